This design comes from an exercise in tuning for small area, a short achievable clock period and few clock cycles on the open sky130 flow, not from production work. RTL that was checked went through simulation tests only; none was proved equivalent to the original. Runs are listed by start time; runs that overlapped did not see each other's results, and the first one shown may already differ from the original design. The series may have gaps, and a smaller design here may also do less where the tests do not look. For runs 2 to 8, 12, 16, 18, 19 and 22, only the layout was checked, not whether the RTL still works. Power is estimated from default activity; no workload was simulated.

$ cat flow/config.mk
export PLATFORM = sky130hd
export DESIGN_NAME = db_req_top
export DESIGN_NICKNAME = db_req_top
export VERILOG_FILES = /design/flow/design.v
export SDC_FILE = /design/flow/constraint.sdc
export NUM_CORES = 4
export LEC_CHECK = 0
export CAP_MARGIN = 20
export CORE_MARGIN = 2
export CORE_UTILIZATION = 40
export SLEW_MARGIN = 20
$ cat flow/constraint.sdc
create_clock -name core_clock -period 5.0 [get_ports {log_clk}]
set_input_delay 1.0000 -clock core_clock [delete_from_list [all_inputs] [get_ports {log_clk}]]
set_output_delay 1.0000 -clock core_clock [all_outputs]
set_load 0.01 [all_outputs]
$ cat flow/design.v
package srio_req_pkg;
    localparam logic [3:0] FTYPE_DOORBELL = 4'hA;
    localparam logic [3:0] FTYPE_NWRITE   = 4'h5;
    localparam logic [3:0] TTYPE_NWRITE   = 4'h4;
    localparam logic [1:0] REQ_PRIO       = 2'd1;
    localparam logic [15:0] INFO_TARGET_READY = 16'h0100;
    localparam logic [15:0] INFO_TARGET_BUSY  = 16'h01FF;
    localparam logic [15:0] INFO_SELF_CHECK   = 16'h0101;
    localparam logic [15:0] INFO_INTEG_BASE   = 16'h0200;
    localparam int TARGET_STRIDE_SHIFT = 20;
    typedef enum logic [2:0] {
        IDLE,
        DB_REQ,
        DB_RESP,
        NWR,
        INTEG_DB_REQ,
        WAIT_ACK
    } ctrl_state_e;
    typedef enum logic [1:0] {
        REQ_SELF_DB,
        REQ_NWR,
        REQ_INTEG_DB
    } ireq_kind_e;
    typedef enum logic [1:0] {
        ERR_NONE          = 2'd0,
        ERR_DB_NO_RESP    = 2'd1,
        ERR_INTEG_NO_RESP = 2'd2
    } err_type_e;
endpackage
`timescale 1ns/1ps
module user_data_fifo #(
    parameter int FIFO_DEPTH = 32
) (
    input  logic        log_clk,
    input  logic        log_rst,
    input  logic        wr_valid_i,
    input  logic [63:0] wr_data_i,
    input  logic [7:0]  wr_keep_i,
    input  logic        wr_last_i,
    input  logic        rd_pop_i,
    output logic        wr_ready_o,
    output logic [63:0] rd_data_o,
    output logic [7:0]  rd_keep_o,
    output logic        rd_last_o,
    output logic        rd_empty_o
);
    localparam int AW = $clog2(FIFO_DEPTH);
    logic [63:0] data_mem [FIFO_DEPTH];
    logic [7:0]  keep_mem [FIFO_DEPTH];
    logic        last_mem [FIFO_DEPTH];
    logic [AW-1:0] wr_ptr;
    logic [AW-1:0] rd_ptr;
    logic [AW:0]   count;
    logic          full;
    logic          push;
    assign full       = (count == FIFO_DEPTH[AW:0]);
    assign rd_empty_o = (count == '0);
    assign wr_ready_o = !full || rd_pop_i;
    assign push       = wr_valid_i && wr_ready_o;
    assign rd_data_o = data_mem[rd_ptr];
    assign rd_keep_o = keep_mem[rd_ptr];
    assign rd_last_o = last_mem[rd_ptr];
    always_ff @(posedge log_clk or posedge log_rst) begin
        if (log_rst) begin
            wr_ptr <= '0;
            rd_ptr <= '0;
            count  <= '0;
        end else begin
            if (push) wr_ptr <= wr_ptr + 1'b1;
            if (rd_pop_i) rd_ptr <= rd_ptr + 1'b1;
            case ({push, rd_pop_i})
                2'b10:   count <= count + 1'b1;
                2'b01:   count <= count - 1'b1;
                default: count <= count;
            endcase
        end
    end
    always_ff @(posedge log_clk) begin
        if (push) begin
            data_mem[wr_ptr] <= wr_data_i;
            keep_mem[wr_ptr] <= wr_keep_i;
            last_mem[wr_ptr] <= wr_last_i;
        end
    end
endmodule
`timescale 1ns/1ps
module iresp_decoder (
    input  logic        log_clk,
    input  logic        log_rst,
    input  logic [15:0] target_id_i,
    input  logic        iresp_tvalid_i,
    input  logic [63:0] iresp_tdata_i,
    input  logic [31:0] iresp_tuser_i,
    output logic        rsp_ready_o,
    output logic        rsp_busy_o,
    output logic        rsp_confirm_o,
    output logic        target_sel_o,
    output logic [15:0] integ_info_o
);
    logic [3:0]  rsp_ftype;
    logic [15:0] rsp_src_id;
    logic [15:0] rsp_info;
    logic        rsp_hit;
    assign rsp_ftype  = iresp_tdata_i[55:52];
    assign rsp_info   = iresp_tdata_i[31:16];
    assign rsp_src_id = iresp_tuser_i[31:16];
    assign rsp_hit = iresp_tvalid_i && (rsp_ftype == srio_req_pkg::FTYPE_DOORBELL) &&
                     (rsp_src_id == target_id_i);
    assign rsp_ready_o   = rsp_hit && (rsp_info == srio_req_pkg::INFO_TARGET_READY);
    assign rsp_busy_o    = rsp_hit && (rsp_info == srio_req_pkg::INFO_TARGET_BUSY);
    assign rsp_confirm_o = rsp_hit && (rsp_info == integ_info_o);
    assign integ_info_o = srio_req_pkg::INFO_INTEG_BASE | {15'd0, !target_sel_o};
    always_ff @(posedge log_clk or posedge log_rst) begin
        if (log_rst) begin
            target_sel_o <= 1'b0;
        end else if (rsp_confirm_o) begin
            target_sel_o <= !target_sel_o;
        end
    end
endmodule
`timescale 1ns/1ps
module ireq_builder (
    input  logic                     log_clk,
    input  logic                     log_rst,
    input  logic                     req_start_i,
    input  srio_req_pkg::ireq_kind_e req_kind_i,
    input  logic [15:0]              src_id_i,
    input  logic [15:0]              des_id_i,
    input  logic                     target_sel_i,
    input  logic [15:0]              integ_info_i,
    input  logic                     ireq_tready_i,
    input  logic [63:0]              fifo_data_i,
    input  logic [7:0]               fifo_keep_i,
    input  logic                     fifo_last_i,
    input  logic                     fifo_empty_i,
    output logic                     req_done_o,
    output logic                     fifo_pop_o,
    output logic                     ireq_tvalid_o,
    output logic [63:0]              ireq_tdata_o,
    output logic [7:0]               ireq_tkeep_o,
    output logic                     ireq_tlast_o,
    output logic [31:0]              ireq_tuser_o
);
    logic        slot_free;
    logic        nwr_start;
    logic        db_start;
    logic        nwr_active;
    logic        hdr_pending;
    logic        hdr_now;
    logic [15:0] db_info;
    logic [63:0] db_beat;
    logic [63:0] nwr_hdr;
    assign slot_free = !ireq_tvalid_o || ireq_tready_i;
    assign nwr_start = req_start_i && (req_kind_i == srio_req_pkg::REQ_NWR);
    assign db_start  = req_start_i && (req_kind_i != srio_req_pkg::REQ_NWR);
    assign hdr_now   = hdr_pending || nwr_start;
    assign db_info = (req_kind_i == srio_req_pkg::REQ_INTEG_DB) ? integ_info_i : srio_req_pkg::INFO_SELF_CHECK;
    assign db_beat = {8'h00, srio_req_pkg::FTYPE_DOORBELL, 4'h0, 1'b0, srio_req_pkg::REQ_PRIO, 1'b0, 12'h000,
                      db_info, 16'h0000};
    assign nwr_hdr = {7'h00, target_sel_i, srio_req_pkg::FTYPE_NWRITE, srio_req_pkg::TTYPE_NWRITE, 1'b0, srio_req_pkg::REQ_PRIO, 1'b0,
                      fifo_data_i[7:0], 2'b00, {33'd0, target_sel_i} << srio_req_pkg::TARGET_STRIDE_SHIFT};
    assign fifo_pop_o   = (nwr_active || nwr_start) && slot_free && !fifo_empty_i;
    assign req_done_o   = ireq_tvalid_o && ireq_tready_i && ireq_tlast_o;
    assign ireq_tuser_o = {src_id_i, des_id_i};
    always_ff @(posedge log_clk or posedge log_rst) begin
        if (log_rst) begin
            nwr_active    <= 1'b0;
            hdr_pending   <= 1'b0;
            ireq_tvalid_o <= 1'b0;
            ireq_tlast_o  <= 1'b0;
        end else begin
            if (nwr_start) begin
                nwr_active  <= 1'b1;
                hdr_pending <= 1'b1;
            end
            if (fifo_pop_o) begin
                ireq_tvalid_o <= 1'b1;
                ireq_tlast_o  <= fifo_last_i;
                hdr_pending   <= 1'b0;
                nwr_active    <= !fifo_last_i;
            end else if (db_start) begin
                ireq_tvalid_o <= 1'b1;
                ireq_tlast_o  <= 1'b1;
            end else if (slot_free) begin
                ireq_tvalid_o <= 1'b0;
                ireq_tlast_o  <= 1'b0;
            end
        end
    end
    always_ff @(posedge log_clk) begin
        if (fifo_pop_o) begin
            ireq_tdata_o <= hdr_now ? nwr_hdr : fifo_data_i;
            ireq_tkeep_o <= hdr_now ? 8'hFF : fifo_keep_i;
        end else if (db_start) begin
            ireq_tdata_o <= db_beat;
            ireq_tkeep_o <= 8'hFF;
        end
    end
endmodule
`timescale 1ns/1ps
module req_ctrl_fsm #(
    parameter int TIMEOUT_CYCLES = 1024
) (
    input  logic                     log_clk,
    input  logic                     log_rst,
    input  logic                     self_check_i,
    input  logic                     nwr_req_i,
    input  logic                     link_initialized_i,
    input  logic                     req_done_i,
    input  logic                     rsp_ready_i,
    input  logic                     rsp_busy_i,
    input  logic                     rsp_confirm_i,
    output logic                     req_start_o,
    output srio_req_pkg::ireq_kind_e req_kind_o,
    output logic                     rapidio_ready_o,
    output logic                     nwr_ready_o,
    output logic                     nwr_busy_o,
    output logic                     nwr_ack_done_o,
    output logic                     error_o,
    output srio_req_pkg::err_type_e  error_type_o
);
    localparam int CNT_W = $clog2(TIMEOUT_CYCLES + 1);
    srio_req_pkg::ctrl_state_e      state;
    srio_req_pkg::ctrl_state_e      state_next;
    logic [CNT_W-1:0] wait_cnt;
    logic             wait_state;
    logic             cnt_expired;
    logic             db_timeout;
    logic             ack_timeout;
    assign wait_state  = (state == srio_req_pkg::DB_RESP) || (state == srio_req_pkg::WAIT_ACK);
    assign cnt_expired = (wait_cnt == CNT_W'(TIMEOUT_CYCLES));
    assign db_timeout  = (state == srio_req_pkg::DB_RESP) && cnt_expired && !rsp_ready_i && !rsp_busy_i;
    assign ack_timeout = (state == srio_req_pkg::WAIT_ACK) && cnt_expired && !rsp_confirm_i;
    assign error_o      = db_timeout || ack_timeout;
    assign error_type_o = db_timeout  ? srio_req_pkg::ERR_DB_NO_RESP :
                          ack_timeout ? srio_req_pkg::ERR_INTEG_NO_RESP : srio_req_pkg::ERR_NONE;
    assign rapidio_ready_o = !((state == srio_req_pkg::DB_REQ) || (state == srio_req_pkg::NWR) || (state == srio_req_pkg::INTEG_DB_REQ));
    always_comb begin
        state_next = state;
        case (state)
            srio_req_pkg::IDLE: begin
                if (link_initialized_i && self_check_i) begin
                    state_next = srio_req_pkg::DB_REQ;
                end else if (link_initialized_i && nwr_req_i) begin
                    state_next = srio_req_pkg::NWR;
                end
            end
            srio_req_pkg::DB_REQ: if (req_done_i) state_next = srio_req_pkg::DB_RESP;
            srio_req_pkg::DB_RESP: begin
                if (rsp_ready_i || rsp_busy_i || db_timeout) begin
                    state_next = srio_req_pkg::IDLE;
                end
            end
            srio_req_pkg::NWR: if (req_done_i) state_next = srio_req_pkg::INTEG_DB_REQ;
            srio_req_pkg::INTEG_DB_REQ: if (req_done_i) state_next = srio_req_pkg::WAIT_ACK;
            srio_req_pkg::WAIT_ACK: if (rsp_confirm_i || ack_timeout) state_next = srio_req_pkg::IDLE;
            default: state_next = srio_req_pkg::IDLE;
        endcase
    end
    always_ff @(posedge log_clk or posedge log_rst) begin
        if (log_rst) begin
            state          <= srio_req_pkg::IDLE;
            wait_cnt       <= '0;
            req_start_o    <= 1'b0;
            req_kind_o     <= srio_req_pkg::REQ_SELF_DB;
            nwr_ready_o    <= 1'b0;
            nwr_busy_o     <= 1'b0;
            nwr_ack_done_o <= 1'b0;
        end else begin
            state <= state_next;
            wait_cnt <= wait_state ? wait_cnt + 1'b1 : '0;
            req_start_o <= 1'b0;
            if (state == srio_req_pkg::IDLE && state_next == srio_req_pkg::DB_REQ) begin
                req_start_o <= 1'b1;
                req_kind_o  <= srio_req_pkg::REQ_SELF_DB;
            end else if (state == srio_req_pkg::IDLE && state_next == srio_req_pkg::NWR) begin
                req_start_o <= 1'b1;
                req_kind_o  <= srio_req_pkg::REQ_NWR;
            end else if (state == srio_req_pkg::NWR && state_next == srio_req_pkg::INTEG_DB_REQ) begin
                req_start_o <= 1'b1;
                req_kind_o  <= srio_req_pkg::REQ_INTEG_DB;
            end
            if (state == srio_req_pkg::DB_RESP && rsp_ready_i) begin
                nwr_ready_o <= 1'b1;
                nwr_busy_o  <= 1'b0;
            end else if (state == srio_req_pkg::DB_RESP && rsp_busy_i) begin
                nwr_ready_o <= 1'b0;
                nwr_busy_o  <= 1'b1;
            end else if (error_o || (state == srio_req_pkg::IDLE && state_next == srio_req_pkg::NWR)) begin
                nwr_ready_o <= 1'b0;
            end
            nwr_ack_done_o <= (state == srio_req_pkg::WAIT_ACK) && rsp_confirm_i;
        end
    end
endmodule
`timescale 1ns/1ps
module db_req_top #(
    parameter int TIMEOUT_CYCLES = 1024,
    parameter int FIFO_DEPTH     = 32
) (
    input  logic                    log_clk,
    input  logic                    log_rst,
    input  logic [15:0]             src_id_i,
    input  logic [15:0]             des_id_i,
    input  logic [15:0]             target_id_i,
    input  logic                    self_check_i,
    input  logic                    nwr_req_i,
    input  logic                    link_initialized_i,
    output logic                    rapidio_ready_o,
    output logic                    nwr_ready_o,
    output logic                    nwr_busy_o,
    output logic                    nwr_ack_done_o,
    output logic                    error_o,
    output srio_req_pkg::err_type_e error_type_o,
    input  logic                    user_tvalid_i,
    output logic                    user_tready_o,
    input  logic [63:0]             user_tdata_i,
    input  logic [7:0]              user_tkeep_i,
    input  logic                    user_tlast_i,
    output logic                    ireq_tvalid_o,
    input  logic                    ireq_tready_i,
    output logic [63:0]             ireq_tdata_o,
    output logic [7:0]              ireq_tkeep_o,
    output logic                    ireq_tlast_o,
    output logic [31:0]             ireq_tuser_o,
    input  logic                    iresp_tvalid_i,
    input  logic [63:0]             iresp_tdata_i,
    input  logic [31:0]             iresp_tuser_i
);
    logic        req_start;
    srio_req_pkg::ireq_kind_e  req_kind;
    logic        req_done;
    logic        rsp_ready;
    logic        rsp_busy;
    logic        rsp_confirm;
    logic        target_sel;
    logic [15:0] integ_info;
    logic        fifo_pop;
    logic [63:0] fifo_data;
    logic [7:0]  fifo_keep;
    logic        fifo_last;
    logic        fifo_empty;
    req_ctrl_fsm #(
        .TIMEOUT_CYCLES(TIMEOUT_CYCLES)
    ) u_ctrl (
        .log_clk           (log_clk),
        .log_rst           (log_rst),
        .self_check_i      (self_check_i),
        .nwr_req_i         (nwr_req_i),
        .link_initialized_i(link_initialized_i),
        .req_done_i        (req_done),
        .rsp_ready_i       (rsp_ready),
        .rsp_busy_i        (rsp_busy),
        .rsp_confirm_i     (rsp_confirm),
        .req_start_o       (req_start),
        .req_kind_o        (req_kind),
        .rapidio_ready_o   (rapidio_ready_o),
        .nwr_ready_o       (nwr_ready_o),
        .nwr_busy_o        (nwr_busy_o),
        .nwr_ack_done_o    (nwr_ack_done_o),
        .error_o           (error_o),
        .error_type_o      (error_type_o)
    );
    ireq_builder u_build (
        .log_clk      (log_clk),
        .log_rst      (log_rst),
        .req_start_i  (req_start),
        .req_kind_i   (req_kind),
        .src_id_i     (src_id_i),
        .des_id_i     (des_id_i),
        .target_sel_i (target_sel),
        .integ_info_i (integ_info),
        .ireq_tready_i(ireq_tready_i),
        .fifo_data_i  (fifo_data),
        .fifo_keep_i  (fifo_keep),
        .fifo_last_i  (fifo_last),
        .fifo_empty_i (fifo_empty),
        .req_done_o   (req_done),
        .fifo_pop_o   (fifo_pop),
        .ireq_tvalid_o(ireq_tvalid_o),
        .ireq_tdata_o (ireq_tdata_o),
        .ireq_tkeep_o (ireq_tkeep_o),
        .ireq_tlast_o (ireq_tlast_o),
        .ireq_tuser_o (ireq_tuser_o)
    );
    user_data_fifo #(
        .FIFO_DEPTH(FIFO_DEPTH)
    ) u_fifo (
        .log_clk   (log_clk),
        .log_rst   (log_rst),
        .wr_valid_i(user_tvalid_i),
        .wr_data_i (user_tdata_i),
        .wr_keep_i (user_tkeep_i),
        .wr_last_i (user_tlast_i),
        .rd_pop_i  (fifo_pop),
        .wr_ready_o(user_tready_o),
        .rd_data_o (fifo_data),
        .rd_keep_o (fifo_keep),
        .rd_last_o (fifo_last),
        .rd_empty_o(fifo_empty)
    );
    iresp_decoder u_resp (
        .log_clk       (log_clk),
        .log_rst       (log_rst),
        .target_id_i   (target_id_i),
        .iresp_tvalid_i(iresp_tvalid_i),
        .iresp_tdata_i (iresp_tdata_i),
        .iresp_tuser_i (iresp_tuser_i),
        .rsp_ready_o   (rsp_ready),
        .rsp_busy_o    (rsp_busy),
        .rsp_confirm_o (rsp_confirm),
        .target_sel_o  (target_sel),
        .integ_info_o  (integ_info)
    );
endmodule
$ cat flow/run.sh
#!/bin/bash
# synth_recipe.tcl (not shown) runs the flow's synth.tcl, then flattens the netlist and writes it again
# the make line also repeats each setting of config.mk as NAME=value (left out here)
make -C /OpenROAD-flow-scripts/flow DESIGN_CONFIG=/design/flow/config.mk WORK_HOME=/design/flow/orfs CLKGATE_MAP_FILE= SYNTH_SCRIPT=/design/flow/synth_recipe.tcl finish
==> flow_summary.ini, run 1 <==
[detailed_routing]
top_layer = met5
vias_per_cell = 5.60
wl_met3_microns = 16000
met2WireLength_microns = 110000
ant_nets = 0
drc = 0
routed_wl_microns = 228000
routedWlPerCell_microns = 29.5
drt-met1-wl_microns = 96400
drt_iter0_drc = 4542
drtPass1Iterations = 7
via_count = 43300

[global_routing]
grtUsageTotal_pct = 19.0
grt_overflow_total = 0
grt_pass1_wl_microns = 324000
antenna_found_initial = 29
grt_pass1_vias = 44500
grt_max_degree = 81

[floorplan]
coreArea_sq_um = 235000
die_h_microns = 489
row_count = 178
fp.dieW_microns = 489
dieArea_sq_um = 239000
pin_count = 339
start_util_pct = 40.1

[clock_network]
numCtsBuffers = 237
cts_max_path_buffers = 3
clkSinkCount = 2449
clock_latency_ns = 0.89
clockRootBuffer = clkbuf_16
htree_num_levels = 4
cts_hold_buf = 0
cts_resized = 0
post-cts-setup-buffers = 0
cts_tree = built
path_clk_slew_ns = 0.06

[setup_path]
cp-end-kind = output port
cp.arrival_ns = 3.44
required_ns = 4.00
startpoint_type = primary input
r2r-start = u_fifo.rd_ptr[0]
cp-startpoint = iresp_tdata_i[27]
crit_type = in -> out
cp_max_fo = 3

[sta]
hold_slack_ns = 0.515
max_slew_margin_pct = 25.8
slew_viol_final = 0
finalCritPeriodShare_pct = 88.9
fin_crit_ns = 4.44
hold_viol_final = 0
worstMarginPinSlew_ns = 1.11
grt_setup_unrepaired = false
setup-violations-final = 0
worst_slack_ns = 0.557
clock_skew_ns = 0.0486
max_freq_ghz = 0.225

[synthesis]
synth_nets = 4243
synth_flop_cell = edfxtp_1
synth_warnings = 4
yosysUniqueCellTypes = 57
synth_edf_count = 2408
synthCells = 4006
synth.avg_cell_area_sq_um = 23.5
synthesis.area_sq_um = 94100
ys_ff_latch = 2449
seq_area_frac_synth_pct = 78.0
synthArstFlopShare_pct = 1.67

[placement]
port_buffers = 214
hpwl_microns = 123000
gp_congestion = 0.742
place_ws_ns = 0.557

[outcome]
status = no timing/DRC/antenna violations

[hold_path]
hold_start = u_build.nwr_active
hold_class = reg -> reg

[layout]
drive_gt1_share_pct = 26.6
nets = 4608
nFillCells = 19100
area_delta_synth_final_pct = 15.5

[job]
drv_cap = 0

[power]
power_density_nw_per_um2 = 532
peakVddDrop_uv = 396
leakagePower_nw = 33.6
registers in the layout, summed over array words and instances (netlist names), 2 cells and up:
signal                flops
u_ctrl.state              3
u_fifo.rd_ptr             5
u_fifo.count              6
u_fifo.last_mem          32
u_ctrl.wait_cnt          11
u_fifo.data_mem        2048
u_fifo.keep_mem         256
u_build.ireq_tkeep_o      8
u_build.ireq_tdata_o     64
u_ctrl.req_kind_o         2
u_fifo.wr_ptr             5
stage by stage:
| step | util (%) | power, mW | cells | setup TNS, ns | area (sq um) |
|---|---|---|---|---|---|
| floorplan | - | 35.9 | 4006 | -1148.62 | 94100 |
| global placement | 43.2 | 41.2 | 7281 | 0 | 101000 |
| detailed placement | 43.2 | 41.3 | 7281 | 0 | 101000 |
| CTS | 46.4 | 58.6 | 7720 | 0 | 109000 |
| global route | 46.3 | 60.3 | 7726 | 0 | 109000 |
| finish | 46.3 | 57.9 | 7730 | 0 | 109000 |
cells in the mapped netlist, types with 4 or more instances:
cell type / n / area, sq um
edfxtp_1: 2408 / 72300
mux4_2: 664 / 15000
mux2i_1: 144 / 1440
buf_2: 103 / 515
nor2_1: 96 / 360
buf_4: 70 / 526
a21oi_1: 64 / 320
nand2_1: 59 / 221
a211oi_1: 49 / 368
clkbuf_1: 42 / 158
dfrtp_1: 41 / 1030
nor2b_1: 39 / 244
xnor2_1: 31 / 272
o21ai_0: 17 / 85.1
inv_1: 16 / 60.1
nand3_1: 14 / 70.1
a22oi_1: 12 / 90.1
buf_1: 12 / 45.0
ha_1: 11 / 138
nand4_1: 10 / 62.6
buf_6: 9 / 101
o211ai_1: 9 / 67.6
xor2_1: 9 / 78.8
nor3_1: 7 / 35.0
nand2b_1: 6 / 37.5
o22ai_1: 6 / 37.5
and3_1: 5 / 31.3
nand3b_1: 5 / 37.5
nor4_1: 4 / 25.0
o21ai_1: 4 / 20.0
or2_2: 4 / 25.0
where the power goes:
part / switching, mW / internal (mW) / leakage (nW)
Sequential: 0.787 / 24.1 / 22.2
Clock: 7.72 / 9.61 / 3.64
Combinational: 8.31 / 7.34 / 7.77
worst paths after layout:
kind / end / slack, ns / cells after the start
min reg2reg: u_build.nwr_active / 0.51 / 2
max reg2reg: u_build.ireq_tdata_o[40] / 1.15 / 7
max in group asynchronous: u_fifo.rd_ptr[2] / 3.91 / 3
min in group asynchronous: u_build.ireq_tlast_o / 0.59 / 3
max: error_o / 0.56 / 7
min: u_build.nwr_active / 0.51 / 2
logic make-up (layout without fill, tap and decap cells):
group                    Yosys count  in the layout  synth area share (%)
AO/OA/AOI/OAI                    176            176                  1.18
XOR/XNOR                          40             40                 0.372
adder cells (fa/ha/maj)           12             12                 0.168
buffers and inverters            253            818                  1.50
flip-flops                      2449           2449                  78.0
multiplexers                     810            810                  17.5
other                              0              9                     0
AND/OR/NAND/NOR                  266            266                  1.37
layer usage:
metal / up-vias / global-route usage [%]
met2: 1554 / 30.5
met1: 23600 / 26.6
met4: 20 / 5.24
met3: 358 / 3.84
met5: - / 0
li1: 17800 / -
cell type report:
cell class                      count  area (sq um)  area share, %
Timing Repair Buffer              362          4170           3.84
Antenna cell                        9          22.5         0.0207
Sequential cell                  2449         73400           67.5
Clock buffer                      294          6170           5.67
Multi-Input combinational cell   1304         19600           18.0
Tap cell                         3150          3940           3.63
Inverter                           17          66.3         0.0610
Clock inverter                    145          1380           1.27
cell usage in the layout (no fill, tap or decap), types with 9 or more instances in the layout:
cell type	Yosys	final
buf_12	0	86
a21oi_1	64	63
clkinv_2	0	38
bufinv_16	0	16
xor2_1	9	9
mux4_2	664	664
edfxtp_1	2408	2408
nand2_1	59	57
buf_4	70	61
clkinvlp_4	0	9
a211oi_1	49	49
nand3_1	14	14
ha_1	11	11
nand4_1	10	10
dfrtp_1	41	36
o21ai_0	17	17
buf_2	103	32
nor2_1	96	63
nor2_4	0	32
clkbuf_1	42	56
nor2b_1	39	39
clkinv_1	0	62
clkdlybuf4s50_1	0	182
mux2i_1	144	144
a22oi_1	12	12
inv_1	16	15
clkinv_16	0	9
diode_2	0	9
o211ai_1	9	9
clkbuf_16	0	238
xnor2_1	31	31
critical path: stages:
cell and delay, ns:
clkdlybuf4s50_1 0.42, nor4_1 0.50, nand4_1 0.22, nor4b_1 0.42
a31o_2 0.26, a31oi_1 0.14, clkdlybuf4s50_1 0.51
Testbench counts, summed over its fixed seeds: cycles 31,084.
==> run 2, diff against run 1 <==
==> flow/design.v (replaced) <==
package srio_req_pkg;
    localparam logic [3:0] FTYPE_DOORBELL = 4'hA;
    localparam logic [3:0] FTYPE_NWRITE   = 4'h5;
    localparam logic [3:0] TTYPE_NWRITE   = 4'h4;
    localparam logic [1:0] REQ_PRIO       = 2'd1;
    localparam logic [15:0] INFO_TARGET_READY = 16'h0100;
    localparam logic [15:0] INFO_TARGET_BUSY  = 16'h01FF;
    localparam logic [15:0] INFO_SELF_CHECK   = 16'h0101;
    localparam logic [15:0] INFO_INTEG_BASE   = 16'h0200;
    typedef enum logic [1:0] {
        ERR_NONE          = 2'd0,
        ERR_DB_NO_RESP    = 2'd1,
        ERR_INTEG_NO_RESP = 2'd2
    } err_type_e;
endpackage
`timescale 1ns/1ps
module user_data_fifo (
    input  logic        log_clk,
    input  logic        log_rst,
    input  logic        wr_valid_i,
    input  logic [63:0] wr_data_i,
    input  logic [7:0]  wr_keep_i,
    input  logic        wr_last_i,
    input  logic        h_consume_i,    
    output logic        wr_ready_o,
    output logic [72:0] h_o,            
    output logic        h_valid_o,
    output logic        h_valid_next_o
);
    localparam int N = 31;
    logic [72:0] mem [N];
    logic [4:0]  wr_ptr;
    logic [N-1:0] rd_oh;
    logic [72:0] rd_data;
    logic [4:0]  cnt;
    logic [4:0]  cnt_next;
    logic        ram_empty;
    logic        in_desc;
    logic        push;
    logic        h_load;
    logic [72:0] wdata;
    assign push   = wr_valid_i && wr_ready_o;
    assign h_load = !ram_empty && (!h_valid_o || h_consume_i);
    assign wdata = in_desc ?
        {wr_last_i, 8'hFF, 8'h00, srio_req_pkg::FTYPE_NWRITE, srio_req_pkg::TTYPE_NWRITE, 1'b0,
         srio_req_pkg::REQ_PRIO, 1'b0, wr_data_i[7:0], 2'b00, 34'd0} :
        {wr_last_i, wr_keep_i, wr_data_i};
    assign cnt_next       = cnt + {4'd0, push} - {4'd0, h_load};
    assign h_valid_next_o = h_load || (h_valid_o && !h_consume_i);
    always_ff @(posedge log_clk) begin
        if (wr_ready_o) mem[wr_ptr] <= wdata;
    end
    always_comb begin
        rd_data = '0;
        for (int i = 0; i < N; i++) rd_data = rd_data | (mem[i] & {73{rd_oh[i]}});
    end
    always_ff @(posedge log_clk) begin
        if (h_load) h_o <= rd_data;
    end
    always_ff @(posedge log_clk or posedge log_rst) begin
        if (log_rst) begin
            wr_ptr     <= '0;
            rd_oh      <= N'(1);
            cnt        <= '0;
            ram_empty  <= 1'b1;
            wr_ready_o <= 1'b1;
            h_valid_o  <= 1'b0;
            in_desc    <= 1'b1;
        end else begin
            if (push) begin
                wr_ptr  <= (wr_ptr == 5'(N - 1)) ? 5'd0 : wr_ptr + 5'd1;
                in_desc <= wr_last_i;
            end
            if (h_load) rd_oh <= {rd_oh[N-2:0], rd_oh[N-1]};
            cnt        <= cnt_next;
            ram_empty  <= (cnt_next == 5'd0);
            wr_ready_o <= (cnt_next != 5'(N));
            h_valid_o  <= h_valid_next_o;
        end
    end
endmodule
`timescale 1ns/1ps
module iresp_decoder (
    input  logic        log_clk,
    input  logic        log_rst,
    input  logic [15:0] target_id_i,
    input  logic        iresp_tvalid_i,
    input  logic [63:0] iresp_tdata_i,
    input  logic [31:0] iresp_tuser_i,
    output logic        rsp_sc_o,        
    output logic        rsp_ready_o,     
    output logic        rsp_confirm_o,
    output logic        target_sel_o,
    output logic        target_sel_next_o
);
    logic [15:0] info;
    logic        hit;
    assign info = iresp_tdata_i[31:16];
    assign hit  = iresp_tvalid_i && (iresp_tdata_i[55:52] == srio_req_pkg::FTYPE_DOORBELL) &&
                  (iresp_tuser_i[31:16] == target_id_i);
    assign rsp_sc_o      = hit && (info[15:8] == 8'h01) && (info[7:0] == 8'h00 || info[7:0] == 8'hFF);
    assign rsp_ready_o   = !info[0];
    assign rsp_confirm_o = hit && (info[15:1] == 15'h0100) && (info[0] == !target_sel_o);
    assign target_sel_next_o = target_sel_o ^ rsp_confirm_o;
    always_ff @(posedge log_clk or posedge log_rst) begin
        if (log_rst) target_sel_o <= 1'b0;
        else         target_sel_o <= target_sel_next_o;
    end
endmodule
`timescale 1ns/1ps
module ireq_builder (
    input  logic [72:0] h_i,
    input  logic        db_i,
    input  logic        db_sc_i,
    input  logic        db_int_i,
    input  logic        db_bit0_i,
    input  logic        hdr_sel_i,
    input  logic [15:0] src_id_i,
    input  logic [15:0] des_id_i,
    output logic [63:0] ireq_tdata_o,
    output logic [7:0]  ireq_tkeep_o,
    output logic        ireq_tlast_o,
    output logic [31:0] ireq_tuser_o
);
    localparam logic [63:0] DB_ONES = {8'h00, srio_req_pkg::FTYPE_DOORBELL, 4'h0, 1'b0,
                                       srio_req_pkg::REQ_PRIO, 1'b0, 12'h000, 16'h0000, 16'h0000};
    logic [63:0] over;
    always_comb begin
        over     = DB_ONES & {64{db_i}};
        over[56] = hdr_sel_i;    
        over[20] = hdr_sel_i;    
        over[24] = db_sc_i;      
        over[25] = db_int_i;     
        over[16] = db_bit0_i;
    end
    assign ireq_tdata_o = (h_i[63:0] & ~{64{db_i}}) | over;
    assign ireq_tkeep_o = h_i[71:64] | {8{db_i}};
    assign ireq_tlast_o = h_i[72] | db_i;
    assign ireq_tuser_o = {src_id_i, des_id_i};
endmodule
`timescale 1ns/1ps
module req_ctrl_fsm #(
    parameter int TIMEOUT_CYCLES = 1024
) (
    input  logic                     log_clk,
    input  logic                     log_rst,
    input  logic                     self_check_i,
    input  logic                     nwr_req_i,
    input  logic                     link_initialized_i,
    input  logic                     ireq_tready_i,
    input  logic                     h_last_i,
    input  logic                     h_valid_next_i,
    input  logic                     rsp_sc_i,
    input  logic                     rsp_ready_i,
    input  logic                     rsp_confirm_i,
    input  logic                     target_sel_next_i,
    output logic                     h_consume_o,
    output logic                     ireq_tvalid_o,
    output logic                     db_o,         
    output logic                     db_sc_o,      
    output logic                     db_int_o,     
    output logic                     db_bit0_o,    
    output logic                     hdr_sel_o,    
    output logic                     rapidio_ready_o,
    output logic                     nwr_ready_o,
    output logic                     nwr_busy_o,
    output logic                     nwr_ack_done_o,
    output logic                     error_o,
    output srio_req_pkg::err_type_e  error_type_o
);
    localparam int CNT_W = $clog2(TIMEOUT_CYCLES);
    logic st_idle, st_scdb, st_hdr, st_data, st_idb, st_wsc, st_wint;
    logic idle_n, scdb_n, hdr_n, data_n, idb_n, wsc_n, wint_n;
    logic [CNT_W-1:0] cnt;
    logic tmo_sc, tmo_int;
    logic take, take_sc, take_nwr;
    logic hs, beat_hs, last_hs;
    logic res_sc, res_int;
    logic err_sc, err_int;
    assign take     = st_idle && link_initialized_i && (self_check_i || nwr_req_i);
    assign take_sc  = take && self_check_i;
    assign take_nwr = take && !self_check_i;
    assign hs          = ireq_tvalid_o && ireq_tready_i;
    assign beat_hs     = hs && (st_hdr || st_data);
    assign last_hs     = beat_hs && h_last_i;
    assign h_consume_o = beat_hs;
    assign err_sc  = tmo_sc && !rsp_sc_i;
    assign err_int = tmo_int && !rsp_confirm_i;
    assign error_o      = err_sc || err_int;
    assign error_type_o = srio_req_pkg::err_type_e'({err_int, err_sc});
    assign res_sc  = st_wsc && (rsp_sc_i || tmo_sc);
    assign res_int = st_wint && (rsp_confirm_i || tmo_int);
    assign idle_n = (st_idle && !take) || res_sc || res_int;
    assign scdb_n = take_sc || (st_scdb && !hs);
    assign hdr_n  = take_nwr || (st_hdr && !hs);
    assign data_n = (beat_hs && !h_last_i) || (st_data && !hs);
    assign idb_n  = last_hs || (st_idb && !hs);
    assign wsc_n  = (st_scdb && hs) || (st_wsc && !res_sc);
    assign wint_n = (st_idb && hs) || (st_wint && !res_int);
    always_ff @(posedge log_clk or posedge log_rst) begin
        if (log_rst) begin
            st_idle         <= 1'b1;
            st_scdb         <= 1'b0;
            st_hdr          <= 1'b0;
            st_data         <= 1'b0;
            st_idb          <= 1'b0;
            st_wsc          <= 1'b0;
            st_wint         <= 1'b0;
            cnt             <= '0;
            tmo_sc          <= 1'b0;
            tmo_int         <= 1'b0;
            ireq_tvalid_o   <= 1'b0;
            db_o            <= 1'b0;
            db_sc_o         <= 1'b0;
            db_int_o        <= 1'b0;
            db_bit0_o       <= 1'b0;
            hdr_sel_o       <= 1'b0;
            rapidio_ready_o <= 1'b1;
            nwr_ready_o     <= 1'b0;
            nwr_busy_o      <= 1'b0;
            nwr_ack_done_o  <= 1'b0;
        end else begin
            st_idle <= idle_n;
            st_scdb <= scdb_n;
            st_hdr  <= hdr_n;
            st_data <= data_n;
            st_idb  <= idb_n;
            st_wsc  <= wsc_n;
            st_wint <= wint_n;
            cnt     <= (st_wsc || st_wint) ? cnt + 1'b1 : '0;
            tmo_sc  <= st_wsc  && !rsp_sc_i      && (cnt == CNT_W'(TIMEOUT_CYCLES - 1));
            tmo_int <= st_wint && !rsp_confirm_i && (cnt == CNT_W'(TIMEOUT_CYCLES - 1));
            ireq_tvalid_o   <= scdb_n || idb_n || ((hdr_n || data_n) && h_valid_next_i);
            db_o            <= scdb_n || idb_n;
            db_sc_o         <= scdb_n;
            db_int_o        <= idb_n;
            db_bit0_o       <= scdb_n || (idb_n && (st_idb ? db_bit0_o : !target_sel_next_i));
            hdr_sel_o       <= hdr_n && (st_hdr ? hdr_sel_o : target_sel_next_i);
            rapidio_ready_o <= !(scdb_n || hdr_n || data_n || idb_n);
            if (st_wsc && rsp_sc_i) begin
                nwr_ready_o <= rsp_ready_i;
                nwr_busy_o  <= !rsp_ready_i;
            end else if (error_o || take_nwr) begin
                nwr_ready_o <= 1'b0;
            end
            nwr_ack_done_o <= st_wint && rsp_confirm_i;
        end
    end
endmodule
`timescale 1ns/1ps
module db_req_top #(
    parameter int TIMEOUT_CYCLES = 1024,
    parameter int FIFO_DEPTH     = 32
) (
    input  logic                    log_clk,
    input  logic                    log_rst,
    input  logic [15:0]             src_id_i,
    input  logic [15:0]             des_id_i,
    input  logic [15:0]             target_id_i,
    input  logic                    self_check_i,
    input  logic                    nwr_req_i,
    input  logic                    link_initialized_i,
    output logic                    rapidio_ready_o,
    output logic                    nwr_ready_o,
    output logic                    nwr_busy_o,
    output logic                    nwr_ack_done_o,
    output logic                    error_o,
    output srio_req_pkg::err_type_e error_type_o,
    input  logic                    user_tvalid_i,
    output logic                    user_tready_o,
    input  logic [63:0]             user_tdata_i,
    input  logic [7:0]              user_tkeep_i,
    input  logic                    user_tlast_i,
    output logic                    ireq_tvalid_o,
    input  logic                    ireq_tready_i,
    output logic [63:0]             ireq_tdata_o,
    output logic [7:0]              ireq_tkeep_o,
    output logic                    ireq_tlast_o,
    output logic [31:0]             ireq_tuser_o,
    input  logic                    iresp_tvalid_i,
    input  logic [63:0]             iresp_tdata_i,
    input  logic [31:0]             iresp_tuser_i
);
    logic [72:0] h;
    logic        h_valid;
    logic        h_valid_next;
    logic        h_consume;
    logic        rsp_sc;
    logic        rsp_ready;
    logic        rsp_confirm;
    logic        target_sel;
    logic        target_sel_next;
    logic        db, db_sc, db_int, db_bit0, hdr_sel;
    req_ctrl_fsm #(
        .TIMEOUT_CYCLES(TIMEOUT_CYCLES)
    ) u_ctrl (
        .log_clk           (log_clk),
        .log_rst           (log_rst),
        .self_check_i      (self_check_i),
        .nwr_req_i         (nwr_req_i),
        .link_initialized_i(link_initialized_i),
        .ireq_tready_i     (ireq_tready_i),
        .h_last_i          (h[72]),
        .h_valid_next_i    (h_valid_next),
        .rsp_sc_i          (rsp_sc),
        .rsp_ready_i       (rsp_ready),
        .rsp_confirm_i     (rsp_confirm),
        .target_sel_next_i (target_sel_next),
        .h_consume_o       (h_consume),
        .ireq_tvalid_o     (ireq_tvalid_o),
        .db_o              (db),
        .db_sc_o           (db_sc),
        .db_int_o          (db_int),
        .db_bit0_o         (db_bit0),
        .hdr_sel_o         (hdr_sel),
        .rapidio_ready_o   (rapidio_ready_o),
        .nwr_ready_o       (nwr_ready_o),
        .nwr_busy_o        (nwr_busy_o),
        .nwr_ack_done_o    (nwr_ack_done_o),
        .error_o           (error_o),
        .error_type_o      (error_type_o)
    );
    ireq_builder u_build (
        .h_i         (h),
        .db_i        (db),
        .db_sc_i     (db_sc),
        .db_int_i    (db_int),
        .db_bit0_i   (db_bit0),
        .hdr_sel_i   (hdr_sel),
        .src_id_i    (src_id_i),
        .des_id_i    (des_id_i),
        .ireq_tdata_o(ireq_tdata_o),
        .ireq_tkeep_o(ireq_tkeep_o),
        .ireq_tlast_o(ireq_tlast_o),
        .ireq_tuser_o(ireq_tuser_o)
    );
    user_data_fifo u_fifo (
        .log_clk       (log_clk),
        .log_rst       (log_rst),
        .wr_valid_i    (user_tvalid_i),
        .wr_data_i     (user_tdata_i),
        .wr_keep_i     (user_tkeep_i),
        .wr_last_i     (user_tlast_i),
        .h_consume_i   (h_consume),
        .wr_ready_o    (user_tready_o),
        .h_o           (h),
        .h_valid_o     (h_valid),
        .h_valid_next_o(h_valid_next)
    );
    iresp_decoder u_resp (
        .log_clk          (log_clk),
        .log_rst          (log_rst),
        .target_id_i      (target_id_i),
        .iresp_tvalid_i   (iresp_tvalid_i),
        .iresp_tdata_i    (iresp_tdata_i),
        .iresp_tuser_i    (iresp_tuser_i),
        .rsp_sc_o         (rsp_sc),
        .rsp_ready_o      (rsp_ready),
        .rsp_confirm_o    (rsp_confirm),
        .target_sel_o     (target_sel),
        .target_sel_next_o(target_sel_next)
    );
endmodule
==> run 2 against run 1 <==
  * Area after synthesis is 7.7% lower
  * Non-clock buffer count is 38 higher
  * Sequential power is 6% higher
  * First-iteration DRC count is 94% higher
  * Cell count is 2.8% higher
  * Synthesized cell count is 14% higher
  * Still clean on timing, DRC and antenna
  * Clock power is 2% lower
==> flow_summary.ini, run 2 <==
[floorplan]
fp.dieW_microns = 470
die_h_microns = 470
pin_count = 339
start_util_pct = 40.1
dieArea_sq_um = 221000
coreArea_sq_um = 217000
row_count = 171

[synthesis]
yosysUniqueCellTypes = 49
synth_edf_count = 2336
synth.avg_cell_area_sq_um = 19.0
seq_area_frac_synth_pct = 82.9
synthCells = 4577
synth_top_cells_by_area = edfxtp_1, a22oi_1, dfrtp_1, a22o_1, a221oi_1
synth_warnings = 4
synthArstFlopShare_pct = 3.03
ys_ff_latch = 2409
synth_top_area_cell = edfxtp_1
synth_nets = 4813
synth.most_common_cell = edfxtp_1
synth_top_area_share_pct = 80.8
synth_flop_cell = edfxtp_1
synth.top_cells.by_count = edfxtp_1, a22oi_1, nand3_1
synthesis.area_sq_um = 86800

[hold_path]
hold_class = reg -> reg
hold_start = u_ctrl.cnt[0]
hold_path_depth = 1
min_to = u_ctrl.cnt[0]

[power]
p_int_mw = 36.0
power_frac_comb_pct = 10.7
seq_power_share_pct = 54.3
power_density_nw_per_um2 = 481
leakagePower_nw = 32.1
p_switching_mw = 12.4
clkPwrFrac_pct = 35.0
power_mw = 48.4
switching_share_pct = 25.7
peakVddDrop_uv = 446

[sta]
finalCritPeriodShare_pct = 94.1
hold_slack_ns = 0.451
tns_ns = 0
hold_viol_final = 0
clock_skew_ns = 0.0357
max_slew_margin_pct = 18.5
grt_setup_unrepaired = false
slew_viol_final = 0
worst_slack_ns = 0.297
setup-violations-final = 0
max_freq_ghz = 0.213
fin_crit_ns = 4.70
worstMarginPinSlew_ns = 1.22

[setup_path]
cp.arrival_ns = 3.70
cp-end-kind = output port
r2r-start = u_fifo.wr_ptr[0]
startpoint_type = primary input
rr_worst_depth = 5
rrSetupSlack_ns = 1.89
rr_endpoint = u_fifo.mem[14][43]
required_ns = 4.00
cp_max_fo = 6
crit_type = in -> out

[clock_network]
post-cts-setup-buffers = 0
htree_num_levels = 4
cts_max_path_buffers = 3
cts_tree = built
path_clk_slew_ns = 0.06
numCtsBuffers = 224
clockRootBuffer = clkbuf_16
cts_resized = 0
clock_latency_ns = 0.87
cts_hold_buf = 0
clkSinkCount = 2409

[layout]
area_delta_synth_final_pct = 16.0
drive_gt1_share_pct = 12.8
largest_register = u_fifo.mem
largest_reg_flops = 2263
fin_cells = 7949
post-route-util_pct = 46.5
largestRegisters = u_fifo.mem: 2263 flops, u_fifo.h_o: 73 flops, u_fifo.rd_oh: 31 flops
final_area_sq_um = 101000
final_common_cell = edfxtp_1
layout_common_cells = edfxtp_1, a22oi_1, nand3_1, clkbuf_16, clkdlybuf4s50_1
nets = 5133

[placement]
place_ws_ns = 0.303
dpl_cell_area_sq_um = 93500
hpwl_microns = 143000
port_buffers = 214
dp.cells = 7525
gp_congestion = 0.787

[job]
drv_cap = 0

[global_routing]
grtUsageMet3_pct = 4.69
global_route.usage.met2_pct = 41.9
grt_pass1_vias = 48800
grt_overflow_total = 0
grt_pass1_wl_microns = 402000
grtUsageTotal_pct = 26.0
antenna_found_initial = 1
use_met1_pct = 36.1
grt-busiest-layer = met2
grt_max_degree = 105

[detailed_routing]
drt_iter0_drc = 8823
drtPass1Iterations = 8
routedWlPerCell_microns = 37.2
via_count = 51500
vias_per_cell = 6.48
ant_nets = 0
drc = 0
routed_wl_microns = 296000

[outcome]
status = no timing/DRC/antenna violations
[run 2: changes by cell type in the layout (fill, tap and decap cells not counted), sizes merged, moves of 71 or more]
cell	before	now
a22oi	12	728
mux4	664	0
nand3	14	233
a221oi	0	147
a22o	1	148
mux2i	144	0
a222oi	0	73
or4	1	74
edfxtp	2408	2336
nor2b	39	111
nand4	10	81
[run 2: per-layer routing]
layer | share of wire [%] | wire length (microns)
met2 | 47 | 140000
met3 | 12 | 34100
met5 | 0 | 0
met4 | 3.1 | 9290
met1 | 38 | 113000
[run 2: logic make-up (layout without fill, tap and decap cells)]
kind of cell,count (synthesis),in the layout,share of synthesized area [%]
adder cells (fa/ha/maj),11,11,0.167
flip-flops,2409,2409,82.9
other,0,3,0
AND/OR/NAND/NOR,632,632,4.17
AO/OA/AOI/OAI,1128,1128,10.4
buffers and inverters,326,841,1.56
XOR/XNOR,29,29,0.293
multiplexers,42,42,0.545
[run 2: final cells by class]
class / instances / area [sq um]
fill: 18200 / 116000
sequential: 2409 / 72100
multi-input combinational: 1842 / 13800
clock buffer: 279 / 5940
timing repair buffer: 400 / 4000
tap: 2854 / 3570
clock inverter: 142 / 1250
inverter: 20 / 76.3
antenna: 3 / 7.51
[run 2: worst max-delay path: stages]
cell and delay [ns]:
clkdlybuf4s50_1 0.59, nand4_1 0.13, or2_0 0.21, a211o_1 0.29, or4_1 0.55, and2_1 0.19
or2_1 0.25, clkdlybuf4s50_1 0.49
[run 2: worst max-delay path by stage]
stage	slack, ns	to	depth (start not counted)	from
floorplan	0.15	u_fifo.wr_ptr[3]	6	u_fifo.wr_ready_o
global placement	0.26	error_o	8	iresp_tdata_i[16]
detailed placement	0.30	error_o	8	iresp_tdata_i[16]
CTS	0.28	error_o	8	iresp_tdata_i[16]
global route	0.19	error_o	8	iresp_tdata_i[16]
finish	0.30	error_o	8	iresp_tdata_i[16]
[run 2: power by group through the flow]
stage                     clock (mW)  combinational [mW]  sequential, mW
after floorplan                    0                2.10            26.6
after global placement             0                5.04            26.6
after detailed placement           0                5.15            26.7
after CTS                       17.0                5.16            26.3
after global routing            17.8                5.39            26.4
final                           16.9                5.20            26.3
==> run 3, diff against run 2 <==
--- a/flow/config.mk
+++ b/flow/config.mk
@@ -10,2 +10,3 @@
 export CORE_UTILIZATION = 40
+export SETUP_SLACK_MARGIN = 2.3
 export SLEW_MARGIN = 20
==> run 3 against run 2 <==
  * Worst setup slack improved by 0.89 ns
  * Worst hold slack improved by 0.024 ns
  * Core utilization increased by 1.4 points
  * Via count rose by 2.4%
  * Non-clock buffer count grew 129
  * Critical endpoint unchanged
  * Largest power group unchanged
==> flow_summary.ini, run 3 <==
[outcome]
status = no timing/DRC/antenna violations

[detailed_routing]
routed_wl_microns = 316000
vias_per_cell = 6.52
drt_iter0_drc = 10400
drc = 0
drtPass1Iterations = 8
via_count = 52700
ant_nets = 0
routedWlPerCell_microns = 39.1

[layout]
nets = 5264
area_delta_synth_final_pct = 19.4
final_common_cell = edfxtp_1
largestRegisters = u_fifo.mem: 2263 flops, u_fifo.h_o: 73 flops, u_fifo.rd_oh: 31 flops
layout_common_cells = edfxtp_1, a22oi_1, nand3_1, clkbuf_16, a22o_1
fin_cells = 8090
final_area_sq_um = 104000
largest_reg_flops = 2263
largest_register = u_fifo.mem
drive_gt1_share_pct = 19.1

[synthesis]
synthArstFlopShare_pct = 3.03
synth_warnings = 4
synth.most_common_cell = edfxtp_1
synth_top_area_share_pct = 80.8
yosysUniqueCellTypes = 49
ys_ff_latch = 2409
synth_top_area_cell = edfxtp_1
synth_top_cells_by_area = edfxtp_1, a22oi_1, dfrtp_1, a22o_1, a221oi_1
synth.avg_cell_area_sq_um = 19.0
synth.top_cells.by_count = edfxtp_1, a22oi_1, nand3_1
synth_nets = 4813
seq_area_frac_synth_pct = 82.9
synth_edf_count = 2336
synthCells = 4577
synth_flop_cell = edfxtp_1
synthesis.area_sq_um = 86800

[clock_network]
clkSinkCount = 2409
path_clk_slew_ns = 0.06
cts_tree = built
clockRootBuffer = clkbuf_16
clock_latency_ns = 0.88
cts_max_path_buffers = 3
cts_hold_buf = 0
numCtsBuffers = 226
htree_num_levels = 4

[sta]
grt_setup_unrepaired = true
worstMarginPinSlew_ns = 1.16
hold_viol_final = 0
hold_slack_ns = 0.474
tns_ns = 0
fin_crit_ns = 3.82
max_freq_ghz = 0.262
finalCritPeriodShare_pct = 76.3
setup-violations-final = 0
max_slew_margin_pct = 22.1
slew_viol_final = 0
clock_skew_ns = 0.0484

[global_routing]
grt_pass1_wl_microns = 422000
grtUsageTotal_pct = 27.7
grt_overflow_total = 0
antenna_found_initial = 11
grt_pass1_vias = 49400
grt_max_degree = 105

[power]
power_density_nw_per_um2 = 480
peakVddDrop_uv = 381
leakagePower_nw = 33.8
power_mw = 49.7

[floorplan]
pin_count = 339
die_h_microns = 470
dieArea_sq_um = 221000
start_util_pct = 40.1
row_count = 171
fp.dieW_microns = 470
coreArea_sq_um = 217000

[placement]
port_buffers = 214
hpwl_microns = 141000
dp.cells = 7502
dpl_cell_area_sq_um = 93500
gp_congestion = 0.773

[setup_path]
max_stage_delay_ns = 0.52
startpoint_type = primary input
rr_endpoint = u_fifo.h_o[59]
required_ns = 4.00
crit_type = in -> out
cp-end-kind = output port
crit_chain = clkbuf_4, nand4_1, or2_1, a211o_1, or4_4, and2_4, or2_4, buf_6
rr_worst_depth = 4
cp_max_fo = 6
critPathSlowestCell = or4_4
rrSetupSlack_ns = 2.26
critPathBufInv = 2
path_delay_family = simple AND/OR/NAND/NOR gates
r2r-start = u_fifo.rd_oh[4]
cp.arrival_ns = 2.82

[hold_path]
hold_start = u_ctrl.cnt[0]
hold_path_depth = 1
min_to = u_ctrl.cnt[0]
hold_class = reg -> reg

[job]
drv_cap = 0
run 3: cell counts after synthesis:
Identical to the previous run, type by type.
run 3: worst max path at each step:
stage                            startpoint  endpoint  slack (ns)  cells past startpoint
after CTS                 iresp_tdata_i[21]   error_o        1.18                      8
final                     iresp_tdata_i[16]   error_o        1.18                      8
after floorplan           iresp_tdata_i[22]   error_o        1.36                      7
after global routing      iresp_tdata_i[16]   error_o        1.12                      8
after detailed placement  iresp_tdata_i[16]   error_o        0.30                      8
after global placement    iresp_tdata_i[16]   error_o        0.27                      8
run 3: through the flow:
stage          utilization [%]  worst slack (ns)
2_1_floorplan                -              1.36
3_3_place_gp              43.2             0.268
3_5_place_dp              43.2             0.302
4_1_cts                   47.4              1.18
5_1_grt                   47.9              1.12
6_report                  47.9              1.18
run 3: worst reg2reg max path, cell delays in order (launching register included):
cell	delay, ns
dfrtp_4	0.71
buf_4	0.47
a222oi_1	0.43
nand3_1	0.14
or4_1	0.68
run 3: layout make-up:
type | count | area (sq um)
clock inverter | 143 | 1430
clock buffer | 277 | 5920
inverter | 20 | 88.8
tap | 2854 | 3570
timing repair buffer | 529 | 6180
antenna | 16 | 40.0
sequential | 2409 | 72100
multi-input combinational | 1842 | 14300
fill | 17900 | 113000
run 3: logic make-up (layout without fill, tap and decap cells):
kind of cell | Yosys count | in the layout | synth area share, %
compound gates | 1128 | 1128 | 10.4
simple gates | 632 | 632 | 4.17
buf+inv | 326 | 969 | 1.56
flops | 2409 | 2409 | 82.9
other cells | 0 | 16 | 0
mux | 42 | 42 | 0.545
fa+ha+maj | 11 | 11 | 0.167
xor+xnor | 29 | 29 | 0.293
run 3: timing repair:
action / 4_1_cts / 5_1_grt
pin swaps: 50 / 26
setup endpoints to repair: 852 / 230
gates resized for setup: 638 / 138
cloned: 8 / 0
setup buffers: 83 / 58
run 3: where the power goes:
group / total [mW] / switching, mW / internal (mW)
registers: 26.3 / 0.665 / 25.6
logic: 6.26 / 4.72 / 1.54
clock network: 17.2 / 7.60 / 9.61
run 3: layer usage:
| layer | track usage, % | vias up | part of all wire, % |
|---|---|---|---|
| li1 | - | 20200 | - |
| met1 | 37.6 | 27700 | 37 |
| met2 | 44.0 | 4128 | 47 |
| met3 | 5.55 | 699 | 12 |
| met4 | 10.6 | 4 | 4.2 |
| met5 | 0 | - | 0.011 |
==> run 4, diff against run 3 <==
--- a/flow/design.v
+++ b/flow/design.v
@@ -54,6 +54,6 @@
         rd_data = '0;
-        for (int i = 0; i < N; i++) rd_data = rd_data | (mem[i] & {73{rd_oh[i]}});
+        for (int i = 0; i < N; i++) rd_data = rd_data | (mem[i] & {73{rd_oh[i] && !ram_empty}});
     end
     always_ff @(posedge log_clk) begin
-        if (h_load) h_o <= rd_data;
+        if (!h_valid_o || h_consume_i) h_o <= rd_data;
     end
@@ -92,4 +92,8 @@
     output logic        rsp_confirm_o,
+    input  logic        tmo_sc_i,        
+    input  logic        tmo_int_i,       
     output logic        target_sel_o,
-    output logic        target_sel_next_o
+    output logic        target_sel_next_o,
+    output logic        error_o,
+    output srio_req_pkg::err_type_e error_type_o
 );
@@ -103,2 +107,7 @@
     assign rsp_confirm_o = hit && (info[15:1] == 15'h0100) && (info[0] == !target_sel_o);
+    logic err_sc, err_int;
+    assign err_sc       = tmo_sc_i && !rsp_sc_o;
+    assign err_int      = tmo_int_i && !rsp_confirm_o;
+    assign error_o      = err_sc || err_int;
+    assign error_type_o = srio_req_pkg::err_type_e'({err_int, err_sc});
     assign target_sel_next_o = target_sel_o ^ rsp_confirm_o;
@@ -124,14 +133,17 @@
 );
-    localparam logic [63:0] DB_ONES = {8'h00, srio_req_pkg::FTYPE_DOORBELL, 4'h0, 1'b0,
-                                       srio_req_pkg::REQ_PRIO, 1'b0, 12'h000, 16'h0000, 16'h0000};
-    logic [63:0] over;
     always_comb begin
-        over     = DB_ONES & {64{db_i}};
-        over[56] = hdr_sel_i;    
-        over[20] = hdr_sel_i;    
-        over[24] = db_sc_i;      
-        over[25] = db_int_i;     
-        over[16] = db_bit0_i;
+        ireq_tdata_o = h_i[63:0];
+        ireq_tdata_o[55]    = h_i[55] | db_i;
+        ireq_tdata_o[54]    = h_i[54] & !db_i;
+        ireq_tdata_o[53]    = h_i[53] | db_i;
+        ireq_tdata_o[52]    = h_i[52] & !db_i;
+        ireq_tdata_o[50]    = h_i[50] & !db_i;
+        ireq_tdata_o[45]    = h_i[45] | db_i;
+        ireq_tdata_o[43:36] = h_i[43:36] & ~{8{db_i}};
+        ireq_tdata_o[56]    = h_i[56] | hdr_sel_i;
+        ireq_tdata_o[20]    = h_i[20] | hdr_sel_i;
+        ireq_tdata_o[25]    = h_i[25] | db_int_i;
+        ireq_tdata_o[24]    = h_i[24] | db_sc_i;
+        ireq_tdata_o[16]    = h_i[16] | db_bit0_i;
     end
-    assign ireq_tdata_o = (h_i[63:0] & ~{64{db_i}}) | over;
     assign ireq_tkeep_o = h_i[71:64] | {8{db_i}};
@@ -167,4 +179,5 @@
     output logic                     nwr_ack_done_o,
-    output logic                     error_o,
-    output srio_req_pkg::err_type_e  error_type_o
+    input  logic                     error_i,
+    output logic                     tmo_sc_o,
+    output logic                     tmo_int_o
 );
@@ -178,3 +191,2 @@
     logic res_sc, res_int;
-    logic err_sc, err_int;
     assign take     = st_idle && link_initialized_i && (self_check_i || nwr_req_i);
@@ -186,6 +198,4 @@
     assign h_consume_o = beat_hs;
-    assign err_sc  = tmo_sc && !rsp_sc_i;
-    assign err_int = tmo_int && !rsp_confirm_i;
-    assign error_o      = err_sc || err_int;
-    assign error_type_o = srio_req_pkg::err_type_e'({err_int, err_sc});
+    assign tmo_sc_o  = tmo_sc;
+    assign tmo_int_o = tmo_int;
     assign res_sc  = st_wsc && (rsp_sc_i || tmo_sc);
@@ -242,3 +252,3 @@
                 nwr_busy_o  <= !rsp_ready_i;
-            end else if (error_o || take_nwr) begin
+            end else if (error_i || take_nwr) begin
                 nwr_ready_o <= 1'b0;
@@ -292,2 +302,3 @@
     logic        target_sel_next;
+    logic        tmo_sc, tmo_int;
     logic        db, db_sc, db_int, db_bit0, hdr_sel;
@@ -319,4 +330,5 @@
         .nwr_ack_done_o    (nwr_ack_done_o),
-        .error_o           (error_o),
-        .error_type_o      (error_type_o)
+        .error_i           (error_o),
+        .tmo_sc_o          (tmo_sc),
+        .tmo_int_o         (tmo_int)
     );
@@ -359,4 +371,8 @@
         .rsp_confirm_o    (rsp_confirm),
+        .tmo_sc_i         (tmo_sc),
+        .tmo_int_i        (tmo_int),
         .target_sel_o     (target_sel),
-        .target_sel_next_o(target_sel_next)
+        .target_sel_next_o(target_sel_next),
+        .error_o          (error_o),
+        .error_type_o     (error_type_o)
     );
--- a/flow/config.mk
+++ b/flow/config.mk
@@ -10,3 +10,4 @@
 export CORE_UTILIZATION = 40
-export SETUP_SLACK_MARGIN = 2.3
+export SETUP_SLACK_MARGIN = 2.0
 export SLEW_MARGIN = 20
+export SYNTH_HIERARCHICAL = 1
==> run 4 against run 3 <==
  * Count of clock-buffer cells in the layout is 7 lower
  * Sequential share of layout area is 1.6 points higher
  * Cell area decreased by 2.3%
  * Global-route usage shrank 1.5 points
  * Critical path depth down 1
  * Register-to-register slack got worse by 0.38 ns
  * Sequential power hardly changed
  * Largest cell class unchanged
  * Combinational power decreased by 24%
  * Via count fell by 1.9%
==> flow_summary.ini, run 4 <==
[job]
drv_cap = 0

[setup_path]
cp-end-kind = output port
rr_worst_depth = 5
r2r-start = u_fifo.rd_oh[15]
crit_chain = dlygate4sd2_1, nor4_2, nand2_1, nor3b_2, a41oi_2, or2_1, buf_2
rrSetupSlack_ns = 1.88
cp.arrival_ns = 2.46
critPathSlowestCell = nor4_2
cp_max_fo = 2
required_ns = 4.00
max_stage_delay_ns = 0.29
startpoint_type = primary input
rr_endpoint = u_fifo.h_o[43]
crit_type = in -> out

[placement]
hpwl_microns = 142000
gp_congestion = 0.786
port_buffers = 214
dp.cells = 7554

[layout]
largest_reg_flops = 2263
nFillCells = 18000
nets = 5217
layout_common_cells = edfxtp_1, a22oi_1, clkbuf_16, buf_4, nand4_1
largest_register = u_fifo.mem
area_delta_synth_final_pct = 15.8
fin_cells = 8027
area.sequential_sq_um = 72100
drive_gt1_share_pct = 14.8
largestRegisters = u_fifo.mem: 2263 flops, u_fifo.h_o: 73 flops, u_fifo.rd_oh: 31 flops
multi_input_area_sq_um = 14100
final_common_cell = edfxtp_1

[clock_network]
clkSinkCount = 2409
cts_tree = built
cts_max_path_buffers = 3
path_clk_slew_ns = 0.06
numCtsBuffers = 224
clock_latency_ns = 0.90
htree_num_levels = 4
cts_hold_buf = 0
clockRootBuffer = clkbuf_16

[synthesis]
synth.most_common_cell = edfxtp_1
synth_top_area_cell = edfxtp_1
synthCells = 4659
synth_warnings = 10
synth_top_cells_by_area = edfxtp_1, a22oi_1, dfrtp_1, nand4_1, a221oi_1
synth_nets = 4895
yosysUniqueCellTypes = 57
synth.avg_cell_area_sq_um = 18.8
synth.top_cells.by_count = edfxtp_1, a22oi_1, nand4_1
synthArstFlopShare_pct = 3.03
seq_area_frac_synth_pct = 82.3
synth_flop_cell = edfxtp_1
synth_edf_count = 2336
ys_ff_latch = 2409
synthesis.area_sq_um = 87500
synth_top_area_share_pct = 80.2

[detailed_routing]
ant_nets = 0
drc = 0
routed_wl_microns = 299000
vias_per_cell = 6.44
via_count = 51700
drtPass1Iterations = 8
drt_iter0_drc = 9486
routedWlPerCell_microns = 37.3

[hold_path]
hold_class = in -> async

[sta]
hold_viol_final = 0
clock_skew_ns = 0.0415
slew_viol_final = 0
max_slew_margin_pct = 13.0
max_freq_ghz = 0.289
fin_crit_ns = 3.46
tns_ns = 0
setup-violations-final = 0
grt_setup_unrepaired = true
worstMarginPinSlew_ns = 1.31
finalCritPeriodShare_pct = 69.3

[power]
leakagePower_nw = 31.5
peakVddDrop_uv = 421
power_density_nw_per_um2 = 471
power_mw = 47.7

[global_routing]
antenna_found_initial = 10
grt_overflow_total = 0
grt_pass1_vias = 49500
grt_pass1_wl_microns = 406000
grt_max_degree = 75
grtUsageTotal_pct = 26.2

[floorplan]
start_util_pct = 40.3
fp.dieW_microns = 472
die_h_microns = 472
pin_count = 339
row_count = 171
coreArea_sq_um = 217000
dieArea_sq_um = 222000

[outcome]
status = no timing/DRC/antenna violations
## run 4: cell count changes after synthesis, sizes merged, moves of 35 or more
cell | previous run | this run
a21oi | 4 | 61
a22o | 148 | 113
a22oi | 728 | 796
buf | 113 | 315
clkbuf | 193 | 38
nand3 | 233 | 62
nand4 | 81 | 169
nor2 | 48 | 145
nor2b | 111 | 67
or4 | 74 | 2
## run 4: where the power goes
part	leakage, nW	internal (mW)	switching [mW]	total (mW)
Sequential	22.0	25.4	0.621	26.1
Clock	3.48	9.27	7.62	16.9
Combinational	5.97	0.715	4.06	4.78
## run 4: cell families (layout without fill, tap and decap cells)
group	count (synthesis)	in the layout	synth area share, %
buffers and inverters	377	888	2.28
adder cells (fa/ha/maj)	11	11	0.166
flip-flops	2409	2409	82.3
XOR/XNOR	24	24	0.240
AO/OA/AOI/OAI	1211	1211	10.7
AND/OR/NAND/NOR	586	586	3.74
other	0	3	0
multiplexers	41	41	0.528
## run 4: metal layers
metal / share of wire (%) / routed length, microns / vias to the layer above / track usage [%]
li1: - / - / 20100 / -
met1: 37 / 111000 / 27100 / 35.7
met2: 47 / 141000 / 3933 / 42.3
met3: 12 / 35900 / 624 / 4.92
met4: 3.7 / 10900 / 6 / 8.83
met5: 0.012 / 35 / - / 0
## run 4: worst max-delay path by stage
stage	startpoint	end	slack [ns]	cells past startpoint
final	iresp_tdata_i[23]	error_o	1.54	7
after global placement	iresp_tdata_i[27]	error_o	0.76	7
after floorplan	ireq_tready_i	u_fifo.ram_empty	1.10	14
after detailed placement	iresp_tdata_i[29]	error_o	0.76	7
after global routing	iresp_tdata_i[17]	error_o	1.46	7
after CTS	iresp_tuser_i[21]	error_o	1.50	7
## run 4: modules after synthesis, one instance, submodules excluded, excerpt
module	cells	area, sq um	flops+latches
ireq_builder	107	778	0
user_data_fifo	4390	85100	2381
iresp_decoder	51	418	1
## run 4: repair_timing
item	in CTS	in global routing
setup buffers	43	9
gates resized for setup	254	38
endpoints found under the hold margin	0	0
pin swaps	50	20
setup endpoints to repair	215	75
## run 4: critical path: cells and delay by family
family | cells | cell delay [ns]
AND/OR/NAND/NOR | 4 | 0.90
buffers and inverters | 2 | 0.40
AO/OA/AOI/OAI | 1 | 0.15
## run 4: final cells by class
class / count / share of cell area, %
diodes: 3 / 0.00741
clock buffers: 270 / 5.77
clock inverters: 145 / 1.30
inverters: 24 / 0.0889
multi-input cells: 1873 / 13.9
flip-flops and latches: 2409 / 71.2
well taps: 2854 / 3.53
repair buffers: 449 / 4.23
## run 4: metrics by stage
stage	instance area, sq um	setup slack [ns]	hold slack, ns	util, %
floorplan	87700	1.10	0.452	-
global placement	93400	0.765	0.474	43.0
detailed placement	93500	0.759	0.480	43.0
CTS	101000	1.50	0.300	46.5
global route	101000	1.46	0.364	46.6
finish	101000	1.54	0.349	46.6
==> run 5, diff against run 4 <==
--- a/flow/config.mk
+++ b/flow/config.mk
@@ -12,2 +12 @@
 export SLEW_MARGIN = 20
-export SYNTH_HIERARCHICAL = 1
==> run 5 against run 4 <==
  * Still clean
  * Combinational power grew 22%
  * Fmax grew 0.19%
  * Worst setup slack gained 0.0066 ns
  * Flip-flop and latch count is the same
  * Synthesized cell count shrank 0.73%
  * Sequential share of layout area shrank 0.50 points
  * Global-route usage grew 1.7 points
  * Worst hold slack gained 0.11 ns
  * Clock power shrank 4%
  * Die area is essentially flat
  * Critical path depth is the same
  * Highest routed layer unchanged
==> flow_summary.ini, run 5 <==
[outcome]
status = no timing/DRC/antenna violations

[synthesis]
synth.avg_cell_area_sq_um = 18.9
synth.most_common_cell = edfxtp_1
synthCells = 4625
synth.top_cells.by_count = edfxtp_1, a22oi_1, a22o_1
synth_top_area_cell = edfxtp_1
synth_top_cells_by_area = edfxtp_1, a22oi_1, dfrtp_1, a22o_1, a221oi_1
synthArstFlopShare_pct = 3.03
synth_xor_area_share_pct = 0.291
synth_mux_area_share_pct = 0.533
synthesis.area_sq_um = 87400
synth-simple-area-share_pct = 3.60
seq_area_frac_synth_pct = 82.4
synth_comb_area_leader = compound AO/OA/AOI/OAI gates
synth_top_area_share_pct = 80.3
synth_compound_area_share_pct = 11.0
synth_edf_count = 2336
ys_ff_latch = 2409
yosysUniqueCellTypes = 56
synthAdderAreaFrac_pct = 0.166
synth_nets = 4861
synth_flop_cell = edfxtp_1
synth_warnings = 4

[power]
leakagePower_nw = 32.1
power_density_nw_per_um2 = 475
peakVddDrop_uv = 356
power_mw = 48.4

[layout]
layout_common_cells = edfxtp_1, a22oi_1, clkbuf_16, buf_4, a22o_1
drive_gt1_share_pct = 17.0
fin_cells = 7994
nets = 5196
largestRegisters = u_fifo.mem: 2263 flops, u_fifo.h_o: 73 flops, u_fifo.rd_oh: 31 flops
largest_reg_flops = 2263
area_delta_synth_final_pct = 16.7
final_area_sq_um = 102000
final_common_cell = edfxtp_1
post-route-util_pct = 47.0
largest_register = u_fifo.mem
nFillCells = 17900

[setup_path]
cp_max_fo = 2
path_delay_family = simple AND/OR/NAND/NOR gates
cp-end-kind = output port
critPathSlowestCell = dlygate4sd2_1
crit_chain = dlygate4sd2_1, nor4b_4, nand3b_1, nor2_2, a31oi_2, a21o_1, buf_2
required_ns = 4.00
critPathBufInv = 2
cp.arrival_ns = 2.46
startpoint_type = primary input
crit_type = in -> out
max_stage_delay_ns = 0.34

[global_routing]
grt_overflow_total = 0
antenna_found_initial = 17
grt_pass1_vias = 49600
grt_pass1_wl_microns = 426000
grtUsageTotal_pct = 27.9
grt_max_degree = 74

[floorplan]
row_count = 171
fp.dieW_microns = 471
start_util_pct = 40.2
pin_count = 339
die_h_microns = 471
coreArea_sq_um = 217000
dieArea_sq_um = 222000

[clock_network]
cts_tree = built
clkSinkCount = 2409
numCtsBuffers = 215
clockRootBuffer = clkbuf_16
clock_latency_ns = 0.87
cts_max_path_buffers = 3
htree_num_levels = 4
path_clk_slew_ns = 0.06

[detailed_routing]
vias_per_cell = 6.66
top_layer = met5
drt-met1-wl_microns = 114000
routedWlPerCell_microns = 40.0
drt_iter0_drc = 10900
met2WireLength_microns = 145000
wl_met3_microns = 47600
ant_nets = 0
routed_wl_microns = 320000
drc = 0
via_count = 53300
drtPass1Iterations = 8

[sta]
max_freq_ghz = 0.289
worstMarginPinSlew_ns = 1.23
max_slew_margin_pct = 17.9
grt_setup_unrepaired = true
worst_slack_ns = 1.54
slew_viol_final = 0
tns_ns = 0
hold_viol_final = 0
finalCritPeriodShare_pct = 69.1
clock_skew_ns = 0.0282
hold_slack_ns = 0.462
fin_crit_ns = 3.46
setup-violations-final = 0

[placement]
dp.cells = 7522
place_ws_ns = 0.723
dpl_cell_area_sq_um = 93900
gp_congestion = 0.871
port_buffers = 214
hpwl_microns = 167000

[job]
drv_cap = 0

[hold_path]
hold_class = reg -> reg
## run 5: worst reg2reg max path, cell delays in order (launching register included)
cell and delay (ns):
dfrtp_4 0.84, nor2b_2 0.97, buf_4 0.41, a22o_1 0.19, a221oi_1 0.05, o211ai_1 0.38
## run 5: metal layers
| metal | up-vias | track usage, % |
|---|---|---|
| li1 | 20100 | - |
| met1 | 27800 | 38.4 |
| met2 | 4737 | 43.4 |
| met3 | 674 | 6.56 |
| met4 | 6 | 10.3 |
| met5 | - | 0 |
## run 5: power by group
part	switching, mW	internal (mW)
Combinational	4.77	1.04
Sequential	0.678	25.7
Clock	7.28	8.97
## run 5: final timing paths
kind	end	start	depth (start not counted)	slack, ns
worst max register to register	u_fifo.h_o[3]	u_fifo.rd_oh[7]	5	1.87
worst min-delay path	u_ctrl.cnt[0]	u_ctrl.cnt[0]	1	0.46
min in group asynchronous	u_ctrl.tmo_int	log_rst	2	0.66
worst max-delay path	error_o	iresp_tdata_i[24]	7	1.54
max in group asynchronous	u_fifo.ram_empty	log_rst	3	3.36
worst min register to register	u_ctrl.cnt[0]	u_ctrl.cnt[0]	1	0.46
## run 5: layout make-up
class | count | area (sq um) | share of cell area (%)
Clock inverter | 110 | 972 | 0.953
Multi-Input combinational cell | 1838 | 14600 | 14.3
Antenna cell | 8 | 20.0 | 0.0196
Sequential cell | 2409 | 72100 | 70.7
Tap cell | 2854 | 3570 | 3.50
Timing Repair Buffer | 478 | 4900 | 4.81
Inverter | 18 | 70.1 | 0.0687
Clock buffer | 279 | 5770 | 5.66
## run 5: logic make-up (layout without fill, tap and decap cells)
| group | Yosys count | count (layout) |
|---|---|---|
| buffers and inverters | 378 | 885 |
| xor gates and xnor gates | 29 | 29 |
| AOI/OAI and AO/OA | 1203 | 1203 |
| DFF | 2409 | 2409 |
| other | 0 | 8 |
| and+or+nand+nor | 554 | 554 |
| adders and majority gates | 11 | 11 |
| muxes | 41 | 41 |
## run 5: repair_timing
item | in CTS | in global routing
hold buffers | 0 | 0
setup endpoints to repair | 96 | 65
setup buffers | 53 | 20
gates cloned | 0 | 0
gates resized for setup | 292 | 55
pin swaps | 44 | 15
==> run 6, diff against run 5 <==
--- a/flow/design.v
+++ b/flow/design.v
@@ -107,7 +107,15 @@
     assign rsp_confirm_o = hit && (info[15:1] == 15'h0100) && (info[0] == !target_sel_o);
-    logic err_sc, err_int;
-    assign err_sc       = tmo_sc_i && !rsp_sc_o;
-    assign err_int      = tmo_int_i && !rsp_confirm_o;
-    assign error_o      = err_sc || err_int;
-    assign error_type_o = srio_req_pkg::err_type_e'({err_int, err_sc});
+    iresp_err_tree u_err (
+        .valid_i  (iresp_tvalid_i),
+        .ftype_i  (iresp_tdata_i[55:52]),
+        .src_i    (iresp_tuser_i[31:16]),
+        .tgt_i    (target_id_i),
+        .info_i   (info),
+        .sel_i    (target_sel_o),
+        .tmo_sc_i (tmo_sc_i),
+        .tmo_int_i(tmo_int_i),
+        .error_o  (error_o),
+        .err_sc_o (error_type_o[0]),
+        .err_int_o(error_type_o[1])
+    );
     assign target_sel_next_o = target_sel_o ^ rsp_confirm_o;
@@ -118,2 +126,61 @@
 endmodule
+module iresp_err_tree (
+    input  logic        valid_i,
+    input  logic [3:0]  ftype_i,
+    input  logic [15:0] src_i,
+    input  logic [15:0] tgt_i,
+    input  logic [15:0] info_i,
+    input  logic        sel_i,
+    input  logic        tmo_sc_i,
+    input  logic        tmo_int_i,
+    output logic        error_o,
+    output logic        err_sc_o,
+    output logic        err_int_o
+);
+    logic [15:0] x;        
+    logic [7:1]  xl;       
+    logic        xn0;      
+    logic [3:0]  g;
+    logic        g_ft, g_hi, g_sc2, g_lo1, g_lo2, g_int2, g_int3, g_int4;
+    logic        b_src, b_com, b_sc, b_int;
+    logic        e_sc_n, e_int_n;
+    for (genvar i = 0; i < 16; i++) begin : g_x
+        gate_xor2 u (.a(src_i[i]), .b(tgt_i[i]), .y(x[i]));
+    end
+    for (genvar j = 1; j < 8; j++) begin : g_xl
+        gate_xor2 u (.a(info_i[j]), .b(info_i[0]), .y(xl[j]));
+    end
+    gate_xnor2 u_xn0 (.a(info_i[0]), .b(sel_i), .y(xn0));
+    for (genvar k = 0; k < 4; k++) begin : g_g
+        gate_nor4 u (.a(x[4*k]), .b(x[4*k+1]), .c(x[4*k+2]), .d(x[4*k+3]), .y(g[k]));
+    end
+    gate_nor4bb u_ft  (.a(ftype_i[2]), .b(ftype_i[0]), .c_n(ftype_i[3]), .d_n(ftype_i[1]), .y(g_ft));
+    gate_nor4   u_hi  (.a(info_i[15]), .b(info_i[14]), .c(info_i[13]), .d(info_i[12]), .y(g_hi));
+    gate_nor4b  u_sc2 (.a(info_i[11]), .b(info_i[10]), .c(info_i[9]), .d_n(info_i[8]), .y(g_sc2));
+    gate_nor4   u_lo1 (.a(xl[7]), .b(xl[6]), .c(xl[5]), .d(xl[4]), .y(g_lo1));
+    gate_nor3   u_lo2 (.a(xl[3]), .b(xl[2]), .c(xl[1]), .y(g_lo2));
+    gate_nor4b  u_i2  (.a(info_i[11]), .b(info_i[10]), .c(info_i[8]), .d_n(info_i[9]), .y(g_int2));
+    gate_nor4   u_i3  (.a(info_i[7]), .b(info_i[6]), .c(info_i[5]), .d(info_i[4]), .y(g_int3));
+    gate_nor4   u_i4  (.a(info_i[3]), .b(info_i[2]), .c(info_i[1]), .d(xn0), .y(g_int4));
+    gate_nand4 u_bsrc (.a(g[0]), .b(g[1]), .c(g[2]), .d(g[3]), .y(b_src));
+    gate_nand3 u_bcom (.a(g_ft), .b(valid_i), .c(g_hi), .y(b_com));
+    gate_nand3 u_bsc  (.a(g_sc2), .b(g_lo1), .c(g_lo2), .y(b_sc));
+    gate_nand3 u_bint (.a(g_int2), .b(g_int3), .c(g_int4), .y(b_int));
+    gate_o31ai u_esc  (.a1(b_src), .a2(b_com), .a3(b_sc), .b1(tmo_sc_i), .y(e_sc_n));
+    gate_o31ai u_eint (.a1(b_src), .a2(b_com), .a3(b_int), .b1(tmo_int_i), .y(e_int_n));
+    gate_nand2 u_err  (.a(e_sc_n), .b(e_int_n), .y(error_o));
+    gate_inv   u_tsc  (.a(e_sc_n), .y(err_sc_o));
+    gate_inv   u_tint (.a(e_int_n), .y(err_int_o));
+endmodule
+module gate_inv    (input logic a, output logic y); assign y = !a; endmodule
+module gate_xor2   (input logic a, b, output logic y); assign y = a ^ b; endmodule
+module gate_xnor2  (input logic a, b, output logic y); assign y = !(a ^ b); endmodule
+module gate_nand2  (input logic a, b, output logic y); assign y = !(a && b); endmodule
+module gate_nand3  (input logic a, b, c, output logic y); assign y = !(a && b && c); endmodule
+module gate_nand4  (input logic a, b, c, d, output logic y); assign y = !(a && b && c && d); endmodule
+module gate_nor3   (input logic a, b, c, output logic y); assign y = !(a || b || c); endmodule
+module gate_nor4   (input logic a, b, c, d, output logic y); assign y = !(a || b || c || d); endmodule
+module gate_nor4b  (input logic a, b, c, d_n, output logic y); assign y = !(a || b || c || !d_n); endmodule
+module gate_nor4bb (input logic a, b, c_n, d_n, output logic y); assign y = !(a || b || !c_n || !d_n); endmodule
+module gate_o31ai  (input logic a1, a2, a3, b1, output logic y); assign y = !((a1 || a2 || a3) && b1); endmodule
 `timescale 1ns/1ps
@@ -121,3 +188,3 @@
     input  logic [72:0] h_i,
-    input  logic        db_i,
+    input  logic [2:0]  db_i,
     input  logic        db_sc_i,
@@ -135,9 +202,9 @@
         ireq_tdata_o = h_i[63:0];
-        ireq_tdata_o[55]    = h_i[55] | db_i;
-        ireq_tdata_o[54]    = h_i[54] & !db_i;
-        ireq_tdata_o[53]    = h_i[53] | db_i;
-        ireq_tdata_o[52]    = h_i[52] & !db_i;
-        ireq_tdata_o[50]    = h_i[50] & !db_i;
-        ireq_tdata_o[45]    = h_i[45] | db_i;
-        ireq_tdata_o[43:36] = h_i[43:36] & ~{8{db_i}};
+        ireq_tdata_o[55]    = h_i[55] | db_i[0];
+        ireq_tdata_o[54]    = h_i[54] & !db_i[0];
+        ireq_tdata_o[53]    = h_i[53] | db_i[0];
+        ireq_tdata_o[52]    = h_i[52] & !db_i[0];
+        ireq_tdata_o[50]    = h_i[50] & !db_i[0];
+        ireq_tdata_o[45]    = h_i[45] | db_i[0];
+        ireq_tdata_o[43:36] = h_i[43:36] & ~{8{db_i[1]}};
         ireq_tdata_o[56]    = h_i[56] | hdr_sel_i;
@@ -148,4 +215,4 @@
     end
-    assign ireq_tkeep_o = h_i[71:64] | {8{db_i}};
-    assign ireq_tlast_o = h_i[72] | db_i;
+    assign ireq_tkeep_o = h_i[71:64] | {8{db_i[2]}};
+    assign ireq_tlast_o = h_i[72] | db_i[0];
     assign ireq_tuser_o = {src_id_i, des_id_i};
@@ -170,3 +237,3 @@
     output logic                     ireq_tvalid_o,
-    output logic                     db_o,         
+    output logic [2:0]               db_o,         
     output logic                     db_sc_o,      
@@ -209,2 +276,5 @@
     assign wint_n = (st_idb && hs) || (st_wint && !res_int);
+    ctl_flop u_db0 (.log_clk(log_clk), .log_rst(log_rst), .d_i(scdb_n || idb_n), .q_o(db_o[0]));
+    ctl_flop u_db1 (.log_clk(log_clk), .log_rst(log_rst), .d_i(scdb_n || idb_n), .q_o(db_o[1]));
+    ctl_flop u_db2 (.log_clk(log_clk), .log_rst(log_rst), .d_i(scdb_n || idb_n), .q_o(db_o[2]));
     always_ff @(posedge log_clk or posedge log_rst) begin
@@ -222,3 +292,2 @@
             ireq_tvalid_o   <= 1'b0;
-            db_o            <= 1'b0;
             db_sc_o         <= 1'b0;
@@ -243,3 +312,2 @@
             ireq_tvalid_o   <= scdb_n || idb_n || ((hdr_n || data_n) && h_valid_next_i);
-            db_o            <= scdb_n || idb_n;
             db_sc_o         <= scdb_n;
@@ -259,2 +327,13 @@
 endmodule
+module ctl_flop (
+    input  logic log_clk,
+    input  logic log_rst,
+    input  logic d_i,
+    output logic q_o
+);
+    always_ff @(posedge log_clk or posedge log_rst) begin
+        if (log_rst) q_o <= 1'b0;
+        else         q_o <= d_i;
+    end
+endmodule
 `timescale 1ns/1ps
@@ -303,3 +382,4 @@
     logic        tmo_sc, tmo_int;
-    logic        db, db_sc, db_int, db_bit0, hdr_sel;
+    logic [2:0]  db;
+    logic        db_sc, db_int, db_bit0, hdr_sel;
     req_ctrl_fsm #(
--- a/flow/config.mk
+++ b/flow/config.mk
@@ -10,3 +10,6 @@
 export CORE_UTILIZATION = 40
+export CTS_CLUSTER_DIAMETER = 100
+export CTS_CLUSTER_SIZE = 30
 export SETUP_SLACK_MARGIN = 2.0
 export SLEW_MARGIN = 20
+export SYNTH_HIERARCHICAL = 1
==> run 6 against run 5 <==
  * Still clean
  * Synthesized cell count increased by 1.6%
  * Sequential share of layout area increased by 3.7 points
  * Die area is 0.49% higher
  * Clock power down 41%
  * Total power decreased by 17%
  * First-iteration DRC count down 23%
  * Core utilization fell by 2.4 points
  * Wire length fell by 7.1%
  * Largest cell class unchanged
==> flow_summary.ini, run 6 <==
[detailed_routing]
drc = 0
drt_iter0_drc = 8459
routedWlPerCell_microns = 38.2
drtPass1Iterations = 6
via_count = 50800
routed_wl_microns = 297000
vias_per_cell = 6.54
ant_nets = 0

[outcome]
status = no timing/DRC/antenna violations

[clock_network]
htree_num_levels = 3
cts_max_path_buffers = 3
numCtsBuffers = 91
clock_latency_ns = 0.82
clkSinkCount = 2411
cts_tree = built
path_clk_slew_ns = 0.12
clockRootBuffer = clkbuf_16

[power]
peakVddDrop_uv = 480
leakagePower_nw = 29.2
power_mw = 40.4
power_density_nw_per_um2 = 417

[sta]
clock_skew_ns = 0.0610
hold_slack_ns = 0.502
hold_viol_final = 0
max_slew_margin_pct = 21.7
max_freq_ghz = 0.286
worstMarginPinSlew_ns = 1.17
slew_viol_final = 0
setup-violations-final = 0
grt_setup_unrepaired = true
tns_ns = 0
fin_crit_ns = 3.49
finalCritPeriodShare_pct = 69.9
worst_slack_ns = 1.51

[floorplan]
row_count = 171
die_h_microns = 473
start_util_pct = 40.4
coreArea_sq_um = 218000
pin_count = 339
fp.dieW_microns = 473
dieArea_sq_um = 223000

[synthesis]
synth_nets = 4936
synth_warnings = 11
synth_top_area_cell = edfxtp_1
synth.most_common_cell = edfxtp_1
synth_edf_count = 2336
synth.avg_cell_area_sq_um = 18.7
synth_top_area_share_pct = 79.9
synthArstFlopShare_pct = 3.11
seq_area_frac_synth_pct = 82.0
yosysUniqueCellTypes = 57
synthCells = 4700
synthesis.area_sq_um = 87800
ys_ff_latch = 2411
synth.top_cells.by_count = edfxtp_1, a22oi_1, nand4_1
synth_top_cells_by_area = edfxtp_1, a22oi_1, dfrtp_1, nand4_1, a221oi_1
synth_flop_cell = edfxtp_1

[placement]
gp_congestion = 0.764
dpl_cell_area_sq_um = 93800
place_ws_ns = 0.557
port_buffers = 214
hpwl_microns = 143000
dp.cells = 7594

[setup_path]
crit_type = in -> out
cp-end-kind = output port
crit_chain = buf_8, xor2_4, nor4_4, nand4_1, buf_6, o31ai_4, buf_4, nand2_2, buf_6
cp.arrival_ns = 2.49
critPathSlowestCell = nor4_4
startpoint_type = primary input
path_common_cell = buf_6
cp_max_fo = 2
max_stage_delay_ns = 0.33
critPathBufInv = 4
path_delay_family = buffers and inverters
required_ns = 4.00

[layout]
final_area_sq_um = 97000
fin_cells = 7771
largest_register = u_fifo.mem
drive_gt1_share_pct = 10.8
multi_input_area_sq_um = 14400
post-route-util_pct = 44.6
area_delta_synth_final_pct = 10.4
layout_common_cells = edfxtp_1, a22oi_1, nand4_1, buf_4, clkdlybuf4s50_1
largest_reg_flops = 2263
nFillCells = 18400
area.sequential_sq_um = 72200
final_common_cell = edfxtp_1
nets = 5102
largestRegisters = u_fifo.mem: 2263 flops, u_fifo.h_o: 73 flops, u_fifo.rd_oh: 31 flops

[global_routing]
grt_pass1_vias = 48400
grt_overflow_total = 0
grt_pass1_wl_microns = 401000
grtUsageTotal_pct = 25.9
grt_max_degree = 74
antenna_found_initial = 9

[hold_path]
hold_class = reg -> reg

[job]
drv_cap = 0
==> run 6: final cells by class <==
class | instances | share of cell area [%]
diodes | 4 | 0.0103
clock buffers | 129 | 2.52
clock inverters | 11 | 0.208
inverters | 27 | 0.105
multi-input cells | 1913 | 14.9
flip-flops and latches | 2411 | 74.4
well taps | 2854 | 3.68
repair buffers | 422 | 4.16
==> run 6: kinds of logic after synthesis <==
kind of cell | Yosys count | synth area share (%)
buf+inv | 376 | 2.24
compound gates | 1211 | 10.7
mux | 41 | 0.526
fa+ha+maj | 11 | 0.165
xor+xnor | 48 | 0.479
simple gates | 602 | 3.86
flops | 2411 | 82.0
==> run 6: where the power goes <==
group | switching (mW) | internal, mW
registers | 0.615 | 25.4
clock network | 6.03 | 3.57
logic | 4.09 | 0.693
total | 10.7 | 29.7
==> run 6: Yosys stat by module, one instance, submodules excluded, a selection <==
module,flops+latches,copies in the design
gate_nand3,0,3
gate_xnor2,0,1
gate_o31ai,0,2
ireq_builder,0,1
gate_nor3,0,1
gate_inv,0,2
gate_xor2,0,23
gate_nor4b,0,2
gate_nand4,0,1
==> run 6: worst register-to-register path, stage by stage (launching register included) <==
cell	delay [ns]
dfrtp_4	1.19
buf_4	0.59
a222oi_1	0.21
nand3_1	0.13
nor2_1	0.04
a21oi_1	0.56
==> run 6: repair_timing <==
action / in CTS / in global routing
setup buffers: 21 / 12
pin swaps: 32 / 15
resized for setup: 254 / 51
hold buffers: 0 / 0
endpoints found under the setup margin: 81 / 143
==> run 6: routing by layer <==
metal | global-route usage, % | part of all wire, % | up-vias
li1 | - | - | 19700
met1 | 35.4 | 38 | 26900
met2 | 41.8 | 47 | 3664
met3 | 4.63 | 11 | 555
met4 | 8.86 | 3.7 | 8
met5 | 0 | 0.017 | -
==> run 6: final timing paths <==
check                      cells past startpoint                end              start  slack [ns]
max reg2reg                                    5      u_fifo.h_o[5]   u_fifo.rd_oh[13]        1.95
min reg2reg                                    2  u_ctrl.nwr_busy_o  u_ctrl.nwr_busy_o        0.50
max                                            9            error_o     target_id_i[0]        1.51
min in group asynchronous                      2   u_ctrl.u_db1.q_o            log_rst        0.71
min                                            2  u_ctrl.nwr_busy_o  u_ctrl.nwr_busy_o        0.50
max in group asynchronous                      3  u_fifo.wr_ready_o            log_rst        3.37
==> run 7, diff against run 6 <==
--- a/flow/config.mk
+++ b/flow/config.mk
@@ -11,3 +11,3 @@
 export CTS_CLUSTER_DIAMETER = 100
-export CTS_CLUSTER_SIZE = 30
+export CTS_CLUSTER_SIZE = 24
 export SETUP_SLACK_MARGIN = 2.0
==> run 7 against run 6 <==
  * Cell count is 0.26% higher
  * Still clean
  * Area after synthesis stayed put
  * Register-to-register slack worse by 0.05 ns
  * Cell area is 0.39% higher
  * Count of clock-buffer cells in the layout is 31 higher
  * Clock power is 7% higher
  * Total power is 1.8% higher
==> flow_summary.ini, run 7 <==
[outcome]
status = no timing/DRC/antenna violations

[setup_path]
crit_type = in -> out
crit_chain = buf_8, xor2_4, nor4_4, nand4_1, buf_6, o31ai_4, buf_4, nand2_2, buf_6
cp-end-kind = output port
required_ns = 4.00
critPathSlowestCell = nor4_4
rr_worst_depth = 5
cp.arrival_ns = 2.50
startpoint_type = primary input
cp_max_fo = 2
max_stage_delay_ns = 0.33
path_common_cell = buf_6

[hold_path]
hold_path_depth = 2
hold_class = reg -> reg

[layout]
multi_input_area_sq_um = 14400
area.sequential_sq_um = 72200
drive_gt1_share_pct = 11.0
nets = 5116
nFillCells = 18300
layout_common_cells = edfxtp_1, a22oi_1, nand4_1, buf_4, clkdlybuf4s50_1
largest_reg_flops = 2263
post-route-util_pct = 44.7
final_common_cell = edfxtp_1
area_delta_synth_final_pct = 10.9
largest_register = u_fifo.mem
largestRegisters = u_fifo.mem: 2263 flops, u_fifo.h_o: 73 flops, u_fifo.rd_oh: 31 flops

[sta]
tns_ns = 0
max_freq_ghz = 0.286
max_slew_margin_pct = 23.0
grt_setup_unrepaired = true
setup-violations-final = 0
hold_viol_final = 0
slew_viol_final = 0
hold_slack_ns = 0.498
clock_skew_ns = 0.0551
fin_crit_ns = 3.50
worstMarginPinSlew_ns = 1.16
finalCritPeriodShare_pct = 69.9

[synthesis]
synth.avg_cell_area_sq_um = 18.7
synth_nets = 4936
synth.top_cells.by_count = edfxtp_1, a22oi_1, nand4_1
synth_compound_area_share_pct = 10.7
synth.most_common_cell = edfxtp_1
synth_top_cells_by_area = edfxtp_1, a22oi_1, dfrtp_1, nand4_1, a221oi_1
synthCells = 4700
synthAdderAreaFrac_pct = 0.165
ys_ff_latch = 2411
synth_top_area_share_pct = 79.9
synthArstFlopShare_pct = 3.11
yosysUniqueCellTypes = 57
synth_edf_count = 2336
synth_comb_area_leader = compound AO/OA/AOI/OAI gates
synth_xor_area_share_pct = 0.479
synth_mux_area_share_pct = 0.526
seq_area_frac_synth_pct = 82.0
synthesis.area_sq_um = 87800
synth-simple-area-share_pct = 3.86
synth_flop_cell = edfxtp_1
synth_top_area_cell = edfxtp_1
synth_warnings = 11

[placement]
port_buffers = 214
gp_congestion = 0.764
hpwl_microns = 143000

[detailed_routing]
vias_per_cell = 6.54
via_count = 50900
drc = 0
routedWlPerCell_microns = 38.2
routed_wl_microns = 297000
ant_nets = 0
drtPass1Iterations = 6
drt_iter0_drc = 8352

[floorplan]
row_count = 171
dieArea_sq_um = 223000
coreArea_sq_um = 218000
fp.dieW_microns = 473
pin_count = 339
start_util_pct = 40.4
die_h_microns = 473

[clock_network]
clkSinkCount = 2411
clock_latency_ns = 0.82
cts_tree = built
cts_hold_buf = 0
clockRootBuffer = clkbuf_16
numCtsBuffers = 110
htree_num_levels = 3
cts_max_path_buffers = 3
path_clk_slew_ns = 0.10

[power]
peakVddDrop_uv = 482
leakagePower_nw = 29.4
power_density_nw_per_um2 = 423

[global_routing]
grt_overflow_total = 0
grt_max_degree = 74
grt_pass1_wl_microns = 403000
grt_pass1_vias = 48700
antenna_found_initial = 12
grtUsageTotal_pct = 26.0

[job]
drv_cap = 0
## run 7: cells by family (layout without fill, tap and decap cells)
logic type                 count (synthesis)  count (layout)
DFF                                     2411            2411
AOI/OAI and AO/OA                       1211            1211
and+or+nand+nor                          602             602
buffers and inverters                    376             609
xor gates and xnor gates                  48              48
muxes                                     41              41
adders and majority gates                 11              11
other                                      0               4
## run 7: per-stage QoR
stage	instances	setup WS (ns)	area (sq um)	total power [mW]
6_report	7791	1.50	97300	41.1
2_1_floorplan	4700	1.10	88000	28.3
3_5_place_dp	7594	0.557	93800	31.1
5_1_grt	7790	1.45	97300	42.1
3_3_place_gp	7593	0.532	93700	30.9
4_1_cts	7779	1.47	97100	41.0
## run 7: worst paths after layout
kind,slack [ns],startpoint,to
worst min register to register,0.50,u_ctrl.nwr_busy_o,u_ctrl.nwr_busy_o
max in group asynchronous,3.39,log_rst,u_fifo.wr_ready_o
worst min-delay path,0.50,u_ctrl.nwr_busy_o,u_ctrl.nwr_busy_o
min in group asynchronous,0.70,log_rst,u_ctrl.u_db0.q_o
worst max-delay path,1.50,target_id_i[0],error_o
worst max register to register,1.90,u_fifo.rd_oh[13],u_fifo.h_o[5]
## run 7: modules after synthesis (local to each module, per instance), excerpt
module | flip-flops and latches | cell area (sq um) | times used | cells inside
gate_nand2 | 0 | 3.75 | 1 | 1
gate_nand3 | 0 | 5.00 | 3 | 1
gate_nand4 | 0 | 6.26 | 1 | 1
gate_nor3 | 0 | 10.0 | 1 | 1
gate_nor4 | 0 | 12.5 | 8 | 1
gate_nor4bb | 0 | 12.5 | 1 | 1
gate_xnor2 | 0 | 8.76 | 1 | 1
ireq_builder | 0 | 753 | 1 | 105
iresp_decoder | 1 | 328 | 1 | 44
user_data_fifo | 2381 | 85100 | 1 | 4390
## run 7: critical path, delay by kind of cell
family | cells | cell delay, ns
xor+xnor | 1 | 0.18
simple gates | 3 | 0.53
compound gates | 1 | 0.25
buf+inv | 4 | 0.55
## run 7: final cells by class
type,count,share of cell area [%]
Inverter,27,0.104
Tap cell,2854,3.67
Clock inverter,5,0.0913
Sequential cell,2411,74.1
Timing Repair Buffer,417,4.08
Multi-Input combinational cell,1913,14.8
Clock buffer,160,3.09
Antenna cell,4,0.0103
## run 7: what timing repair did
item | CTS | global route
setup endpoints to repair | 68 | 81
resized for setup | 255 | 48
cloned | 0 | 0
pin swaps | 32 | 14
setup buffers | 20 | 8
## run 7: power by group
group	total [mW]	switching [mW]	internal, mW	leakage [nW]
registers	26.0	0.616	25.4	22.0
logic	4.77	4.09	0.689	5.91
clock network	10.3	6.10	4.24	1.48
total	41.1	10.8	30.3	29.4
## run 7: layer usage
| metal | GRT usage, % | up-vias | part of all wire (%) |
|---|---|---|---|
| met5 | 0 | - | 0.016 |
| met4 | 9.78 | 8 | 3.9 |
| met3 | 4.77 | 573 | 11 |
| met2 | 41.7 | 3643 | 47 |
| met1 | 35.3 | 26900 | 38 |
| li1 | - | 19800 | - |
==> run 8, diff against run 7 <==
--- a/flow/design.v
+++ b/flow/design.v
@@ -141,3 +141,3 @@
     logic [7:1]  xl;       
-    logic        xn0;      
+    logic        ok0;      
     logic [3:0]  g;
@@ -152,3 +152,3 @@
     end
-    gate_xnor2 u_xn0 (.a(info_i[0]), .b(sel_i), .y(xn0));
+    gate_xor2 u_ok0 (.a(info_i[0]), .b(sel_i), .y(ok0));
     for (genvar k = 0; k < 4; k++) begin : g_g
@@ -163,3 +163,3 @@
     gate_nor4   u_i3  (.a(info_i[7]), .b(info_i[6]), .c(info_i[5]), .d(info_i[4]), .y(g_int3));
-    gate_nor4   u_i4  (.a(info_i[3]), .b(info_i[2]), .c(info_i[1]), .d(xn0), .y(g_int4));
+    gate_nor3   u_i4  (.a(info_i[3]), .b(info_i[2]), .c(info_i[1]), .y(g_int4));
     gate_nand4 u_bsrc (.a(g[0]), .b(g[1]), .c(g[2]), .d(g[3]), .y(b_src));
@@ -167,3 +167,3 @@
     gate_nand3 u_bsc  (.a(g_sc2), .b(g_lo1), .c(g_lo2), .y(b_sc));
-    gate_nand3 u_bint (.a(g_int2), .b(g_int3), .c(g_int4), .y(b_int));
+    gate_nand4 u_bint (.a(g_int2), .b(g_int3), .c(g_int4), .d(ok0), .y(b_int));
     gate_o31ai u_esc  (.a1(b_src), .a2(b_com), .a3(b_sc), .b1(tmo_sc_i), .y(e_sc_n));
@@ -176,3 +176,2 @@
 module gate_xor2   (input logic a, b, output logic y); assign y = a ^ b; endmodule
-module gate_xnor2  (input logic a, b, output logic y); assign y = !(a ^ b); endmodule
 module gate_nand2  (input logic a, b, output logic y); assign y = !(a && b); endmodule
==> run 8 against run 7 <==
  * Critical path type unchanged
  * Area after synthesis about the same
  * Fmax decreased by 0.16%
  * Wire length about the same
  * Core utilization increased by 0.074 points
  * Largest cell class unchanged
  * Still clean
==> flow_summary.ini, run 8 <==
[outcome]
status = no timing/DRC/antenna violations

[synthesis]
synth.top_cells.by_count = edfxtp_1, a22oi_1, nand4_1
synth_top_cells_by_area = edfxtp_1, a22oi_1, dfrtp_1, nand4_1, a221oi_1
ys_ff_latch = 2411
synth_flop_cell = edfxtp_1
synth_top_area_cell = edfxtp_1
synthArstFlopShare_pct = 3.11
synthesis.area_sq_um = 87800
synth_edf_count = 2336
synth.avg_cell_area_sq_um = 18.7
synthCells = 4700
synth_top_area_share_pct = 79.9
synth_warnings = 11
synth.most_common_cell = edfxtp_1
synth_nets = 4936
yosysUniqueCellTypes = 57
seq_area_frac_synth_pct = 82.0

[power]
power_frac_comb_pct = 11.6
leakagePower_nw = 29.4
p_int_mw = 30.3
seq_power_share_pct = 63.0
power_density_nw_per_um2 = 424
p_switching_mw = 11.0
clkPwrFrac_pct = 25.4
switching_share_pct = 26.6
peakVddDrop_uv = 347

[global_routing]
antenna_found_initial = 5
grt_max_degree = 75
grtUsageTotal_pct = 25.9
grt_pass1_vias = 48500
grt_overflow_total = 0
grt_pass1_wl_microns = 402000

[setup_path]
startpoint_type = primary input
cp-end-kind = output port
required_ns = 4.00
rrSetupSlack_ns = 1.95
cp.arrival_ns = 2.50
crit_type = in -> out
cp_max_fo = 2

[job]
drv_cap = 0

[floorplan]
dieArea_sq_um = 223000
coreArea_sq_um = 218000
row_count = 171
fp.dieW_microns = 473
start_util_pct = 40.4
pin_count = 339
die_h_microns = 473

[placement]
port_buffers = 214
gp_congestion = 0.769
dp.cells = 7590
hpwl_microns = 142000

[clock_network]
path_clk_slew_ns = 0.10
htree_num_levels = 3
clock_latency_ns = 0.84
cts_tree = built
clkSinkCount = 2411
cts_max_path_buffers = 3
numCtsBuffers = 112
clockRootBuffer = clkbuf_16

[layout]
drive_gt1_share_pct = 10.9
nets = 5110
area.sequential_sq_um = 72200
area_delta_synth_final_pct = 11.0
largest_reg_flops = 2263
fin_cells = 7792
layout_common_cells = edfxtp_1, a22oi_1, nand4_1, buf_4, clkdlybuf4s50_1
final_common_cell = edfxtp_1
nFillCells = 18400
post-route-util_pct = 44.8
multi_input_area_sq_um = 14400
largest_register = u_fifo.mem
largestRegisters = u_fifo.mem: 2263 flops, u_fifo.h_o: 73 flops, u_fifo.rd_oh: 31 flops

[detailed_routing]
drt_iter0_drc = 9010
routedWlPerCell_microns = 38.2
vias_per_cell = 6.53
drc = 0
ant_nets = 0
via_count = 50900
routed_wl_microns = 297000
drtPass1Iterations = 6

[sta]
slew_viol_final = 0
grt_setup_unrepaired = true
fin_crit_ns = 3.50
setup-violations-final = 0
max_slew_margin_pct = 20.0
tns_ns = 0
finalCritPeriodShare_pct = 70.0
clock_skew_ns = 0.0551
worstMarginPinSlew_ns = 1.20
max_freq_ghz = 0.286
hold_viol_final = 0

[hold_path]
hold_class = in -> async
run 8: changes by cell type after synthesis:
cell     previous run  this run
nor3_2              1         2
xnor2_1            10         9
nand4_1           169       170
nand3_1            63        62
xor2_1             38        39
nor4_2              8         7
run 8: critical path: stages:
cell	delay, ns
buf_8	0.10
xor2_2	0.17
nor4_2	0.34
nand4_1	0.26
o31ai_4	0.33
buf_6	0.14
nand2_4	0.05
buf_6	0.11
run 8: Yosys stat by module (local to each module, per instance), a selection:
module,times used,cells inside
ctl_flop,3,2
gate_inv,2,1
gate_nand2,1,1
gate_nand3,2,1
gate_nand4,2,1
gate_nor3,2,1
gate_nor4,7,1
gate_nor4b,2,1
gate_nor4bb,1,1
gate_o31ai,2,1
gate_xor2,24,1
ireq_builder,1,105
iresp_decoder,1,44
user_data_fifo,1,4390
run 8: logic make-up (layout without fill, tap and decap cells):
group / Yosys count / in the layout / synth area share, %
AOI/OAI and AO/OA: 1211 / 1211 / 10.7
xor gates and xnor gates: 48 / 48 / 0.479
adders and majority gates: 11 / 11 / 0.165
buffers and inverters: 376 / 609 / 2.24
DFF: 2411 / 2411 / 82.0
muxes: 41 / 41 / 0.526
other: 0 / 5 / 0
and+or+nand+nor: 602 / 602 / 3.86
run 8: worst paths after layout:
kind	startpoint	end	cells past startpoint
worst max-delay path	iresp_tuser_i[29]	error_o	8
worst min-delay path	log_rst	u_ctrl.u_db0.q_o	2
worst max register to register	u_fifo.rd_oh[14]	u_fifo.h_o[40]	5
worst min register to register	u_ctrl.cnt[0]	u_ctrl.cnt[0]	1
max in group asynchronous	log_rst	u_fifo.wr_ready_o	3
min in group core_clock	u_ctrl.cnt[0]	u_ctrl.cnt[0]	1
run 8: cell type report:
class | instances | share of cell area, %
Timing Repair Buffer | 409 | 4.19
Antenna cell | 5 | 0.0128
Clock inverter | 13 | 0.210
Multi-Input combinational cell | 1913 | 14.8
Clock buffer | 160 | 3.06
Inverter | 27 | 0.104
Sequential cell | 2411 | 74.0
Tap cell | 2854 | 3.66
run 8: routing by layer:
| layer | up-vias | wire length (microns) | part of all wire [%] | track usage [%] |
|---|---|---|---|---|
| li1 | 19800 | - | - | - |
| met1 | 26900 | 111000 | 37 | 35.2 |
| met2 | 3647 | 143000 | 48 | 43.0 |
| met3 | 541 | 33900 | 11 | 4.11 |
| met4 | 0 | 9850 | 3.3 | 7.77 |
| met5 | - | 0 | 0 | 0 |
run 8: through the flow:
step / cell area (sq um) / setup slack [ns] / hold WS (ns) / power, mW
6_report: 97500 / 1.50 / 0.494 / 41.3
3_5_place_dp: 94000 / 0.499 / 0.488 / 31.1
5_1_grt: 97500 / 1.42 / 0.510 / 42.3
3_3_place_gp: 93900 / 0.506 / 0.474 / 30.9
4_1_cts: 97400 / 1.53 / 0.446 / 41.2
2_1_floorplan: 88000 / 1.10 / 0.455 / 28.3
run 8: power groups by stage:
stage / logic (mW) / registers [mW] / clock network [mW]
final: 4.80 / 26.0 / 10.5
after global routing: 4.90 / 26.2 / 11.2
after CTS: 4.63 / 26.0 / 10.6
after detailed placement: 4.62 / 26.5 / 0
after global placement: 4.53 / 26.4 / 0
after floorplan: 2.01 / 26.3 / 0
run 8: repair_timing:
item                                    CTS  global route
setup buffers                            14             9
endpoints found under the setup margin   35            11
hold buffers                              0             0
resized for setup                       258            32
hold endpoints to repair                  0             0
pin swaps                                29            14
==> run 9, diff against run 8 <==
--- a/flow/design.v
+++ b/flow/design.v
@@ -140,8 +140,11 @@
     logic [15:0] x;        
+    logic [7:0]  p;        
+    logic [1:0]  b_src;    
     logic [7:1]  xl;       
     logic        ok0;      
-    logic [3:0]  g;
     logic        g_ft, g_hi, g_sc2, g_lo1, g_lo2, g_int2, g_int3, g_int4;
-    logic        b_src, b_com, b_sc, b_int;
-    logic        e_sc_n, e_int_n;
+    logic        b_com, b_sc, b_int;
+    logic [2:0]  g_all;    
+    logic        g_sel, g_sc, g_int;
+    logic        tmo_any_n, tmo_sc_n, tmo_int_n;
     for (genvar i = 0; i < 16; i++) begin : g_x
@@ -153,4 +156,4 @@
     gate_xor2 u_ok0 (.a(info_i[0]), .b(sel_i), .y(ok0));
-    for (genvar k = 0; k < 4; k++) begin : g_g
-        gate_nor4 u (.a(x[4*k]), .b(x[4*k+1]), .c(x[4*k+2]), .d(x[4*k+3]), .y(g[k]));
+    for (genvar k = 0; k < 8; k++) begin : g_p
+        gate_nor2 u (.a(x[2*k]), .b(x[2*k+1]), .y(p[k]));
     end
@@ -164,3 +167,4 @@
     gate_nor3   u_i4  (.a(info_i[3]), .b(info_i[2]), .c(info_i[1]), .y(g_int4));
-    gate_nand4 u_bsrc (.a(g[0]), .b(g[1]), .c(g[2]), .d(g[3]), .y(b_src));
+    gate_nand4 u_bs0  (.a(p[0]), .b(p[1]), .c(p[2]), .d(p[3]), .y(b_src[0]));
+    gate_nand4 u_bs1  (.a(p[4]), .b(p[5]), .c(p[6]), .d(p[7]), .y(b_src[1]));
     gate_nand3 u_bcom (.a(g_ft), .b(valid_i), .c(g_hi), .y(b_com));
@@ -168,7 +172,14 @@
     gate_nand4 u_bint (.a(g_int2), .b(g_int3), .c(g_int4), .d(ok0), .y(b_int));
-    gate_o31ai u_esc  (.a1(b_src), .a2(b_com), .a3(b_sc), .b1(tmo_sc_i), .y(e_sc_n));
-    gate_o31ai u_eint (.a1(b_src), .a2(b_com), .a3(b_int), .b1(tmo_int_i), .y(e_int_n));
-    gate_nand2 u_err  (.a(e_sc_n), .b(e_int_n), .y(error_o));
-    gate_inv   u_tsc  (.a(e_sc_n), .y(err_sc_o));
-    gate_inv   u_tint (.a(e_int_n), .y(err_int_o));
+    for (genvar n = 0; n < 3; n++) begin : g_a
+        gate_nor3 u (.a(b_src[0]), .b(b_src[1]), .c(b_com), .y(g_all[n]));
+    end
+    gate_a22oi u_gsel (.a1(tmo_sc_i), .a2(b_sc), .b1(tmo_int_i), .b2(b_int), .y(g_sel));
+    gate_inv   u_gsc  (.a(b_sc), .y(g_sc));
+    gate_inv   u_gint (.a(b_int), .y(g_int));
+    gate_nor2  u_tany (.a(tmo_sc_i), .b(tmo_int_i), .y(tmo_any_n));
+    gate_inv   u_tsc  (.a(tmo_sc_i), .y(tmo_sc_n));
+    gate_inv   u_tint (.a(tmo_int_i), .y(tmo_int_n));
+    gate_a21oi u_err  (.a1(g_all[0]), .a2(g_sel), .b1(tmo_any_n), .y(error_o));
+    gate_a21oi u_esc  (.a1(g_all[1]), .a2(g_sc), .b1(tmo_sc_n), .y(err_sc_o));
+    gate_a21oi u_eint (.a1(g_all[2]), .a2(g_int), .b1(tmo_int_n), .y(err_int_o));
 endmodule
@@ -176,3 +187,3 @@
 module gate_xor2   (input logic a, b, output logic y); assign y = a ^ b; endmodule
-module gate_nand2  (input logic a, b, output logic y); assign y = !(a && b); endmodule
+module gate_nor2   (input logic a, b, output logic y); assign y = !(a || b); endmodule
 module gate_nand3  (input logic a, b, c, output logic y); assign y = !(a && b && c); endmodule
@@ -183,3 +194,4 @@
 module gate_nor4bb (input logic a, b, c_n, d_n, output logic y); assign y = !(a || b || !c_n || !d_n); endmodule
-module gate_o31ai  (input logic a1, a2, a3, b1, output logic y); assign y = !((a1 || a2 || a3) && b1); endmodule
+module gate_a21oi  (input logic a1, a2, b1, output logic y); assign y = !((a1 && a2) || b1); endmodule
+module gate_a22oi  (input logic a1, a2, b1, b2, output logic y); assign y = !((a1 && a2) || (b1 && b2)); endmodule
 `timescale 1ns/1ps
==> run 9 against run 8 <==
  * Still clean on timing, DRC and antenna
  * Die area barely moved
  * Core utilization fell by 0.20 points
  * Wire length fell by 0.54%
  * Critical path type unchanged
  * Largest cell class unchanged
  * Largest power group unchanged
==> flow_summary.ini, run 9 <==
[sta]
clock_skew_ns = 0.0779
grt_setup_unrepaired = true
hold_viol_final = 0
fin_crit_ns = 3.17
max_slew_margin_pct = 18.2
setup-violations-final = 0
slew_viol_final = 0
tns_ns = 0
finalCritPeriodShare_pct = 63.4
max_freq_ghz = 0.316
worstMarginPinSlew_ns = 1.23
worst_slack_ns = 1.83

[layout]
area_delta_synth_final_pct = 11.2
final_common_cell = edfxtp_1
largest_register = u_fifo.mem
largestRegisters = u_fifo.mem: 2263 flops, u_fifo.h_o: 73 flops, u_fifo.rd_oh: 31 flops
layout_common_cells = edfxtp_1, a22oi_1, nand4_1, buf_4, clkdlybuf4s50_1
fin_cells = 7836
nets = 5138
largest_reg_flops = 2263
drive_gt1_share_pct = 11.3

[synthesis]
yosysUniqueCellTypes = 58
synthCells = 4712
synth_edf_count = 2336
synth_top_cells_by_area = edfxtp_1, a22oi_1, dfrtp_1, nand4_1, a221oi_1
synth_top_area_share_pct = 79.8
synth_nets = 4948
synth_flop_cell = edfxtp_1
synthArstFlopShare_pct = 3.11
seq_area_frac_synth_pct = 82.0
synthesis.area_sq_um = 87900
synth.avg_cell_area_sq_um = 18.6
synth_top_area_cell = edfxtp_1
synth.most_common_cell = edfxtp_1
synth.top_cells.by_count = edfxtp_1, a22oi_1, nand4_1
ys_ff_latch = 2411
synth_warnings = 11

[global_routing]
grt_overflow_total = 0
grtUsageTotal_pct = 25.6
grt_pass1_vias = 48400
antenna_found_initial = 10
grt_pass1_wl_microns = 398000
grt_max_degree = 64

[power]
power_density_nw_per_um2 = 424
p_int_mw = 30.5
peakVddDrop_uv = 366
seq_power_share_pct = 62.8
switching_share_pct = 26.5
leakagePower_nw = 29.7
p_switching_mw = 11.0
power_frac_comb_pct = 11.5
clkPwrFrac_pct = 25.7

[setup_path]
max_stage_delay_ns = 0.20
cp.arrival_ns = 2.17
crit_type = in -> out
cp-end-kind = output port
critPathBufInv = 3
startpoint_type = primary input
required_ns = 4.00
path_delay_family = buffers and inverters
critPathSlowestCell = clkdlybuf4s15_1
crit_chain = clkdlybuf4s15_1, xor2_1, nor2_1, nand4_1, buf_6, nor3_4, a21oi_2, buf_2
cp_max_fo = 3

[detailed_routing]
drtPass1Iterations = 9
vias_per_cell = 6.50
drt_iter0_drc = 9110
routedWlPerCell_microns = 37.7
ant_nets = 0
via_count = 50900
drc = 0
routed_wl_microns = 296000

[floorplan]
dieArea_sq_um = 223000
pin_count = 339
coreArea_sq_um = 219000
start_util_pct = 40.1
row_count = 172
die_h_microns = 473
fp.dieW_microns = 473

[clock_network]
numCtsBuffers = 113
htree_num_levels = 3
cts_hold_buf = 0
cts_max_path_buffers = 3
clkSinkCount = 2411
cts_tree = built
clockRootBuffer = clkbuf_16
path_clk_slew_ns = 0.10
clock_latency_ns = 0.85

[placement]
gp_congestion = 0.767
port_buffers = 214
hpwl_microns = 143000
place_ws_ns = 0.749
dp.cells = 7617

[hold_path]
hold_class = in -> reg

[outcome]
status = no timing/DRC/antenna violations

[job]
drv_cap = 0
## run 9: cell families (layout without fill, tap and decap cells)
group	count (synthesis)	after routing	synth area share, %
DFF	2411	2411	82.0
AOI/OAI and AO/OA	1213	1213	10.7
and+or+nand+nor	610	610	3.88
buffers and inverters	378	630	2.25
xor gates and xnor gates	48	48	0.479
muxes	41	41	0.526
adders and majority gates	11	11	0.165
other	0	1	0
## run 9: metal layers
layer,GRT usage [%],vias up,part of all wire [%]
met5,0,-,0.011
met3,4.13,522,11
met2,41.8,3681,47
met1,34.9,26900,38
li1,-,19900,-
met4,8.67,6,3.8
## run 9: cell type report
cell class,count,area [sq um]
Fill cell,18700,121000
Sequential cell,2411,72200
Multi-Input combinational cell,1923,14400
Timing Repair Buffer,424,4160
Tap cell,2871,3590
Clock buffer,165,3040
Clock inverter,12,253
Inverter,29,109
Antenna cell,1,2.50
## run 9: timing repair
item	4_1_cts	5_1_grt
pin swaps	33	18
setup buffers	21	17
gates resized for setup	297	22
endpoints found under the setup margin	39	220
## run 9: per-stage QoR
step                utilization, %  power (mW)  cell area [sq um]  hold WS [ns]
finish                        44.6        41.4              97700         0.468
detailed placement            42.8        31.1              93900         0.490
CTS                           44.4        41.3              97400         0.438
global placement              42.8        30.9              93900         0.476
global route                  44.6        42.4              97700         0.475
floorplan                        -        28.3              88100         0.455
## run 9: worst paths after layout
kind                                   start  cells past startpoint  slack [ns]           endpoint
min in group asynchronous            log_rst                      2        0.65   u_ctrl.u_db0.q_o
max in group asynchronous            log_rst                      3        3.12  u_fifo.wr_ready_o
max reg2reg                  u_fifo.rd_oh[7]                      5        2.00     u_fifo.h_o[40]
min                        iresp_tdata_i[16]                      3        0.47  u_ctrl.nwr_busy_o
min reg2reg                    u_ctrl.cnt[0]                      1        0.50      u_ctrl.cnt[0]
max                           target_id_i[4]                      8        1.83            error_o
## run 9: per-module statistics from Yosys (local to each module, per instance), a selection
module          cell area, sq um  cells  times used
ctl_flop                    28.8      2           3
gate_nand4                  6.26      1           3
gate_a22oi                  12.5      1           1
gate_nor4                   12.5      1           3
gate_nor4b                  15.0      1           2
user_data_fifo             85100   4390           1
iresp_decoder                328     44           1
gate_a21oi                  8.76      1           3
gate_nor3                   10.0      1           5
## run 9: worst register-to-register path: stages, from the launching register on
cell,delay (ns)
dfrtp_4,1.25
buf_4,0.58
a22oi_1,0.17
nand4_1,0.14
nor2_1,0.07
a21oi_1,0.49
## run 9: power groups by stage
stage	logic [mW]	clock network, mW	registers, mW
2_1_floorplan	2.01	0	26.3
3_3_place_gp	4.51	0	26.4
3_5_place_dp	4.59	0	26.5
4_1_cts	4.60	10.7	26.0
5_1_grt	4.84	11.4	26.2
6_report	4.75	10.7	26.0
Testbench counts for the RTL of run 9, summed over its fixed seeds: cycles 25,119.
==> run 10, diff against run 9 <==
==> flow/flow/run.sh (new file) <==
#!/bin/bash
# The standard layout (standard.sh), with plain buffers instead of delay
# cells on the ports. Make's output goes to flow_make.log; the ORFS steps keep
# their own logs under orfs/logs.
set -euo pipefail
bash standard.sh "BUFFER_PORTS_ARGS=-buffer_cell sky130_fd_sc_hd__buf_2" finish > flow_make.log 2>&1
==> flow/standard.sh (new file) <==
#!/bin/bash
# synth_recipe.tcl (not shown) runs the flow's synth.tcl, then flattens the netlist and writes it again
# the make line also repeats each setting of config.mk as NAME=value (left out here)
make -C /OpenROAD-flow-scripts/flow DESIGN_CONFIG=/design/flow/config.mk WORK_HOME=/design/flow/orfs CLKGATE_MAP_FILE= SYNTH_SCRIPT=/design/flow/synth_recipe.tcl "${@:-finish}"
removed: flow/run.sh
==> run 10 against run 9 <==
  * Still clean
  * Register-to-register slack lost 0.09 ns
  * Count of clock-buffer cells in the layout decreased by 1
  * Worst hold slack worse by 0.37 ns
  * Clock power is essentially flat
  * First-iteration DRC count rose by 3.0%
  * Largest cell class unchanged
==> flow_summary.ini, run 10 <==
[floorplan]
fp.dieW_microns = 473
row_count = 172
pin_count = 339
die_h_microns = 473
dieArea_sq_um = 223000
coreArea_sq_um = 219000
start_util_pct = 40.1

[placement]
port_buffers = 214
hpwl_microns = 143000
dp.cells = 7613
gp_congestion = 0.776

[synthesis]
ys_ff_latch = 2411
synth_top_cells_by_area = edfxtp_1, a22oi_1, dfrtp_1, nand4_1, a221oi_1
synth_top_area_cell = edfxtp_1
synthArstFlopShare_pct = 3.11
synth_flop_cell = edfxtp_1
synth_nets = 4948
synth.top_cells.by_count = edfxtp_1, a22oi_1, nand4_1
synthCells = 4712
synth_edf_count = 2336
synth_warnings = 11
synth.most_common_cell = edfxtp_1
synthesis.area_sq_um = 87900
seq_area_frac_synth_pct = 82.0
synth.avg_cell_area_sq_um = 18.6
yosysUniqueCellTypes = 58
synth_top_area_share_pct = 79.8

[detailed_routing]
drt_iter0_drc = 9379
via_count = 51000
vias_per_cell = 6.51
drc = 0
ant_nets = 0
routedWlPerCell_microns = 37.9
routed_wl_microns = 297000
drtPass1Iterations = 6

[job]
drv_cap = 0

[setup_path]
required_ns = 4.00
crit_type = in -> out
cp-end-kind = output port
cp_max_fo = 4
startpoint_type = primary input
cp.arrival_ns = 2.25

[clock_network]
clockRootBuffer = clkbuf_16
cts_tree = built
cts_max_path_buffers = 3
htree_num_levels = 3
numCtsBuffers = 112
cts_hold_buf = 0
clkSinkCount = 2411
path_clk_slew_ns = 0.10
clock_latency_ns = 0.83

[hold_path]
hold_class = in -> async

[layout]
fin_cells = 7838
layout_common_cells = edfxtp_1, a22oi_1, buf_2, nand4_1, buf_4
nets = 5142
largest_register = u_fifo.mem
area_delta_synth_final_pct = 10.3
drive_gt1_share_pct = 14.5
largestRegisters = u_fifo.mem: 2263 flops, u_fifo.h_o: 73 flops, u_fifo.rd_oh: 31 flops
largest_reg_flops = 2263
final_common_cell = edfxtp_1

[sta]
tns_ns = 0
clock_skew_ns = 0.0602
fin_crit_ns = 3.25
hold_viol_final = 0
max_slew_margin_pct = 18.1
max_freq_ghz = 0.307
slew_viol_final = 0
finalCritPeriodShare_pct = 65.1
setup-violations-final = 0
grt_setup_unrepaired = true
worstMarginPinSlew_ns = 1.23

[power]
power_mw = 41.4
peakVddDrop_uv = 436
power_density_nw_per_um2 = 427
leakagePower_nw = 29.5

[global_routing]
grt_overflow_total = 0
antenna_found_initial = 16
grt_pass1_wl_microns = 399000
grt_max_degree = 74
grt_pass1_vias = 48000
grtUsageTotal_pct = 25.7

[outcome]
status = no timing/DRC/antenna violations
-- run 10: cell count changes in the layout (fill, tap and decap cells not counted), sizes merged, moves of 2 or more --
cell / delta
clkbuf: -4
dlygate4sd2: -23
clkdlybuf4s15: -9
clkinv: -2
buf: +170
clkdlybuf4s50: -129
-- run 10: kinds of logic after synthesis --
| kind of cell | share of synthesized area (%) |
|---|---|
| fa+ha+maj | 0.165 |
| flops | 82.0 |
| buf+inv | 2.25 |
| xor+xnor | 0.479 |
| compound gates | 10.7 |
| mux | 0.526 |
| simple gates | 3.88 |
-- run 10: final cells by class --
| class | instances | area (sq um) |
|---|---|---|
| diodes | 2 | 5.00 |
| clock buffers | 164 | 3060 |
| clock inverters | 9 | 141 |
| fillers | 18600 | 122000 |
| inverters | 29 | 111 |
| multi-input cells | 1923 | 14400 |
| flip-flops and latches | 2411 | 72200 |
| well taps | 2871 | 3590 |
| repair buffers | 429 | 3470 |
-- run 10: layer usage --
metal | GRT usage (%) | vias up | routed length (microns)
li1 | - | 19900 | -
met3 | 3.97 | 504 | 32400
met5 | 0 | - | 92
met1 | 35.2 | 27000 | 113000
met4 | 7.78 | 14 | 10100
met2 | 42.3 | 3578 | 142000
-- run 10: final timing paths --
| path | slack (ns) | to | startpoint | cells after the start |
|---|---|---|---|---|
| setup / recovery | 1.75 | error_o | iresp_tdata_i[22] | 7 |
| hold / removal | 0.1 | u_resp.target_sel_o | log_rst | 2 |
| setup reg to reg | 1.91 | u_fifo.h_o[40] | u_fifo.rd_oh[30] | 5 |
| max in group asynchronous | 3.92 | u_fifo.rd_oh[17] | log_rst | 3 |
| hold reg to reg | 0.49 | u_ctrl.nwr_busy_o | u_ctrl.nwr_busy_o | 2 |
| min in group core_clock | 0.49 | u_fifo.wr_ptr[1] | user_tvalid_i | 3 |
-- run 10: critical path, cell delays in order --
cell and delay (ns):
buf_6 0.11, xor2_2 0.17, nor4_2 0.35, nand3_1 0.17
a22oi_2 0.20, a21oi_2 0.10, buf_2 0.15
-- run 10: modules after synthesis, one instance, submodules excluded, a selection --
module / times used / cell area [sq um] / flops+latches / cells
iresp_decoder: 1 / 328 / 1 / 44
ctl_flop: 3 / 28.8 / 1 / 2
gate_nand4: 3 / 6.26 / 0 / 1
gate_nor2: 9 / 3.75 / 0 / 1
gate_a21oi: 3 / 8.76 / 0 / 1
user_data_fifo: 1 / 85100 / 2381 / 4390
gate_xor2: 24 / 8.76 / 0 / 1
gate_nor4b: 2 / 15.0 / 0 / 1
gate_a22oi: 1 / 12.5 / 0 / 1
ireq_builder: 1 / 753 / 0 / 105
gate_nor4: 3 / 12.5 / 0 / 1
gate_nor3: 5 / 10.0 / 0 / 1
-- run 10: per-stage QoR --
stage | util (%) | hold slack (ns) | area (sq um) | worst slack [ns]
floorplan | - | 0.455 | 88100 | 1.10
global placement | 42.4 | 0.473 | 92900 | 1.29
detailed placement | 42.4 | 0.481 | 92900 | 1.29
CTS | 44.0 | 0.0524 | 96400 | 1.79
global route | 44.2 | 0.0873 | 96900 | 1.76
finish | 44.2 | 0.0983 | 96900 | 1.75
-- run 10: repair_timing --
| action | in CTS | in global routing |
|---|---|---|
| endpoints found under the setup margin | 135 | 173 |
| pin swaps | 22 | 27 |
| setup buffers | 24 | 23 |
| gates resized for setup | 25 | 21 |
-- run 10: where the power goes --
group	internal (mW)	total [mW]	switching, mW
registers	25.4	26.0	0.630
clock network	4.30	10.5	6.24
logic	0.726	4.82	4.09
==> run 11, diff against run 10 <==
--- a/flow/design.v
+++ b/flow/design.v
@@ -144,3 +144,3 @@
     logic        ok0;      
-    logic        g_ft, g_hi, g_sc2, g_lo1, g_lo2, g_int2, g_int3, g_int4;
+    logic        g_ft, g_hi, g_sca, g_scb, g_scc, g_scd, g_int2, g_int3, g_int4;
     logic        b_com, b_sc, b_int;
@@ -161,5 +161,6 @@
     gate_nor4   u_hi  (.a(info_i[15]), .b(info_i[14]), .c(info_i[13]), .d(info_i[12]), .y(g_hi));
-    gate_nor4b  u_sc2 (.a(info_i[11]), .b(info_i[10]), .c(info_i[9]), .d_n(info_i[8]), .y(g_sc2));
-    gate_nor4   u_lo1 (.a(xl[7]), .b(xl[6]), .c(xl[5]), .d(xl[4]), .y(g_lo1));
-    gate_nor3   u_lo2 (.a(xl[3]), .b(xl[2]), .c(xl[1]), .y(g_lo2));
+    gate_nor3b  u_sca (.a(xl[7]), .b(xl[6]), .c_n(info_i[8]), .y(g_sca));
+    gate_nor2   u_scb (.a(xl[5]), .b(xl[4]), .y(g_scb));
+    gate_nor3   u_scc (.a(xl[3]), .b(xl[2]), .c(info_i[10]), .y(g_scc));
+    gate_nor3   u_scd (.a(xl[1]), .b(info_i[9]), .c(info_i[11]), .y(g_scd));
     gate_nor4b  u_i2  (.a(info_i[11]), .b(info_i[10]), .c(info_i[8]), .d_n(info_i[9]), .y(g_int2));
@@ -170,3 +171,3 @@
     gate_nand3 u_bcom (.a(g_ft), .b(valid_i), .c(g_hi), .y(b_com));
-    gate_nand3 u_bsc  (.a(g_sc2), .b(g_lo1), .c(g_lo2), .y(b_sc));
+    gate_nand4 u_bsc  (.a(g_sca), .b(g_scb), .c(g_scc), .d(g_scd), .y(b_sc));
     gate_nand4 u_bint (.a(g_int2), .b(g_int3), .c(g_int4), .d(ok0), .y(b_int));
@@ -192,2 +193,3 @@
 module gate_nor4   (input logic a, b, c, d, output logic y); assign y = !(a || b || c || d); endmodule
+module gate_nor3b  (input logic a, b, c_n, output logic y); assign y = !(a || b || !c_n); endmodule
 module gate_nor4b  (input logic a, b, c, d_n, output logic y); assign y = !(a || b || c || !d_n); endmodule
==> flow/run.sh (new file) <==
#!/bin/bash
# synth_recipe.tcl (not shown) runs the flow's synth.tcl, then flattens the netlist and writes it again
# the make line also repeats each setting of config.mk as NAME=value (left out here)
make -C /OpenROAD-flow-scripts/flow DESIGN_CONFIG=/design/flow/config.mk WORK_HOME=/design/flow/orfs CLKGATE_MAP_FILE= SYNTH_SCRIPT=/design/flow/synth_recipe.tcl finish
removed: flow/flow/run.sh
removed: flow/standard.sh
==> run 11 against run 10 <==
  * Clock power about the same
  * Area after synthesis did not move
  * Critical endpoint unchanged
  * Flip-flop and latch count is the same
  * Largest cell class unchanged
  * Still clean
  * First-iteration DRC count shrank 6.6%
  * Die area did not move
  * Sequential power is essentially flat
==> flow_summary.ini, run 11 <==
[outcome]
status = no timing/DRC/antenna violations

[global_routing]
antenna_found_initial = 10
grt_overflow_total = 0
grt_pass1_wl_microns = 399000
grt_pass1_vias = 48400
grt_max_degree = 72
grtUsageTotal_pct = 25.7

[power]
power_mw = 41.4
power_density_nw_per_um2 = 424
peakVddDrop_uv = 392
leakagePower_nw = 29.7

[setup_path]
required_ns = 4.00
critPathSlowestCell = clkdlybuf4s15_1
max_stage_delay_ns = 0.24
startpoint_type = primary input
crit_chain = clkdlybuf4s15_1, xor2_1, nor2_1, nand4_1, a22oi_2, a21oi_2, buf_2
cp_max_fo = 4
path_delay_family = buffers and inverters
cp-end-kind = output port
crit_type = in -> out
critPathBufInv = 2
cp.arrival_ns = 2.22

[synthesis]
synth_warnings = 11
synthArstFlopShare_pct = 3.11
synth_top_area_share_pct = 79.8
synthCells = 4713
synth.most_common_cell = edfxtp_1
synth_edf_count = 2336
synth_top_area_cell = edfxtp_1
synth_top_cells_by_area = edfxtp_1, a22oi_1, dfrtp_1, nand4_1, a221oi_1
synth.avg_cell_area_sq_um = 18.6
yosysUniqueCellTypes = 59
seq_area_frac_synth_pct = 82.0
ys_ff_latch = 2411
synth_nets = 4949
synth_flop_cell = edfxtp_1
synth.top_cells.by_count = edfxtp_1, a22oi_1, nand4_1
synthesis.area_sq_um = 87900

[floorplan]
dieArea_sq_um = 223000
row_count = 172
coreArea_sq_um = 219000
pin_count = 339
fp.dieW_microns = 473
die_h_microns = 473
start_util_pct = 40.1

[layout]
drive_gt1_share_pct = 11.7
area_delta_synth_final_pct = 11.3
final_common_cell = edfxtp_1
largestRegisters = u_fifo.mem: 2263 flops, u_fifo.h_o: 73 flops, u_fifo.rd_oh: 31 flops
nets = 5150
layout_common_cells = edfxtp_1, a22oi_1, nand4_1, buf_4, clkdlybuf4s50_1
largest_register = u_fifo.mem
largest_reg_flops = 2263

[placement]
port_buffers = 214
gp_congestion = 0.781
hpwl_microns = 144000

[clock_network]
clkSinkCount = 2411
clockRootBuffer = clkbuf_16
htree_num_levels = 3
clock_latency_ns = 0.83
cts_max_path_buffers = 3
numCtsBuffers = 112
path_clk_slew_ns = 0.09
cts_tree = built

[detailed_routing]
vias_per_cell = 6.50
ant_nets = 0
routed_wl_microns = 296000
routedWlPerCell_microns = 37.6
drtPass1Iterations = 8
drc = 0
via_count = 51100
drt_iter0_drc = 8763

[sta]
grt_setup_unrepaired = true
max_slew_margin_pct = 17.9
max_freq_ghz = 0.310
finalCritPeriodShare_pct = 64.4
clock_skew_ns = 0.0660
tns_ns = 0
hold_viol_final = 0
slew_viol_final = 0
setup-violations-final = 0
fin_crit_ns = 3.22
worstMarginPinSlew_ns = 1.23

[job]
drv_cap = 0

[hold_path]
hold_class = reg -> reg
==> run 11: through the flow <==
step           instance area [sq um]  std cells  hold WS, ns  util (%)  setup slack [ns]
2_1_floorplan                  88100       4713        0.455         -              1.10
3_3_place_gp                   94000       7620        0.474      42.9             0.752
3_5_place_dp                   94000       7620        0.509      42.9             0.729
4_1_cts                        97600       7837        0.519      44.5              1.72
5_1_grt                        97800       7856        0.540      44.6              1.71
6_report                       97800       7856        0.518      44.6              1.78
==> run 11: metal layers <==
metal | GRT usage, % | vias to the layer above | part of all wire (%)
met1 | 35.2 | 27000 | 38
met5 | 0 | - | 0.0091
met2 | 42.2 | 3717 | 47
met4 | 8.01 | 4 | 3.5
met3 | 4.07 | 535 | 11
li1 | - | 19900 | -
==> run 11: worst paths after layout <==
| path | cells after the start | slack (ns) | endpoint | startpoint |
|---|---|---|---|---|
| setup / recovery | 7 | 1.78 | error_o | iresp_tdata_i[21] |
| hold / removal | 1 | 0.52 | u_ctrl.cnt[0] | u_ctrl.cnt[0] |
| setup reg to reg | 5 | 1.95 | u_fifo.h_o[40] | u_fifo.rd_oh[26] |
| hold reg to reg | 1 | 0.52 | u_ctrl.cnt[0] | u_ctrl.cnt[0] |
| max in group asynchronous | 3 | 3.20 | u_fifo.wr_ptr[1] | log_rst |
| min in group asynchronous | 2 | 0.70 | u_ctrl.u_db0.q_o | log_rst |
==> run 11: logic make-up after synthesis <==
family                   after synthesis  synth area share (%)
adder cells (fa/ha/maj)               11                 0.165
flip-flops                          2411                  82.0
XOR/XNOR                              48                 0.479
multiplexers                          41                 0.526
AND/OR/NAND/NOR                      611                  3.88
buffers and inverters                378                  2.25
AO/OA/AOI/OAI                       1213                  10.7
==> run 11: where the power goes <==
group	total, mW	internal (mW)	switching [mW]
combinational	4.83	0.768	4.06
clock	10.5	4.33	6.21
sequential	26.1	25.4	0.662
total	41.4	30.5	10.9
==> run 11: timing repair <==
action | in CTS | in global routing
setup endpoints to repair | 179 | 91
resized for setup | 291 | 24
setup buffers | 37 | 13
pin swaps | 38 | 16
hold buffers | 0 | 0
==> run 11: Yosys stat by module (local to each module, per instance), a selection <==
| module | cells | cell area [sq um] | copies in the design |
|---|---|---|---|
| gate_nor4bb | 1 | 12.5 | 1 |
| iresp_decoder | 44 | 328 | 1 |
| gate_a22oi | 1 | 12.5 | 1 |
| ctl_flop | 2 | 28.8 | 3 |
| ireq_builder | 105 | 753 | 1 |
| gate_inv | 1 | 3.75 | 4 |
| gate_nand4 | 1 | 6.26 | 4 |
| gate_nor2 | 1 | 3.75 | 10 |
| gate_xor2 | 1 | 8.76 | 24 |
| gate_nor3 | 1 | 10.0 | 6 |
| gate_nor4 | 1 | 12.5 | 2 |
| gate_nor4b | 1 | 15.0 | 1 |
| gate_nor3b | 1 | 12.5 | 1 |
| user_data_fifo | 4390 | 85100 | 1 |
| gate_a21oi | 1 | 8.76 | 3 |
| gate_nand3 | 1 | 5.00 | 1 |
==> run 11: layout make-up <==
type / instances / area [sq um]
fillers: 18700 / 121000
flip-flops and latches: 2411 / 72200
multi-input cells: 1924 / 14400
repair buffers: 436 / 4260
well taps: 2871 / 3590
clock buffers: 167 / 3010
clock inverters: 13 / 200
inverters: 29 / 109
diodes: 5 / 12.5
Testbench counts for the RTL of run 11, summed over its fixed seeds: cycles 25,119.
==> run 12, diff against run 11 <==
--- a/flow/design.v
+++ b/flow/design.v
@@ -31,2 +31,4 @@
     logic [72:0] mem [N];
+    logic [N-1:0] wen;
+    logic [N-1:0] wen_n;
     logic [4:0]  wr_ptr;
@@ -49,4 +51,8 @@
     assign h_valid_next_o = h_load || (h_valid_o && !h_consume_i);
-    always_ff @(posedge log_clk) begin
-        if (wr_ready_o) mem[wr_ptr] <= wdata;
+    for (genvar i = 0; i < N; i++) begin : g_row
+        logic [72:0] d;
+        assign wen[i]   = wr_ready_o && (wr_ptr == 5'(i));
+        assign wen_n[i] = !(wr_ready_o && (wr_ptr == 5'(i)));
+        fifo_row_hold u_hold (.w_i(wdata), .q_i(mem[i]), .en_i(wen[i]), .en_n_i(wen_n[i]), .d_o(d));
+        fifo_row_reg  u_reg  (.log_clk(log_clk), .d_i(d), .q_o(mem[i]));
     end
@@ -81,2 +87,18 @@
 endmodule
+module fifo_row_hold (
+    input  logic [72:0] w_i,
+    input  logic [72:0] q_i,
+    input  logic        en_i,
+    input  logic        en_n_i,
+    output logic [72:0] d_o
+);
+    assign d_o = (w_i & {73{en_i}}) | (q_i & {73{en_n_i}});
+endmodule
+module fifo_row_reg (
+    input  logic        log_clk,
+    input  logic [72:0] d_i,
+    output logic [72:0] q_o
+);
+    always_ff @(posedge log_clk) q_o <= d_i;
+endmodule
 `timescale 1ns/1ps
==> flow/flow/run.sh (new file) <==
#!/bin/bash
# The standard layout (standard.sh), with plain buffers instead of delay
# cells on the ports. Make's output goes to flow_make.log; the ORFS steps keep
# their own logs under orfs/logs.
set -euo pipefail
bash standard.sh "BUFFER_PORTS_ARGS=-buffer_cell sky130_fd_sc_hd__buf_2" finish > flow_make.log 2>&1
==> flow/standard.sh (new file) <==
#!/bin/bash
# synth_recipe.tcl (not shown) runs the flow's synth.tcl, then flattens the netlist and writes it again
# the make line also repeats each setting of config.mk as NAME=value (left out here)
make -C /OpenROAD-flow-scripts/flow DESIGN_CONFIG=/design/flow/config.mk WORK_HOME=/design/flow/orfs CLKGATE_MAP_FILE= SYNTH_SCRIPT=/design/flow/synth_recipe.tcl "${@:-finish}"
removed: flow/run.sh
==> run 12 against run 11 <==
  * Still clean
  * Fmax shrank 0.20%
  * Non-clock buffer count grew 22
  * Total power grew 39%
  * Via count grew 51%
  * Critical endpoint is now u_fifo.h_o[69]
  * Largest cell class unchanged
  * Largest power group unchanged
  * Highest routed layer unchanged
==> flow_summary.ini, run 12 <==
[outcome]
status = no timing/DRC/antenna violations

[detailed_routing]
routedWlPerCell_microns = 41.8
wl_met3_microns = 64700
via_count = 77200
drt-met1-wl_microns = 160000
top_layer = met5
ant_nets = 0
drc = 0
drtPass1Iterations = 9
met2WireLength_microns = 176000
drt_iter0_drc = 15900
vias_per_cell = 7.48
routed_wl_microns = 431000

[placement]
hpwl_microns = 205000
gp_congestion = 0.848
port_buffers = 214
dp.cells = 10100

[synthesis]
synth_top_cells_by_area = dfxtp_1, a22o_1, a22oi_1, buf_6, edfxtp_1
yosysUniqueCellTypes = 60
ys_ff_latch = 2411
synth_top_area_cell = dfxtp_1
synth_warnings = 13
synthesis.area_sq_um = 90900
seq_area_frac_synth_pct = 54.3
synthCells = 7530
synthArstFlopShare_pct = 3.11
synth.most_common_cell = a22o_1
synth_top_area_share_pct = 49.8
synth.top_cells.by_count = a22o_1, dfxtp_1, a22oi_1
synth_flop_cell = dfxtp_1
synth_nets = 7767
synth.avg_cell_area_sq_um = 12.1
synth_edf_count = 73

[clock_network]
htree_num_levels = 3
cts_tree = built
numCtsBuffers = 114
clkSinkCount = 2411
clockRootBuffer = clkbuf_16
path_clk_slew_ns = 0.10
cts_max_path_buffers = 3
cts_hold_buf = 0
clock_latency_ns = 0.84

[sta]
max_freq_ghz = 0.310
grt_setup_unrepaired = true
hold_viol_final = 0
finalCritPeriodShare_pct = 64.6
clock_skew_ns = 0.0578
hold_slack_ns = 0.0555
slew_viol_final = 0
fin_crit_ns = 3.23
setup-violations-final = 0
max_slew_margin_pct = 13.2
worstMarginPinSlew_ns = 1.30
tns_ns = 0

[layout]
largest_reg_flops = 2263
layout_common_cells = a22o_1, dfxtp_1, a22oi_1, buf_2, nand4_1
post-route-util_pct = 42.1
area.sequential_sq_um = 49500
multi_input_area_sq_um = 34700
drive_gt1_share_pct = 12.8
final_common_cell = a22o_1
fin_cells = 10300
largest_register = u_fifo.g_row.u_reg.q_o
nets = 7498
nFillCells = 21100
area_delta_synth_final_pct = 5.02
largestRegisters = u_fifo.g_row.u_reg.q_o: 2263 flops, u_fifo.h_o: 73 flops, u_fifo.rd_oh: 31 flops

[setup_path]
critPathBufInv = 1
cp-end-kind = flop
crit_chain = buf_12, a22oi_1, and3_1, a41oi_1
rr_worst_depth = 4
cp_max_fo = 40
rrSetupSlack_ns = 1.77
rr_endpoint = u_fifo.h_o[69]
path_delay_family = flip-flops
cp.arrival_ns = 3.73
r2r-start = u_fifo.rd_oh[29]
required_ns = 5.50
max_stage_delay_ns = 1.20
crit_type = reg -> reg
startpoint_type = flop
critPathSlowestCell = dfrtp_4

[power]
power_density_nw_per_um2 = 603
power_mw = 57.6
leakagePower_nw = 37.1
peakVddDrop_uv = 485

[floorplan]
row_count = 175
fp.dieW_microns = 481
die_h_microns = 481
pin_count = 339
start_util_pct = 40.1
dieArea_sq_um = 231000
coreArea_sq_um = 227000

[global_routing]
grt_pass1_wl_microns = 581000
grtUsageTotal_pct = 35.0
grt_max_degree = 74
antenna_found_initial = 30
grt_pass1_vias = 71900
grt_overflow_total = 0

[hold_path]
hold_class = in -> async

[job]
drv_cap = 0
-- run 12: worst max-delay path by stage --
stage,from,to,slack (ns),cells after the start
2_1_floorplan,ireq_tready_i,u_fifo.ram_empty,1.12,14
6_report,u_fifo.rd_oh[29],u_fifo.h_o[69],1.77,4
3_3_place_gp,ireq_tready_i,u_fifo.ram_empty,1.44,13
3_5_place_dp,u_fifo.wr_ptr[1],u_fifo.g_row[13].u_reg.q_o[58],1.43,6
4_1_cts,iresp_tdata_i[23],error_o,1.90,7
5_1_grt,iresp_tdata_i[30],error_o,1.79,6
-- run 12: logic make-up after synthesis --
logic type,after synthesis,synth area share [%]
AOI/OAI and AO/OA,3473,32.2
DFF,2411,54.3
buffers and inverters,896,8.42
and+or+nand+nor,649,3.96
xor gates and xnor gates,48,0.462
muxes,41,0.508
adders and majority gates,12,0.173
-- run 12: final cells by class --
cell class	instances	share of cell area, %
multi-input cells	4230	36.3
repair buffers	458	4.14
clock buffers	148	3.25
flip-flops and latches	2411	51.8
diodes	15	0.0393
clock inverters	7	0.141
inverters	46	0.308
well taps	3009	3.94
-- run 12: stage by stage --
stage / worst slack (ns) / instance area [sq um]
3_3_place_gp: 1.44 / 91100
6_report: 1.77 / 95500
2_1_floorplan: 1.12 / 91000
5_1_grt: 1.79 / 95500
4_1_cts: 1.90 / 95000
3_5_place_dp: 1.43 / 91200
-- run 12: what timing repair did --
item | in CTS | in global routing
pin swaps | 35 | 14
gates cloned | 8 | 0
resized for setup | 69 | 27
setup buffers | 9 | 24
setup endpoints to repair | 1407 | 572
-- run 12: power breakdown --
part | internal, mW | switching [mW]
registers | 26.8 | 4.37
logic | 6.41 | 8.97
clock network | 4.41 | 6.59
total | 37.7 | 19.9
-- run 12: worst register-to-register path, stage by stage (launching register included) --
cell	delay, ns
dfrtp_4	1.20
buf_12	0.48
a22oi_1	0.18
and3_1	0.26
a41oi_1	0.78
-- run 12: Yosys stat by module (local to each module, per instance), a selection --
module	copies in the design	cell area [sq um]
gate_inv	4	3.75
gate_nor3b	1	12.5
ireq_builder	1	753
gate_nand3	1	5.00
gate_nand4	4	6.26
gate_nor2	10	3.75
user_data_fifo	1	17400
gate_nor4	2	12.5
ctl_flop	3	28.8
gate_nor4b	1	15.0
iresp_decoder	1	328
gate_nor4bb	1	12.5
gate_a21oi	3	8.76
fifo_row_hold	31	823
-- run 12: metal layers --
metal / global-route usage [%] / vias up
li1: - / 29200
met1: 46.0 / 38600
met2: 50.3 / 7623
met3: 11.1 / 1805
met4: 20.2 / 30
met5: 0.104 / -
==> run 13, diff against run 12 <==
--- a/flow/design.v
+++ b/flow/design.v
@@ -31,4 +31,2 @@
     logic [72:0] mem [N];
-    logic [N-1:0] wen;
-    logic [N-1:0] wen_n;
     logic [4:0]  wr_ptr;
@@ -51,8 +49,4 @@
     assign h_valid_next_o = h_load || (h_valid_o && !h_consume_i);
-    for (genvar i = 0; i < N; i++) begin : g_row
-        logic [72:0] d;
-        assign wen[i]   = wr_ready_o && (wr_ptr == 5'(i));
-        assign wen_n[i] = !(wr_ready_o && (wr_ptr == 5'(i)));
-        fifo_row_hold u_hold (.w_i(wdata), .q_i(mem[i]), .en_i(wen[i]), .en_n_i(wen_n[i]), .d_o(d));
-        fifo_row_reg  u_reg  (.log_clk(log_clk), .d_i(d), .q_o(mem[i]));
+    always_ff @(posedge log_clk) begin
+        if (wr_ready_o) mem[wr_ptr] <= wdata;
     end
@@ -87,18 +81,2 @@
 endmodule
-module fifo_row_hold (
-    input  logic [72:0] w_i,
-    input  logic [72:0] q_i,
-    input  logic        en_i,
-    input  logic        en_n_i,
-    output logic [72:0] d_o
-);
-    assign d_o = (w_i & {73{en_i}}) | (q_i & {73{en_n_i}});
-endmodule
-module fifo_row_reg (
-    input  logic        log_clk,
-    input  logic [72:0] d_i,
-    output logic [72:0] q_o
-);
-    always_ff @(posedge log_clk) q_o <= d_i;
-endmodule
 `timescale 1ns/1ps
--- a/flow/config.mk
+++ b/flow/config.mk
@@ -9,3 +9,3 @@
 export CORE_MARGIN = 2
-export CORE_UTILIZATION = 40
+export CORE_UTILIZATION = 55
 export CTS_CLUSTER_DIAMETER = 100
==> run 13 against run 12 <==
  * Clock power down 5%
  * Still clean on timing, DRC and antenna
  * Sequential share of layout area up 23 points
  * Flip-flop and latch count unchanged
  * Worst hold slack better by 0.11 ns
  * Via count down 34%
  * Highest routed layer is now met4
==> flow_summary.ini, run 13 <==
[synthesis]
synth_top_area_share_pct = 79.8
seq_area_frac_synth_pct = 82.0
synth_edf_count = 2336
synth_top_cells_by_area = edfxtp_1, a22oi_1, dfrtp_1, nand4_1, a221oi_1
synth.most_common_cell = edfxtp_1
synthesis.area_sq_um = 87900
synth_warnings = 11
synth.avg_cell_area_sq_um = 18.6
synth_flop_cell = edfxtp_1
synth_nets = 4949
synth_top_area_cell = edfxtp_1
synthCells = 4713
synth.top_cells.by_count = edfxtp_1, a22oi_1, nand4_1
ys_ff_latch = 2411
synthArstFlopShare_pct = 3.11
yosysUniqueCellTypes = 59

[setup_path]
critPathSlowestCell = a22oi_2
rr_worst_depth = 5
required_ns = 4.00
cp.arrival_ns = 2.16
rrSetupSlack_ns = 1.97
cp_max_fo = 3
rr_endpoint = u_fifo.h_o[72]
critPathBufInv = 2
startpoint_type = primary input
r2r-start = u_fifo.rd_oh[26]
crit_path_end = error_o
crit_type = in -> out
cp-startpoint = iresp_tdata_i[23]
max_stage_delay_ns = 0.28
path_delay_family = compound AO/OA/AOI/OAI gates
cp-end-kind = output port
crit_chain = buf_8, xor2_2, nor3b_2, nand4_1, a22oi_2, a21oi_4, buf_6
cp.depth = 7

[floorplan]
row_count = 146
start_util_pct = 55.4
dieArea_sq_um = 163000
coreArea_sq_um = 159000
fp.dieW_microns = 404
die_h_microns = 404
pin_count = 339

[detailed_routing]
met2WireLength_microns = 135000
ant_nets = 0
drt_iter0_drc = 9739
vias_per_cell = 7.27
wl_met3_microns = 37600
via_count = 51200
top_layer = met4
drt-met1-wl_microns = 110000
drc = 0
drtPass1Iterations = 8
routedWlPerCell_microns = 41.4
routed_wl_microns = 292000

[layout]
layout_common_cells = edfxtp_1, a22oi_1, buf_2, nand4_1, buf_4
largestRegisters = u_fifo.mem: 2263 flops, u_fifo.h_o: 73 flops, u_fifo.rd_oh: 31 flops
largest_reg_flops = 2263
largest_register = u_fifo.mem
nets = 5144
area.sequential_sq_um = 72200
area_delta_synth_final_pct = 9.06
drive_gt1_share_pct = 14.2
final_common_cell = edfxtp_1
multi_input_area_sq_um = 14300
nFillCells = 11500

[sta]
grt_setup_unrepaired = true
hold_slack_ns = 0.161
setup-violations-final = 0
worst_slack_ns = 1.84
worstMarginPinSlew_ns = 1.22
finalCritPeriodShare_pct = 63.2
tns_ns = 0
clock_skew_ns = 0.0466
max_freq_ghz = 0.317
fin_crit_ns = 3.16
max_slew_margin_pct = 19.0
slew_viol_final = 0
hold_viol_final = 0

[clock_network]
htree_num_levels = 3
path_clk_slew_ns = 0.10
numCtsBuffers = 111
cts_max_path_buffers = 3
clock_latency_ns = 0.79
clockRootBuffer = clkbuf_16
clkSinkCount = 2411
cts_tree = built

[outcome]
status = no timing/DRC/antenna violations

[hold_path]
hold_class = in -> async

[power]
power_mw = 41.2
leakagePower_nw = 29.4
peakVddDrop_uv = 571
power_density_nw_per_um2 = 430

[job]
drv_cap = 0

[global_routing]
antenna_found_initial = 10
grt_max_degree = 74
grt_pass1_wl_microns = 395000
grtUsageTotal_pct = 35.4
grt_pass1_vias = 48200
grt_overflow_total = 0

[placement]
place_ws_ns = 1.25
port_buffers = 214
gp_congestion = 0.776
hpwl_microns = 142000
[run 13: cell count changes after synthesis, sizes merged, moves of 32 or more]
| cell | delta |
|---|---|
| a22o | -2244 |
| a22oi | -38 |
| buf | -483 |
| dfxtp | -2263 |
| edfxtp | +2263 |
| nand2 | -32 |
[run 13: worst min path at each step]
stage                            from  depth (start not counted)                 to
global placement    u_ctrl.nwr_busy_o                          2  u_ctrl.nwr_busy_o
finish                        log_rst                          2   u_ctrl.u_db2.q_o
detailed placement  u_ctrl.nwr_busy_o                          2  u_ctrl.nwr_busy_o
floorplan               u_ctrl.cnt[0]                          1      u_ctrl.cnt[0]
CTS                           log_rst                          2   u_ctrl.u_db0.q_o
global route                  log_rst                          2   u_ctrl.u_db1.q_o
[run 13: power breakdown]
| group | switching [mW] | internal [mW] | total (mW) |
|---|---|---|---|
| registers | 0.639 | 25.4 | 26.0 |
| logic | 4.02 | 0.732 | 4.75 |
| clock network | 6.12 | 4.29 | 10.4 |
[run 13: per-module statistics from Yosys (local to each module, per instance), a selection]
module	flip-flops and latches	cells	cell area [sq um]	times used
user_data_fifo	2381	4390	85100	1
ireq_builder	0	105	753	1
iresp_decoder	1	44	328	1
gate_nor4b	0	1	15.0	1
gate_nor3b	0	1	12.5	1
gate_nor4	0	1	12.5	2
gate_nor4bb	0	1	12.5	1
gate_a22oi	0	1	12.5	1
gate_nor3	0	1	10.0	6
gate_a21oi	0	1	8.76	3
gate_xor2	0	1	8.76	24
gate_nand4	0	1	6.26	4
[run 13: through the flow]
| step | utilization (%) | instance area, sq um | cells |
|---|---|---|---|
| final | 60.4 | 95800 | 7049 |
| after floorplan | - | 88100 | 4713 |
| after global placement | 58.1 | 92100 | 6833 |
| after CTS | 60.3 | 95600 | 7027 |
| after detailed placement | 58.1 | 92100 | 6834 |
| after global routing | 60.4 | 95800 | 7047 |
[run 13: repair_timing]
action | CTS | global route
hold buffers | 0 | 0
setup buffers | 17 | 15
pin swaps | 18 | 7
setup endpoints to repair | 81 | 106
gates resized for setup | 42 | 4
endpoints found under the hold margin | 0 | 0
[run 13: layer usage]
layer,vias up,track usage (%)
li1,19900,-
met1,27000,51.6
met2,3932,55.8
met3,456,6.45
met4,0,9.34
met5,-,0
[run 13: cell families after synthesis]
kind of cell | synth area share (%)
compound gates | 10.7
xor+xnor | 0.479
fa+ha+maj | 0.165
buf+inv | 2.25
flops | 82.0
mux | 0.526
simple gates | 3.88
[run 13: final cells by class]
type	instances	area share, %
Antenna cell	6	0.0157
Inverter	29	0.114
Tap cell	2072	2.71
Clock inverter	5	0.0692
Timing Repair Buffer	431	3.65
Sequential cell	2411	75.3
Clock buffer	171	3.22
Multi-Input combinational cell	1924	14.9
[run 13: worst reg2reg max path: stages (launching register included)]
cell and delay [ns]:
dfrtp_4 1.24, buf_4 0.57, a22oi_1 0.14, nand4_1 0.18, nor2_1 0.06, a21oi_1 0.53
Testbench counts for the RTL of run 13, summed over its fixed seeds: cycles 25,119.
==> run 14, diff against run 13 <==
--- a/flow/config.mk
+++ b/flow/config.mk
@@ -9,3 +9,3 @@
 export CORE_MARGIN = 2
-export CORE_UTILIZATION = 55
+export CORE_UTILIZATION = 40
 export CTS_CLUSTER_DIAMETER = 100
==> run 14 against run 13 <==
  * Largest cell class unchanged
  * Fmax grew 1.3%
  * Cell area grew 0.92%
  * Clock power is essentially flat
  * Flip-flop and latch count unchanged
  * Critical endpoint unchanged
  * Count of clock-buffer cells in the layout is 3 lower
==> flow_summary.ini, run 14 <==
[outcome]
status = no timing/DRC/antenna violations

[clock_network]
path_clk_slew_ns = 0.09
clkSinkCount = 2411
cts_max_path_buffers = 3
cts_tree = built
clockRootBuffer = clkbuf_16
clock_latency_ns = 0.84
numCtsBuffers = 112
htree_num_levels = 3

[global_routing]
grtUsageTotal_pct = 25.8
grt_max_degree = 66
grt_overflow_total = 0
antenna_found_initial = 10
grt_pass1_vias = 48200
grt_pass1_wl_microns = 400000

[setup_path]
path_delay_family = simple AND/OR/NAND/NOR gates
critPathBufInv = 2
cp-end-kind = output port
cp_max_fo = 3
rr_worst_depth = 4
required_ns = 4.00
crit_chain = buf_8, xor2_4, nor2_4, nand4_1, nor3_2, a21oi_2, buf_2
cp.arrival_ns = 2.12
r2r-start = u_fifo.rd_oh[8]
startpoint_type = primary input
cp.depth = 7
cp-startpoint = iresp_tuser_i[22]
max_stage_delay_ns = 0.24
critPathSlowestCell = nor3_2
crit_type = in -> out

[synthesis]
ys_ff_latch = 2411
synth.most_common_cell = edfxtp_1
synth_nets = 4949
synthCells = 4713
yosysUniqueCellTypes = 59
synth_flop_cell = edfxtp_1
synth_top_area_cell = edfxtp_1
synth_top_cells_by_area = edfxtp_1, a22oi_1, dfrtp_1, nand4_1, a221oi_1
synth.avg_cell_area_sq_um = 18.6
synthesis.area_sq_um = 87900
seq_area_frac_synth_pct = 82.0
synth_top_area_share_pct = 79.8
synthArstFlopShare_pct = 3.11
synth.top_cells.by_count = edfxtp_1, a22oi_1, nand4_1
synth_warnings = 11
synth_edf_count = 2336

[job]
drv_cap = 0

[detailed_routing]
drt_iter0_drc = 8713
drtPass1Iterations = 6
drc = 0
ant_nets = 0
vias_per_cell = 6.52
routed_wl_microns = 297000
via_count = 51100
routedWlPerCell_microns = 37.9

[sta]
max_slew_margin_pct = 22.1
max_freq_ghz = 0.321
hold_slack_ns = 0.0756
finalCritPeriodShare_pct = 62.4
grt_setup_unrepaired = true
worstMarginPinSlew_ns = 1.17
setup-violations-final = 0
slew_viol_final = 0
clock_skew_ns = 0.0607
hold_viol_final = 0
fin_crit_ns = 3.12
tns_ns = 0
worst_slack_ns = 1.88

[layout]
nFillCells = 18800
largest_reg_flops = 2263
largest_register = u_fifo.mem
post-route-util_pct = 44.1
drive_gt1_share_pct = 14.3
fin_cells = 7838
nets = 5135
area_delta_synth_final_pct = 10.1
largestRegisters = u_fifo.mem: 2263 flops, u_fifo.h_o: 73 flops, u_fifo.rd_oh: 31 flops
final_common_cell = edfxtp_1
final_area_sq_um = 96700
layout_common_cells = edfxtp_1, a22oi_1, buf_2, nand4_1, buf_4

[placement]
port_buffers = 214
dp.cells = 7618
gp_congestion = 0.773
place_ws_ns = 1.50
dpl_cell_area_sq_um = 92900
hpwl_microns = 144000

[power]
power_mw = 41.3
seq_power_share_pct = 63.0
leakagePower_nw = 29.4
power_density_nw_per_um2 = 427
peakVddDrop_uv = 299
switching_share_pct = 26.5
p_int_mw = 30.4
clkPwrFrac_pct = 25.3
p_switching_mw = 10.9
power_frac_comb_pct = 11.6

[floorplan]
die_h_microns = 473
pin_count = 339
fp.dieW_microns = 473
start_util_pct = 40.1
row_count = 172
coreArea_sq_um = 219000
dieArea_sq_um = 223000

[hold_path]
hold_class = in -> async
[run 14: cell counts after synthesis]
No cell type changed its count.
[run 14: final cells by class]
cell class / count / area (sq um) / area share, %
inverter: 29 / 109 / 0.113
clock inverter: 11 / 169 / 0.175
multi-input combinational: 1924 / 14400 / 14.9
clock buffer: 168 / 3010 / 3.12
tap: 2871 / 3590 / 3.71
timing repair buffer: 421 / 3280 / 3.39
antenna: 3 / 7.51 / 0.00776
sequential: 2411 / 72200 / 74.6
[run 14: final timing paths]
kind | to | slack, ns
max | error_o | 1.88
min | u_ctrl.u_db1.q_o | 0.08
max reg2reg | u_fifo.h_o[1] | 1.92
min reg2reg | u_ctrl.cnt[0] | 0.49
max in group asynchronous | u_fifo.rd_oh[10] | 3.96
min in group core_clock | u_ctrl.st_idle | 0.47
[run 14: metal layers]
| layer | global-route usage [%] | up-vias | share of wire, % |
|---|---|---|---|
| met5 | 0 | - | 0.021 |
| met4 | 8.05 | 10 | 3.2 |
| met3 | 4.10 | 507 | 12 |
| met2 | 42.3 | 3648 | 48 |
| met1 | 35.4 | 27100 | 38 |
| li1 | - | 19900 | - |
[run 14: cell families after synthesis]
group / count (synthesis) / synth area share (%)
compound gates: 1213 / 10.7
xor+xnor: 48 / 0.479
fa+ha+maj: 11 / 0.165
buf+inv: 378 / 2.25
flops: 2411 / 82.0
mux: 41 / 0.526
simple gates: 611 / 3.88
[run 14: power by group through the flow]
stage / sequential, mW / clock [mW] / combinational (mW)
2_1_floorplan: 26.3 / 0 / 2.01
3_3_place_gp: 26.4 / 0 / 4.48
3_5_place_dp: 26.5 / 0 / 4.59
4_1_cts: 26.0 / 10.5 / 4.61
5_1_grt: 26.2 / 11.2 / 4.92
6_report: 26.0 / 10.5 / 4.81
[run 14: repair_timing]
action                                  4_1_cts  5_1_grt
setup buffers                                 4       33
endpoints found under the setup margin       20      219
pin swaps                                    15       20
hold buffers                                  0        0
resized for setup                            24       15
[run 14: Yosys stat by module, one instance, submodules excluded, a selection]
module,cells inside,flip-flops and latches,times used,area (sq um)
ireq_builder,105,0,1,753
gate_nor4b,1,0,1,15.0
gate_nor4,1,0,2,12.5
gate_nand3,1,0,1,5.00
gate_a22oi,1,0,1,12.5
iresp_decoder,44,1,1,328
gate_nor3,1,0,6,10.0
gate_nor2,1,0,10,3.75
gate_xor2,1,0,24,8.76
gate_a21oi,1,0,3,8.76
user_data_fifo,4390,2381,1,85100
ctl_flop,2,1,3,28.8
==> run 15, diff against run 14 <==
--- a/flow/config.mk
+++ b/flow/config.mk
@@ -12,3 +12,3 @@
 export CTS_CLUSTER_SIZE = 24
-export SETUP_SLACK_MARGIN = 2.0
+export SETUP_SLACK_MARGIN = 2.4
 export SLEW_MARGIN = 20
==> run 15 against run 14 <==
  * Total power about the same
  * Largest power group unchanged
  * Worst setup slack got worse by 0.012 ns
  * Count of clock-buffer cells in the layout decreased by 6
  * Highest routed layer unchanged
  * Cell area rose by 1.3%
  * Flip-flop and latch count unchanged
  * Combinational power increased by 1%
  * Via count up 1.8%
  * Sequential share of layout area shrank 0.97 points
  * Largest cell class unchanged
  * Wire length is 5.1% higher
  * Cell count increased by 0.73%
  * First-iteration DRC count increased by 7.0%
  * Critical path depth is the same
==> flow_summary.ini, run 15 <==
[layout]
largest_register = u_fifo.mem
nets = 5192
layout_common_cells = edfxtp_1, a22oi_1, buf_2, buf_4, nand4_1
nFillCells = 18600
largestRegisters = u_fifo.mem: 2263 flops, u_fifo.h_o: 73 flops, u_fifo.rd_oh: 31 flops
final_common_cell = edfxtp_1
area_delta_synth_final_pct = 11.5
final_area_sq_um = 98000
drive_gt1_share_pct = 15.6
largest_reg_flops = 2263

[setup_path]
cp.arrival_ns = 2.13
crit_chain = buf_8, buf_4, nor4_2, nand4_1, a22oi_2, a21oi_2, buf_2
cp-end-kind = output port
crit_type = in -> out
cp-startpoint = iresp_tdata_i[23]
cp_max_fo = 3
required_ns = 4.00
max_stage_delay_ns = 0.25
startpoint_type = primary input
r2r-start = u_ctrl.st_hdr
critPathSlowestCell = nor4_2

[synthesis]
synth_edf_count = 2336
seq_area_frac_synth_pct = 82.0
synth.avg_cell_area_sq_um = 18.6
synthArstFlopShare_pct = 3.11
synth_top_cells_by_area = edfxtp_1, a22oi_1, dfrtp_1, nand4_1, a221oi_1
yosysUniqueCellTypes = 59
synth_top_area_share_pct = 79.8
synth_warnings = 11
synth.most_common_cell = edfxtp_1
synthesis.area_sq_um = 87900
ys_ff_latch = 2411
synth.top_cells.by_count = edfxtp_1, a22oi_1, nand4_1
synth_nets = 4949
synth_top_area_cell = edfxtp_1
synthCells = 4713
synth_flop_cell = edfxtp_1

[floorplan]
fp.dieW_microns = 473
start_util_pct = 40.1
die_h_microns = 473
pin_count = 339
coreArea_sq_um = 219000
dieArea_sq_um = 223000
row_count = 172

[power]
p_int_mw = 30.4
power_density_nw_per_um2 = 422
switching_share_pct = 26.5
p_switching_mw = 11.0
peakVddDrop_uv = 464
clkPwrFrac_pct = 25.3
seq_power_share_pct = 63.0
power_frac_comb_pct = 11.8
power_mw = 41.3
leakagePower_nw = 30.0

[global_routing]
antenna_found_initial = 18
grt_pass1_vias = 49000
grt_overflow_total = 0
grtUsageTotal_pct = 26.8
grt_pass1_wl_microns = 413000
grt_max_degree = 63

[sta]
finalCritPeriodShare_pct = 62.6
grt_setup_unrepaired = true
max_freq_ghz = 0.319
slew_viol_final = 0
hold_viol_final = 0
worstMarginPinSlew_ns = 1.20
setup-violations-final = 0
max_slew_margin_pct = 20.1
clock_skew_ns = 0.0576
fin_crit_ns = 3.13
tns_ns = 0

[placement]
gp_congestion = 0.778
port_buffers = 214
dpl_cell_area_sq_um = 92900
hpwl_microns = 143000

[clock_network]
htree_num_levels = 3
clock_latency_ns = 0.83
path_clk_slew_ns = 0.10
cts_tree = built
clockRootBuffer = clkbuf_16
cts_max_path_buffers = 3
clkSinkCount = 2411
numCtsBuffers = 111

[detailed_routing]
vias_per_cell = 6.59
drc = 0
routed_wl_microns = 312000
drtPass1Iterations = 8
routedWlPerCell_microns = 39.6
ant_nets = 0
drt_iter0_drc = 9325
via_count = 52000

[job]
drv_cap = 0

[outcome]
status = no timing/DRC/antenna violations

[hold_path]
hold_class = in -> async
[run 15: cell counts after synthesis]
Identical to the previous run, type by type.
[run 15: Yosys stat by module, one instance, submodules excluded, excerpt]
module	copies in the design	cells inside
user_data_fifo	1	4390
ireq_builder	1	105
gate_nor4b	1	1
gate_nor3b	1	1
gate_nor4bb	1	1
gate_nor3	6	1
gate_xor2	24	1
gate_nand4	4	1
gate_inv	4	1
[run 15: cell families after synthesis]
family | count (synthesis) | synth area share, %
mux | 41 | 0.526
flops | 2411 | 82.0
fa+ha+maj | 11 | 0.165
compound gates | 1213 | 10.7
simple gates | 611 | 3.88
buf+inv | 378 | 2.25
xor+xnor | 48 | 0.479
[run 15: repair_timing]
action	in CTS	in global routing
hold buffers	0	0
resized for setup	90	42
setup buffers	63	20
gates cloned	2	1
pin swaps	52	19
endpoints found under the setup margin	812	375
[run 15: worst paths after layout]
| path | cells past startpoint | to | slack (ns) |
|---|---|---|---|
| hold reg to reg | 2 | u_ctrl.nwr_busy_o | 0.51 |
| setup reg to reg | 12 | u_fifo.ram_empty | 2.27 |
| setup / recovery | 7 | error_o | 1.87 |
| max in group asynchronous | 3 | u_fifo.rd_oh[26] | 3.95 |
| hold / removal | 2 | u_resp.target_sel_o | 0.08 |
| min in group core_clock | 4 | u_ctrl.st_idle | 0.49 |
[run 15: cell type report]
| type | count | area, sq um | share of cell area [%] |
|---|---|---|---|
| Timing Repair Buffer | 478 | 4460 | 4.55 |
| Tap cell | 2871 | 3590 | 3.67 |
| Multi-Input combinational cell | 1925 | 14500 | 14.8 |
| Antenna cell | 9 | 22.5 | 0.0230 |
| Clock inverter | 10 | 179 | 0.183 |
| Clock buffer | 162 | 2990 | 3.05 |
| Sequential cell | 2411 | 72200 | 73.6 |
| Inverter | 29 | 109 | 0.111 |
[run 15: worst max-delay path: cells and delay by family]
kind / cells / cell delay [ns]
buffers and inverters: 3 / 0.38
AOI/OAI and AO/OA: 2 / 0.28
and+or+nand+nor: 2 / 0.45
[run 15: routing by layer]
metal  wire length, microns  share of wire, %  track usage [%]  up-vias
met5                    176             0.056                0        -
met4                  15700               5.0             11.3       24
met3                  38100                12             4.64      723
met2                 146000                47             43.3     4035
met1                 113000                36             35.9    27300
li1                       -                 -                -    20000
[run 15: per-stage QoR]
step           worst slack [ns]  util [%]  cells  hold slack, ns
6_report                   1.87      44.7   7895          0.0797
2_1_floorplan              1.10         -   4713           0.455
3_5_place_dp               1.52      42.4   7628           0.478
3_3_place_gp               1.53      42.4   7627           0.471
4_1_cts                    1.84      44.5   7865          0.0372
5_1_grt                    1.80      44.7   7889          0.0774
[run 15: power groups by stage]
stage	clock network, mW	registers [mW]	logic (mW)
2_1_floorplan	0	26.3	2.02
3_3_place_gp	0	26.4	4.41
3_5_place_dp	0	26.5	4.51
4_1_cts	10.4	26.0	4.65
5_1_grt	11.1	26.1	4.96
6_report	10.4	26.0	4.87
==> run 16, diff against run 15 <==
--- a/flow/design.v
+++ b/flow/design.v
@@ -31,4 +31,7 @@
     logic [72:0] mem [N];
-    logic [4:0]  wr_ptr;
-    logic [N-1:0] rd_oh;
+    logic [N-1:0] wen;
+    logic [N-1:0] wen_n;
+    logic [N-1:0] wr_oh;    
+    logic [N-1:0] rd_sel;   
+    logic [N-1:0] rd_pos;
     logic [72:0] rd_data;
@@ -49,4 +52,8 @@
     assign h_valid_next_o = h_load || (h_valid_o && !h_consume_i);
-    always_ff @(posedge log_clk) begin
-        if (wr_ready_o) mem[wr_ptr] <= wdata;
+    for (genvar i = 0; i < N; i++) begin : g_row
+        logic [72:0] d;
+        assign wen[i]   = wr_ready_o && wr_oh[i];
+        assign wen_n[i] = !(wr_ready_o && wr_oh[i]);
+        fifo_row_hold u_hold (.w_i(wdata), .q_i(mem[i]), .en_i(wen[i]), .en_n_i(wen_n[i]), .d_o(d));
+        fifo_row_reg  u_reg  (.log_clk(log_clk), .d_i(d), .q_o(mem[i]));
     end
@@ -54,4 +61,5 @@
         rd_data = '0;
-        for (int i = 0; i < N; i++) rd_data = rd_data | (mem[i] & {73{rd_oh[i] && !ram_empty}});
+        for (int i = 0; i < N; i++) rd_data = rd_data | (mem[i] & {73{rd_sel[i]}});
     end
+    assign rd_pos = rd_sel | (wr_oh & {N{ram_empty}});
     always_ff @(posedge log_clk) begin
@@ -61,4 +69,4 @@
         if (log_rst) begin
-            wr_ptr     <= '0;
-            rd_oh      <= N'(1);
+            wr_oh      <= N'(1);
+            rd_sel     <= '0;
             cnt        <= '0;
@@ -70,6 +78,8 @@
             if (push) begin
-                wr_ptr  <= (wr_ptr == 5'(N - 1)) ? 5'd0 : wr_ptr + 5'd1;
+                wr_oh   <= {wr_oh[N-2:0], wr_oh[N-1]};
                 in_desc <= wr_last_i;
             end
-            if (h_load) rd_oh <= {rd_oh[N-2:0], rd_oh[N-1]};
+            if (cnt_next == 5'd0) rd_sel <= '0;
+            else if (h_load)      rd_sel <= {rd_sel[N-2:0], rd_sel[N-1]};
+            else                  rd_sel <= rd_pos;
             cnt        <= cnt_next;
@@ -81,2 +91,18 @@
 endmodule
+module fifo_row_hold (
+    input  logic [72:0] w_i,
+    input  logic [72:0] q_i,
+    input  logic        en_i,
+    input  logic        en_n_i,
+    output logic [72:0] d_o
+);
+    assign d_o = (w_i & {73{en_i}}) | (q_i & {73{en_n_i}});
+endmodule
+module fifo_row_reg (
+    input  logic        log_clk,
+    input  logic [72:0] d_i,
+    output logic [72:0] q_o
+);
+    always_ff @(posedge log_clk) q_o <= d_i;
+endmodule
 `timescale 1ns/1ps
--- a/flow/config.mk
+++ b/flow/config.mk
@@ -12,3 +12,3 @@
 export CTS_CLUSTER_SIZE = 24
-export SETUP_SLACK_MARGIN = 2.4
+export SETUP_SLACK_MARGIN = 2.0
 export SLEW_MARGIN = 20
==> run 16 against run 15 <==
  * Count of clock-buffer cells in the layout is 11 lower
  * Non-clock buffer count is 10 lower
  * Still clean
  * Area after synthesis is 5.0% higher
  * Flip-flop and latch count is 26 higher
  * Total power is 5.8% lower
  * Combinational power is 45% higher
  * Register-to-register slack worse by 0.40 ns
  * Worst setup slack worse by 0.030 ns
  * Highest routed layer unchanged
  * Largest power group unchanged
  * Worst hold slack better by 0.082 ns
  * Wire length is 39% higher
==> flow_summary.ini, run 16 <==
[setup_path]
rrSetupSlack_ns = 1.87
max_stage_delay_ns = 0.28
r2r-start = u_fifo.wr_ready_o
startpoint_type = primary input
required_ns = 4.00
rr_worst_depth = 5
crit_chain = buf_6, xor2_1, nor2_1, nand4_1, nor3_2, a21oi_2, buf_2
crit_type = in -> out
cp-startpoint = target_id_i[7]
cp.arrival_ns = 2.16
cp-end-kind = output port
rr_endpoint = u_fifo.g_row[20].u_reg.q_o[22]
crit_path_end = error_o
cp_max_fo = 3
critPathSlowestCell = nor3_2

[power]
clkPwrFrac_pct = 27.8
power_frac_comb_pct = 18.1
peakVddDrop_uv = 668
power_density_nw_per_um2 = 402
leakagePower_nw = 36.1
seq_power_share_pct = 54.1
switching_share_pct = 34.6
p_int_mw = 25.4
p_switching_mw = 13.5

[synthesis]
synth_nets = 7788
synth_warnings = 13
synth.avg_cell_area_sq_um = 12.2
synth_top_cells_by_area = dfxtp_1, a22o_1, a22oi_1, buf_6, dfrtp_1
synth.most_common_cell = dfxtp_1
synthesis.area_sq_um = 92200
ys_ff_latch = 2437
seq_area_frac_synth_pct = 54.2
synthCells = 7556
synthArstFlopShare_pct = 4.14
synth_edf_count = 73
synth_flop_cell = dfxtp_1
synth_top_area_share_pct = 49.1
yosysUniqueCellTypes = 60
synth.top_cells.by_count = dfxtp_1, a22o_1, a22oi_1
synth_top_area_cell = dfxtp_1

[sta]
slew_viol_final = 0
setup-violations-final = 0
clock_skew_ns = 0.0341
finalCritPeriodShare_pct = 63.2
hold_viol_final = 0
max_freq_ghz = 0.316
tns_ns = 0
grt_setup_unrepaired = true
max_slew_margin_pct = 16.4
fin_crit_ns = 3.16
worstMarginPinSlew_ns = 1.25
worst_slack_ns = 1.84

[floorplan]
fp.dieW_microns = 484
pin_count = 339
die_h_microns = 484
dieArea_sq_um = 234000
coreArea_sq_um = 230000
start_util_pct = 40.2
row_count = 176

[placement]
place_ws_ns = 0.716
port_buffers = 214
hpwl_microns = 214000
gp_congestion = 0.862

[detailed_routing]
routedWlPerCell_microns = 42.0
routed_wl_microns = 436000
via_count = 78100
ant_nets = 0
drc = 0
vias_per_cell = 7.53
drtPass1Iterations = 7
drt_iter0_drc = 15300

[clock_network]
cts_max_path_buffers = 3
numCtsBuffers = 112
path_clk_slew_ns = 0.10
clkSinkCount = 2437
cts_tree = built
clockRootBuffer = clkbuf_16
clock_latency_ns = 0.84
htree_num_levels = 3

[global_routing]
antenna_found_initial = 20
grt_pass1_vias = 72800
grtUsageTotal_pct = 35.1
grt_max_degree = 66
grt_pass1_wl_microns = 592000
grt_overflow_total = 0

[layout]
area.sequential_sq_um = 50200
nets = 7516
layout_common_cells = dfxtp_1, a22o_1, a22oi_1, buf_2, buf_4
largest_register = u_fifo.g_row.u_reg.q_o
multi_input_area_sq_um = 35500
largestRegisters = u_fifo.g_row.u_reg.q_o: 2263 flops, u_fifo.h_o: 73 flops
drive_gt1_share_pct = 13.9
nFillCells = 21200
largest_reg_flops = 2263
area_delta_synth_final_pct = 5.08
final_common_cell = dfxtp_1

[job]
drv_cap = 0

[hold_path]
hold_class = in -> async

[outcome]
status = no timing/DRC/antenna violations
## run 16: changes by cell type after synthesis, moves of 86 or more
cell,previous run,this run
clkbuf_1,39,125
a22o_1,113,2244
a22o_2,0,93
nor2_1,157,22
nand3_1,61,156
a221oi_1,115,4
edfxtp_1,2336,73
buf_6,2,507
dfxtp_1,0,2263
## run 16: layout make-up
class | count | share of cell area (%)
timing repair buffer | 468 | 4.09
inverter | 56 | 0.349
clock inverter | 8 | 0.123
tap | 3026 | 3.91
clock buffer | 151 | 3.09
sequential | 2437 | 51.8
antenna | 15 | 0.0387
multi-input combinational | 4209 | 36.6
## run 16: how the worst min path moves through the flow
stage	start	to	slack [ns]
3_3_place_gp	u_fifo.g_row[18].u_reg.q_o[11]	u_fifo.g_row[18].u_reg.q_o[11]	0.45
4_1_cts	log_rst	u_ctrl.u_db1.q_o	0.12
3_5_place_dp	u_fifo.g_row[18].u_reg.q_o[37]	u_fifo.g_row[18].u_reg.q_o[37]	0.45
2_1_floorplan	u_fifo.g_row[15].u_reg.q_o[36]	u_fifo.g_row[15].u_reg.q_o[36]	0.44
5_1_grt	log_rst	u_ctrl.u_db0.q_o	0.15
6_report	log_rst	u_ctrl.u_db0.q_o	0.16
## run 16: cells by family after synthesis
kind of cell	Yosys count	synth area share (%)
AOI/OAI and AO/OA	3488	32.3
xor gates and xnor gates	48	0.456
adders and majority gates	7	0.103
buffers and inverters	913	8.28
DFF	2437	54.2
muxes	72	0.837
and+or+nand+nor	591	3.79
## run 16: worst max-delay path: cells and delay by family
family          cells  cell delay, ns
compound gates      1            0.09
xor+xnor            1            0.15
buf+inv             2            0.24
simple gates        3            0.66
## run 16: power groups by stage
| stage | logic [mW] | registers (mW) | clock network, mW |
|---|---|---|---|
| 2_1_floorplan | 3.13 | 20.1 | 0 |
| 3_3_place_gp | 4.86 | 21.4 | 0 |
| 3_5_place_dp | 4.94 | 21.4 | 0 |
| 4_1_cts | 5.72 | 20.9 | 10.7 |
| 5_1_grt | 6.93 | 20.9 | 11.4 |
| 6_report | 7.04 | 21.0 | 10.8 |
## run 16: Yosys stat by module, one instance, submodules excluded, excerpt
module / cell area, sq um / times used / flip-flops and latches / cells inside
fifo_row_reg: 1460 / 31 / 73 / 73
ireq_builder: 753 / 1 / 0 / 105
gate_nor4b: 15.0 / 1 / 0 / 1
gate_nor4bb: 12.5 / 1 / 0 / 1
gate_nor3: 10.0 / 6 / 0 / 1
gate_nand3: 5.00 / 1 / 0 / 1
## run 16: metal layers
layer / part of all wire, % / vias to the layer above / GRT usage (%)
li1: - / 29400 / -
met1: 37 / 39100 / 47.0
met2: 41 / 7817 / 50.2
met3: 15 / 1736 / 10.5
met4: 6.6 / 20 / 19.5
met5: 0.036 / - / 0.143
## run 16: what timing repair did
action,in CTS,in global routing
setup buffers,14,11
resized for setup,34,55
endpoints found under the setup margin,392,224
endpoints found under the hold margin,0,0
cloned,4,3
hold buffers,0,0
pin swaps,20,48
## run 16: per-stage QoR
stage	cells	power [mW]	util, %	hold WS [ns]	instance area, sq um
finish	10400	38.9	42.2	0.162	96900
global route	10400	39.3	42.2	0.155	96900
CTS	10300	37.3	41.9	0.122	96300
detailed placement	10200	26.4	40.4	0.453	92800
global placement	10200	26.3	40.4	0.451	92700
floorplan	7556	23.2	-	0.439	92400
==> run 17, diff against run 16 <==
--- a/flow/design.v
+++ b/flow/design.v
@@ -31,7 +31,4 @@
     logic [72:0] mem [N];
-    logic [N-1:0] wen;
-    logic [N-1:0] wen_n;
-    logic [N-1:0] wr_oh;    
-    logic [N-1:0] rd_sel;   
-    logic [N-1:0] rd_pos;
+    logic [4:0]  wr_ptr;
+    logic [N-1:0] rd_oh;
     logic [72:0] rd_data;
@@ -52,8 +49,4 @@
     assign h_valid_next_o = h_load || (h_valid_o && !h_consume_i);
-    for (genvar i = 0; i < N; i++) begin : g_row
-        logic [72:0] d;
-        assign wen[i]   = wr_ready_o && wr_oh[i];
-        assign wen_n[i] = !(wr_ready_o && wr_oh[i]);
-        fifo_row_hold u_hold (.w_i(wdata), .q_i(mem[i]), .en_i(wen[i]), .en_n_i(wen_n[i]), .d_o(d));
-        fifo_row_reg  u_reg  (.log_clk(log_clk), .d_i(d), .q_o(mem[i]));
+    always_ff @(posedge log_clk) begin
+        if (wr_ready_o) mem[wr_ptr] <= wdata;
     end
@@ -61,5 +54,4 @@
         rd_data = '0;
-        for (int i = 0; i < N; i++) rd_data = rd_data | (mem[i] & {73{rd_sel[i]}});
+        for (int i = 0; i < N; i++) rd_data = rd_data | (mem[i] & {73{rd_oh[i] && !ram_empty}});
     end
-    assign rd_pos = rd_sel | (wr_oh & {N{ram_empty}});
     always_ff @(posedge log_clk) begin
@@ -69,4 +61,4 @@
         if (log_rst) begin
-            wr_oh      <= N'(1);
-            rd_sel     <= '0;
+            wr_ptr     <= '0;
+            rd_oh      <= N'(1);
             cnt        <= '0;
@@ -78,8 +70,6 @@
             if (push) begin
-                wr_oh   <= {wr_oh[N-2:0], wr_oh[N-1]};
+                wr_ptr  <= (wr_ptr == 5'(N - 1)) ? 5'd0 : wr_ptr + 5'd1;
                 in_desc <= wr_last_i;
             end
-            if (cnt_next == 5'd0) rd_sel <= '0;
-            else if (h_load)      rd_sel <= {rd_sel[N-2:0], rd_sel[N-1]};
-            else                  rd_sel <= rd_pos;
+            if (h_load) rd_oh <= {rd_oh[N-2:0], rd_oh[N-1]};
             cnt        <= cnt_next;
@@ -91,18 +81,2 @@
 endmodule
-module fifo_row_hold (
-    input  logic [72:0] w_i,
-    input  logic [72:0] q_i,
-    input  logic        en_i,
-    input  logic        en_n_i,
-    output logic [72:0] d_o
-);
-    assign d_o = (w_i & {73{en_i}}) | (q_i & {73{en_n_i}});
-endmodule
-module fifo_row_reg (
-    input  logic        log_clk,
-    input  logic [72:0] d_i,
-    output logic [72:0] q_o
-);
-    always_ff @(posedge log_clk) q_o <= d_i;
-endmodule
 `timescale 1ns/1ps
--- a/flow/config.mk
+++ b/flow/config.mk
@@ -12,3 +12,3 @@
 export CTS_CLUSTER_SIZE = 24
-export SETUP_SLACK_MARGIN = 2.0
+export SETUP_SLACK_MARGIN = 1.7
 export SLEW_MARGIN = 20
==> run 17 against run 16 <==
  * Still clean
  * Via count down 35%
  * Synthesized cell count down 38%
  * Count of clock-buffer cells in the layout up 4
  * Die area down 4.7%
  * First-iteration DRC count down 44%
  * Critical path type is now reg -> out
==> flow_summary.ini, run 17 <==
[synthesis]
synth_top_area_cell = edfxtp_1
synth.top_cells.by_count = edfxtp_1, a22oi_1, nand4_1
synthAdderAreaFrac_pct = 0.165
synthArstFlopShare_pct = 3.11
synth_top_cells_by_area = edfxtp_1, a22oi_1, dfrtp_1, nand4_1, a221oi_1
synth_nets = 4949
seq_area_frac_synth_pct = 82.0
synth_edf_count = 2336
synth_compound_area_share_pct = 10.7
synth.most_common_cell = edfxtp_1
ys_ff_latch = 2411
synth_xor_area_share_pct = 0.479
synth_mux_area_share_pct = 0.526
synth_comb_area_leader = compound AO/OA/AOI/OAI gates
synth_flop_cell = edfxtp_1
yosysUniqueCellTypes = 59
synthesis.area_sq_um = 87900
synthCells = 4713
synth.avg_cell_area_sq_um = 18.6
synth_top_area_share_pct = 79.8
synth_warnings = 11
synth-simple-area-share_pct = 3.88

[placement]
port_buffers = 214
gp_congestion = 0.800
hpwl_microns = 147000
dp.cells = 7631

[floorplan]
die_h_microns = 473
fp.dieW_microns = 473
row_count = 172
pin_count = 339
coreArea_sq_um = 219000
dieArea_sq_um = 223000
start_util_pct = 40.1

[sta]
max_freq_ghz = 0.304
finalCritPeriodShare_pct = 65.7
grt_setup_unrepaired = false
fin_crit_ns = 3.29
max_slew_margin_pct = 19.2
hold_viol_final = 0
tns_ns = 0
clock_skew_ns = 0.0535
setup-violations-final = 0
worstMarginPinSlew_ns = 1.21
slew_viol_final = 0

[detailed_routing]
ant_nets = 0
via_count = 50700
vias_per_cell = 6.50
routed_wl_microns = 296000
routedWlPerCell_microns = 37.9
drt_iter0_drc = 8620
drtPass1Iterations = 6
drc = 0

[global_routing]
grt_overflow_total = 0
grt_max_degree = 54
grt_pass1_wl_microns = 399000
grt_pass1_vias = 47900
grtUsageTotal_pct = 25.7
antenna_found_initial = 15

[setup_path]
max_stage_delay_ns = 0.83
cp.depth = 3
cp-end-kind = output port
critPathBufInv = 2
critPathSlowestCell = dfrtp_1
rr_worst_depth = 3
required_ns = 4.00
path_delay_family = flip-flops
cp.arrival_ns = 2.29
crit_chain = buf_4, nor2b_1, buf_2
cp_max_fo = 5
startpoint_type = flop
crit_type = reg -> out

[power]
peakVddDrop_uv = 328
leakagePower_nw = 29.1
power_density_nw_per_um2 = 428

[layout]
largest_register = u_fifo.mem
largest_reg_flops = 2263
layout_common_cells = edfxtp_1, a22oi_1, buf_2, nand4_1, buf_4
drive_gt1_share_pct = 13.6
final_common_cell = edfxtp_1
largestRegisters = u_fifo.mem: 2263 flops, u_fifo.h_o: 73 flops, u_fifo.rd_oh: 31 flops
fin_cells = 7802
nets = 5110
area_delta_synth_final_pct = 9.44

[clock_network]
numCtsBuffers = 111
clockRootBuffer = clkbuf_16
htree_num_levels = 3
clkSinkCount = 2411
cts_max_path_buffers = 3
clock_latency_ns = 0.82
path_clk_slew_ns = 0.10
cts_hold_buf = 0
cts_tree = built

[hold_path]
hold_class = in -> async

[outcome]
status = no timing/DRC/antenna violations

[job]
drv_cap = 0
run 17: report_power, final:
group	total, mW	switching [mW]	leakage (nW)	internal, mW
sequential	26.1	0.659	22.0	25.4
combinational	4.61	3.97	5.56	0.637
clock	10.4	6.20	1.52	4.25
run 17: what timing repair did:
item	4_1_cts	5_1_grt
hold endpoints to repair	0	0
endpoints found under the setup margin	4	4
pin swaps	1	0
setup buffers	0	0
resized for setup	4	1
run 17: final timing paths:
path                                    from                 to  slack (ns)
setup / recovery            u_ctrl.u_db1.q_o   ireq_tdata_o[37]        1.71
hold / removal                       log_rst   u_ctrl.u_db0.q_o        0.09
setup reg to reg           u_fifo.wr_ready_o  u_fifo.mem[1][49]        1.84
hold reg to reg            u_ctrl.nwr_busy_o  u_ctrl.nwr_busy_o        0.49
max in group asynchronous            log_rst    u_fifo.rd_oh[9]        3.81
min in group core_clock    u_ctrl.nwr_busy_o  u_ctrl.nwr_busy_o        0.49
run 17: kinds of logic (layout without fill, tap and decap cells):
family                   count (synthesis)  count (layout)
AO/OA/AOI/OAI                         1213            1213
XOR/XNOR                                48              48
adder cells (fa/ha/maj)                 11              11
buffers and inverters                  378             593
flip-flops                            2411            2411
multiplexers                            41              41
other                                    0               3
AND/OR/NAND/NOR                        611             611
run 17: cell type report:
cell class | count | area, sq um
Clock buffer | 155 | 2960
Timing Repair Buffer | 397 | 2830
Inverter | 29 | 110
Fill cell | 18800 | 123000
Antenna cell | 3 | 7.51
Sequential cell | 2411 | 72200
Multi-Input combinational cell | 1924 | 14300
Tap cell | 2871 | 3590
Clock inverter | 12 | 206
run 17: Yosys stat by module, one instance, submodules excluded, a selection:
module	cells	flip-flops and latches	area (sq um)
gate_nor4b	1	0	15.0
iresp_decoder	44	1	328
gate_a22oi	1	0	12.5
gate_nor4	1	0	12.5
gate_nor4bb	1	0	12.5
gate_nand4	1	0	6.26
gate_nand3	1	0	5.00
ireq_builder	105	0	753
gate_nor3b	1	0	12.5
gate_xor2	1	0	8.76
gate_a21oi	1	0	8.76
run 17: routing by layer:
metal | vias to the layer above | routed length, microns | GRT usage, %
met5 | - | 103 | 0
met4 | 16 | 11500 | 8.82
met3 | 580 | 33700 | 4.12
met2 | 3641 | 140000 | 42.1
met1 | 26700 | 110000 | 35.0
li1 | 19800 | - | -
run 17: per-stage QoR:
stage               power (mW)  util, %  cell area [sq um]  worst slack, ns  hold WS (ns)
detailed placement        31.0     42.4              92900             1.45         0.478
finish                    41.1     43.9              96100             1.71        0.0924
CTS                       41.1     43.8              96000             1.69        0.0464
floorplan                 28.3        -              88000            0.486         0.455
global placement          30.8     42.3              92800             1.53         0.474
global route              42.0     43.9              96100             1.71        0.0761
Testbench counts for the RTL of run 17, summed over its fixed seeds: cycles 25,119.
==> run 18, diff against run 17 <==
--- a/flow/design.v
+++ b/flow/design.v
@@ -145,3 +145,3 @@
     logic        g_ft, g_hi, g_sca, g_scb, g_scc, g_scd, g_int2, g_int3, g_int4;
-    logic        b_com, b_sc, b_int;
+    logic        b_com, b_sc, b_int, b_sc2, b_int2;   
     logic [2:0]  g_all;    
@@ -172,3 +172,5 @@
     gate_nand4 u_bsc  (.a(g_sca), .b(g_scb), .c(g_scc), .d(g_scd), .y(b_sc));
+    gate_nand4 u_bsc2 (.a(g_sca), .b(g_scb), .c(g_scc), .d(g_scd), .y(b_sc2));
     gate_nand4 u_bint (.a(g_int2), .b(g_int3), .c(g_int4), .d(ok0), .y(b_int));
+    gate_nand4 u_bint2 (.a(g_int2), .b(g_int3), .c(g_int4), .d(ok0), .y(b_int2));
     for (genvar n = 0; n < 3; n++) begin : g_a
@@ -177,4 +179,4 @@
     gate_a22oi u_gsel (.a1(tmo_sc_i), .a2(b_sc), .b1(tmo_int_i), .b2(b_int), .y(g_sel));
-    gate_inv   u_gsc  (.a(b_sc), .y(g_sc));
-    gate_inv   u_gint (.a(b_int), .y(g_int));
+    gate_inv   u_gsc  (.a(b_sc2), .y(g_sc));
+    gate_inv   u_gint (.a(b_int2), .y(g_int));
     gate_nor2  u_tany (.a(tmo_sc_i), .b(tmo_int_i), .y(tmo_any_n));
@@ -259,3 +261,2 @@
     output logic                     nwr_ack_done_o,
-    input  logic                     error_i,
     output logic                     tmo_sc_o,
@@ -333,3 +334,3 @@
                 nwr_busy_o  <= !rsp_ready_i;
-            end else if (error_i || take_nwr) begin
+            end else if ((tmo_sc && !rsp_sc_i) || (tmo_int && !rsp_confirm_i) || take_nwr) begin
                 nwr_ready_o <= 1'b0;
@@ -423,3 +424,2 @@
         .nwr_ack_done_o    (nwr_ack_done_o),
-        .error_i           (error_o),
         .tmo_sc_o          (tmo_sc),
--- a/flow/config.mk
+++ b/flow/config.mk
@@ -12,3 +12,3 @@
 export CTS_CLUSTER_SIZE = 24
-export SETUP_SLACK_MARGIN = 1.7
+export SETUP_SLACK_MARGIN = 2.0
 export SLEW_MARGIN = 20
==> run 18 against run 17 <==
  * Global-route usage about the same
  * Synthesized cell count is essentially flat
  * Sequential power barely moved
  * Register-to-register slack improved by 0.22 ns
  * Sequential share of layout area decreased by 0.82 points
  * Combinational power up 5.2%
  * Cell area up 1.1%
  * Area after synthesis is essentially flat
  * Largest cell class unchanged
  * Highest routed layer unchanged
==> flow_summary.ini, run 18 <==
[detailed_routing]
routedWlPerCell_microns = 37.6
drt_iter0_drc = 9064
drc = 0
via_count = 50900
drtPass1Iterations = 8
vias_per_cell = 6.48
ant_nets = 0
routed_wl_microns = 295000

[synthesis]
synth.top_cells.by_count = edfxtp_1, a22oi_1, nand4_1
synth_edf_count = 2336
yosysUniqueCellTypes = 60
synthArstFlopShare_pct = 3.11
synth_nets = 4953
seq_area_frac_synth_pct = 82.0
synth_warnings = 11
synth_top_area_cell = edfxtp_1
ys_ff_latch = 2411
synth_flop_cell = edfxtp_1
synth_top_area_share_pct = 79.8
synth.most_common_cell = edfxtp_1
synth_top_cells_by_area = edfxtp_1, a22oi_1, dfrtp_1, nand4_1, a221oi_1
synth.avg_cell_area_sq_um = 18.6
synthCells = 4717
synthesis.area_sq_um = 87900

[power]
leakagePower_nw = 29.6
peakVddDrop_uv = 392
power_mw = 41.7
switching_share_pct = 26.6
clkPwrFrac_pct = 25.8
power_density_nw_per_um2 = 429
power_frac_comb_pct = 11.6
p_switching_mw = 11.1
p_int_mw = 30.6
seq_power_share_pct = 62.5

[sta]
fin_crit_ns = 3.16
hold_viol_final = 0
clock_skew_ns = 0.0854
tns_ns = 0
slew_viol_final = 0
max_freq_ghz = 0.316
grt_setup_unrepaired = true
worst_slack_ns = 1.84
hold_slack_ns = 0.0681
setup-violations-final = 0
max_slew_margin_pct = 18.4
finalCritPeriodShare_pct = 63.2
worstMarginPinSlew_ns = 1.22

[floorplan]
die_h_microns = 473
start_util_pct = 40.1
coreArea_sq_um = 219000
pin_count = 339
fp.dieW_microns = 473
row_count = 172
dieArea_sq_um = 223000

[global_routing]
grt_overflow_total = 0
grt_pass1_wl_microns = 399000
antenna_found_initial = 10
grtUsageTotal_pct = 25.7
grt_max_degree = 75
grt_pass1_vias = 48300

[outcome]
status = no timing/DRC/antenna violations

[layout]
largestRegisters = u_fifo.mem: 2263 flops, u_fifo.h_o: 73 flops, u_fifo.rd_oh: 31 flops
largest_reg_flops = 2263
area_delta_synth_final_pct = 10.7
layout_common_cells = edfxtp_1, a22oi_1, buf_2, nand4_1, buf_4
largest_register = u_fifo.mem
nets = 5146
post-route-util_pct = 44.4
final_common_cell = edfxtp_1
drive_gt1_share_pct = 14.4

[clock_network]
clkSinkCount = 2411
htree_num_levels = 3
clockRootBuffer = clkbuf_16
numCtsBuffers = 113
cts_max_path_buffers = 3
clock_latency_ns = 0.86
cts_tree = built
path_clk_slew_ns = 0.09

[placement]
hpwl_microns = 146000
gp_congestion = 0.789
port_buffers = 214
place_ws_ns = 1.49

[hold_path]
hold_class = in -> async

[setup_path]
rr_worst_depth = 5
required_ns = 4.00
startpoint_type = primary input
crit_path_end = error_type_o[0]
cp-end-kind = output port
crit_type = in -> out
cp-startpoint = target_id_i[14]
rr_endpoint = u_fifo.mem[6][38]
cp.arrival_ns = 2.16
r2r-start = u_fifo.wr_ptr[0]
rrSetupSlack_ns = 2.06
cp_max_fo = 2

[job]
drv_cap = 0
run 18: repair_timing:
item | CTS | global route
pin swaps | 28 | 11
cloned | 1 | 0
setup endpoints to repair | 110 | 43
resized for setup | 38 | 12
setup buffers | 25 | 9
hold buffers | 0 | 0
run 18: worst min-delay path by stage:
stage | start | to | slack (ns)
6_report | log_rst | u_ctrl.u_db0.q_o | 0.07
5_1_grt | log_rst | u_ctrl.u_db0.q_o | 0.06
4_1_cts | log_rst | u_ctrl.u_db0.q_o | 0.03
3_5_place_dp | u_ctrl.nwr_busy_o | u_ctrl.nwr_busy_o | 0.47
3_3_place_gp | u_ctrl.cnt[0] | u_ctrl.cnt[0] | 0.48
2_1_floorplan | u_ctrl.cnt[0] | u_ctrl.cnt[0] | 0.45
run 18: layer usage:
| metal | global-route usage (%) | vias to the layer above | part of all wire [%] |
|---|---|---|---|
| met5 | 0 | - | 0.0061 |
| met4 | 8.05 | 2 | 3.6 |
| met3 | 4.37 | 522 | 12 |
| met2 | 41.8 | 3681 | 47 |
| met1 | 35.4 | 26800 | 38 |
| li1 | - | 19900 | - |
run 18: cell type report:
class | instances | area, sq um
sequential | 2411 | 72200
fill | 18800 | 122000
clock buffer | 171 | 3070
tap | 2871 | 3590
clock inverter | 14 | 315
inverter | 31 | 116
multi-input combinational | 1926 | 14400
timing repair buffer | 427 | 3570
antenna | 4 | 10.0
run 18: stage by stage:
stage | std cells | instance area [sq um]
after floorplan | 4717 | 88100
after global placement | 7625 | 93000
after detailed placement | 7628 | 93100
after CTS | 7839 | 96900
after global routing | 7852 | 97200
final | 7855 | 97200
run 18: cells by family after synthesis:
| logic type | after synthesis | share of synthesized area (%) |
|---|---|---|
| xor gates and xnor gates | 48 | 0.478 |
| adders and majority gates | 11 | 0.165 |
| muxes | 41 | 0.525 |
| buffers and inverters | 380 | 2.24 |
| and+or+nand+nor | 612 | 3.88 |
| DFF | 2411 | 82.0 |
| AOI/OAI and AO/OA | 1214 | 10.7 |
run 18: power by group through the flow:
stage	clock network [mW]	logic [mW]	registers, mW
final	10.8	4.85	26.1
after detailed placement	0	4.59	26.5
after floorplan	0	2.01	26.3
after CTS	10.8	4.72	26.0
after global routing	11.4	4.96	26.2
after global placement	0	4.48	26.4
run 18: modules after synthesis (local to each module, per instance), excerpt:
module | flops+latches | copies in the design | cells inside | area, sq um
gate_nor4 | 0 | 2 | 1 | 12.5
gate_nor4bb | 0 | 1 | 1 | 12.5
gate_inv | 0 | 4 | 1 | 3.75
iresp_decoder | 1 | 1 | 44 | 328
gate_nor3b | 0 | 1 | 1 | 12.5
gate_a21oi | 0 | 3 | 1 | 8.76
gate_nor3 | 0 | 6 | 1 | 10.0
gate_nand3 | 0 | 1 | 1 | 5.00
ireq_builder | 0 | 1 | 105 | 753
ctl_flop | 1 | 3 | 2 | 28.8
user_data_fifo | 2381 | 1 | 4390 | 85100
gate_nor4b | 0 | 1 | 1 | 15.0
run 18: worst max-delay path, cell delays in order:
cell and delay (ns):
buf_2 0.12, xor2_1 0.16, nor2_2 0.16, nand4_1 0.18, buf_4 0.21, nor3_4 0.13, a21oi_2 0.07, buf_2 0.14
==> run 19, diff against run 18 <==
--- a/flow/config.mk
+++ b/flow/config.mk
@@ -12,3 +12,3 @@
 export CTS_CLUSTER_SIZE = 24
-export SETUP_SLACK_MARGIN = 2.0
+export SETUP_SLACK_MARGIN = 2.1
 export SLEW_MARGIN = 20
==> run 19 against run 18 <==
  * Wire length grew 0.22%
  * Clock power is essentially flat
  * Global-route usage is essentially flat
  * Still clean on timing, DRC and antenna
  * First-iteration DRC count fell by 2.8%
  * Combinational power is 2% higher
  * Clock skew shrank 0.0039 ns
  * Via count up 0.36%
  * Worst setup slack gained 0.042 ns
  * Worst hold slack better by 0.0019 ns
  * Cell count increased by 0.27%
  * Non-clock buffer count rose by 21
==> flow_summary.ini, run 19 <==
[synthesis]
synthArstFlopShare_pct = 3.11
synth_flop_cell = edfxtp_1
synth.top_cells.by_count = edfxtp_1, a22oi_1, nand4_1
synth_top_area_share_pct = 79.8
synth_top_area_cell = edfxtp_1
yosysUniqueCellTypes = 60
ys_ff_latch = 2411
synth_edf_count = 2336
synthCells = 4717
synth.most_common_cell = edfxtp_1
seq_area_frac_synth_pct = 82.0
synth.avg_cell_area_sq_um = 18.6
synthesis.area_sq_um = 87900
synth_nets = 4953
synth_top_cells_by_area = edfxtp_1, a22oi_1, dfrtp_1, nand4_1, a221oi_1
synth_warnings = 11

[layout]
layout_common_cells = edfxtp_1, a22oi_1, buf_2, nand4_1, buf_4
nets = 5167
final_common_cell = edfxtp_1
area_delta_synth_final_pct = 11.0
largest_register = u_fifo.mem
drive_gt1_share_pct = 14.9
largest_reg_flops = 2263
largestRegisters = u_fifo.mem: 2263 flops, u_fifo.h_o: 73 flops, u_fifo.rd_oh: 31 flops

[clock_network]
clkSinkCount = 2411
clock_latency_ns = 0.85
htree_num_levels = 3
cts_max_path_buffers = 3
cts_hold_buf = 0
cts_tree = built
numCtsBuffers = 113
clockRootBuffer = clkbuf_16
path_clk_slew_ns = 0.09

[detailed_routing]
via_count = 51100
drtPass1Iterations = 7
ant_nets = 0
routedWlPerCell_microns = 37.6
routed_wl_microns = 296000
drt_iter0_drc = 8807
drc = 0
vias_per_cell = 6.49

[setup_path]
startpoint_type = primary input
cp.arrival_ns = 2.12
crit_type = in -> out
rrSetupSlack_ns = 2.08
required_ns = 4.00
cp-end-kind = output port
cp_max_fo = 3

[floorplan]
fp.dieW_microns = 473
coreArea_sq_um = 219000
start_util_pct = 40.1
die_h_microns = 473
pin_count = 339
row_count = 172
dieArea_sq_um = 223000

[job]
drv_cap = 0

[sta]
tns_ns = 0
grt_setup_unrepaired = true
worst_slack_ns = 1.88
finalCritPeriodShare_pct = 62.4
hold_slack_ns = 0.0700
max_slew_margin_pct = 18.1
worstMarginPinSlew_ns = 1.23
max_freq_ghz = 0.321
slew_viol_final = 0
setup-violations-final = 0
clock_skew_ns = 0.0815
fin_crit_ns = 3.12
hold_viol_final = 0

[global_routing]
grt_pass1_wl_microns = 399000
grt_pass1_vias = 48400
grtUsageTotal_pct = 25.7
grt_overflow_total = 0
grt_max_degree = 75
antenna_found_initial = 11

[placement]
place_ws_ns = 1.49
port_buffers = 214
hpwl_microns = 146000
gp_congestion = 0.789

[hold_path]
hold_class = in -> async

[power]
peakVddDrop_uv = 399
power_density_nw_per_um2 = 428
leakagePower_nw = 29.7

[outcome]
status = no timing/DRC/antenna violations
[run 19: area by class of cell]
cell class,count,area [sq um]
clock inverter,14,315
tap,2871,3590
timing repair buffer,448,3860
clock buffer,171,3070
inverter,31,116
multi-input combinational,1926,14400
antenna,4,10.0
fill,18700,122000
sequential,2411,72200
[run 19: kinds of logic (layout without fill, tap and decap cells)]
group                    Yosys count  after routing  share of synthesized area (%)
AO/OA/AOI/OAI                   1214           1214                           10.7
XOR/XNOR                          48             48                          0.478
adder cells (fa/ha/maj)           11             11                          0.165
buffers and inverters            380            664                           2.24
flip-flops                      2411           2411                           82.0
multiplexers                      41             41                          0.525
other                              0              4                              0
AND/OR/NAND/NOR                  612            612                           3.88
[run 19: stage by stage]
stage | util, % | total power [mW] | std cells | area [sq um]
final | 44.5 | 41.8 | 7876 | 97500
after global routing | 44.5 | 42.7 | 7873 | 97500
after CTS | 44.3 | 41.6 | 7854 | 97100
after detailed placement | 42.5 | 31.1 | 7628 | 93100
after global placement | 42.5 | 30.9 | 7625 | 93000
after floorplan | - | 28.3 | 4717 | 88100
[run 19: repair_timing]
item,4_1_cts,5_1_grt
setup buffers,41,16
pin swaps,34,15
gates resized for setup,50,28
setup endpoints to repair,264,117
[run 19: per-module statistics from Yosys (local to each module, per instance), a selection]
module,area (sq um),times used,cells inside,flip-flops and latches
gate_nor3,10.0,6,1,0
iresp_decoder,328,1,44,1
gate_nor2,3.75,10,1,0
gate_xor2,8.76,24,1,0
gate_inv,3.75,4,1,0
gate_nor4b,15.0,1,1,0
gate_nor4,12.5,2,1,0
gate_a21oi,8.76,3,1,0
gate_nand3,5.00,1,1,0
gate_nor3b,12.5,1,1,0
ireq_builder,753,1,105,0
ctl_flop,28.8,3,2,1
user_data_fifo,85100,1,4390,2381
gate_a22oi,12.5,1,1,0
[run 19: metal layers]
metal	GRT usage, %	part of all wire, %	vias up
li1	-	-	19900
met1	35.4	38	26900
met2	41.7	47	3719
met3	4.36	11	532
met4	8.45	3.6	2
met5	0	0.0061	-
[run 19: worst max-delay path, cell delays in order]
cell and delay [ns]:
buf_8 0.10, xor2_2 0.17, nor2_2 0.15, nand4_1 0.22, nor3_4 0.20, a21oi_2 0.11
buf_2 0.16
[run 19: worst paths after layout]
check | start | end | depth (start not counted)
hold / removal | log_rst | u_ctrl.u_db0.q_o | 2
setup reg to reg | u_fifo.rd_oh[23] | u_fifo.h_o[52] | 5
hold reg to reg | u_ctrl.nwr_busy_o | u_ctrl.nwr_busy_o | 2
max in group asynchronous | log_rst | u_fifo.rd_oh[25] | 3
setup / recovery | iresp_tuser_i[31] | error_type_o[1] | 7
min in group core_clock | nwr_req_i | u_ctrl.st_idle | 4
[run 19: power by group]
group,switching (mW),internal (mW)
registers,0.658,25.4
logic,4.09,0.850
clock network,6.37,4.40
==> run 20, diff against run 19 <==
--- a/flow/design.v
+++ b/flow/design.v
@@ -49,4 +49,16 @@
     assign h_valid_next_o = h_load || (h_valid_o && !h_consume_i);
-    always_ff @(posedge log_clk) begin
-        if (wr_ready_o) mem[wr_ptr] <= wdata;
+    logic         rd_en;
+    logic [N-1:0] wsel;
+    logic [N-1:0][1:0] wen, wen_n, rsel;
+    assign rd_en = !ram_empty;
+    for (genvar i = 0; i < N; i++) begin : g_row
+        logic [72:0] d;
+        assign wsel[i] = (wr_ptr == 5'(i));
+        for (genvar h = 0; h < 2; h++) begin : g_half
+            gate_and2  u_wen  (.a(wsel[i]), .b(wr_ready_o), .y(wen[i][h]));
+            gate_nand2 u_wenn (.a(wsel[i]), .b(wr_ready_o), .y(wen_n[i][h]));
+            gate_and2  u_rsel (.a(rd_oh[i]), .b(rd_en), .y(rsel[i][h]));
+        end
+        fifo_row_hold u_hold (.w_i(wdata), .q_i(mem[i]), .en_i(wen[i]), .en_n_i(wen_n[i]), .d_o(d));
+        fifo_row_reg  u_reg  (.log_clk(log_clk), .d_i(d), .q_o(mem[i]));
     end
@@ -54,3 +66,6 @@
         rd_data = '0;
-        for (int i = 0; i < N; i++) rd_data = rd_data | (mem[i] & {73{rd_oh[i] && !ram_empty}});
+        for (int i = 0; i < N; i++) begin
+            rd_data[36:0]  = rd_data[36:0]  | (mem[i][36:0]  & {37{rsel[i][0]}});
+            rd_data[72:37] = rd_data[72:37] | (mem[i][72:37] & {36{rsel[i][1]}});
+        end
     end
@@ -81,2 +96,19 @@
 endmodule
+module fifo_row_hold (
+    input  logic [72:0] w_i,
+    input  logic [72:0] q_i,
+    input  logic [1:0]  en_i,
+    input  logic [1:0]  en_n_i,
+    output logic [72:0] d_o
+);
+    assign d_o[36:0]  = (w_i[36:0]  & {37{en_i[0]}}) | (q_i[36:0]  & {37{en_n_i[0]}});
+    assign d_o[72:37] = (w_i[72:37] & {36{en_i[1]}}) | (q_i[72:37] & {36{en_n_i[1]}});
+endmodule
+module fifo_row_reg (
+    input  logic        log_clk,
+    input  logic [72:0] d_i,
+    output logic [72:0] q_o
+);
+    always_ff @(posedge log_clk) q_o <= d_i;
+endmodule
 `timescale 1ns/1ps
@@ -145,3 +177,3 @@
     logic        g_ft, g_hi, g_sca, g_scb, g_scc, g_scd, g_int2, g_int3, g_int4;
-    logic        b_com, b_sc, b_int, b_sc2, b_int2;   
+    logic        b_com, b_sc, b_int;
     logic [2:0]  g_all;    
@@ -172,5 +204,3 @@
     gate_nand4 u_bsc  (.a(g_sca), .b(g_scb), .c(g_scc), .d(g_scd), .y(b_sc));
-    gate_nand4 u_bsc2 (.a(g_sca), .b(g_scb), .c(g_scc), .d(g_scd), .y(b_sc2));
     gate_nand4 u_bint (.a(g_int2), .b(g_int3), .c(g_int4), .d(ok0), .y(b_int));
-    gate_nand4 u_bint2 (.a(g_int2), .b(g_int3), .c(g_int4), .d(ok0), .y(b_int2));
     for (genvar n = 0; n < 3; n++) begin : g_a
@@ -179,4 +209,4 @@
     gate_a22oi u_gsel (.a1(tmo_sc_i), .a2(b_sc), .b1(tmo_int_i), .b2(b_int), .y(g_sel));
-    gate_inv   u_gsc  (.a(b_sc2), .y(g_sc));
-    gate_inv   u_gint (.a(b_int2), .y(g_int));
+    gate_inv   u_gsc  (.a(b_sc), .y(g_sc));
+    gate_inv   u_gint (.a(b_int), .y(g_int));
     gate_nor2  u_tany (.a(tmo_sc_i), .b(tmo_int_i), .y(tmo_any_n));
@@ -190,2 +220,4 @@
 module gate_xor2   (input logic a, b, output logic y); assign y = a ^ b; endmodule
+module gate_and2   (input logic a, b, output logic y); assign y = a && b; endmodule
+module gate_nand2  (input logic a, b, output logic y); assign y = !(a && b); endmodule
 module gate_nor2   (input logic a, b, output logic y); assign y = !(a || b); endmodule
@@ -261,2 +293,3 @@
     output logic                     nwr_ack_done_o,
+    input  logic                     error_i,
     output logic                     tmo_sc_o,
@@ -334,3 +367,3 @@
                 nwr_busy_o  <= !rsp_ready_i;
-            end else if ((tmo_sc && !rsp_sc_i) || (tmo_int && !rsp_confirm_i) || take_nwr) begin
+            end else if (error_i || take_nwr) begin
                 nwr_ready_o <= 1'b0;
@@ -424,2 +457,3 @@
         .nwr_ack_done_o    (nwr_ack_done_o),
+        .error_i           (error_o),
         .tmo_sc_o          (tmo_sc),
==> run 20 against run 19 <==
  * Core utilization decreased by 1.1 points
  * Area after synthesis is 4.1% higher
  * Combinational power grew to 3.0 times the previous value
  * Fmax is essentially flat
  * Flip-flop and latch count did not move
  * Non-clock buffer count rose by 205
  * First-iteration DRC count is 91% higher
  * Critical path depth did not move
  * Synthesized cell count is 61% higher
  * Sequential power is 19% higher
  * Sequential share of layout area is 24 points lower
  * Global-route usage grew 9.1 points
==> flow_summary.ini, run 20 <==
[detailed_routing]
vias_per_cell = 7.40
ant_nets = 0
routedWlPerCell_microns = 41.6
drc = 0
drt_iter0_drc = 16800
routed_wl_microns = 442000
via_count = 78600
drtPass1Iterations = 10

[placement]
port_buffers = 214
place_ws_ns = 1.25
hpwl_microns = 216000
gp_congestion = 0.872

[synthesis]
synth_flop_cell = dfxtp_1
synthArstFlopShare_pct = 3.11
synth.most_common_cell = dfxtp_1
seq_area_frac_synth_pct = 54.0
ys_ff_latch = 2411
synth_warnings = 13
synth_edf_count = 73
yosysUniqueCellTypes = 60
synth_top_area_share_pct = 49.5
synth_nets = 7818
synthCells = 7581
synth.top_cells.by_count = dfxtp_1, a22o_1, a22oi_1
synth.avg_cell_area_sq_um = 12.1
synth_top_area_cell = dfxtp_1
synthesis.area_sq_um = 91400
synth_top_cells_by_area = dfxtp_1, a22o_1, a22oi_1, buf_6, edfxtp_1

[sta]
worst_slack_ns = 1.88
worstMarginPinSlew_ns = 1.17
slew_viol_final = 0
fin_crit_ns = 3.12
finalCritPeriodShare_pct = 62.4
hold_viol_final = 0
tns_ns = 0
grt_setup_unrepaired = true
setup-violations-final = 0
max_freq_ghz = 0.321
max_slew_margin_pct = 21.5
clock_skew_ns = 0.0965

[layout]
final_common_cell = dfxtp_1
area.sequential_sq_um = 49400
multi_input_area_sq_um = 36100
largest_register = u_fifo.g_row.u_reg.q_o
largestRegisters = u_fifo.g_row.u_reg.q_o: 2263 flops, u_fifo.h_o: 73 flops, u_fifo.rd_oh: 31 flops
area_delta_synth_final_pct = 7.84
nets = 7769
drive_gt1_share_pct = 19.1
layout_common_cells = dfxtp_1, a22o_1, a22oi_1, buf_4, a22o_2
nFillCells = 21000
largest_reg_flops = 2263

[job]
drv_cap = 0

[floorplan]
fp.dieW_microns = 482
die_h_microns = 482
row_count = 175
coreArea_sq_um = 227000
start_util_pct = 40.2
pin_count = 339
dieArea_sq_um = 232000

[global_routing]
antenna_found_initial = 22
grt_overflow_total = 0
grt_pass1_wl_microns = 578000
grtUsageMet3_pct = 11.5
global_route.usage.met2_pct = 49.3
grtUsageTotal_pct = 34.8
use_met1_pct = 45.4
grt-busiest-layer = met2
grt_max_degree = 76
grt_pass1_vias = 72100

[setup_path]
r2r-start = u_fifo.ram_empty
cp.arrival_ns = 2.12
rr_endpoint = u_fifo.h_o[60]
required_ns = 4.00
rrSetupSlack_ns = 1.99
cp_max_fo = 4
startpoint_type = primary input
crit_type = in -> out
cp-end-kind = output port
rr_worst_depth = 10

[power]
power_density_nw_per_um2 = 576
peakVddDrop_uv = 394
leakagePower_nw = 39.6

[clock_network]
cts_max_path_buffers = 3
cts_tree = built
numCtsBuffers = 113
clkSinkCount = 2411
clockRootBuffer = clkbuf_16
cts_hold_buf = 0
htree_num_levels = 3
path_clk_slew_ns = 0.09
clock_latency_ns = 0.89

[hold_path]
hold_class = in -> async

[outcome]
status = no timing/DRC/antenna violations
run 20: what timing repair did:
item / in CTS / in global routing
setup endpoints to repair: 592 / 291
resized for setup: 138 / 239
setup buffers: 52 / 88
cloned: 13 / 32
pin swaps: 60 / 69
run 20: area by class of cell:
class / instances / area share (%)
clock inverter: 13 / 0.237
timing repair buffer: 653 / 5.99
tap: 3009 / 3.82
inverter: 30 / 0.121
sequential: 2411 / 50.1
multi-input combinational: 4323 / 36.6
antenna: 21 / 0.0533
clock buffer: 162 / 3.10
run 20: modules after synthesis (local to each module, per instance), a selection:
module         copies in the design  flip-flops and latches
gate_nor4b                        1                       0
gate_and2                       124                       0
gate_nor3b                        1                       0
fifo_row_hold                    31                       0
gate_a22oi                        1                       0
gate_nor3                         6                       0
gate_a21oi                        3                       0
ctl_flop                          3                       1
gate_nor4                         2                       0
gate_xor2                        24                       0
gate_nand4                        4                       0
ireq_builder                      1                       0
gate_nand3                        1                       0
gate_nand2                       62                       0
gate_nor2                        10                       0
gate_nor4bb                       1                       0
run 20: worst max path at each step:
| stage | start | cells past startpoint | endpoint | slack [ns] |
|---|---|---|---|---|
| 2_1_floorplan | ireq_tready_i | 14 | u_fifo.ram_empty | 1.10 |
| 3_3_place_gp | ireq_tready_i | 6 | u_fifo.h_o[29] | 1.25 |
| 3_5_place_dp | ireq_tready_i | 6 | u_fifo.h_o[27] | 1.25 |
| 4_1_cts | iresp_tdata_i[23] | 7 | error_o | 1.91 |
| 5_1_grt | iresp_tuser_i[20] | 7 | error_o | 1.83 |
| 6_report | iresp_tdata_i[23] | 7 | error_o | 1.88 |
run 20: cell families (layout without fill, tap and decap cells):
group,count (synthesis),count (layout),share of synthesized area [%]
AOI/OAI and AO/OA,3402,3402,31.7
xor gates and xnor gates,48,48,0.460
adders and majority gates,12,12,0.172
buffers and inverters,869,858,8.10
DFF,2411,2411,54.0
muxes,41,41,0.505
other,0,21,0
and+or+nand+nor,798,820,5.05
run 20: layer usage:
metal | wire length (microns) | part of all wire [%] | vias up
met3 | 69300 | 16 | 1869
met4 | 33500 | 7.6 | 15
met2 | 177000 | 40 | 8074
met5 | 273 | 0.062 | -
met1 | 162000 | 37 | 38800
li1 | - | - | 29900
run 20: power by group:
group	switching (mW)	internal, mW	leakage [nW]
clock network	6.67	4.33	1.58
registers	4.30	26.7	20.1
logic	8.46	6.34	17.9
total	19.4	37.4	39.6
run 20: per-stage QoR:
| stage | util (%) | instances | hold slack (ns) | power [mW] | area (sq um) |
|---|---|---|---|---|---|
| floorplan | - | 7581 | 0.439 | 40.0 | 91500 |
| global placement | 40.4 | 10200 | 0.451 | 43.7 | 91700 |
| detailed placement | 40.4 | 10200 | 0.453 | 44.4 | 91800 |
| CTS | 42.3 | 10500 | 0.0536 | 55.2 | 96100 |
| global route | 43.4 | 10600 | 0.0662 | 58.2 | 98600 |
| finish | 43.4 | 10600 | 0.0600 | 56.8 | 98600 |
run 20: critical path, cell delays in order:
cell and delay (ns):
buf_8 0.10, xor2_1 0.15, nor3b_2 0.19, nand4_1 0.18, a22oi_2 0.23, a21oi_2 0.10, buf_2 0.15
Testbench counts for the RTL of run 20, summed over its fixed seeds: cycles 25,119.
==> run 21, diff against run 20 <==
--- a/flow/config.mk
+++ b/flow/config.mk
@@ -12,3 +12,3 @@
 export CTS_CLUSTER_SIZE = 24
-export SETUP_SLACK_MARGIN = 2.1
+export SETUP_SLACK_MARGIN = 2.0
 export SLEW_MARGIN = 20
==> run 21 against run 20 <==
  * Fmax hardly changed
  * First-iteration DRC count shrank 4.1%
  * Cell area is 2.5% lower
  * Die area unchanged
  * Largest power group unchanged
==> flow_summary.ini, run 21 <==
[outcome]
status = no timing/DRC/antenna violations

[layout]
fin_cells = 10500
area_delta_synth_final_pct = 5.16
largestRegisters = u_fifo.g_row.u_reg.q_o: 2263 flops, u_fifo.h_o: 73 flops, u_fifo.rd_oh: 31 flops
largest_reg_flops = 2263
layout_common_cells = dfxtp_1, a22o_1, a22oi_1, buf_4, a22o_2
final_common_cell = dfxtp_1
drive_gt1_share_pct = 16.7
nets = 7646
final_area_sq_um = 96200
largest_register = u_fifo.g_row.u_reg.q_o

[setup_path]
r2r-start = u_fifo.ram_empty
rr_worst_depth = 7
required_ns = 4.00
cp_max_fo = 4
rr_endpoint = u_fifo.h_o[69]
crit_type = in -> out
rrSetupSlack_ns = 1.94
cp-end-kind = output port
critPathSlowestCell = a22oi_2
startpoint_type = primary input
crit_chain = buf_8, xor2_1, nor3b_2, nand4_1, a22oi_2, a21oi_2, buf_2
critPathBufInv = 2
cp.arrival_ns = 2.12
max_stage_delay_ns = 0.23
path_delay_family = simple AND/OR/NAND/NOR gates

[sta]
hold_slack_ns = 0.0709
clock_skew_ns = 0.0952
fin_crit_ns = 3.12
grt_setup_unrepaired = true
max_slew_margin_pct = 18.2
max_freq_ghz = 0.320
slew_viol_final = 0
finalCritPeriodShare_pct = 62.4
hold_viol_final = 0
setup-violations-final = 0
worstMarginPinSlew_ns = 1.23
tns_ns = 0

[clock_network]
clkSinkCount = 2411
cts_tree = built
htree_num_levels = 3
clock_latency_ns = 0.88
clockRootBuffer = clkbuf_16
cts_max_path_buffers = 3
numCtsBuffers = 113
path_clk_slew_ns = 0.09

[placement]
dpl_cell_area_sq_um = 91800
dp.cells = 10200
port_buffers = 214
hpwl_microns = 216000
gp_congestion = 0.872

[floorplan]
coreArea_sq_um = 227000
dieArea_sq_um = 232000
die_h_microns = 482
start_util_pct = 40.2
row_count = 175
pin_count = 339
fp.dieW_microns = 482

[power]
power_density_nw_per_um2 = 586
peakVddDrop_uv = 390
leakagePower_nw = 38.5

[synthesis]
synth.top_cells.by_count = dfxtp_1, a22o_1, a22oi_1
synthesis.area_sq_um = 91400
synth_top_area_cell = dfxtp_1
synth_nets = 7818
yosysUniqueCellTypes = 60
synth_flop_cell = dfxtp_1
ys_ff_latch = 2411
seq_area_frac_synth_pct = 54.0
synth_warnings = 13
synth_edf_count = 73
synth.avg_cell_area_sq_um = 12.1
synth.most_common_cell = dfxtp_1
synth_top_cells_by_area = dfxtp_1, a22o_1, a22oi_1, buf_6, edfxtp_1
synthArstFlopShare_pct = 3.11
synth_top_area_share_pct = 49.5
synthCells = 7581

[detailed_routing]
drtPass1Iterations = 9
drc = 0
routed_wl_microns = 426000
vias_per_cell = 7.38
routedWlPerCell_microns = 40.6
drt_iter0_drc = 16100
via_count = 77500
ant_nets = 0

[global_routing]
grt_pass1_wl_microns = 569000
grt_max_degree = 66
grt_overflow_total = 0
antenna_found_initial = 24
grtUsageTotal_pct = 34.1
grt_pass1_vias = 71500

[job]
drv_cap = 0

[hold_path]
hold_class = in -> async
-- run 21: cell counts after synthesis --
Identical to the previous run, type by type.
-- run 21: metal layers --
layer | track usage, % | vias to the layer above | wire length (microns)
met5 | 0 | - | 111
met4 | 20.2 | 10 | 31200
met3 | 10.1 | 1728 | 63400
met2 | 49.0 | 7576 | 173000
met1 | 45.1 | 38600 | 158000
li1 | - | 29600 | -
-- run 21: worst max path at each step --
stage                                 start               end  slack [ns]  cells after the start
after floorplan               ireq_tready_i  u_fifo.ram_empty        1.10                     14
after global placement        ireq_tready_i    u_fifo.h_o[29]        1.25                      6
after detailed placement      ireq_tready_i    u_fifo.h_o[27]        1.25                      6
after CTS                  u_fifo.ram_empty    u_fifo.h_o[56]        1.84                      7
after global routing      iresp_tdata_i[19]           error_o        1.84                      7
final                     iresp_tdata_i[23]           error_o        1.88                      7
-- run 21: cell type report --
cell class / instances / area, sq um
antenna: 16 / 40.0
clock buffer: 162 / 3050
clock inverter: 13 / 234
fill: 21200 / 131000
inverter: 30 / 113
multi-input combinational: 4315 / 35500
sequential: 2411 / 49400
tap: 3009 / 3760
timing repair buffer: 538 / 4020
-- run 21: Yosys stat by module (local to each module, per instance), excerpt --
module / area [sq um] / cells inside
iresp_decoder: 328 / 44
gate_nand4: 6.26 / 1
gate_inv: 3.75 / 1
gate_nor4bb: 12.5 / 1
gate_nand2: 3.75 / 1
gate_nor3b: 12.5 / 1
-- run 21: logic make-up after synthesis --
family / synth area share (%)
AOI/OAI and AO/OA: 31.7
xor gates and xnor gates: 0.460
adders and majority gates: 0.172
buffers and inverters: 8.10
DFF: 54.0
muxes: 0.505
and+or+nand+nor: 5.05
-- run 21: per-stage QoR --
step                power, mW  util [%]  setup WS, ns
floorplan                40.0         -          1.10
detailed placement       44.4      40.4          1.25
finish                   56.3      42.3          1.88
global placement         43.7      40.4          1.25
global route             57.8      42.3          1.84
CTS                      55.1      42.0          1.84
-- run 21: power by group --
part	switching [mW]	total, mW	leakage [nW]	internal, mW
Sequential	4.26	31.0	20.1	26.7
Clock	6.62	11.0	1.58	4.33
Combinational	8.23	14.4	16.8	6.18
Total	19.1	56.3	38.5	37.2
-- run 21: repair_timing --
item / in CTS / in global routing
gates cloned: 1 / 14
setup endpoints to repair: 354 / 139
resized for setup: 89 / 46
setup buffers: 8 / 39
hold buffers: 0 / 0
pin swaps: 25 / 29
==> run 22, diff against run 21 <==
--- a/flow/design.v
+++ b/flow/design.v
@@ -49,6 +49,4 @@
     assign h_valid_next_o = h_load || (h_valid_o && !h_consume_i);
-    logic         rd_en;
     logic [N-1:0] wsel;
-    logic [N-1:0][1:0] wen, wen_n, rsel;
-    assign rd_en = !ram_empty;
+    logic [N-1:0][1:0] wen, wen_n;
     for (genvar i = 0; i < N; i++) begin : g_row
@@ -59,3 +57,2 @@
             gate_nand2 u_wenn (.a(wsel[i]), .b(wr_ready_o), .y(wen_n[i][h]));
-            gate_and2  u_rsel (.a(rd_oh[i]), .b(rd_en), .y(rsel[i][h]));
         end
@@ -66,6 +63,3 @@
         rd_data = '0;
-        for (int i = 0; i < N; i++) begin
-            rd_data[36:0]  = rd_data[36:0]  | (mem[i][36:0]  & {37{rsel[i][0]}});
-            rd_data[72:37] = rd_data[72:37] | (mem[i][72:37] & {36{rsel[i][1]}});
-        end
+        for (int i = 0; i < N; i++) rd_data = rd_data | (mem[i] & {73{rd_oh[i] && !ram_empty}});
     end
==> run 22 against run 21 <==
  * Still clean on timing, DRC and antenna
  * Count of clock-buffer cells in the layout is 6 lower
  * Non-clock buffer count down 74
  * Register-to-register slack worse by 0.03 ns
  * Synthesized cell count grew 0.33%
  * Largest cell class unchanged
==> flow_summary.ini, run 22 <==
[placement]
dpl_cell_area_sq_um = 91500
gp_congestion = 0.869
place_ws_ns = 1.48
port_buffers = 214
hpwl_microns = 208000

[clock_network]
cts_max_path_buffers = 3
htree_num_levels = 3
clkSinkCount = 2411
path_clk_slew_ns = 0.10
clockRootBuffer = clkbuf_16
cts_tree = built
numCtsBuffers = 112
cts_hold_buf = 0
clock_latency_ns = 0.87

[synthesis]
synthArstFlopShare_pct = 3.11
synth_comb_area_leader = compound AO/OA/AOI/OAI gates
synth-simple-area-share_pct = 4.42
synth.top_cells.by_count = dfxtp_1, a22o_1, a22oi_1
synth_nets = 7843
synth_xor_area_share_pct = 0.459
synthAdderAreaFrac_pct = 0.172
synth_top_area_share_pct = 49.5
synth_top_cells_by_area = dfxtp_1, a22o_1, a22oi_1, buf_6, edfxtp_1
synthCells = 7606
synth_edf_count = 73
ys_ff_latch = 2411
synth.avg_cell_area_sq_um = 12.0
synth_flop_cell = dfxtp_1
synth_compound_area_share_pct = 32.2
synth_warnings = 13
synthesis.area_sq_um = 91600
yosysUniqueCellTypes = 60
synth_top_area_cell = dfxtp_1
synth_mux_area_share_pct = 0.504
synth.most_common_cell = dfxtp_1
seq_area_frac_synth_pct = 53.9

[detailed_routing]
met2WireLength_microns = 174000
top_layer = met5
drt-met1-wl_microns = 160000
drtPass1Iterations = 10
routed_wl_microns = 430000
routedWlPerCell_microns = 41.3
drt_iter0_drc = 14800
vias_per_cell = 7.41
via_count = 77100
drc = 0
wl_met3_microns = 63600
ant_nets = 0

[sta]
fin_crit_ns = 3.13
worst_slack_ns = 1.87
tns_ns = 0
finalCritPeriodShare_pct = 62.5
worstMarginPinSlew_ns = 1.23
clock_skew_ns = 0.0613
grt_setup_unrepaired = true
slew_viol_final = 0
setup-violations-final = 0
max_slew_margin_pct = 17.8
hold_viol_final = 0
max_freq_ghz = 0.320

[setup_path]
startpoint_type = primary input
cp-startpoint = target_id_i[0]
crit_type = in -> out
cp_max_fo = 3
r2r-start = u_fifo.rd_oh[5]
cp.arrival_ns = 2.13
required_ns = 4.00
cp-end-kind = output port

[global_routing]
grt_max_degree = 52
grt_pass1_vias = 72400
grt_pass1_wl_microns = 582000
grt_overflow_total = 0
antenna_found_initial = 19
grtUsageTotal_pct = 35.0

[floorplan]
row_count = 175
pin_count = 339
start_util_pct = 40.3
die_h_microns = 483
dieArea_sq_um = 233000
fp.dieW_microns = 483
coreArea_sq_um = 227000

[layout]
layout_common_cells = dfxtp_1, a22o_1, a22oi_1, buf_4, a22o_2
drive_gt1_share_pct = 15.1
nets = 7573
largest_register = u_fifo.g_row.u_reg.q_o
final_area_sq_um = 95200
largest_reg_flops = 2263
area_delta_synth_final_pct = 3.87
final_common_cell = dfxtp_1
area.sequential_sq_um = 49500
nFillCells = 21100
largestRegisters = u_fifo.g_row.u_reg.q_o: 2263 flops, u_fifo.h_o: 73 flops, u_fifo.rd_oh: 31 flops
multi_input_area_sq_um = 35200

[power]
seq_power_share_pct = 54.9
peakVddDrop_uv = 487
power_frac_comb_pct = 25.8
leakagePower_nw = 37.0
clkPwrFrac_pct = 19.3
power_density_nw_per_um2 = 591
switching_share_pct = 34.2
p_int_mw = 37.0
p_switching_mw = 19.2

[job]
drv_cap = 0

[hold_path]
hold_class = in -> async

[outcome]
status = no timing/DRC/antenna violations
-- run 22: path summary, 6_finish.rpt --
path / cells after the start / slack, ns / end
min: 2 / 0.04 / u_ctrl.u_db2.q_o
min reg2reg: 1 / 0.48 / u_fifo.g_row[15].u_reg.q_o[34]
max in group asynchronous: 3 / 3.98 / u_fifo.rd_oh[24]
min in group core_clock: 3 / 0.43 / u_fifo.wr_ptr[2]
max reg2reg: 6 / 1.91 / u_fifo.h_o[58]
max: 7 / 1.87 / error_type_o[1]
-- run 22: logic make-up (layout without fill, tap and decap cells) --
family	after synthesis	count (layout)
xor+xnor	48	48
flops	2411	2411
compound gates	3472	3472
other cells	0	16
simple gates	745	745
fa+ha+maj	12	12
buf+inv	877	659
mux	41	41
-- run 22: Yosys stat by module (local to each module, per instance), a selection --
module / copies in the design / flip-flops and latches / cells inside / area, sq um
user_data_fifo: 1 / 118 / 2137 / 17300
fifo_row_reg: 31 / 73 / 73 / 1460
ctl_flop: 3 / 1 / 2 / 28.8
fifo_row_hold: 31 / 0 / 89 / 828
gate_a22oi: 1 / 0 / 1 / 12.5
ireq_builder: 1 / 0 / 105 / 753
gate_nand2: 62 / 0 / 1 / 3.75
gate_inv: 4 / 0 / 1 / 3.75
gate_nor4bb: 1 / 0 / 1 / 12.5
gate_and2: 62 / 0 / 1 / 6.26
gate_xor2: 24 / 0 / 1 / 8.76
gate_nand3: 1 / 0 / 1 / 5.00
gate_a21oi: 3 / 0 / 1 / 8.76
gate_nand4: 4 / 0 / 1 / 6.26
gate_nor4b: 1 / 0 / 1 / 15.0
gate_nor3: 6 / 0 / 1 / 10.0
-- run 22: cell type report --
cell class,instances,share of cell area [%]
timing repair buffer,464,3.53
inverter,29,0.114
clock buffer,156,3.16
clock inverter,10,0.159
tap,3009,3.96
multi-input combinational,4318,37.0
sequential,2411,52.0
antenna,16,0.0421
-- run 22: timing repair --
item / in CTS / in global routing
gates resized for setup: 30 / 24
cloned: 1 / 0
pin swaps: 16 / 6
setup buffers: 6 / 4
setup endpoints to repair: 121 / 236
-- run 22: power groups by stage --
stage / registers [mW] / clock network (mW) / logic (mW)
floorplan: 29.7 / 0 / 10.1
global placement: 30.6 / 0 / 13.1
detailed placement: 30.9 / 0 / 13.5
CTS: 30.5 / 10.7 / 13.7
global route: 31.4 / 11.4 / 14.8
finish: 30.9 / 10.8 / 14.5
-- run 22: critical path: stages --
cell,delay [ns]
buf_2,0.12
xor2_1,0.17
nor2_1,0.13
nand4_1,0.24
nor3_2,0.27
a21oi_2,0.07
buf_2,0.14
-- run 22: routing by layer --
layer  up-vias  global-route usage, %
li1      29400                      -
met4        30                   21.5
met2      7550                   49.8
met3      1846                   11.5
met5         -                      0
met1     38300                   45.7
-- run 22: through the flow --
stage               instances  power [mW]  hold WS (ns)  util [%]
global placement        10200        43.7         0.452      40.1
CTS                     10400        55.0        0.0152      41.7
floorplan                7606        39.8         0.439         -
global route            10400        57.6        0.0460      41.8
detailed placement      10200        44.4         0.453      40.2
finish                  10400        56.2        0.0385      41.8
==> run 23, diff against run 22 <==
--- a/flow/design.v
+++ b/flow/design.v
@@ -49,4 +49,6 @@
     assign h_valid_next_o = h_load || (h_valid_o && !h_consume_i);
+    logic         rd_en;
     logic [N-1:0] wsel;
-    logic [N-1:0][1:0] wen, wen_n;
+    logic [N-1:0][1:0] wen, wen_n, rsel;
+    assign rd_en = !ram_empty;
     for (genvar i = 0; i < N; i++) begin : g_row
@@ -57,2 +59,3 @@
             gate_nand2 u_wenn (.a(wsel[i]), .b(wr_ready_o), .y(wen_n[i][h]));
+            gate_and2  u_rsel (.a(rd_oh[i]), .b(rd_en), .y(rsel[i][h]));
         end
@@ -63,3 +66,6 @@
         rd_data = '0;
-        for (int i = 0; i < N; i++) rd_data = rd_data | (mem[i] & {73{rd_oh[i] && !ram_empty}});
+        for (int i = 0; i < N; i++) begin
+            rd_data[36:0]  = rd_data[36:0]  | (mem[i][36:0]  & {37{rsel[i][0]}});
+            rd_data[72:37] = rd_data[72:37] | (mem[i][72:37] & {36{rsel[i][1]}});
+        end
     end
--- a/flow/config.mk
+++ b/flow/config.mk
@@ -10,4 +10,5 @@
 export CORE_UTILIZATION = 40
-export CTS_CLUSTER_DIAMETER = 100
-export CTS_CLUSTER_SIZE = 24
+export CTS_BUF_LIST = sky130_fd_sc_hd__clkbuf_8
+export CTS_CLUSTER_DIAMETER = 80
+export CTS_CLUSTER_SIZE = 16
 export SETUP_SLACK_MARGIN = 2.0
==> run 23 against run 22 <==
  * Fmax down 1.2%
  * Global-route usage down 0.69 points
  * Sequential power about the same
  * Cell count up 1.6%
  * Combinational power about the same
  * Clock skew up 0.051 ns
  * Area after synthesis down 0.19%
  * Wire length down 0.33%
  * Highest routed layer unchanged
==> flow_summary.ini, run 23 <==
[clock_network]
numCtsBuffers = 171
cts_tree = built
clkSinkCount = 2411
path_clk_slew_ns = 0.11
htree_num_levels = 4
clock_latency_ns = 1.07
clockRootBuffer = clkbuf_8
cts_max_path_buffers = 3

[synthesis]
ys_ff_latch = 2411
synthCells = 7581
synth_nets = 7818
synth_warnings = 13
seq_area_frac_synth_pct = 54.0
yosysUniqueCellTypes = 60
synth_flop_cell = dfxtp_1
synth.most_common_cell = dfxtp_1
synth_top_area_cell = dfxtp_1
synthArstFlopShare_pct = 3.11
synth_edf_count = 73
synth.top_cells.by_count = dfxtp_1, a22o_1, a22oi_1
synth_top_cells_by_area = dfxtp_1, a22o_1, a22oi_1, buf_6, edfxtp_1
synthesis.area_sq_um = 91400
synth_top_area_share_pct = 49.5
synth.avg_cell_area_sq_um = 12.1

[setup_path]
r2r-start = u_fifo.wr_ready_o
cp.arrival_ns = 2.16
cp.depth = 2
rrSetupSlack_ns = 1.92
crit_path_end = ireq_tdata_o[43]
required_ns = 4.00
max_stage_delay_ns = 0.66
cp_max_fo = 5
startpoint_type = flop
critPathSlowestCell = dfrtp_4
rr_endpoint = u_fifo.g_row[5].u_reg.q_o[42]
path_delay_family = flip-flops
critPathBufInv = 1
crit_type = reg -> out
cp-end-kind = output port
crit_chain = nor2b_4, buf_6
cp-startpoint = u_ctrl.u_db1.q_o
rr_worst_depth = 5

[sta]
clock_skew_ns = 0.112
max_freq_ghz = 0.316
slew_viol_final = 0
finalCritPeriodShare_pct = 63.3
worstMarginPinSlew_ns = 1.22
setup-violations-final = 0
hold_slack_ns = 0.260
tns_ns = 0
grt_setup_unrepaired = true
max_slew_margin_pct = 18.4
hold_viol_final = 0
fin_crit_ns = 3.16

[floorplan]
fp.dieW_microns = 482
row_count = 175
start_util_pct = 40.2
die_h_microns = 482
coreArea_sq_um = 227000
pin_count = 339
dieArea_sq_um = 232000

[global_routing]
grtUsageTotal_pct = 34.3
grt_overflow_total = 0
antenna_found_initial = 27
grt_max_degree = 66
grt_pass1_wl_microns = 572000
grt_pass1_vias = 72200

[placement]
dp.cells = 10200
port_buffers = 214
hpwl_microns = 216000
gp_congestion = 0.872

[outcome]
status = no timing/DRC/antenna violations

[layout]
drive_gt1_share_pct = 17.6
fin_cells = 10600
nFillCells = 21300
multi_input_area_sq_um = 35600
layout_common_cells = dfxtp_1, a22o_1, a22oi_1, buf_4, a22o_2
area_delta_synth_final_pct = 4.91
largest_register = u_fifo.g_row.u_reg.q_o
nets = 7715
largest_reg_flops = 2263
largestRegisters = u_fifo.g_row.u_reg.q_o: 2263 flops, u_fifo.h_o: 73 flops, u_fifo.rd_oh: 31 flops
final_common_cell = dfxtp_1
area.sequential_sq_um = 49400

[detailed_routing]
top_layer = met5
drc = 0
routedWlPerCell_microns = 40.5
wl_met3_microns = 65400
drtPass1Iterations = 12
ant_nets = 0
routed_wl_microns = 429000
met2WireLength_microns = 174000
drt_iter0_drc = 15700
drt-met1-wl_microns = 158000
via_count = 77800
vias_per_cell = 7.35

[power]
power_density_nw_per_um2 = 578
peakVddDrop_uv = 370
leakagePower_nw = 38.7

[job]
drv_cap = 0

[hold_path]
hold_class = in -> reg
==> run 23: cell count changes after synthesis, moves of 42 or more <==
cell / change
buf_2: -109
nand3_1: +103
nor2_1: -101
clkbuf_1: +100
or4_1: +73
a22oi_1: +66
and2_1: +63
a221oi_1: -46
a21oi_1: -42
==> run 23: kinds of logic (layout without fill, tap and decap cells) <==
kind of cell    after synthesis  count (layout)  share of synthesized area (%)
simple gates                798             814                           5.05
buf+inv                     869             827                           8.10
mux                          41              41                          0.505
fa+ha+maj                    12              12                          0.172
other cells                   0              15                              0
compound gates             3402            3402                           31.7
xor+xnor                     48              48                          0.460
flops                      2411            2411                           54.0
==> run 23: metal layers <==
layer / global-route usage [%] / up-vias
met3: 10.5 / 1804
met4: 20.7 / 18
met1: 45.2 / 38400
li1: - / 29700
met5: 0 / -
met2: 49.1 / 7797
==> run 23: worst min-delay path by stage <==
stage / startpoint / endpoint / slack (ns) / depth (start not counted)
floorplan: u_fifo.g_row[24].u_reg.q_o[72] / u_fifo.g_row[24].u_reg.q_o[72] / 0.44 / 1
global placement: u_fifo.g_row[14].u_reg.q_o[31] / u_fifo.g_row[14].u_reg.q_o[31] / 0.45 / 1
detailed placement: u_fifo.g_row[19].u_reg.q_o[40] / u_fifo.g_row[19].u_reg.q_o[40] / 0.45 / 1
CTS: user_tvalid_i / u_fifo.wr_ptr[1] / 0.22 / 3
global route: user_tvalid_i / u_fifo.wr_ptr[1] / 0.26 / 3
finish: user_tvalid_i / u_fifo.wr_ptr[1] / 0.26 / 3
==> run 23: metrics by stage <==
stage / cell area, sq um / util, % / total power [mW] / setup WS (ns)
2_1_floorplan: 91500 / - / 40.0 / 1.10
3_3_place_gp: 91700 / 40.4 / 43.7 / 1.25
3_5_place_dp: 91800 / 40.4 / 44.4 / 1.25
4_1_cts: 95200 / 41.9 / 54.2 / 1.77
5_1_grt: 95900 / 42.2 / 56.9 / 1.73
6_report: 95900 / 42.2 / 55.5 / 1.84
==> run 23: power breakdown <==
part | switching, mW | internal (mW)
logic | 8.28 | 6.20
registers | 4.23 | 26.7
clock network | 6.70 | 3.35
==> run 23: cell type report <==
type	count	area share [%]
Inverter	30	0.117
Clock inverter	74	0.467
Clock buffer	176	2.53
Multi-Input combinational cell	4317	37.1
Antenna cell	15	0.0391
Tap cell	3009	3.92
Timing Repair Buffer	547	4.32
Sequential cell	2411	51.5
==> run 23: modules after synthesis (local to each module, per instance), a selection <==
module | area [sq um] | flip-flops and latches
user_data_fifo | 16700 | 118
fifo_row_hold | 828 | 0
ctl_flop | 28.8 | 1
gate_nor4b | 15.0 | 0
gate_nor4bb | 12.5 | 0
gate_nor3b | 12.5 | 0
gate_a22oi | 12.5 | 0
gate_xor2 | 8.76 | 0
gate_a21oi | 8.76 | 0
==> run 23: worst min-delay path: cells and delay by family <==
family / cells / cell delay (ns)
AO/OA/AOI/OAI: 1 / 0.07
AND/OR/NAND/NOR: 1 / 0.07
buffers and inverters: 1 / 0.12
==> run 23: what timing repair did <==
item                                    CTS  global route
resized for setup                       118            41
hold endpoints to repair                  4             0
endpoints found under the setup margin  376           233
hold buffers                              1             0
gates cloned                              1            16
setup buffers                            14            41
pin swaps                                30            35
Testbench counts for the RTL of run 23, summed over its fixed seeds: cycles 25,119.
==> run 24, diff against run 23 <==
--- a/flow/config.mk
+++ b/flow/config.mk
@@ -10,5 +10,5 @@
 export CORE_UTILIZATION = 40
-export CTS_BUF_LIST = sky130_fd_sc_hd__clkbuf_8
-export CTS_CLUSTER_DIAMETER = 80
-export CTS_CLUSTER_SIZE = 16
+export CTS_CLUSTER_DIAMETER = 100
+export CTS_CLUSTER_SIZE = 24
+export PLACE_DENSITY = 0.7
 export SETUP_SLACK_MARGIN = 2.0
==> run 24 against run 23 <==
  * Sequential share of layout area increased by 0.25 points
  * Sequential power about the same
  * Die area unchanged
  * Synthesized cell count unchanged
  * First-iteration DRC count increased by 11%
  * Area after synthesis unchanged
  * Clock skew decreased by 0.030 ns
  * Fmax increased by 1.2%
  * Register-to-register slack got worse by 0.03 ns
  * Critical endpoint is now error_o
  * Largest cell class unchanged
==> flow_summary.ini, run 24 <==
[floorplan]
dieArea_sq_um = 232000
coreArea_sq_um = 227000
row_count = 175
start_util_pct = 40.2
die_h_microns = 482
fp.dieW_microns = 482
pin_count = 339

[clock_network]
numCtsBuffers = 112
cts_tree = built
clock_latency_ns = 0.87
cts_hold_buf = 0
htree_num_levels = 3
path_clk_slew_ns = 0.10
clkSinkCount = 2411
cts_max_path_buffers = 3
clockRootBuffer = clkbuf_16

[layout]
nFillCells = 21000
final_area_sq_um = 95500
nets = 7567
final_common_cell = dfxtp_1
layout_common_cells = dfxtp_1, a22o_1, a22oi_1, buf_4, a22o_2
area.sequential_sq_um = 49400
largestRegisters = u_fifo.g_row.u_reg.q_o: 2263 flops, u_fifo.h_o: 73 flops, u_fifo.rd_oh: 31 flops
area_delta_synth_final_pct = 4.40
fin_cells = 10400
largest_reg_flops = 2263
drive_gt1_share_pct = 15.8
post-route-util_pct = 42.0
largest_register = u_fifo.g_row.u_reg.q_o
multi_input_area_sq_um = 35500

[detailed_routing]
drtPass1Iterations = 7
via_count = 77700
ant_nets = 0
routedWlPerCell_microns = 38.6
routed_wl_microns = 402000
vias_per_cell = 7.46
drt_iter0_drc = 17500
drc = 0

[global_routing]
grt_pass1_wl_microns = 550000
grt_overflow_total = 0
grt_max_degree = 54
antenna_found_initial = 21
grt_pass1_vias = 73300
grtUsageTotal_pct = 32.5

[sta]
grt_setup_unrepaired = true
max_freq_ghz = 0.320
hold_viol_final = 0
fin_crit_ns = 3.13
hold_slack_ns = 0.0641
clock_skew_ns = 0.0823
worst_slack_ns = 1.87
max_slew_margin_pct = 11.5
slew_viol_final = 0
setup-violations-final = 0
worstMarginPinSlew_ns = 1.33
tns_ns = 0
finalCritPeriodShare_pct = 62.5

[synthesis]
synthesis.area_sq_um = 91400
synth.top_cells.by_count = dfxtp_1, a22o_1, a22oi_1
synth_xor_area_share_pct = 0.460
synth.avg_cell_area_sq_um = 12.1
seq_area_frac_synth_pct = 54.0
synth_top_cells_by_area = dfxtp_1, a22o_1, a22oi_1, buf_6, edfxtp_1
yosysUniqueCellTypes = 60
synth-simple-area-share_pct = 5.05
synth_nets = 7818
synth_compound_area_share_pct = 31.7
synth_top_area_share_pct = 49.5
synthCells = 7581
synth_edf_count = 73
synth.most_common_cell = dfxtp_1
synth_comb_area_leader = compound AO/OA/AOI/OAI gates
synth_warnings = 13
ys_ff_latch = 2411
synth_mux_area_share_pct = 0.505
synthAdderAreaFrac_pct = 0.172
synth_flop_cell = dfxtp_1
synthArstFlopShare_pct = 3.11
synth_top_area_cell = dfxtp_1

[placement]
place_ws_ns = 1.30
dp.cells = 10200
hpwl_microns = 203000
gp_congestion = 0.890
port_buffers = 214
dpl_cell_area_sq_um = 91400

[setup_path]
cp-end-kind = output port
rr_worst_depth = 7
startpoint_type = primary input
cp.arrival_ns = 2.13
cp_max_fo = 4
required_ns = 4.00
crit_type = in -> out

[power]
power_mw = 56.2
power_density_nw_per_um2 = 589
leakagePower_nw = 38.1
peakVddDrop_uv = 522

[hold_path]
hold_class = in -> async

[job]
drv_cap = 0

[outcome]
status = no timing/DRC/antenna violations
## run 24: cell counts after synthesis
Identical to the previous run, type by type.
## run 24: timing repair
action                     CTS  global route
setup endpoints to repair  209           464
pin swaps                   27             5
gates resized for setup     83            35
setup buffers                6            11
cloned                       1             2
## run 24: power breakdown
| part | leakage (nW) | total, mW | internal, mW | switching (mW) |
|---|---|---|---|---|
| clock | 1.55 | 10.8 | 4.29 | 6.50 |
| sequential | 20.1 | 31.0 | 26.7 | 4.32 |
| combinational | 16.5 | 14.4 | 6.22 | 8.17 |
## run 24: routing by layer
metal	track usage (%)	part of all wire (%)	routed length [microns]
met2	46.5	40	162000
met1	40.8	35	139000
met3	11.9	17	67300
met5	0.143	0.039	158
met4	21.4	8.3	33200
## run 24: kinds of logic after synthesis
kind of cell    after synthesis
flops                      2411
xor+xnor                     48
simple gates                798
compound gates             3402
buf+inv                     869
mux                          41
fa+ha+maj                    12
## run 24: worst max-delay path, stage by stage
cell     delay [ns]
buf_6          0.11
xor2_2         0.17
nor3b_2        0.21
nand4_1        0.18
a22oi_2        0.20
a21oi_2        0.10
buf_2          0.15
## run 24: path summary, 6_finish.rpt
| check | from | endpoint | slack [ns] |
|---|---|---|---|
| max | iresp_tdata_i[22] | error_o | 1.87 |
| min reg2reg | u_fifo.g_row[29].u_reg.q_o[17] | u_fifo.g_row[29].u_reg.q_o[17] | 0.48 |
| min | log_rst | u_ctrl.u_db0.q_o | 0.06 |
| min in group core_clock | nwr_req_i | u_ctrl.st_idle | 0.47 |
| max reg2reg | u_fifo.wr_ptr[0] | u_fifo.g_row[18].u_reg.q_o[48] | 1.89 |
| max in group asynchronous | log_rst | u_ctrl.nwr_ready_o | 4.20 |
## run 24: area by class of cell
type	instances	area share, %
diodes	13	0.0341
repair buffers	473	3.54
well taps	3009	3.94
inverters	30	0.123
clock inverters	11	0.222
clock buffers	167	3.19
flip-flops and latches	2411	51.8
multi-input cells	4302	37.2
## run 24: per-module statistics from Yosys (local to each module, per instance), a selection
module          times used  area (sq um)
gate_a22oi               1          12.5
ctl_flop                 3          28.8
fifo_row_reg            31          1460
gate_nand3               1          5.00
gate_a21oi               3          8.76
user_data_fifo           1         16700
fifo_row_hold           31           828
gate_nor3                6          10.0

[re-timing with driven ports]
The flow's constraints put no driver on any port. The routed layouts listed below were extracted and timed again, unchanged, in two steps.
Step 1 assumes that a clkbuf_16 drives the clock port and a buf_2 every other input.
Step 2, shift: input delay + t, output delay - t, t = (earliest + latest rising clock arrival at the registers) / 2. This alone moves slack from input paths to output paths.
Slacks: ideal / step 1 / step 2; pairs: ideal / step 1.
run | t, ns | slack for setup (ns) | hold WS [ns] | worst setup path at the end | worst register clock-pin slew, ns | pins driven straight from the clock port
run 1 | 0.970 | 0.557 / 0.533 / 0.533 | 0.515 / 0.515 / 0.515 | input to output | 0.07 / 0.07 | 1
run 2 | 0.949 | 0.297 / 0.265 / 0.265 | 0.451 / 0.451 / 0.451 | input to output | 0.07 / 0.07 | 1
run 3 | 0.942 | 1.183 / 1.151 / 1.151 | 0.474 / 0.419 / 0.474 | input to output | 0.07 / 0.07 | 1
run 4 | 0.964 | 1.537 / 1.511 / 1.361 | 0.349 / 0.304 / 0.485 | input to register | 0.07 / 0.07 | 1
run 5 | 0.954 | 1.543 / 1.525 / 0.839 | 0.462 / 0.462 / 0.462 | input to register | 0.07 / 0.07 | 1
run 6 | 0.875 | 1.505 / 1.449 / 1.216 | 0.502 / 0.502 / 0.502 | input to register | 0.12 / 0.12 | 1
run 7 | 0.879 | 1.504 / 1.447 / 1.253 | 0.498 / 0.498 / 0.498 | input to register | 0.11 / 0.11 | 1
run 8 | 0.891 | 1.498 / 1.448 / 1.209 | 0.494 / 0.448 / 0.499 | input to register | 0.10 / 0.10 | 1
run 9 | 0.909 | 1.830 / 1.801 / 1.471 | 0.468 / 0.423 / 0.503 | input to register | 0.11 / 0.11 | 1
run 10 | 0.894 | 1.747 / 1.707 / 1.396 | 0.098 / 0.028 / 0.494 | input to register | 0.10 / 0.10 | 1
run 11 | 0.882 | 1.778 / 1.751 / 1.339 | 0.518 / 0.508 / 0.518 | input to register | 0.11 / 0.11 | 1
run 12 | 0.915 | 1.772 / 1.772 / 1.445 | 0.056 / -0.025 / 0.475 | input to register | 0.11 / 0.11 | 1
run 13 | 0.857 | 1.841 / 1.793 / 1.426 | 0.161 / 0.089 / 0.480 | input to register | 0.10 / 0.10 | 1
run 14 | 0.897 | 1.882 / 1.828 / 1.385 | 0.076 / 0.019 / 0.490 | input to register | 0.10 / 0.10 | 1
run 15 | 0.892 | 1.869 / 1.790 / 1.575 | 0.080 / 0.016 / 0.506 | input to register | 0.11 / 0.11 | 1
run 16 | 0.922 | 1.840 / 1.801 / 1.116 | 0.162 / 0.088 / 0.477 | input to register | 0.11 / 0.11 | 1
run 17 | 0.879 | 1.714 / 1.630 / 1.405 | 0.092 / 0.037 / 0.493 | input to register | 0.11 / 0.11 | 1
run 18 | 0.900 | 1.840 / 1.798 / 1.454 | 0.068 / 0.014 / 0.490 | input to register | 0.10 / 0.10 | 1
run 19 | 0.898 | 1.882 / 1.830 / 1.457 | 0.070 / 0.014 / 0.486 | input to register | 0.10 / 0.10 | 1
run 20 | 0.947 | 1.880 / 1.795 / 1.423 | 0.060 / -0.009 / 0.473 | input to register | 0.11 / 0.11 | 1
run 21 | 0.936 | 1.880 / 1.784 / 1.442 | 0.071 / 0.001 / 0.473 | input to register | 0.11 / 0.11 | 1
run 22 | 0.932 | 1.875 / 1.848 / 1.438 | 0.039 / -0.026 / 0.477 | input to register | 0.11 / 0.11 | 1
run 23 | 1.116 | 1.837 / 1.735 / 1.435 | 0.260 / 0.235 / 0.479 | input to register | 0.12 / 0.12 | 1
run 24 | 0.928 | 1.875 / 1.802 / 1.517 | 0.064 / -0.004 / 0.477 | input to register | 0.10 / 0.10 | 1
After both steps every run listed still meets setup and hold. For run 16, which loses most, drivers alone change the setup slack by -0.039 ns; drivers and shift together by -0.724 ns.
